This is an optimization exercise on Yosys and OpenROAD, whose aim is small area, not a production implementation.
RTL that was checked went through simulation tests only; none was proved equivalent to the original.
The runs stand in the order in which they began. Some may have run side by side, so a run need not build on the results above it, and the first need not be the original design.
Some runs may be left out. An edit can pass the tests and still lose a function that they never use.
Function not checked in runs 7 to 9: the RTL went through the layout flow alone.
No driver is modelled on the clock port, so clocking that relies on it looks cheaper here than on a real chip.

<file path="flow/config.mk">
export PLATFORM = sky130hd
export DESIGN_NAME = cpu_top
export DESIGN_NICKNAME = cpu_top
export VERILOG_FILES = /design/flow/design.v
export SDC_FILE = /design/flow/constraint.sdc
export NUM_CORES = 4
export LEC_CHECK = 0
export CAP_MARGIN = 20
export CORE_MARGIN = 2
export CORE_UTILIZATION = 40
export SLEW_MARGIN = 20
</file>
<file path="flow/constraint.sdc">
create_clock -name core_clock -period 7.0 [get_ports {clk}]
set_input_delay 1.4000 -clock core_clock [delete_from_list [all_inputs] [get_ports {clk}]]
set_output_delay 1.4000 -clock core_clock [all_outputs]
set_load 0.01 [all_outputs]
</file>
<file path="flow/run.sh">
#!/bin/bash
# synth_recipe.tcl (not shown) runs the flow's synth.tcl, then flattens the netlist and writes it again
# the make line also repeats each setting of config.mk as NAME=value (left out here)
make -C /OpenROAD-flow-scripts/flow DESIGN_CONFIG=/design/flow/config.mk WORK_HOME=/design/flow/orfs CLKGATE_MAP_FILE= SYNTH_SCRIPT=/design/flow/synth_recipe.tcl finish
</file>
<file path="flow/design.v">
localparam logic [5:0] OP_HALT = 6'd0;
localparam logic [5:0] OP_NOT  = 6'd4;
localparam logic [5:0] OP_AND  = 6'd7;
localparam logic [5:0] OP_OR   = 6'd8;
localparam logic [5:0] OP_XOR  = 6'd9;
localparam logic [5:0] OP_ADD  = 6'd10;
localparam logic [5:0] OP_SUB  = 6'd12;
localparam logic [5:0] OP_CMP  = 6'd16;
localparam logic [5:0] OP_JMP  = 6'd23;
localparam logic [5:0] OP_JZ   = 6'd24;
localparam logic [5:0] OP_JNZ  = 6'd25;
localparam logic [5:0] OP_JC   = 6'd26;
localparam logic [5:0] OP_JNC  = 6'd27;
localparam logic [5:0] OP_MOV  = 6'd32;
localparam logic [5:0] OP_LD   = 6'd33;
localparam logic [5:0] OP_LDI  = 6'd35;
localparam logic [5:0] OP_ST   = 6'd37;
localparam logic [2:0] PH_FETCH   = 3'd0;
localparam logic [2:0] PH_FETCH_1 = 3'd1;
localparam logic [2:0] PH_DECODE  = 3'd2;
localparam logic [2:0] PH_MICRO   = 3'd3;
localparam logic [2:0] PH_HALT    = 3'd4;
localparam logic [2:0] BUS_NONE = 3'd0;
localparam logic [2:0] BUS_REG  = 3'd1;
localparam logic [2:0] BUS_TMP  = 3'd2;
localparam logic [2:0] BUS_SUM  = 3'd3;
localparam logic [2:0] BUS_IX   = 3'd4;
localparam logic [2:0] BUS_IY   = 3'd5;
localparam logic [2:0] BUS_MEM  = 3'd6;
localparam logic [2:0] BUS_PC   = 3'd7;
localparam logic [3:0] DST_NONE = 4'd0;
localparam logic [3:0] DST_A    = 4'd1;
localparam logic [3:0] DST_B    = 4'd2;
localparam logic [3:0] DST_REG  = 4'd3;
localparam logic [3:0] DST_TMP  = 4'd4;
localparam logic [3:0] DST_MAR  = 4'd5;
localparam logic [3:0] DST_PC   = 4'd6;
localparam logic [3:0] DST_RSEL = 4'd7;
localparam logic [3:0] DST_SUM  = 4'd8;
localparam logic [3:0] DST_MEM  = 4'd9;
localparam logic [2:0] ALU_NOP = 3'd0;
localparam logic [2:0] ALU_NOT = 3'd1;
localparam logic [2:0] ALU_ADD = 3'd2;
localparam logic [2:0] ALU_SUB = 3'd3;
localparam logic [2:0] ALU_AND = 3'd4;
localparam logic [2:0] ALU_OR  = 3'd5;
localparam logic [2:0] ALU_XOR = 3'd6;
localparam logic [2:0] FLOW_NONE   = 3'd0;
localparam logic [2:0] FLOW_PC_INC = 3'd1;
localparam logic [2:0] FLOW_DONE   = 3'd2;
localparam logic [2:0] FLOW_HALT   = 3'd3;
localparam logic [2:0] FLOW_FLAGS  = 3'd4;
localparam int MW_W = 8 + 13;
`timescale 1ns/1ns
module microcode_rom (
    input  logic [8-1:0] upc,
    output logic [8+12:0] word   
);
localparam logic [5:0] OP_HALT = 6'd0;
localparam logic [5:0] OP_NOT  = 6'd4;
localparam logic [5:0] OP_AND  = 6'd7;
localparam logic [5:0] OP_OR   = 6'd8;
localparam logic [5:0] OP_XOR  = 6'd9;
localparam logic [5:0] OP_ADD  = 6'd10;
localparam logic [5:0] OP_SUB  = 6'd12;
localparam logic [5:0] OP_CMP  = 6'd16;
localparam logic [5:0] OP_JMP  = 6'd23;
localparam logic [5:0] OP_JZ   = 6'd24;
localparam logic [5:0] OP_JNZ  = 6'd25;
localparam logic [5:0] OP_JC   = 6'd26;
localparam logic [5:0] OP_JNC  = 6'd27;
localparam logic [5:0] OP_MOV  = 6'd32;
localparam logic [5:0] OP_LD   = 6'd33;
localparam logic [5:0] OP_LDI  = 6'd35;
localparam logic [5:0] OP_ST   = 6'd37;
localparam logic [2:0] PH_FETCH   = 3'd0;
localparam logic [2:0] PH_FETCH_1 = 3'd1;
localparam logic [2:0] PH_DECODE  = 3'd2;
localparam logic [2:0] PH_MICRO   = 3'd3;
localparam logic [2:0] PH_HALT    = 3'd4;
localparam logic [2:0] BUS_NONE = 3'd0;
localparam logic [2:0] BUS_REG  = 3'd1;
localparam logic [2:0] BUS_TMP  = 3'd2;
localparam logic [2:0] BUS_SUM  = 3'd3;
localparam logic [2:0] BUS_IX   = 3'd4;
localparam logic [2:0] BUS_IY   = 3'd5;
localparam logic [2:0] BUS_MEM  = 3'd6;
localparam logic [2:0] BUS_PC   = 3'd7;
localparam logic [3:0] DST_NONE = 4'd0;
localparam logic [3:0] DST_A    = 4'd1;
localparam logic [3:0] DST_B    = 4'd2;
localparam logic [3:0] DST_REG  = 4'd3;
localparam logic [3:0] DST_TMP  = 4'd4;
localparam logic [3:0] DST_MAR  = 4'd5;
localparam logic [3:0] DST_PC   = 4'd6;
localparam logic [3:0] DST_RSEL = 4'd7;
localparam logic [3:0] DST_SUM  = 4'd8;
localparam logic [3:0] DST_MEM  = 4'd9;
localparam logic [2:0] ALU_NOP = 3'd0;
localparam logic [2:0] ALU_NOT = 3'd1;
localparam logic [2:0] ALU_ADD = 3'd2;
localparam logic [2:0] ALU_SUB = 3'd3;
localparam logic [2:0] ALU_AND = 3'd4;
localparam logic [2:0] ALU_OR  = 3'd5;
localparam logic [2:0] ALU_XOR = 3'd6;
localparam logic [2:0] FLOW_NONE   = 3'd0;
localparam logic [2:0] FLOW_PC_INC = 3'd1;
localparam logic [2:0] FLOW_DONE   = 3'd2;
localparam logic [2:0] FLOW_HALT   = 3'd3;
localparam logic [2:0] FLOW_FLAGS  = 3'd4;
localparam int MW_W = 8 + 13;
    localparam logic [8-1:0] UPC_END = 255;
    function automatic logic [MW_W-1:0] mw(input logic [8-1:0] nxt,
                                           input logic [2:0] bus, input logic [3:0] dst,
                                           input logic [2:0] alu, input logic [2:0] flow);
        mw = {nxt, bus, dst, alu, flow};
    endfunction
    function automatic logic [MW_W-1:0] bin_step(input logic [8-1:0] addr,
                                                 input logic [8-1:0] base,
                                                 input logic [2:0] op, input logic [2:0] last);
        logic [8-1:0] ofs;
        logic [8-1:0] nxt;
        logic [MW_W-1:0]       w;
        ofs = addr - base;
        nxt = (ofs[2:0] == last) ? UPC_END : addr + 8'd1;
        case (ofs[2:0])
            3'd0:    w = mw(nxt, BUS_REG, DST_A, ALU_NOP, FLOW_NONE);      
            3'd1:    w = mw(nxt, BUS_IY, DST_RSEL, ALU_NOP, FLOW_NONE);
            3'd2:    w = mw(nxt, BUS_REG, DST_B, ALU_NOP, FLOW_NONE);      
            3'd3:    w = mw(nxt, BUS_NONE, DST_SUM, op, FLOW_FLAGS);
            3'd4:    w = mw(nxt, BUS_IX, DST_RSEL, ALU_NOP, FLOW_NONE);
            default: w = mw(nxt, BUS_SUM, DST_REG, ALU_NOP, FLOW_NONE);    
        endcase
        bin_step = w;
    endfunction
    always_comb begin
        word = mw(UPC_END, BUS_NONE, DST_NONE, ALU_NOP, FLOW_DONE);   
        if (upc >= 8'd92 && upc <= 8'd97)
            word = bin_step(upc, 8'd92, ALU_AND, 3'd5);
        else if (upc >= 8'd99 && upc <= 8'd104)
            word = bin_step(upc, 8'd99, ALU_OR, 3'd5);
        else if (upc >= 8'd106 && upc <= 8'd111)
            word = bin_step(upc, 8'd106, ALU_XOR, 3'd5);
        else if (upc >= 8'd113 && upc <= 8'd118)
            word = bin_step(upc, 8'd113, ALU_ADD, 3'd5);
        else if (upc >= 8'd127 && upc <= 8'd132)
            word = bin_step(upc, 8'd127, ALU_SUB, 3'd5);
        else if (upc >= 8'd155 && upc <= 8'd158)
            word = bin_step(upc, 8'd155, ALU_SUB, 3'd3);   
        else if (upc >= 8'd23 && upc <= 8'd27)
            word = mw(8'd207, BUS_PC, DST_MAR, ALU_NOP, FLOW_NONE);   
        else begin
            case (upc)
                8'd0:   word = mw(UPC_END, BUS_NONE, DST_NONE, ALU_NOP, FLOW_HALT);
                8'd4:   word = mw(8'd80, BUS_IX, DST_RSEL, ALU_NOP, FLOW_NONE);
                8'd80:  word = mw(8'd81, BUS_REG, DST_A, ALU_NOP, FLOW_NONE);
                8'd81:  word = mw(8'd82, BUS_NONE, DST_SUM, ALU_NOT, FLOW_FLAGS);
                8'd82:  word = mw(UPC_END, BUS_SUM, DST_REG, ALU_NOP, FLOW_NONE);
                8'd7:   word = mw(8'd92, BUS_IX, DST_RSEL, ALU_NOP, FLOW_NONE);
                8'd8:   word = mw(8'd99, BUS_IX, DST_RSEL, ALU_NOP, FLOW_NONE);
                8'd9:   word = mw(8'd106, BUS_IX, DST_RSEL, ALU_NOP, FLOW_NONE);
                8'd10:  word = mw(8'd113, BUS_IX, DST_RSEL, ALU_NOP, FLOW_NONE);
                8'd12:  word = mw(8'd127, BUS_IX, DST_RSEL, ALU_NOP, FLOW_NONE);
                8'd16:  word = mw(8'd155, BUS_IX, DST_RSEL, ALU_NOP, FLOW_NONE);
                8'd207: word = mw(UPC_END, BUS_MEM, DST_PC, ALU_NOP, FLOW_NONE);
                8'd32:  word = mw(8'd208, BUS_IY, DST_RSEL, ALU_NOP, FLOW_NONE);      
                8'd208: word = mw(8'd209, BUS_REG, DST_TMP, ALU_NOP, FLOW_NONE);
                8'd209: word = mw(8'd210, BUS_IX, DST_RSEL, ALU_NOP, FLOW_NONE);
                8'd210: word = mw(UPC_END, BUS_TMP, DST_REG, ALU_NOP, FLOW_NONE);
                8'd33:  word = mw(8'd212, BUS_IY, DST_RSEL, ALU_NOP, FLOW_NONE);      
                8'd212: word = mw(8'd213, BUS_REG, DST_MAR, ALU_NOP, FLOW_NONE);
                8'd213: word = mw(8'd214, BUS_IX, DST_RSEL, ALU_NOP, FLOW_NONE);
                8'd214: word = mw(UPC_END, BUS_MEM, DST_REG, ALU_NOP, FLOW_NONE);
                8'd35:  word = mw(8'd225, BUS_PC, DST_MAR, ALU_NOP, FLOW_NONE);       
                8'd225: word = mw(8'd226, BUS_MEM, DST_TMP, ALU_NOP, FLOW_PC_INC);
                8'd226: word = mw(8'd227, BUS_IX, DST_RSEL, ALU_NOP, FLOW_NONE);
                8'd227: word = mw(UPC_END, BUS_TMP, DST_REG, ALU_NOP, FLOW_NONE);
                8'd37:  word = mw(8'd234, BUS_IX, DST_RSEL, ALU_NOP, FLOW_NONE);      
                8'd234: word = mw(8'd235, BUS_REG, DST_MAR, ALU_NOP, FLOW_NONE);
                8'd235: word = mw(8'd236, BUS_IY, DST_RSEL, ALU_NOP, FLOW_NONE);
                8'd236: word = mw(UPC_END, BUS_REG, DST_MEM, ALU_NOP, FLOW_NONE);
                default: ;
            endcase
        end
    end
endmodule
`timescale 1ns/1ns
module sequencer (
    input  logic       clk,
    input  logic       rst,
    input  logic [5:0] opcode,
    input  logic       z_flag,
    input  logic       c_flag,
    output logic [2:0] ctl_phase,
    output logic [2:0] ctl_bus_sel,
    output logic [3:0] ctl_reg_dst,
    output logic [2:0] ctl_alu_op,
    output logic [2:0] ctl_flow,
    output logic       halted
);
localparam logic [5:0] OP_HALT = 6'd0;
localparam logic [5:0] OP_NOT  = 6'd4;
localparam logic [5:0] OP_AND  = 6'd7;
localparam logic [5:0] OP_OR   = 6'd8;
localparam logic [5:0] OP_XOR  = 6'd9;
localparam logic [5:0] OP_ADD  = 6'd10;
localparam logic [5:0] OP_SUB  = 6'd12;
localparam logic [5:0] OP_CMP  = 6'd16;
localparam logic [5:0] OP_JMP  = 6'd23;
localparam logic [5:0] OP_JZ   = 6'd24;
localparam logic [5:0] OP_JNZ  = 6'd25;
localparam logic [5:0] OP_JC   = 6'd26;
localparam logic [5:0] OP_JNC  = 6'd27;
localparam logic [5:0] OP_MOV  = 6'd32;
localparam logic [5:0] OP_LD   = 6'd33;
localparam logic [5:0] OP_LDI  = 6'd35;
localparam logic [5:0] OP_ST   = 6'd37;
localparam logic [2:0] PH_FETCH   = 3'd0;
localparam logic [2:0] PH_FETCH_1 = 3'd1;
localparam logic [2:0] PH_DECODE  = 3'd2;
localparam logic [2:0] PH_MICRO   = 3'd3;
localparam logic [2:0] PH_HALT    = 3'd4;
localparam logic [2:0] BUS_NONE = 3'd0;
localparam logic [2:0] BUS_REG  = 3'd1;
localparam logic [2:0] BUS_TMP  = 3'd2;
localparam logic [2:0] BUS_SUM  = 3'd3;
localparam logic [2:0] BUS_IX   = 3'd4;
localparam logic [2:0] BUS_IY   = 3'd5;
localparam logic [2:0] BUS_MEM  = 3'd6;
localparam logic [2:0] BUS_PC   = 3'd7;
localparam logic [3:0] DST_NONE = 4'd0;
localparam logic [3:0] DST_A    = 4'd1;
localparam logic [3:0] DST_B    = 4'd2;
localparam logic [3:0] DST_REG  = 4'd3;
localparam logic [3:0] DST_TMP  = 4'd4;
localparam logic [3:0] DST_MAR  = 4'd5;
localparam logic [3:0] DST_PC   = 4'd6;
localparam logic [3:0] DST_RSEL = 4'd7;
localparam logic [3:0] DST_SUM  = 4'd8;
localparam logic [3:0] DST_MEM  = 4'd9;
localparam logic [2:0] ALU_NOP = 3'd0;
localparam logic [2:0] ALU_NOT = 3'd1;
localparam logic [2:0] ALU_ADD = 3'd2;
localparam logic [2:0] ALU_SUB = 3'd3;
localparam logic [2:0] ALU_AND = 3'd4;
localparam logic [2:0] ALU_OR  = 3'd5;
localparam logic [2:0] ALU_XOR = 3'd6;
localparam logic [2:0] FLOW_NONE   = 3'd0;
localparam logic [2:0] FLOW_PC_INC = 3'd1;
localparam logic [2:0] FLOW_DONE   = 3'd2;
localparam logic [2:0] FLOW_HALT   = 3'd3;
localparam logic [2:0] FLOW_FLAGS  = 3'd4;
localparam int MW_W = 8 + 13;
    localparam logic [8-1:0] UPC_END = 255;
    logic [2:0]            phase;
    logic [8-1:0] upc;
    logic [MW_W-1:0]       word;
    logic [8-1:0] w_next_upc;
    logic [2:0]            w_bus;
    logic [3:0]            w_dst;
    logic [2:0]            w_alu;
    logic [2:0]            w_flow;
    logic                  jump_taken;   
    microcode_rom u_rom (
        .upc  (upc),
        .word (word)
    );
    assign {w_next_upc, w_bus, w_dst, w_alu, w_flow} = word;
    always_comb begin
        case (opcode)
            OP_JZ:   jump_taken = z_flag;
            OP_JNZ:  jump_taken = ~z_flag;
            OP_JC:   jump_taken = c_flag;
            OP_JNC:  jump_taken = ~c_flag;
            default: jump_taken = 1'b1;
        endcase
    end
    always_ff @(posedge clk or posedge rst) begin
        if (rst) begin
            phase <= PH_FETCH;
            upc   <= UPC_END;
        end else begin
            case (phase)
                PH_FETCH:   phase <= PH_FETCH_1;
                PH_FETCH_1: phase <= PH_DECODE;
                PH_DECODE: begin
                    if (jump_taken) begin
                        upc   <= {{(8 - 6){1'b0}}, opcode};   
                        phase <= PH_MICRO;
                    end else begin
                        phase <= PH_FETCH;
                    end
                end
                PH_MICRO: begin
                    if (w_flow == FLOW_HALT)
                        phase <= PH_HALT;
                    else if (w_next_upc == UPC_END || w_flow == FLOW_DONE)
                        phase <= PH_FETCH;
                    else
                        upc <= w_next_upc;
                end
                PH_HALT:    phase <= PH_HALT;   
                default:    phase <= PH_FETCH;
            endcase
        end
    end
    always_comb begin
        ctl_phase   = phase;
        ctl_bus_sel = BUS_NONE;
        ctl_reg_dst = DST_NONE;
        ctl_alu_op  = ALU_NOP;
        ctl_flow    = FLOW_NONE;
        if (phase == PH_MICRO) begin
            ctl_bus_sel = w_bus;
            ctl_reg_dst = w_dst;
            ctl_alu_op  = w_alu;
            ctl_flow    = w_flow;
        end else if (phase == PH_DECODE && !jump_taken) begin
            ctl_flow = FLOW_PC_INC;   
        end
    end
    assign halted = (phase == PH_HALT);
endmodule
`timescale 1ns/1ns
module alu (
    input  logic [2:0]             op,
    input  logic [16-1:0] a,
    input  logic [16-1:0] b,
    output logic [16-1:0] result,
    output logic                   carry
);
localparam logic [5:0] OP_HALT = 6'd0;
localparam logic [5:0] OP_NOT  = 6'd4;
localparam logic [5:0] OP_AND  = 6'd7;
localparam logic [5:0] OP_OR   = 6'd8;
localparam logic [5:0] OP_XOR  = 6'd9;
localparam logic [5:0] OP_ADD  = 6'd10;
localparam logic [5:0] OP_SUB  = 6'd12;
localparam logic [5:0] OP_CMP  = 6'd16;
localparam logic [5:0] OP_JMP  = 6'd23;
localparam logic [5:0] OP_JZ   = 6'd24;
localparam logic [5:0] OP_JNZ  = 6'd25;
localparam logic [5:0] OP_JC   = 6'd26;
localparam logic [5:0] OP_JNC  = 6'd27;
localparam logic [5:0] OP_MOV  = 6'd32;
localparam logic [5:0] OP_LD   = 6'd33;
localparam logic [5:0] OP_LDI  = 6'd35;
localparam logic [5:0] OP_ST   = 6'd37;
localparam logic [2:0] PH_FETCH   = 3'd0;
localparam logic [2:0] PH_FETCH_1 = 3'd1;
localparam logic [2:0] PH_DECODE  = 3'd2;
localparam logic [2:0] PH_MICRO   = 3'd3;
localparam logic [2:0] PH_HALT    = 3'd4;
localparam logic [2:0] BUS_NONE = 3'd0;
localparam logic [2:0] BUS_REG  = 3'd1;
localparam logic [2:0] BUS_TMP  = 3'd2;
localparam logic [2:0] BUS_SUM  = 3'd3;
localparam logic [2:0] BUS_IX   = 3'd4;
localparam logic [2:0] BUS_IY   = 3'd5;
localparam logic [2:0] BUS_MEM  = 3'd6;
localparam logic [2:0] BUS_PC   = 3'd7;
localparam logic [3:0] DST_NONE = 4'd0;
localparam logic [3:0] DST_A    = 4'd1;
localparam logic [3:0] DST_B    = 4'd2;
localparam logic [3:0] DST_REG  = 4'd3;
localparam logic [3:0] DST_TMP  = 4'd4;
localparam logic [3:0] DST_MAR  = 4'd5;
localparam logic [3:0] DST_PC   = 4'd6;
localparam logic [3:0] DST_RSEL = 4'd7;
localparam logic [3:0] DST_SUM  = 4'd8;
localparam logic [3:0] DST_MEM  = 4'd9;
localparam logic [2:0] ALU_NOP = 3'd0;
localparam logic [2:0] ALU_NOT = 3'd1;
localparam logic [2:0] ALU_ADD = 3'd2;
localparam logic [2:0] ALU_SUB = 3'd3;
localparam logic [2:0] ALU_AND = 3'd4;
localparam logic [2:0] ALU_OR  = 3'd5;
localparam logic [2:0] ALU_XOR = 3'd6;
localparam logic [2:0] FLOW_NONE   = 3'd0;
localparam logic [2:0] FLOW_PC_INC = 3'd1;
localparam logic [2:0] FLOW_DONE   = 3'd2;
localparam logic [2:0] FLOW_HALT   = 3'd3;
localparam logic [2:0] FLOW_FLAGS  = 3'd4;
localparam int MW_W = 8 + 13;
    always_comb begin
        result = '0;
        carry  = 1'b0;   
        case (op)
            ALU_NOT: result = ~a;
            ALU_ADD: {carry, result} = {1'b0, a} + {1'b0, b};
            ALU_SUB: {carry, result} = {1'b0, a} - {1'b0, b};   
            ALU_AND: result = a & b;
            ALU_OR:  result = a | b;
            ALU_XOR: result = a ^ b;
            default: ;
        endcase
    end
endmodule
`timescale 1ns/1ns
module datapath (
    input  logic                   clk,
    input  logic                   rst,
    input  logic [2:0]             ctl_phase,
    input  logic [2:0]             ctl_bus_sel,
    input  logic [3:0]             ctl_reg_dst,
    input  logic [2:0]             ctl_alu_op,
    input  logic [2:0]             ctl_flow,
    input  logic [16-1:0] mem_rdata,
    output logic [5:0]             opcode,
    output logic                   z_flag,
    output logic                   c_flag,
    output logic [16-1:0] mem_addr,
    output logic [16-1:0] mem_wdata,
    output logic                   mem_we
);
localparam logic [5:0] OP_HALT = 6'd0;
localparam logic [5:0] OP_NOT  = 6'd4;
localparam logic [5:0] OP_AND  = 6'd7;
localparam logic [5:0] OP_OR   = 6'd8;
localparam logic [5:0] OP_XOR  = 6'd9;
localparam logic [5:0] OP_ADD  = 6'd10;
localparam logic [5:0] OP_SUB  = 6'd12;
localparam logic [5:0] OP_CMP  = 6'd16;
localparam logic [5:0] OP_JMP  = 6'd23;
localparam logic [5:0] OP_JZ   = 6'd24;
localparam logic [5:0] OP_JNZ  = 6'd25;
localparam logic [5:0] OP_JC   = 6'd26;
localparam logic [5:0] OP_JNC  = 6'd27;
localparam logic [5:0] OP_MOV  = 6'd32;
localparam logic [5:0] OP_LD   = 6'd33;
localparam logic [5:0] OP_LDI  = 6'd35;
localparam logic [5:0] OP_ST   = 6'd37;
localparam logic [2:0] PH_FETCH   = 3'd0;
localparam logic [2:0] PH_FETCH_1 = 3'd1;
localparam logic [2:0] PH_DECODE  = 3'd2;
localparam logic [2:0] PH_MICRO   = 3'd3;
localparam logic [2:0] PH_HALT    = 3'd4;
localparam logic [2:0] BUS_NONE = 3'd0;
localparam logic [2:0] BUS_REG  = 3'd1;
localparam logic [2:0] BUS_TMP  = 3'd2;
localparam logic [2:0] BUS_SUM  = 3'd3;
localparam logic [2:0] BUS_IX   = 3'd4;
localparam logic [2:0] BUS_IY   = 3'd5;
localparam logic [2:0] BUS_MEM  = 3'd6;
localparam logic [2:0] BUS_PC   = 3'd7;
localparam logic [3:0] DST_NONE = 4'd0;
localparam logic [3:0] DST_A    = 4'd1;
localparam logic [3:0] DST_B    = 4'd2;
localparam logic [3:0] DST_REG  = 4'd3;
localparam logic [3:0] DST_TMP  = 4'd4;
localparam logic [3:0] DST_MAR  = 4'd5;
localparam logic [3:0] DST_PC   = 4'd6;
localparam logic [3:0] DST_RSEL = 4'd7;
localparam logic [3:0] DST_SUM  = 4'd8;
localparam logic [3:0] DST_MEM  = 4'd9;
localparam logic [2:0] ALU_NOP = 3'd0;
localparam logic [2:0] ALU_NOT = 3'd1;
localparam logic [2:0] ALU_ADD = 3'd2;
localparam logic [2:0] ALU_SUB = 3'd3;
localparam logic [2:0] ALU_AND = 3'd4;
localparam logic [2:0] ALU_OR  = 3'd5;
localparam logic [2:0] ALU_XOR = 3'd6;
localparam logic [2:0] FLOW_NONE   = 3'd0;
localparam logic [2:0] FLOW_PC_INC = 3'd1;
localparam logic [2:0] FLOW_DONE   = 3'd2;
localparam logic [2:0] FLOW_HALT   = 3'd3;
localparam logic [2:0] FLOW_FLAGS  = 3'd4;
localparam int MW_W = 8 + 13;
    localparam int W     = 16;
    localparam int SEL_W = $clog2(8);
    logic [W-1:0]                    pc, ir, mar;
    logic [W-1:0]                    tmp, a_reg, b_reg, sum;
    logic [SEL_W-1:0]                reg_sel;
    logic [8-1:0][W-1:0]    regs;
    logic [W-1:0]                    bus;
    logic [W-1:0]                    alu_result;
    logic                            alu_carry;
    logic [SEL_W-1:0]                rx, ry;
    assign opcode = ir[W-1 -: 6];
    assign rx     = ir[9:7];
    assign ry     = ir[6:4];
    alu u_alu (
        .op     (ctl_alu_op),
        .a      (a_reg),
        .b      (b_reg),
        .result (alu_result),
        .carry  (alu_carry)
    );
    always_comb begin
        case (ctl_bus_sel)
            BUS_REG: bus = regs[reg_sel];
            BUS_TMP: bus = tmp;
            BUS_SUM: bus = sum;
            BUS_IX:  bus = {{(W - SEL_W){1'b0}}, rx};   
            BUS_IY:  bus = {{(W - SEL_W){1'b0}}, ry};
            BUS_MEM: bus = mem_rdata;
            BUS_PC:  bus = pc;
            default: bus = '0;
        endcase
    end
    always_ff @(posedge clk or posedge rst) begin
        if (rst) begin
            pc      <= '0;
            ir      <= '0;
            mar     <= '0;
            tmp     <= '0;
            a_reg   <= '0;
            b_reg   <= '0;
            sum     <= '0;
            reg_sel <= '0;
            z_flag  <= 1'b0;
            c_flag  <= 1'b0;
            regs    <= '0;
        end else begin
            case (ctl_phase)
                PH_FETCH:   mar <= pc;
                PH_FETCH_1: begin
                    ir <= mem_rdata;
                    pc <= pc + 1'b1;   
                end
                default: ;
            endcase
            if (ctl_flow == FLOW_PC_INC)
                pc <= pc + 1'b1;
            if (ctl_flow == FLOW_FLAGS) begin
                z_flag <= (alu_result == '0);
                c_flag <= alu_carry;
            end
            case (ctl_reg_dst)
                DST_A:    a_reg <= bus;
                DST_B:    b_reg <= bus;
                DST_REG:  regs[reg_sel] <= bus;
                DST_TMP:  tmp <= bus;
                DST_MAR:  mar <= bus;
                DST_PC:   pc <= bus;        
                DST_RSEL: reg_sel <= bus[SEL_W-1:0];
                DST_SUM:  sum <= alu_result;
                default:  ;                 
            endcase
        end
    end
    assign mem_addr  = mar;
    assign mem_wdata = bus;
    assign mem_we    = (ctl_reg_dst == DST_MEM);
endmodule
`timescale 1ns/1ns
module cpu_top (
    input  logic                   clk,
    input  logic                   rst,
    input  logic [16-1:0] mem_rdata,
    output logic [16-1:0] mem_addr,
    output logic [16-1:0] mem_wdata,
    output logic                   mem_we,
    output logic                   halted
);
    logic [5:0] opcode;
    logic       z_flag;
    logic       c_flag;
    logic [2:0] ctl_phase;
    logic [2:0] ctl_bus_sel;
    logic [3:0] ctl_reg_dst;
    logic [2:0] ctl_alu_op;
    logic [2:0] ctl_flow;
    sequencer u_seq (
        .clk         (clk),
        .rst         (rst),
        .opcode      (opcode),
        .z_flag      (z_flag),
        .c_flag      (c_flag),
        .ctl_phase   (ctl_phase),
        .ctl_bus_sel (ctl_bus_sel),
        .ctl_reg_dst (ctl_reg_dst),
        .ctl_alu_op  (ctl_alu_op),
        .ctl_flow    (ctl_flow),
        .halted      (halted)
    );
    datapath u_dp (
        .clk         (clk),
        .rst         (rst),
        .ctl_phase   (ctl_phase),
        .ctl_bus_sel (ctl_bus_sel),
        .ctl_reg_dst (ctl_reg_dst),
        .ctl_alu_op  (ctl_alu_op),
        .ctl_flow    (ctl_flow),
        .mem_rdata   (mem_rdata),
        .opcode      (opcode),
        .z_flag      (z_flag),
        .c_flag      (c_flag),
        .mem_addr    (mem_addr),
        .mem_wdata   (mem_wdata),
        .mem_we      (mem_we)
    );
endmodule
</file>
==> impl_results.md, run 1 <==
* Register Area at ~6300 µm²
* Routed WL at between 50000 and 60000 µm
* Flip-flop and latch count after synthesis at between 200 and 300
* DPL Wire Length at about 41000 µm
* Number of global-route vias before repair at ~15000
* Area grow syn2layout at 12.9%
* IO Port Bufs at 51
* CTS Sinks at between 200 and 300
* Clk Latency, worst-skew pair at approximately 0.54 ns
* Worst hold stages at 2
* Non-Filler Instances at roughly 2300
* I/O pin cnt at 52
* Register area share after synthesis at between 30% and 40%
* Leading area contributor after synthesis: dfrtp_1
* Peak fanout along the critical path at 34
* CTS Buf Count at 27
* DRC at 0
* Reg2Reg Setup Slack at 1.51 ns
* Wire per inst at between 20 and 30 µm
* Die X-Extent at between 200 and 250 µm
* Max FFs per register at between 100 and 150
* Critical path class: flop to output port
* CORE AREA at roughly 42000 µm²
* First-pass DRT Iterations at 5
* Share of synthesized registers carrying an async set or reset at 100%
* Capturing point of the worst reg2reg path: u_dp.regs[32]
* Reg2Reg Depth at 13
* Post-synth top cells: dfrtp_1 (244), a22o_1 (130), nor2_1 (119), nand2_1 (114), a21oi_1 (97)
* Total GRT Usage at a little over a quarter
* Worst min-delay path class: flop to flop
* Relative slew margins at between 20% and 30%
* First-pass GRT wire length at 89800 µm
* Root Buffer: clkbuf_16
* Clk buf depth at 3
* EDFF count, synth at 0
* Total negative slack at 0 ns
* Antenna violations before repair at 0
* Full die area at 44100 µm²
* Tightest Pin Transition at ~1.1 ns
* Highest Clock Rate at approximately 0.15 GHz
* Max Cap Violations at 0
* Die height at approximately 210 µm
* Final hold viol count at 0
* Fill cells at between 3000 and 4000
* Max Slew Vio Count at 0
* Setup repair after global routing missed its margin: false
* Status: finished clean
* Final worst path period need at about 6.8 ns
* Final Cycle Share at a little over nine tenths
* Clock Skew at roughly 0.018 ns
* Hold_sp: u_dp.z_flag
* CTS Hold Bufs at 0
* GRT overflow at 0
* Cells after DPL at between 2000 and 2500
* Endpoints failing setup at 0
* Htree depth at 1
* Critical path capture point type: output port
* Final core utilization at a little under half
* Vias at roughly 15000
* Top cell type's share of synthesized area at a little over a third
* Synth area leaders: dfrtp_1 (36%), a22o_1 (6.7%), ha_1 (4.9%)
* Proportion of layout cells with a drive suffix above 1 at roughly 16%
* Pin count of the biggest net entering global routing at about 140
* Starting Density at roughly two fifths
* Distinct cells, synth at 113
* Arr. time, crit path at 5.39 ns
* Initial DRC count at between 1000 and 1500
* GP Congestion at slightly below 1
* Largest Register: u_dp.regs
* Most frequent cell after synthesis: dfrtp_1
* Rows at 75
* Post-Syn Nets at approximately 1800
* Vias per Instance at 6.36
* Main synth FF type: dfrtp_1
* Mapped Cells at 1733
* N_diodes at 0
* Startpoint types: flop
* Syn avg cell area at roughly 10 µm²
* Worst r2r src: u_seq.upc[2]
* Clock slew at reported path FFs at 0.07 ns
* CTS tree: built
* Multi-input logic area at approximately 9800 µm²
* Final ANT Viol Nets at 0
* Fin nets at approximately 1800
* Worst min-delay path endpoint: u_dp.z_flag
* Required time of the critical path at 5.60 ns
* Yosys warning total at 4
* Netlist Area Pre-Place at 17000 µm²
repair_timing:
| item | in CTS | in global routing |
|---|---|---|
| setup buffers | 0 | 4 |
| endpoints found under the setup margin | 0 | 9 |
| resized for setup | 0 | 2 |
layer usage:
layer	GRT usage (%)	vias to the layer above	share of wire, %
met3	3.16	101	6.5
met2	42.4	630	46
met4	7.80	0	3.1
li1	-	6561	-
met1	37.1	7446	44
met5	0	-	0
cells by family (layout without fill, tap and decap cells):
kind of cell	after synthesis	in the layout	share of synthesized area, %
buffers and inverters	209	253	5.40
multiplexers	152	152	11.8
AO/OA/AOI/OAI	542	542	24.0
XOR/XNOR	23	23	1.19
flip-flops	252	252	37.2
AND/OR/NAND/NOR	486	486	15.2
adder cells (fa/ha/maj)	69	69	5.18
how the worst max path moves through the flow:
| stage | slack, ns | start | endpoint | cells after the start |
|---|---|---|---|---|
| 6_report | 0.21 | u_seq.upc[2] | mem_wdata[15] | 15 |
| 5_1_grt | 0.03 | u_seq.upc[2] | mem_wdata[9] | 16 |
| 4_1_cts | 0.17 | u_seq.upc[1] | mem_wdata[15] | 14 |
| 3_5_place_dp | 0.75 | u_seq.upc[1] | mem_wdata[15] | 14 |
| 3_3_place_gp | 0.73 | u_seq.upc[1] | mem_wdata[15] | 14 |
| 2_1_floorplan | 1.31 | u_seq.upc[2] | mem_wdata[11] | 17 |
cell type report:
type                    count  share of cell area, %
well taps                 539                   3.52
multi-input cells        1272                   51.3
repair buffers            128                   5.94
flip-flops and latches    252                   33.0
clock buffers              40                   4.25
clock inverters             8                  0.503
inverters                  77                   1.53
layout by cell type (no fill, tap or decap), types with 12 or more instances in the layout:
cell               n
mux2i_1           60
o21ai_0           68
o21a_1            12
a22o_1           130
nand2_1          114
a31oi_1           23
xnor2_1           15
a21oi_1           97
o21ai_1           12
ha_1              66
mux2_2            56
a211oi_1          12
and2_1            22
mux4_2            32
dfrtp_1          242
clkdlybuf4s50_1   51
nor2b_1           20
and3_1            16
buf_4             73
nand4_1           13
nor4_1            12
inv_1             74
a221o_1           25
nor2_1           118
nand3_1           39
or3_1             12
nor3_1            27
clkbuf_16         27
nand2b_1          20
o211ai_1          21
worst max-delay path, cell delays in order (launching register included):
cell and delay [ns]:
dfstp_2 0.82, clkinv_1 0.19, buf_4 0.22, ha_1 0.21
nor2b_1 0.15, o211ai_1 0.21, o21ai_1 0.10, buf_4 0.19
nor4_1 0.36, a21boi_0 0.23, o21ai_2 0.20, buf_4 0.37
nand2_1 0.28, a2bb2oi_1 0.21, o21ai_1 0.45, clkdlybuf4s50_1 0.64
stage by stage:
step | setup slack (ns) | hold slack (ns) | instance area (µm²)
4_1_cts | 0.169 | 0.474 | 19100
2_1_floorplan | 1.31 | 0.438 | 17000
5_1_grt | 0.0302 | 0.512 | 19200
3_5_place_dp | 0.755 | 0.461 | 18200
6_report | 0.214 | 0.476 | 19200
3_3_place_gp | 0.725 | 0.450 | 18200
Power of run 1 is not shown: the default activity estimate is doubtful for this run.
==> run 2: changes to the inputs <==
==> flow/design.v (replaced) <==
`timescale 1ns/1ns
module cpu_top (
    input  logic        clk,
    input  logic        rst,
    input  logic [15:0] mem_rdata,
    output logic [15:0] mem_addr,
    output logic [15:0] mem_wdata,
    output logic        mem_we,
    output logic        halted
);
    logic [3:0]        ph;      
    logic              init;    
    logic [11:0]       ir;      
    logic [7:0][15:0]  regs;
    logic [15:0]       pc;
    logic              pcc;     
    logic [13:0]       mar;
    logic [13:0]       mdr;
    logic              zf, cf;
    wire pb = ph[3];
    wire c0 = (ph[2:0] == 3'd0);
    wire [5:0] op = ir[11:6];
    wire [2:0] rx = ir[5:3];
    wire [2:0] ry = ir[2:0];
    wire i_halt = (op == 6'd0);
    wire i_not  = (op == 6'd4);
    wire i_and  = (op == 6'd7);
    wire i_or   = (op == 6'd8);
    wire i_xor  = (op == 6'd9);
    wire i_add  = (op == 6'd10);
    wire i_sub  = (op == 6'd12);
    wire i_cmp  = (op == 6'd16);
    wire i_jmp  = (op == 6'd23);
    wire i_jz   = (op == 6'd24);
    wire i_jnz  = (op == 6'd25);
    wire i_jc   = (op == 6'd26);
    wire i_jnc  = (op == 6'd27);
    wire i_mov  = (op == 6'd32);
    wire i_ld   = (op == 6'd33);
    wire i_ldi  = (op == 6'd35);
    wire i_st   = (op == 6'd37);
    wire i_jump = i_jmp | i_jz | i_jnz | i_jc | i_jnc;
    wire take   = i_jmp | (i_jz & zf) | (i_jnz & ~zf) | (i_jc & cf) | (i_jnc & ~cf);
    wire i_alu  = i_not | i_and | i_or | i_xor | i_add | i_sub | i_cmp;
    wire i_ari  = i_add | i_sub | i_cmp;
    wire i_subm = i_sub | i_cmp;
    wire i_wr   = i_not | i_and | i_or | i_xor | i_add | i_sub | i_mov | i_ld | i_ldi;
    wire [1:0] px = regs[rx][1:0];
    wire [1:0] py = regs[ry][1:0];
    wire [1:0] dat = c0 ? mem_rdata[1:0] : mdr[1:0];
    wire cin = c0 ? 1'b0 : cf;
    wire s0  = px[0] ^ py[0] ^ cin;
    wire a0  = px[0] ^ i_subm;
    wire k0  = (a0 & py[0]) | (a0 & cin) | (py[0] & cin);
    wire s1  = px[1] ^ py[1] ^ k0;
    wire a1  = px[1] ^ i_subm;
    wire k1  = (a1 & py[1]) | (a1 & k0) | (py[1] & k0);
    logic [1:0] res;
    always_comb begin
        res = {s1, s0};
        if (i_not)      res = ~px;
        else if (i_and) res = px & py;
        else if (i_or)  res = px | py;
        else if (i_xor) res = px ^ py;
        else if (i_mov) res = py;
        else if (i_ld | i_ldi) res = dat;
    end
    wire [1:0] wd = init ? 2'b00 : res;
    wire inc   = pb ? (i_ldi | (i_jump & ~take)) : 1'b1;
    wire pcin  = c0 ? inc : pcc;
    wire q0    = pc[0] ^ pcin;
    wire kq    = pc[0] & pcin;
    wire q1    = pc[1] ^ kq;
    wire [1:0] pc_new = init ? 2'b00 : ((pb & i_jump & take) ? dat : {q1, q0});
    wire       mrg  = ~pb & (i_st | i_ld);
    wire [1:0] pa   = i_st ? px : py;
    always_ff @(posedge clk or posedge rst) begin
        if (rst) begin
            ph     <= 4'b1000;
            init   <= 1'b1;
            halted <= 1'b0;
            zf     <= 1'b0;
            cf     <= 1'b0;
        end else begin
            ph <= ph + 4'd1;
            if (ph == 4'b1111)
                init <= 1'b0;
            if (!init && pb && i_halt)
                halted <= 1'b1;
            if (!init && pb && i_alu) begin
                zf <= (c0 | zf) & (res == 2'b00);
                cf <= i_ari & k1;
            end
        end
    end
    always_ff @(posedge clk) begin
        for (int r = 0; r < 8; r++) begin
            if (init || (pb && i_wr && rx == 3'(r)))
                regs[r] <= {wd, regs[r][15:2]};
            else
                regs[r] <= {regs[r][1:0], regs[r][15:2]};
        end
        pc  <= {pc_new, pc[15:2]};
        pcc <= pc[1] & kq;
        mar <= {(mrg ? pa : pc_new), mar[13:2]};
        if (pb && c0)
            mdr <= mem_rdata[15:2];
        else
            mdr <= {py, mdr[13:2]};
        if (!pb && c0)
            ir <= mem_rdata[15:4];
    end
    assign mem_addr  = {mar, (pb & (i_st | i_ld)) ? pa : pc[1:0]};
    assign mem_wdata = {mdr, py};
    assign mem_we    = pb & c0 & i_st & ~init & ~halted;
endmodule
==> run 2 against run 1 <==
Net effect: synthesized cell count decreased by 73%; die area fell by 65%; register-to-register slack gained 2.2 ns; sequential share of layout area up 24 points.
==> impl_results.md, run 2 <==
* Status: finished clean (unchanged)
* Register area share after synthesis at 69.1% (was 37.2%)
* CORE AREA at 14400 µm² (was 41900 µm²)
* Starting Density at 40.5% (about the same)
* CTS Buf Count at 17 (was 27)
* N_diodes at 0 (unchanged)
* Full die area at 15500 µm² (was 44100 µm²)
* Mapped Cells at 467 (was 1733)
* Worst setup margin at 2.74 ns (was 0.214 ns)
* Vias per Instance at 4.83 (was 6.36)
* Post-route design area at 7070 µm² (was 19200 µm²)
* Antenna violations before repair at 0 (unchanged)
* Top Registers: regs x128, pc x16
* DPL Wire Length at 7570 µm (was 41300 µm)
* Number of global-route vias before repair at 3431 (was 14500)
* Clock Skew at 0.00820 ns (was 0.0181 ns)
* Setup repair after global routing missed its margin: false (unchanged)
* Max Cap Violations at 0 (unchanged)
* Post-CTS setup buffers at 0 (unchanged)
* Total negative slack at 0 ns (unchanged)
* Met2 GRT Util at 21.2% (was 42.4%)
* Final Cycle Share at 60.8% (was 96.9%)
* Most frequent cell after synthesis: dfxtp_1 (was dfrtp_1)
* Htree depth at 4 (was 1)
* Required time of the critical path at 5.60 ns (about the same)
* Distinct cells, synth at 57 (was 113)
* Root Buffer: clkbuf_16 (unchanged)
* Area grow syn2layout at 21.4% (was 12.9%)
* Flip-flop and latch count after synthesis at 193 (was 252)
* GP Congestion at 0.867 (was 0.985)
* Worst hold slack at 0.323 ns (was 0.476 ns)
* Routed WL at 10800 µm (was 58000 µm)
* Final hold viol count at 0 (unchanged)
* GRT met3 Usage at 4.81% (was 3.16%)
* Share of synthesized registers carrying an async set or reset at 4.15% (was 100%)
* Die height at 125 µm (was 210 µm)
* GRT met1 Usage at 20.7% (was 37.1%)
* Rows at 44 (was 75)
* Critical path class: flop to output port (unchanged)
* GRT overflow at 0 (unchanged)
* Pin count of the biggest net entering global routing at 19 (was 143)
* Netlist Area Pre-Place at 5820 µm² (was 17000 µm²)
* Max Slew Vio Count at 0 (unchanged)
* First-pass GRT wire length at 17800 µm (was 89800 µm)
* Startpoint types: flop (unchanged)
* Fin nets at 544 (was 1845)
* Wire per inst at 15.1 µm (was 25.0 µm)
* CTS Hold Bufs at 0 (unchanged)
* Critical path capture point type: output port (unchanged)
* Proportion of layout cells with a drive suffix above 1 at 8.47% (was 15.9%)
* Leading cell type in the layout, fill and taps excluded: dfxtp_1 (was dfrtp_1)
* I/O pin cnt at 52 (unchanged)
* IO Port Bufs at 51 (unchanged)
* Relative slew margins at 34.5% (was 27.4%)
* Post-synth top cells: dfxtp_1 (173), nand2_1 (59), nor2_1 (27), mux2i_1 (23) (was dfrtp_1 (244), a22o_1 (130), nor2_1 (119), nand2_1 (114), a21oi_1 (97))
* # resized after CTS at 0 (unchanged)
* Clk buf depth at 2 (was 3)
* Main synth FF type: dfxtp_1 (was dfrtp_1)
* Tightest Pin Transition at 0.979 ns (was 1.08 ns)
* Arr. time, crit path at 2.86 ns (was 5.39 ns)
* Clock slew at reported path FFs at 0.07 ns (about the same)
* CTS Sinks at 193 (was 252)
* Fill cells at 1252 (was 3910)
* Max FFs per register at 128 (unchanged)
* Dpl ws at 3.19 ns (was 0.755 ns)
* Syn avg cell area at 12.5 µm² (was 9.79 µm²)
* Endpoints failing setup at 0 (unchanged)
* CTS tree: built (unchanged)
* Yosys warning total at 1 (was 4)
* Total GRT Usage at 14.8% (was 26.2%)
* Largest Register: regs (was u_dp.regs)
* Leading area contributor after synthesis: dfxtp_1 (was dfrtp_1)
* Top cell type's share of synthesized area at 59.5% (was 36.0%)
* DRC at 0 (unchanged)
* Clk Latency, worst-skew pair at 0.43 ns (was 0.54 ns)
* Vias at 3451 (was 14700)
* Worst min-delay path class: flop to flop (unchanged)
* Final worst path period need at 4.26 ns (was 6.79 ns)
* Post-Syn Nets at 493 (was 1820)
* Highest Clock Rate at 0.235 GHz (was 0.147 GHz)
* Synth area leaders: dfxtp_1 (59%), edfxtp_1 (6.2%), mux2i_1 (4.0%) (was dfrtp_1 (36%), a22o_1 (6.7%), ha_1 (4.9%))
* EDFF count, synth at 12 (was 0)
* Initial DRC count at 201 (was 1447)
* Area post-placement at 6470 µm² (was 18200 µm²)
* First-pass DRT Iterations at 5 (unchanged)
* Die X-Extent at 125 µm (was 210 µm)
* GR peak layer: met2 (unchanged)
* Final ANT Viol Nets at 0 (unchanged)
* Peak fanout along the critical path at 8 (was 34)
* Most frequent cells in the layout: dfxtp_1 (173), nand2_1 (59), clkdlybuf4s50_1 (51) (was dfrtp_1 (242), a22o_1 (130), nor2_1 (118))
[run 2: cell types whose count changed in the layout (fill, tap and decap cells not counted), moves of 37 or more]
cell     before  now
dfrtp_1     242    6
dfxtp_1       0  173
a22o_1      130    1
nor2_1      118   27
a21oi_1      97    8
buf_4        73    0
inv_1        74   12
o21ai_0      68    9
ha_1         66    8
nand2_1     114   59
mux2_2       56    5
mux2i_1      60   23
[run 2: worst max-delay path, stage by stage (launching register included)]
cell and delay [ns]:
edfxtp_1 0.56, mux4_1 0.65, mux2i_4 0.29, mux2i_1 0.15
mux2_2 0.30, clkdlybuf4s50_1 0.47
[run 2: logic make-up (layout without fill, tap and decap cells)]
logic type,Yosys count,in the layout,share of synthesized area (%)
adder cells (fa/ha/maj),8,8,1.72
flip-flops,193,193,69.1
XOR/XNOR,8,8,1.20
multiplexers,32,32,6.59
AND/OR/NAND/NOR,141,141,12.0
AO/OA/AOI/OAI,54,54,7.00
buffers and inverters,31,95,2.34
[run 2: cell type report]
class | count | area (µm²) | share of cell area [%]
Sequential cell | 193 | 4030 | 56.9
Multi-Input combinational cell | 243 | 1660 | 23.5
Timing Repair Buffer | 51 | 510 | 7.22
Clock buffer | 18 | 429 | 6.07
Tap cell | 184 | 230 | 3.26
Clock inverter | 14 | 169 | 2.39
Inverter | 12 | 45.0 | 0.637
[run 2: final timing paths]
kind,startpoint,to,slack [ns],cells after the start
min reg2reg,regs[38],regs[36],0.32,0
min in group asynchronous,rst,halted,1.23,2
max in group asynchronous,rst,ph[3],5.49,2
max,ir[4],mem_addr[0],2.74,5
min,regs[38],regs[36],0.32,0
max reg2reg,ir[4],regs[15],3.70,8
[run 2: through the flow]
stage | cells | utilization [%]
floorplan | 467 | -
global placement | 683 | 45.1
detailed placement | 683 | 45.1
CTS | 715 | 49.2
global route | 715 | 49.2
finish | 715 | 49.2
[run 2: layer usage]
layer	share of wire, %	routed length [µm]
met3	4.8	514
met1	51	5490
met2	43	4660
met5	0	0
met4	1.3	144
Power of run 2 is not shown: the default activity estimate is doubtful for this run.
==> run 3: changes to the inputs <==
--- a/flow/config.mk
+++ b/flow/config.mk
@@ -7,5 +7,7 @@
 export LEC_CHECK = 0
 export CAP_MARGIN = 20
 export CORE_MARGIN = 2
-export CORE_UTILIZATION = 40
+export CORE_UTILIZATION = 70
+export CTS_BUF_LIST = sky130_fd_sc_hd__clkbuf_8
+export CTS_CLUSTER_SIZE = 20
 export SLEW_MARGIN = 20
==> run 3 against run 2 <==
Net effect: still clean on timing, DRC and antenna; area after synthesis unchanged; utilization increased by 34 points; clock skew increased by 0.0062 ns; sequential cell count unchanged; synthesized cell count unchanged; worst hold slack improved by 0.0052 ns; first-iteration DRC count increased by 50%; register-to-register slack about the same; worst setup slack got worse by 0.078 ns; sequential share of layout area increased by 2.3 points; wire length increased by 14%; critical path depth unchanged; critical path type unchanged; critical endpoint unchanged.
==> impl_results.md, run 3 <==
* Flip-flop and latch count after synthesis at 193 (unchanged)
* CTS Sinks at 193 (unchanged)
* Number of global-route vias before repair at 3639 (was 3431)
* Distinct cells, synth at 57 (unchanged)
* Worst min-delay path class: flop to flop (unchanged)
* Most frequent cell after synthesis: dfxtp_1 (unchanged)
* CTS tree: built (unchanged)
* Wire per inst at 19.4 µm (was 15.1 µm)
* Startpoint types: flop (unchanged)
* Critical path class: flop to output port (unchanged)
* Syn avg cell area at 12.5 µm² (unchanged)
* Setup repair after global routing missed its margin: false (unchanged)
* First-pass DRT Iterations at 5 (unchanged)
* Final Cycle Share at 61.9% (was 60.8%)
* Highest routing layer actually used: met4 (unchanged)
* Pin count of the biggest net entering global routing at 22 (was 19)
* EDFF count, synth at 12 (unchanged)
* IO Port Bufs at 51 (unchanged)
* DPL Wire Length at 8270 µm (was 7570 µm)
* Mapped Cells at 467 (unchanged)
* Top Registers: regs x128, pc x16 (unchanged)
* Total GRT Usage at 29.3% (was 14.8%)
* Max Cap Violations at 0 (unchanged)
* Top cell type's share of synthesized area at 59.5% (unchanged)
* Largest Register: regs (unchanged)
* Netlist Area Pre-Place at 5820 µm² (unchanged)
* CTS Hold Bufs at 0 (unchanged)
* Worst hold stages at 0 (unchanged)
* Endpoints failing setup at 0 (unchanged)
* Critical path capture point type: output port (unchanged)
* Register Area at 4030 µm² (unchanged)
* Full die area at 9070 µm² (was 15500 µm²)
* Share of synthesized registers carrying an async set or reset at 4.15% (unchanged)
* GRT overflow at 0 (unchanged)
* Crit path max-delay cell type: mux4_1 (unchanged)
* Max FFs per register at 128 (unchanged)
* Final hold viol count at 0 (unchanged)
* Required time of the critical path at 5.60 ns (about the same)
* CTS Buf Count at 17 (unchanged)
* Root Buffer: clkbuf_8 (was clkbuf_16)
* Synth area leaders: dfxtp_1 (59%), edfxtp_1 (6.2%), mux2i_1 (4.0%) (unchanged)
* Vias at 3680 (was 3451)
* Crit path cell chain: mux4_1, mux2i_4, mux2i_1, mux2_2, clkdlybuf4s50_1 (unchanged)
* Reg2Reg Depth at 8 (unchanged)
* Post-route design area at 6800 µm² (was 7070 µm²)
* Clk Latency, worst-skew pair at 0.47 ns (was 0.43 ns)
* Post-synth top cells: dfxtp_1 (173), nand2_1 (59), nor2_1 (27), mux2i_1 (23) (unchanged)
* # resized after CTS at 0 (unchanged)
* Die height at 95.2 µm (was 125 µm)
* Status: finished clean (unchanged)
* First-pass GRT wire length at 19200 µm (was 17800 µm)
* Cells after DPL at 604 (was 683)
* Clk buf depth at 2 (unchanged)
* Leading area contributor after synthesis: dfxtp_1 (unchanged)
* Post-CTS setup buffers at 0 (unchanged)
* Starting Density at 71.6% (was 40.5%)
* Non-Filler Instances at 636 (was 715)
* Fill cells at 425 (was 1252)
* Clock Skew at 0.0144 ns (was 0.00820 ns)
* Worst hold slack at 0.328 ns (was 0.323 ns)
* Initial DRC count at 301 (was 201)
* GP Congestion at 0.894 (was 0.867)
* N_diodes at 0 (unchanged)
* Area post-placement at 6370 µm² (was 6470 µm²)
* Met3 wire length at 735 µm (was 514 µm)
* Highest Clock Rate at 0.231 GHz (was 0.235 GHz)
* M1 wire length at 5230 µm (was 5490 µm)
* Most frequent cells in the layout: dfxtp_1 (173), nand2_1 (59), clkdlybuf4s50_1 (51) (unchanged)
* Total negative slack at 0 ns (unchanged)
* I/O pin cnt at 52 (unchanged)
* Antenna violations before repair at 0 (unchanged)
* Met2 WL post-DR at 6180 µm (was 4660 µm)
* Leading cell type in the layout, fill and taps excluded: dfxtp_1 (unchanged)
* Htree depth at 4 (unchanged)
* Arr. time, crit path at 2.94 ns (was 2.86 ns)
* Relative slew margins at 27.4% (was 34.5%)
* Rows at 33 (was 44)
* Main synth FF type: dfxtp_1 (unchanged)
* Slowest stage delay, CP at 0.66 ns (was 0.65 ns)
* Fin nets at 544 (unchanged)
* Yosys warning total at 1 (unchanged)
* CORE AREA at 8130 µm² (was 14400 µm²)
* Clock slew at reported path FFs at 0.11 ns (was 0.07 ns)
* Multi-input logic area at 1660 µm² (unchanged)
* DRC at 0 (unchanged)
* Register area share after synthesis at 69.1% (unchanged)
* Routed WL at 12300 µm (was 10800 µm)
* Final ANT Viol Nets at 0 (unchanged)
* Max Slew Vio Count at 0 (unchanged)
* Tightest Pin Transition at 1.09 ns (was 0.979 ns)
* Area grow syn2layout at 16.7% (was 21.4%)
* Die X-Extent at 95.2 µm (was 125 µm)
* Post-Syn Nets at 493 (unchanged)
* Final worst path period need at 4.34 ns (was 4.26 ns)
* Peak fanout along the critical path at 8 (unchanged)
* Vias per Instance at 5.79 (was 4.83)
* Proportion of layout cells with a drive suffix above 1 at 8.66% (was 8.47%)
-- run 3: cell counts after synthesis --
No cell type changed its count.
-- run 3: cell families after synthesis --
family / share of synthesized area (%)
flip-flops: 69.1
AND/OR/NAND/NOR: 12.0
AO/OA/AOI/OAI: 7.00
multiplexers: 6.59
buffers and inverters: 2.34
XOR/XNOR: 1.20
adder cells (fa/ha/maj): 1.72
-- run 3: final cells by class --
| cell class | instances | share of cell area [%] |
|---|---|---|
| clock buffer | 18 | 3.65 |
| clock inverter | 14 | 2.54 |
| inverter | 12 | 0.663 |
| timing repair buffer | 51 | 7.51 |
| tap | 105 | 1.93 |
| sequential | 193 | 59.3 |
| multi-input combinational | 243 | 24.5 |
-- run 3: through the flow --
step,utilization (%),setup slack [ns]
after floorplan,-,3.92
after global placement,78.4,3.24
after detailed placement,78.4,3.20
after CTS,83.5,2.67
after global routing,83.5,2.52
final,83.5,2.66
-- run 3: worst max-delay path, delay by kind of cell (launching register included) --
| family | cells | cell delay (ns) |
|---|---|---|
| multiplexers | 4 | 1.40 |
| buffers and inverters | 1 | 0.47 |
| flip-flops | 1 | 0.60 |
-- run 3: worst paths after layout --
path | slack, ns | from | to
max in group asynchronous | 5.55 | rst | ph[3]
worst min-delay path | 0.33 | pc[11] | pc[9]
min in group asynchronous | 1.16 | rst | ph[1]
worst max-delay path | 2.66 | ir[4] | mem_addr[0]
worst max register to register | 3.69 | ir[4] | regs[30]
worst min register to register | 0.33 | pc[11] | pc[9]
-- run 3: per-layer routing --
metal / track usage [%] / up-vias
met5: 0 / -
met4: 9.90 / 0
met3: 7.19 / 21
met2: 48.2 / 161
met1: 38.0 / 1791
li1: - / 1707
Power of run 3 is not shown: the default activity estimate is doubtful for this run.
==> run 4: changes to the inputs <==
==> flow/flow/run.sh (new file) <==
#!/bin/bash
export BUFFER_PORTS_ARGS="-buffer_cell sky130_fd_sc_hd__buf_1"
export CTS_ARGS="-sink_clustering_enable -repair_clock_nets -dont_use_dummy_load -buf_list {sky130_fd_sc_hd__clkbuf_4 sky130_fd_sc_hd__clkbuf_8} -sink_clustering_size 24"
bash standard.sh > standard.log 2>&1
==> flow/standard.sh (new file) <==
#!/bin/bash
# synth_recipe.tcl (not shown) runs the flow's synth.tcl, then flattens the netlist and writes it again
# the make line also repeats each setting of config.mk as NAME=value (left out here)
make -C /OpenROAD-flow-scripts/flow DESIGN_CONFIG=/design/flow/config.mk WORK_HOME=/design/flow/orfs CLKGATE_MAP_FILE= SYNTH_SCRIPT=/design/flow/synth_recipe.tcl "${@:-finish}"
--- a/flow/config.mk
+++ b/flow/config.mk
@@ -8,6 +8,4 @@
 export CAP_MARGIN = 20
 export CORE_MARGIN = 2
 export CORE_UTILIZATION = 70
-export CTS_BUF_LIST = sky130_fd_sc_hd__clkbuf_8
-export CTS_CLUSTER_SIZE = 20
 export SLEW_MARGIN = 20
removed: flow/run.sh
==> run 4 against run 3 <==
Net effect: still clean on timing, DRC and antenna; synthesized cell count did not move; maximum frequency up 12%; register-to-register slack improved by 0.11 ns; sequential cell count did not move; cell count down 2.4%; via count down 3.9%; clock-buffer cell count is 1 lower; global-route usage is 3.4 points lower; sequential share of layout area is 4.8 points higher; worst hold slack worse by 0.038 ns; wire length fell by 11%; first-iteration DRC count down 18%; critical endpoint unchanged.
==> impl_results.md, run 4 <==
* Clk Latency, worst-skew pair at 0.45 ns (was 0.47 ns)
* Largest family of logic cells by synthesized area: simple AND/OR/NAND/NOR gates (unchanged)
* Relative slew margins at 29.8% (was 27.4%)
* Capturing point of the worst reg2reg path: regs[14] (was regs[30])
* Startpoint types: flop (unchanged)
* EDFF count, synth at 12 (unchanged)
* Reg2Reg Setup Slack at 3.80 ns (was 3.69 ns)
* First-pass DRT Iterations at 7 (was 5)
* CP endpoint: mem_addr[0] (unchanged)
* Flip-flop and latch count after synthesis at 193 (unchanged)
* Rows at 33 (unchanged)
* Most frequent cells in the layout: dfxtp_1 (173), nand2_1 (59), buf_1 (51) (was dfxtp_1 (173), nand2_1 (59), clkdlybuf4s50_1 (51))
* CTS Buf Count at 17 (unchanged)
* Clock Skew at 0.0396 ns (was 0.0144 ns)
* Top Registers: regs x128, pc x16 (unchanged)
* Critical path capture point type: output port (unchanged)
* Area grow syn2layout at 7.99% (was 16.7%)
* Die height at 95.2 µm (unchanged)
* M1 wire length at 4850 µm (was 5230 µm)
* Synth area leaders: dfxtp_1 (59%), edfxtp_1 (6.2%), mux2i_1 (4.0%) (unchanged)
* Register area share after synthesis at 69.1% (unchanged)
* Largest Register: regs (unchanged)
* GRT overflow at 0 (unchanged)
* Post-Syn Nets at 493 (unchanged)
* Clock slew at reported path FFs at 0.12 ns (was 0.11 ns)
* Clk buf depth at 2 (unchanged)
* Worst hold stages at 0 (unchanged)
* Crit path max-delay cell type: mux4_1 (unchanged)
* I/O pin cnt at 52 (unchanged)
* Highest Clock Rate at 0.258 GHz (was 0.231 GHz)
* Final Cycle Share at 55.4% (was 61.9%)
* First-pass GRT wire length at 17100 µm (was 19200 µm)
* Met2 WL post-DR at 5200 µm (was 6180 µm)
* Die X-Extent at 95.2 µm (unchanged)
* Post-synthesis xor/xnor area fraction at 1.20% (unchanged)
* Critical path buffers and inverters at 1 (unchanged)
* DRC at 0 (unchanged)
* DPL Wire Length at 7840 µm (was 8270 µm)
* Routed WL at 11000 µm (was 12300 µm)
* Slowest stage delay, CP at 0.66 ns (about the same)
* Final hold viol count at 0 (unchanged)
* N_diodes at 0 (unchanged)
* Pin count of the biggest net entering global routing at 23 (was 22)
* Simple-gate area share of the yosys netlist at 12.0% (unchanged)
* Most frequent cell after synthesis: dfxtp_1 (unchanged)
* Starting Density at 71.6% (unchanged)
* Antenna violations before repair at 0 (unchanged)
* CTS Hold Bufs at 0 (unchanged)
* Tightest Pin Transition at 1.05 ns (was 1.09 ns)
* Met3 wire length at 794 µm (was 735 µm)
* Crit path cell chain: mux4_1, mux2i_4, mux2i_1, mux2_2, buf_1 (was mux4_1, mux2i_4, mux2i_1, mux2_2, clkdlybuf4s50_1)
* Main synth FF type: dfxtp_1 (unchanged)
* Required time of the critical path at 5.60 ns (about the same)
* # resized after CTS at 0 (unchanged)
* Distinct cells, synth at 57 (unchanged)
* Initial DRC count at 248 (was 301)
* Highest routing layer actually used: met4 (unchanged)
* Final ANT Viol Nets at 0 (unchanged)
* Largest delay contributor family on the critical path: multiplexers (unchanged)
* Fin nets at 544 (unchanged)
* Worst r2r src: ir[4] (unchanged)
* Status: finished clean (unchanged)
* Max FFs per register at 128 (unchanged)
* Post-synth top cells: dfxtp_1 (173), nand2_1 (59), nor2_1 (27), mux2i_1 (23) (unchanged)
* Proportion of layout cells with a drive suffix above 1 at 6.01% (was 8.66%)
* Vias at 3536 (was 3680)
* Endpoints failing setup at 0 (unchanged)
* Final worst path period need at 3.88 ns (was 4.34 ns)
* Syn avg cell area at 12.5 µm² (unchanged)
* Full die area at 9070 µm² (unchanged)
* Worst min-delay path class: flop to flop (unchanged)
* IO Port Bufs at 51 (unchanged)
* Stages on the worst setup path at 5 (unchanged)
* Total negative slack at 0 ns (unchanged)
* Max Slew Vio Count at 0 (unchanged)
* Peak fanout along the critical path at 8 (unchanged)
* Total GRT Usage at 25.9% (was 29.3%)
* Share of synthesized registers carrying an async set or reset at 4.15% (unchanged)
* Htree depth at 4 (unchanged)
* Adder-Cell Fraction of Synth Area at 1.72% (unchanged)
* Compound-Gate Fraction of Synth Area at 7.00% (unchanged)
* Wire per inst at 17.7 µm (was 19.4 µm)
* GP Congestion at 0.911 (was 0.894)
* Mapped Cells at 467 (unchanged)
* CTS tree: built (unchanged)
* Max Cap Violations at 0 (unchanged)
* Yosys warning total at 1 (unchanged)
* Worst Setup SP: ir[4] (unchanged)
* Post-CTS setup buffers at 0 (unchanged)
* Setup repair after global routing missed its margin: false (unchanged)
* Post-synthesis mux area share at 6.60% (unchanged)
* Critical path class: flop to output port (unchanged)
* Netlist Area Pre-Place at 5820 µm² (unchanged)
* Leading cell type in the layout, fill and taps excluded: dfxtp_1 (unchanged)
* Number of global-route vias before repair at 3395 (was 3639)
* Arr. time, crit path at 2.48 ns (was 2.94 ns)
* Root Buffer: clkbuf_8 (unchanged)
* Reg2Reg Depth at 8 (unchanged)
* Top cell type's share of synthesized area at 59.5% (unchanged)
* Leading area contributor after synthesis: dfxtp_1 (unchanged)
* CTS Sinks at 193 (unchanged)
* Vias per Instance at 5.69 (was 5.79)
* CORE AREA at 8130 µm² (unchanged)
==> run 4: cell counts after synthesis <==
No cell type changed its count.
==> run 4: metrics by stage <==
step / cells / hold WS (ns) / utilization (%) / area [µm²] / setup WS (ns)
6_report: 621 / 0.290 / 77.3 / 6290 / 3.12
4_1_cts: 621 / 0.296 / 77.3 / 6290 / 3.09
3_3_place_gp: 604 / 0.310 / 74.5 / 6060 / 3.61
3_5_place_dp: 604 / 0.312 / 74.5 / 6060 / 3.56
2_1_floorplan: 467 / 0.310 / - / 5820 / 3.92
5_1_grt: 621 / 0.298 / 77.3 / 6290 / 3.01
==> run 4: cells by family (layout without fill, tap and decap cells) <==
kind of cell / count (synthesis) / in the layout
AO/OA/AOI/OAI: 54 / 54
XOR/XNOR: 8 / 8
adder cells (fa/ha/maj): 8 / 8
buffers and inverters: 31 / 80
flip-flops: 193 / 193
multiplexers: 32 / 32
AND/OR/NAND/NOR: 141 / 141
==> run 4: worst min path at each step <==
| stage | startpoint | to | slack [ns] |
|---|---|---|---|
| after global placement | regs[75] | regs[73] | 0.31 |
| after floorplan | pc[2] | pc[0] | 0.31 |
| after global routing | regs[27] | regs[25] | 0.30 |
| after CTS | regs[27] | regs[25] | 0.30 |
| final | regs[27] | regs[25] | 0.29 |
| after detailed placement | pc[13] | pc[11] | 0.31 |
==> run 4: final cells by class <==
cell class,count,area (µm²)
Sequential cell,193,4030
Fill cell,493,1840
Multi-Input combinational cell,243,1660
Clock buffer,17,234
Timing Repair Buffer,51,191
Tap cell,105,131
Inverter,12,45.0
==> run 4: layer usage <==
layer  GRT usage, %  vias to the layer above
li1               -                     1697
met1           32.7                     1676
met2           42.2                      144
met3           7.98                       19
met4           9.30                        0
met5              0                        -
Power of run 4 is not shown: the default activity estimate is doubtful for this run.
==> run 5: changes to the inputs <==
==> flow/flow/run.sh (replaced) <==
#!/bin/bash
export BUFFER_PORTS_ARGS="-buffer_cell sky130_fd_sc_hd__buf_1"
export CTS_ARGS="-sink_clustering_enable -repair_clock_nets -dont_use_dummy_load -buf_list sky130_fd_sc_hd__clkbuf_8"
bash standard.sh > standard.log 2>&1
==> run 5 against run 4 <==
Net effect: first-iteration DRC count is the same; maximum frequency stayed put; die area is the same; critical path depth unchanged; via count is the same; largest cell class unchanged; non-clock buffer count unchanged; cell area did not move; worst hold slack is the same; sequential cell count is the same; sequential share of layout area is the same.
==> impl_results.md, run 5 <==
* CTS Sinks at 193 (unchanged)
* First-pass DRT Iterations at 7 (unchanged)
* Largest delay contributor family on the critical path: multiplexers (unchanged)
* GP Congestion at 0.911 (unchanged)
* Capturing point of the worst reg2reg path: regs[14] (unchanged)
* CORE AREA at 8130 µm² (unchanged)
* Pin count of the biggest net entering global routing at 23 (unchanged)
* Highest Clock Rate at 0.258 GHz (unchanged)
* Critical path capture point type: output port (unchanged)
* Arr. time, crit path at 2.48 ns (about the same)
* Post-synth top cells: dfxtp_1 (173), nand2_1 (59), nor2_1 (27), mux2i_1 (23) (unchanged)
* Netlist Area Pre-Place at 5820 µm² (unchanged)
* Largest Register: regs (unchanged)
* Crit path max-delay cell type: mux4_1 (unchanged)
* Main synth FF type: dfxtp_1 (unchanged)
* EDFF count, synth at 12 (unchanged)
* Htree depth at 4 (unchanged)
* Clk buf depth at 2 (unchanged)
* Die X-Extent at 95.2 µm (unchanged)
* CP endpoint: mem_addr[0] (unchanged)
* Proportion of layout cells with a drive suffix above 1 at 6.01% (unchanged)
* Most frequent cell after synthesis: dfxtp_1 (unchanged)
* Worst r2r src: ir[4] (unchanged)
* Number of global-route vias before repair at 3395 (unchanged)
* Leading cell type in the layout, fill and taps excluded: dfxtp_1 (unchanged)
* CTS Hold Bufs at 0 (unchanged)
* Critical path buffers and inverters at 1 (unchanged)
* Initial DRC count at 248 (unchanged)
* Final Cycle Share at 55.4% (unchanged)
* Relative slew margins at 29.8% (unchanged)
* Post-Syn Nets at 493 (unchanged)
* Critical path class: flop to output port (unchanged)
* Flip-flop and latch count after synthesis at 193 (unchanged)
* Area grow syn2layout at 7.99% (unchanged)
* CTS tree: built (unchanged)
* Max Cap Violations at 0 (unchanged)
* Full die area at 9070 µm² (unchanged)
* Fin nets at 544 (unchanged)
* # resized after CTS at 0 (unchanged)
* Endpoints failing setup at 0 (unchanged)
* Die height at 95.2 µm (unchanged)
* Max Slew Vio Count at 0 (unchanged)
* Cells after DPL at 604 (unchanged)
* Slowest stage delay, CP at 0.66 ns (about the same)
* Vias per Instance at 5.69 (unchanged)
* Max FFs per register at 128 (unchanged)
* Most frequent cells in the layout: dfxtp_1 (173), nand2_1 (59), buf_1 (51) (unchanged)
* Clock Skew at 0.0396 ns (unchanged)
* Distinct cells, synth at 57 (unchanged)
* Top Registers: regs x128, pc x16 (unchanged)
* Crit path cell chain: mux4_1, mux2i_4, mux2i_1, mux2_2, buf_1 (unchanged)
* Required time of the critical path at 5.60 ns (about the same)
* Vias at 3536 (unchanged)
* Post-CTS setup buffers at 0 (unchanged)
* Reg2Reg Setup Slack at 3.80 ns (about the same)
* GRT overflow at 0 (unchanged)
* Clk Latency, worst-skew pair at 0.45 ns (about the same)
* Total GRT Usage at 25.9% (unchanged)
* Peak fanout along the critical path at 8 (unchanged)
* Clock slew at reported path FFs at 0.12 ns (about the same)
* Status: finished clean (unchanged)
* Synth area leaders: dfxtp_1 (59%), edfxtp_1 (6.2%), mux2i_1 (4.0%) (unchanged)
* Worst min-delay path class: flop to flop (unchanged)
* DPL Wire Length at 7840 µm (unchanged)
* Worst hold stages at 0 (unchanged)
* Setup repair after global routing missed its margin: false (unchanged)
* DRC at 0 (unchanged)
* Register area share after synthesis at 69.1% (unchanged)
* CTS Buf Count at 17 (unchanged)
* Share of synthesized registers carrying an async set or reset at 4.15% (unchanged)
* I/O pin cnt at 52 (unchanged)
* Startpoint types: flop (unchanged)
* IO Port Bufs at 51 (unchanged)
* Rows at 33 (unchanged)
* Routed WL at 11000 µm (unchanged)
* Top cell type's share of synthesized area at 59.5% (unchanged)
* Starting Density at 71.6% (unchanged)
* Final core utilization at 77.3% (unchanged)
* Antenna violations before repair at 0 (unchanged)
* Wire per inst at 17.7 µm (unchanged)
* Yosys warning total at 1 (unchanged)
* Syn avg cell area at 12.5 µm² (unchanged)
* Worst Setup SP: ir[4] (unchanged)
* Tightest Pin Transition at 1.05 ns (unchanged)
* Leading area contributor after synthesis: dfxtp_1 (unchanged)
* N_diodes at 0 (unchanged)
* Final worst path period need at 3.88 ns (unchanged)
* First-pass GRT wire length at 17100 µm (unchanged)
* Root Buffer: clkbuf_8 (unchanged)
* Mapped Cells at 467 (unchanged)
* Stages on the worst setup path at 5 (unchanged)
* Reg2Reg Depth at 8 (unchanged)
* Non-Filler Instances at 621 (unchanged)
* Final hold viol count at 0 (unchanged)
* Final ANT Viol Nets at 0 (unchanged)
* Total negative slack at 0 ns (unchanged)
==> run 5: area by class of cell <==
class                      instances  area, µm²
clock buffer                      17        234
fill                             493       1840
tap                              105        131
multi-input combinational        243       1660
inverter                          12       45.0
sequential                       193       4030
timing repair buffer              51        191
==> run 5: worst min path at each step <==
stage	startpoint	end	slack [ns]
2_1_floorplan	pc[2]	pc[0]	0.31
3_3_place_gp	regs[75]	regs[73]	0.31
3_5_place_dp	pc[13]	pc[11]	0.31
4_1_cts	regs[27]	regs[25]	0.30
5_1_grt	regs[27]	regs[25]	0.30
6_report	regs[27]	regs[25]	0.29
==> run 5: logic make-up after synthesis <==
logic type	count (synthesis)	share of synthesized area [%]
adder cells (fa/ha/maj)	8	1.72
XOR/XNOR	8	1.20
AND/OR/NAND/NOR	141	12.0
AO/OA/AOI/OAI	54	7.00
flip-flops	193	69.1
buffers and inverters	31	2.34
multiplexers	32	6.59
==> run 5: per-layer routing <==
layer	routed length, µm	track usage (%)	part of all wire (%)
met1	4850	32.7	44
met2	5200	42.2	47
met3	794	7.98	7.2
met4	178	9.30	1.6
met5	0	0	0
==> run 5: per-stage QoR <==
| stage | area [µm²] | setup WS, ns | hold slack (ns) |
|---|---|---|---|
| floorplan | 5820 | 3.92 | 0.310 |
| global placement | 6060 | 3.61 | 0.310 |
| detailed placement | 6060 | 3.56 | 0.312 |
| CTS | 6290 | 3.09 | 0.296 |
| global route | 6290 | 3.01 | 0.298 |
| finish | 6290 | 3.12 | 0.290 |
Power of run 5 is not shown: the default activity estimate is doubtful for this run.
==> run 6: changes to the inputs <==
==> flow/flow/run.sh (replaced) <==
#!/bin/bash
export BUFFER_PORTS_ARGS="-buffer_cell sky130_fd_sc_hd__buf_1"
export CTS_ARGS="-sink_clustering_enable -repair_clock_nets -dont_use_dummy_load -buf_list sky130_fd_sc_hd__clkbuf_8 -sink_clustering_size 30 -sink_clustering_max_diameter 80"
bash standard.sh > standard.log 2>&1
==> run 6 against run 5 <==
Net effect: die area stayed put; register-to-register slack hardly changed; sequential share of layout area stayed put; via count stayed put; global-route usage stayed put; area after synthesis stayed put; critical path type unchanged; highest routed layer unchanged; non-clock buffer count stayed put; wire length stayed put; maximum frequency stayed put; utilization stayed put.
==> impl_results.md, run 6 <==
* Status: finished clean (unchanged)
* Mapped Cells at 467 (unchanged)
* First-pass DRT Iterations at 7 (unchanged)
* Worst r2r src: ir[4] (unchanged)
* Critical path capture point type: output port (unchanged)
* Total negative slack at 0 ns (unchanged)
* Compound-Gate Fraction of Synth Area at 7.00% (unchanged)
* Critical path class: flop to output port (unchanged)
* Final worst path period need at 3.88 ns (unchanged)
* Highest Clock Rate at 0.258 GHz (unchanged)
* Worst min-delay path endpoint: regs[25] (unchanged)
* Slowest stage delay, CP at 0.66 ns (about the same)
* Syn avg cell area at 12.5 µm² (unchanged)
* GRT overflow at 0 (unchanged)
* Endpoints failing setup at 0 (unchanged)
* Tightest Pin Transition at 1.05 ns (unchanged)
* Crit path max-delay cell type: mux4_1 (unchanged)
* Register area share after synthesis at 69.1% (unchanged)
* Die height at 95.2 µm (unchanged)
* Post-synth top cells: dfxtp_1 (173), nand2_1 (59), nor2_1 (27), mux2i_1 (23) (unchanged)
* Worst hold slack at 0.290 ns (unchanged)
* Rows at 33 (unchanged)
* Netlist Area Pre-Place at 5820 µm² (unchanged)
* CTS tree: built (unchanged)
* Number of global-route vias before repair at 3395 (unchanged)
* Cells after DPL at 604 (unchanged)
* Largest family of logic cells by synthesized area: simple AND/OR/NAND/NOR gates (unchanged)
* Fin nets at 544 (unchanged)
* Clk Latency, worst-skew pair at 0.45 ns (about the same)
* N_diodes at 0 (unchanged)
* Crit path cell chain: mux4_1, mux2i_4, mux2i_1, mux2_2, buf_1 (unchanged)
* Largest Register: regs (unchanged)
* Simple-gate area share of the yosys netlist at 12.0% (unchanged)
* Main synth FF type: dfxtp_1 (unchanged)
* GP Congestion at 0.911 (unchanged)
* CORE AREA at 8130 µm² (unchanged)
* Initial DRC count at 248 (unchanged)
* Setup repair after global routing missed its margin: false (unchanged)
* DPL Wire Length at 7840 µm (unchanged)
* Total GRT Usage at 25.9% (unchanged)
* Register Area at 4030 µm² (unchanged)
* Yosys warning total at 1 (unchanged)
* Full die area at 9070 µm² (unchanged)
* Worst min-delay path class: flop to flop (unchanged)
* Top Registers: regs x128, pc x16 (unchanged)
* Hold_sp: regs[27] (unchanged)
* Reg2Reg Depth at 8 (unchanged)
* DRC at 0 (unchanged)
* Fill cells at 493 (unchanged)
* Synth area leaders: dfxtp_1 (59%), edfxtp_1 (6.2%), mux2i_1 (4.0%) (unchanged)
* Wire per inst at 17.7 µm (unchanged)
* Starting Density at 71.6% (unchanged)
* Required time of the critical path at 5.60 ns (about the same)
* Clk buf depth at 2 (unchanged)
* I/O pin cnt at 52 (unchanged)
* Htree depth at 4 (unchanged)
* Reg2Reg Setup Slack at 3.80 ns (about the same)
* First-pass GRT wire length at 17100 µm (unchanged)
* Relative slew margins at 29.8% (unchanged)
* EDFF count, synth at 12 (unchanged)
* Final Cycle Share at 55.4% (unchanged)
* Share of synthesized registers carrying an async set or reset at 4.15% (unchanged)
* Multi-input logic area at 1660 µm² (unchanged)
* Distinct cells, synth at 57 (unchanged)
* Final hold viol count at 0 (unchanged)
* Leading cell type in the layout, fill and taps excluded: dfxtp_1 (unchanged)
* Worst hold stages at 0 (unchanged)
* Die X-Extent at 95.2 µm (unchanged)
* Pin count of the biggest net entering global routing at 23 (unchanged)
* Max Cap Violations at 0 (unchanged)
* Arr. time, crit path at 2.48 ns (about the same)
* Max FFs per register at 128 (unchanged)
* IO Port Bufs at 51 (unchanged)
* # resized after CTS at 0 (unchanged)
* Post-Syn Nets at 493 (unchanged)
* Capturing point of the worst reg2reg path: regs[14] (unchanged)
* CTS Hold Bufs at 0 (unchanged)
* Proportion of layout cells with a drive suffix above 1 at 6.01% (unchanged)
* Startpoint types: flop (unchanged)
* Final ANT Viol Nets at 0 (unchanged)
* Vias at 3536 (unchanged)
* Peak fanout along the critical path at 8 (unchanged)
* Area grow syn2layout at 7.99% (unchanged)
* Clock slew at reported path FFs at 0.12 ns (about the same)
* Non-Filler Instances at 621 (unchanged)
* Adder-Cell Fraction of Synth Area at 1.72% (unchanged)
* Top cell type's share of synthesized area at 59.5% (unchanged)
* Most frequent cells in the layout: dfxtp_1 (173), nand2_1 (59), buf_1 (51) (unchanged)
* Routed WL at 11000 µm (unchanged)
* Max Slew Vio Count at 0 (unchanged)
* Antenna violations before repair at 0 (unchanged)
* Post-CTS setup buffers at 0 (unchanged)
* Post-synthesis mux area share at 6.60% (unchanged)
* Leading area contributor after synthesis: dfxtp_1 (unchanged)
* Root Buffer: clkbuf_8 (unchanged)
* CTS Buf Count at 17 (unchanged)
* Clock Skew at 0.0396 ns (unchanged)
* Most frequent cell after synthesis: dfxtp_1 (unchanged)
* Flip-flop and latch count after synthesis at 193 (unchanged)
* Vias per Instance at 5.69 (unchanged)
* CTS Sinks at 193 (unchanged)
* Post-synthesis xor/xnor area fraction at 1.20% (unchanged)
-- run 6: cell counts after synthesis --
Identical to the previous run, type by type.
-- run 6: final cells by class --
| type | instances | share of cell area, % |
|---|---|---|
| inverter | 12 | 0.716 |
| sequential | 193 | 64.0 |
| clock buffer | 17 | 3.72 |
| multi-input combinational | 243 | 26.4 |
| timing repair buffer | 51 | 3.04 |
| tap | 105 | 2.09 |
-- run 6: worst max-delay path: cells and delay by family, from the launching register on --
family / cells / cell delay [ns]
mux: 4 / 1.38
flops: 1 / 0.56
buf+inv: 1 / 0.13
-- run 6: worst max path at each step --
stage / from / end / slack (ns)
after floorplan: ir[4] / mem_addr[0] / 3.92
after global placement: ir[4] / mem_addr[0] / 3.61
after detailed placement: ir[4] / mem_addr[0] / 3.56
after CTS: ir[4] / mem_addr[0] / 3.09
after global routing: ir[4] / mem_addr[0] / 3.01
final: ir[4] / mem_addr[0] / 3.12
-- run 6: logic make-up (layout without fill, tap and decap cells) --
family | after synthesis | in the layout
flops | 193 | 193
simple gates | 141 | 141
compound gates | 54 | 54
mux | 32 | 32
buf+inv | 31 | 80
fa+ha+maj | 8 | 8
xor+xnor | 8 | 8
-- run 6: layer usage --
layer	global-route usage [%]	vias up	part of all wire, %
met2	42.2	144	47
met3	7.98	19	7.2
met1	32.7	1676	44
li1	-	1697	-
met5	0	-	0
met4	9.30	0	1.6
-- run 6: metrics by stage --
step           utilization, %  worst slack, ns  area [µm²]
5_1_grt                  77.3             3.01        6290
2_1_floorplan               -             3.92        5820
3_3_place_gp             74.5             3.61        6060
6_report                 77.3             3.12        6290
3_5_place_dp             74.5             3.56        6060
4_1_cts                  77.3             3.09        6290
Power of run 6 is not shown: the default activity estimate is doubtful for this run.
==> run 7: changes to the inputs <==
--- a/flow/design.v
+++ b/flow/design.v
@@ -22,29 +22,29 @@
     wire [5:0] op = ir[11:6];
     wire [2:0] rx = ir[5:3];
     wire [2:0] ry = ir[2:0];
+    wire lo   = ~op[5] & ~op[4];                  
     wire i_halt = (op == 6'd0);
-    wire i_not  = (op == 6'd4);
-    wire i_and  = (op == 6'd7);
-    wire i_or   = (op == 6'd8);
-    wire i_xor  = (op == 6'd9);
-    wire i_add  = (op == 6'd10);
-    wire i_sub  = (op == 6'd12);
     wire i_cmp  = (op == 6'd16);
+    wire i_alu  = (lo & ((op[3:0] == 4'd4) | (op[3:0] == 4'd7) | (op[3:0] == 4'd8) |
+                         (op[3:0] == 4'd9) | (op[3:0] == 4'd10) | (op[3:0] == 4'd12))) | i_cmp;
+    wire hi   = (op[5:3] == 3'b100);             
+    wire i_mov  = hi & (op[2:0] == 3'd0);
+    wire i_ld   = hi & (op[2:0] == 3'd1);
+    wire i_ldi  = hi & (op[2:0] == 3'd3);
+    wire i_st   = hi & (op[2:0] == 3'd5);
     wire i_jmp  = (op == 6'd23);
-    wire i_jz   = (op == 6'd24);
-    wire i_jnz  = (op == 6'd25);
-    wire i_jc   = (op == 6'd26);
-    wire i_jnc  = (op == 6'd27);
-    wire i_mov  = (op == 6'd32);
-    wire i_ld   = (op == 6'd33);
-    wire i_ldi  = (op == 6'd35);
-    wire i_st   = (op == 6'd37);
-    wire i_jump = i_jmp | i_jz | i_jnz | i_jc | i_jnc;
-    wire take   = i_jmp | (i_jz & zf) | (i_jnz & ~zf) | (i_jc & cf) | (i_jnc & ~cf);
-    wire i_alu  = i_not | i_and | i_or | i_xor | i_add | i_sub | i_cmp;
-    wire i_ari  = i_add | i_sub | i_cmp;
-    wire i_subm = i_sub | i_cmp;
-    wire i_wr   = i_not | i_and | i_or | i_xor | i_add | i_sub | i_mov | i_ld | i_ldi;
+    wire i_jcc  = (op[5:2] == 4'b0110);           
+    wire i_wr   = (i_alu & ~op[4]) | i_mov | i_ld | i_ldi;
+    wire cond   = (op[1] ? cf : zf) ^ op[0];
+    wire i_jt   = i_jmp | (i_jcc & cond);
+    wire i_jn   = i_jcc & ~cond;
+    wire i_ari  = op[4] | (op[3] & (op[2] | op[1]));    
+    wire i_subm = op[4] | op[2];                         
+    wire i_and  = ~op[3] & op[0];                        
+    wire i_not  = ~op[3] & ~op[0];
+    wire i_or   = op[3] & ~op[0];
+    wire i_xor  = op[3] & op[0];
+    wire i_dat  = op[5] & op[0];                         
     wire [1:0] px = regs[rx][1:0];
     wire [1:0] py = regs[ry][1:0];
     wire [1:0] dat = c0 ? mem_rdata[1:0] : mdr[1:0];
@@ -57,21 +57,20 @@
     wire k1  = (a1 & py[1]) | (a1 & k0) | (py[1] & k0);
     logic [1:0] res;
     always_comb begin
-        res = {s1, s0};
-        if (i_not)      res = ~px;
+        if (op[5])      res = op[0] ? dat : py;    
+        else if (i_ari) res = {s1, s0};
+        else if (i_not) res = ~px;
         else if (i_and) res = px & py;
         else if (i_or)  res = px | py;
-        else if (i_xor) res = px ^ py;
-        else if (i_mov) res = py;
-        else if (i_ld | i_ldi) res = dat;
+        else            res = px ^ py;
     end
     wire [1:0] wd = init ? 2'b00 : res;
-    wire inc   = pb ? (i_ldi | (i_jump & ~take)) : 1'b1;
+    wire inc   = pb ? (i_ldi | i_jn) : 1'b1;
     wire pcin  = c0 ? inc : pcc;
     wire q0    = pc[0] ^ pcin;
     wire kq    = pc[0] & pcin;
     wire q1    = pc[1] ^ kq;
-    wire [1:0] pc_new = init ? 2'b00 : ((pb & i_jump & take) ? dat : {q1, q0});
+    wire [1:0] pc_new = init ? 2'b00 : ((pb & i_jt) ? dat : {q1, q0});
     wire       mrg  = ~pb & (i_st | i_ld);
     wire [1:0] pa   = i_st ? px : py;
     always_ff @(posedge clk or posedge rst) begin
==> flow/flow/run.sh (replaced) <==
#!/bin/bash
export BUFFER_PORTS_ARGS="-buffer_cell sky130_fd_sc_hd__buf_1"
export CTS_ARGS="-sink_clustering_enable -repair_clock_nets -dont_use_dummy_load -buf_list sky130_fd_sc_hd__clkbuf_8 -sink_clustering_size 30"
bash standard.sh > standard.log 2>&1
==> run 7 against run 6 <==
Net effect: critical path depth is 1 higher; sequential share of layout area is 1.0 points higher; non-clock buffer count stayed put; cell count is 9.3% lower; via count is 9.2% lower; die area is 1.8% lower; register-to-register slack worse by 0.17 ns; clock-buffer cell count stayed put; global-route usage is 1.5 points higher; clock skew is 0.0021 ns lower; critical endpoint is now mem_we.
==> impl_results.md, run 7 <==
* Final hold viol count at 0 (unchanged)
* Final worst path period need at 3.84 ns (was 3.88 ns)
* Main synth FF type: dfxtp_1 (unchanged)
* CTS tree: built (unchanged)
* Highest Clock Rate at 0.260 GHz (was 0.258 GHz)
* Endpoints failing setup at 0 (unchanged)
* Total negative slack at 0 ns (unchanged)
* Rows at 32 (was 33)
* First-pass GRT wire length at 17500 µm (was 17100 µm)
* N_diodes at 0 (unchanged)
* CORE AREA at 7810 µm² (was 8130 µm²)
* Total GRT Usage at 27.4% (was 25.9%)
* Non-Filler Instances at 563 (was 621)
* Cells after DPL at 546 (was 604)
* Mapped Cells at 408 (was 467)
* # resized after CTS at 0 (unchanged)
* DRC at 0 (unchanged)
* EDFF count, synth at 12 (unchanged)
* Leading cell type in the layout, fill and taps excluded: dfxtp_1 (unchanged)
* Required time of the critical path at 5.60 ns (about the same)
* Netlist Area Pre-Place at 5720 µm² (was 5820 µm²)
* Clk Latency, worst-skew pair at 0.45 ns (about the same)
* Fill cells at 403 (was 493)
* CTS Hold Bufs at 0 (unchanged)
* Antenna violations before repair at 0 (unchanged)
* Fin nets at 489 (was 544)
* Most frequent cells in the layout: dfxtp_1 (173), buf_1 (51), nor2_1 (27) (was dfxtp_1 (173), nand2_1 (59), buf_1 (51))
* Area grow syn2layout at 8.34% (was 7.99%)
* Max FFs per register at 128 (unchanged)
* Worst Setup SP: ph[0] (was ir[4])
* Top Registers: regs x128, pc x16 (unchanged)
* Proportion of layout cells with a drive suffix above 1 at 13.0% (was 6.01%)
* Clock slew at reported path FFs at 0.10 ns (was 0.12 ns)
* Htree depth at 4 (unchanged)
* Synth area leaders: dfxtp_1 (61%), edfxtp_1 (6.3%), mux2_2 (3.7%) (was dfxtp_1 (59%), edfxtp_1 (6.2%), mux2i_1 (4.0%))
* Max Cap Violations at 0 (unchanged)
* Post-CTS setup buffers at 0 (unchanged)
* Share of synthesized registers carrying an async set or reset at 4.15% (unchanged)
* Top cell type's share of synthesized area at 60.6% (was 59.5%)
* Worst min-delay path class: flop to flop (unchanged)
* Relative slew margins at 38.4% (was 29.8%)
* Register Area at 4030 µm² (unchanged)
* First-pass DRT Iterations at 4 (was 7)
* Clk buf depth at 2 (unchanged)
* CTS Buf Count at 17 (unchanged)
* Pin count of the biggest net entering global routing at 24 (was 23)
* Multi-input logic area at 1560 µm² (was 1660 µm²)
* Critical path capture point type: output port (unchanged)
* Root Buffer: clkbuf_8 (unchanged)
* Tightest Pin Transition at 0.921 ns (was 1.05 ns)
* Initial DRC count at 308 (was 248)
* Full die area at 8910 µm² (was 9070 µm²)
* I/O pin cnt at 52 (unchanged)
* Die height at 94.4 µm (was 95.2 µm)
* Distinct cells, synth at 58 (was 57)
* Flip-flop and latch count after synthesis at 193 (unchanged)
* Starting Density at 73.2% (was 71.6%)
* Largest Register: regs (unchanged)
* GP Congestion at 0.866 (was 0.911)
* Post-Syn Nets at 434 (was 493)
* Routed WL at 11000 µm (about the same)
* Startpoint types: flop (unchanged)
* Max Slew Vio Count at 0 (unchanged)
* Clock Skew at 0.0375 ns (was 0.0396 ns)
* Peak fanout along the critical path at 16 (was 8)
* Leading area contributor after synthesis: dfxtp_1 (unchanged)
* Vias at 3210 (was 3536)
* Yosys warning total at 1 (unchanged)
* Worst r2r src: ir[4] (unchanged)
* Final Cycle Share at 54.9% (was 55.4%)
* Die X-Extent at 94.4 µm (was 95.2 µm)
* Setup repair after global routing missed its margin: false (unchanged)
* Final ANT Viol Nets at 0 (unchanged)
* Worst setup margin at 3.16 ns (was 3.12 ns)
* IO Port Bufs at 51 (unchanged)
* Most frequent cell after synthesis: dfxtp_1 (unchanged)
* Arr. time, crit path at 2.44 ns (was 2.48 ns)
* Hold_sp: regs[121] (was regs[27])
* Status: finished clean (unchanged)
* Critical path class: flop to output port (unchanged)
* Syn avg cell area at 14.0 µm² (was 12.5 µm²)
* Dpl ws at 3.59 ns (was 3.56 ns)
* Number of global-route vias before repair at 3259 (was 3395)
* CTS Sinks at 193 (unchanged)
* Vias per Instance at 5.70 (was 5.69)
* Worst hold slack at 0.295 ns (was 0.290 ns)
* Wire per inst at 19.5 µm (was 17.7 µm)
* Register area share after synthesis at 70.4% (was 69.1%)
* Post-synth top cells: dfxtp_1 (173), nor2_1 (27), mux2_2 (19), mux2i_1 (17), nand2_1 (16) (was dfxtp_1 (173), nand2_1 (59), nor2_1 (27), mux2i_1 (23))
* DPL Wire Length at 7600 µm (was 7840 µm)
* GRT overflow at 0 (unchanged)
run 7: cells by family (layout without fill, tap and decap cells):
logic type	count (synthesis)	count (layout)	synth area share [%]
XOR/XNOR	6	6	1.05
flip-flops	193	193	70.4
AND/OR/NAND/NOR	83	83	7.73
adder cells (fa/ha/maj)	8	8	1.75
AO/OA/AOI/OAI	43	43	6.46
multiplexers	45	45	10.3
buffers and inverters	30	83	2.32
run 7: layout make-up:
type	count	share of cell area (%)
inverters	15	0.909
repair buffers	51	3.09
clock buffers	17	3.78
flip-flops and latches	193	65.0
multi-input cells	185	25.2
well taps	102	2.06
run 7: routing by layer:
metal  up-vias  share of wire, %  GRT usage, %
li1       1512                 -             -
met1      1542                42          35.3
met4         0               2.2          9.42
met5         -                 0             0
met2       131                49          43.8
met3        25               7.4          9.34
run 7: stage by stage:
stage / area, µm² / utilization (%)
after CTS: 6190 / 79.3
after detailed placement: 5960 / 76.3
after global routing: 6190 / 79.3
after floorplan: 5720 / -
after global placement: 5960 / 76.3
final: 6190 / 79.3
run 7: worst max-delay path, stage by stage (launching register included):
cell and delay, ns:
dfrtp_1 0.40, inv_1 0.09, ha_1 0.16, nor2b_1 0.32, nand2_1 0.48, nor4_1 0.41
buf_1 0.18
run 7: final timing paths:
check	endpoint	slack [ns]	cells past startpoint
max	mem_we	3.16	6
min	regs[119]	0.29	0
max reg2reg	regs[79]	3.63	10
min reg2reg	regs[119]	0.29	0
max in group asynchronous	init	5.82	2
min in group asynchronous	ph[1]	0.86	2
Power of run 7 is not shown: the default activity estimate is doubtful for this run.
==> run 8: changes to the inputs <==
==> flow/flow/run.sh (replaced) <==
#!/bin/bash
export BUFFER_PORTS_ARGS="-buffer_cell sky130_fd_sc_hd__buf_1"
export CTS_ARGS="-repair_clock_nets -dont_use_dummy_load -buf_list sky130_fd_sc_hd__clkbuf_8"
bash standard.sh > standard.log 2>&1
==> run 8 against run 7 <==
Net effect: utilization unchanged; cell count stayed put; area after synthesis unchanged; wire length unchanged; non-clock buffer count did not move; register-to-register slack barely moved; sequential share of layout area did not move; global-route usage stayed put.
==> impl_results.md, run 8 <==
* Post-synth top cells: dfxtp_1 (173), nor2_1 (27), mux2_2 (19), mux2i_1 (17), nand2_1 (16) (unchanged)
* Most frequent cell after synthesis: dfxtp_1 (unchanged)
* Fill cells at 403 (unchanged)
* Fin nets at 489 (unchanged)
* Top cell type's share of synthesized area at 60.6% (unchanged)
* Leading area contributor after synthesis: dfxtp_1 (unchanged)
* Peak fanout along the critical path at 16 (unchanged)
* GP Congestion at 0.866 (unchanged)
* Worst min-delay path class: flop to flop (unchanged)
* Syn avg cell area at 14.0 µm² (unchanged)
* Number of global-route vias before repair at 3259 (unchanged)
* Yosys warning total at 1 (unchanged)
* Critical path class: flop to output port (unchanged)
* N_diodes at 0 (unchanged)
* Setup repair after global routing missed its margin: false (unchanged)
* Rows at 32 (unchanged)
* Slowest stage delay, CP at 0.48 ns (about the same)
* Relative slew margins at 38.4% (unchanged)
* Total negative slack at 0 ns (unchanged)
* Final Cycle Share at 54.9% (unchanged)
* Netlist Area Pre-Place at 5720 µm² (unchanged)
* Distinct cells, synth at 58 (unchanged)
* CTS Buf Count at 17 (unchanged)
* Final core utilization at 79.3% (unchanged)
* Clock slew at reported path FFs at 0.10 ns (about the same)
* Max FFs per register at 128 (unchanged)
* Synth area leaders: dfxtp_1 (61%), edfxtp_1 (6.3%), mux2_2 (3.7%) (unchanged)
* Total GRT Usage at 27.4% (unchanged)
* Highest Clock Rate at 0.260 GHz (unchanged)
* First-pass DRT Iterations at 4 (unchanged)
* Die height at 94.4 µm (unchanged)
* Area post-placement at 5960 µm² (unchanged)
* CTS Hold Bufs at 0 (unchanged)
* Final ANT Viol Nets at 0 (unchanged)
* Antenna violations before repair at 0 (unchanged)
* Pin count of the biggest net entering global routing at 24 (unchanged)
* Highest routing layer actually used: met4 (unchanged)
* DRC at 0 (unchanged)
* DPL Wire Length at 7600 µm (unchanged)
* Initial DRC count at 308 (unchanged)
* Final hold viol count at 0 (unchanged)
* Crit path max-delay cell type: nand2_1 (unchanged)
* I/O pin cnt at 52 (unchanged)
* Top Registers: regs x128, pc x16 (unchanged)
* Cells after DPL at 546 (unchanged)
* GRT overflow at 0 (unchanged)
* Post-Syn Nets at 434 (unchanged)
* Clock Skew at 0.0375 ns (unchanged)
* Status: finished clean (unchanged)
* Arr. time, crit path at 2.44 ns (about the same)
* CTS Sinks at 193 (unchanged)
* Main synth FF type: dfxtp_1 (unchanged)
* Htree depth at 4 (unchanged)
* Area grow syn2layout at 8.34% (unchanged)
* Flip-flop and latch count after synthesis at 193 (unchanged)
* Met2 WL post-DR at 5350 µm (unchanged)
* Full die area at 8910 µm² (unchanged)
* Mapped Cells at 408 (unchanged)
* Root Buffer: clkbuf_8 (unchanged)
* Tightest Pin Transition at 0.921 ns (unchanged)
* Die X-Extent at 94.4 µm (unchanged)
* Startpoint types: flop (unchanged)
* Endpoints failing setup at 0 (unchanged)
* Register area share after synthesis at 70.4% (unchanged)
* Wire per inst at 19.5 µm (unchanged)
* Vias per Instance at 5.70 (unchanged)
* Required time of the critical path at 5.60 ns (about the same)
* CTS tree: built (unchanged)
* Critical path capture point type: output port (unchanged)
* Starting Density at 73.2% (unchanged)
* Non-Filler Instances at 563 (unchanged)
* Leading cell type in the layout, fill and taps excluded: dfxtp_1 (unchanged)
* CORE AREA at 7810 µm² (unchanged)
* Largest Register: regs (unchanged)
* EDFF count, synth at 12 (unchanged)
* Crit path cell chain: inv_1, ha_1, nor2b_1, nand2_1, nor4_1, buf_1 (unchanged)
* Vias at 3210 (unchanged)
* Max Slew Vio Count at 0 (unchanged)
* Proportion of layout cells with a drive suffix above 1 at 13.0% (unchanged)
* Final worst path period need at 3.84 ns (unchanged)
* # resized after CTS at 0 (unchanged)
* Routed WL at 11000 µm (unchanged)
* IO Port Bufs at 51 (unchanged)
* Post-route design area at 6190 µm² (unchanged)
* Most frequent cells in the layout: dfxtp_1 (173), buf_1 (51), nor2_1 (27) (unchanged)
* Met3 wire length at 810 µm (unchanged)
* Share of synthesized registers carrying an async set or reset at 4.15% (unchanged)
* Post-CTS setup buffers at 0 (unchanged)
* M1 wire length at 4560 µm (unchanged)
* Clk Latency, worst-skew pair at 0.45 ns (about the same)
* Clk buf depth at 2 (unchanged)
* First-pass GRT wire length at 17500 µm (unchanged)
* Max Cap Violations at 0 (unchanged)
-- run 8: worst max-delay path: cells and delay by family, from the launching register on --
family,cells,cell delay (ns)
AND/OR/NAND/NOR,3,1.21
flip-flops,1,0.40
buffers and inverters,2,0.27
adder cells (fa/ha/maj),1,0.16
-- run 8: stage by stage --
step	hold slack (ns)	setup slack [ns]
floorplan	0.310	3.80
global placement	0.310	3.64
detailed placement	0.312	3.59
CTS	0.296	3.13
global route	0.292	3.01
finish	0.295	3.16
-- run 8: routing by layer --
layer	up-vias	global-route usage, %
met5	-	0
met4	0	9.42
met3	25	9.34
met2	131	43.8
met1	1542	35.3
li1	1512	-
-- run 8: final timing paths --
path                       startpoint         to  slack, ns  depth (start not counted)
min in group asynchronous         rst      ph[1]       0.86                          2
hold reg to reg             regs[121]  regs[119]       0.29                          0
setup reg to reg                ir[4]   regs[79]       3.63                         10
hold / removal              regs[121]  regs[119]       0.29                          0
setup / recovery                ph[0]     mem_we       3.16                          6
max in group asynchronous         rst       init       5.82                          2
-- run 8: layout make-up --
class / count / area (µm²) / area share (%)
Sequential cell: 193 / 4030 / 65.0
Multi-Input combinational cell: 185 / 1560 / 25.2
Clock buffer: 17 / 234 / 3.78
Timing Repair Buffer: 51 / 191 / 3.09
Tap cell: 102 / 128 / 2.06
Inverter: 15 / 56.3 / 0.909
-- run 8: cell families after synthesis --
| family | after synthesis | synth area share [%] |
|---|---|---|
| AO/OA/AOI/OAI | 43 | 6.46 |
| XOR/XNOR | 6 | 1.05 |
| buffers and inverters | 30 | 2.32 |
| flip-flops | 193 | 70.4 |
| adder cells (fa/ha/maj) | 8 | 1.75 |
| AND/OR/NAND/NOR | 83 | 7.73 |
| multiplexers | 45 | 10.3 |
Power of run 8 is not shown: the default activity estimate is doubtful for this run.
==> run 9: changes to the inputs <==
==> flow/flow/run.sh (replaced) <==
#!/bin/bash
# The standard layout, with three changes:
#  - synthesis maps logic with an area-oriented abc script (flow/area.abc)
#  - ports are buffered with buf_1
#  - the clock tree uses clkbuf_8 and no dummy loads
set -e
F=$PWD/flow
export MY_ABC_SCRIPT=$F/area.abc
export FLOW_SYNTH=$PWD/synth_recipe.tcl
sed "s#SYNTH_SCRIPT=[^ ]*#SYNTH_SCRIPT=$F/my_synth.tcl#" standard.sh > my_standard.sh
export BUFFER_PORTS_ARGS="-buffer_cell sky130_fd_sc_hd__buf_1"
export CTS_ARGS="-sink_clustering_enable -repair_clock_nets -dont_use_dummy_load -buf_list sky130_fd_sc_hd__clkbuf_8"
bash my_standard.sh > standard.log 2>&1
==> flow/flow/area.abc (new file) <==
strash
dc2
dch -f
amap -F 20 -A 30
==> flow/flow/my_synth.tcl (new file) <==
# The standard flow's synthesis, with an area-oriented abc script in place of ORFS's
proc abc {args} {
  set out {}
  set skip 0
  foreach a $args {
    if {$skip} { set skip 0; continue }
    if {$a eq "-script" || $a eq "-D"} { set skip 1; continue }
    lappend out $a
  }
  yosys abc -script $::env(MY_ABC_SCRIPT) {*}$out
}
source $::env(FLOW_SYNTH)
==> run 9 against run 8 <==
Net effect: maximum frequency down 9.3%; global-route usage down 0.72 points; largest cell class unchanged; cell area down 5.8%; wire length down 4.8%; still clean on timing, DRC and antenna; die area down 7.3%; utilization up 0.65 points; clock skew up 0.011 ns; clock-buffer cell count unchanged; critical path depth up 2; sequential cell count unchanged; synthesized cell count up 1.2%.
==> impl_results.md, run 9 <==
* Status: finished clean (unchanged)
* Final worst path period need at 4.23 ns (was 3.84 ns)
* Post-Syn Nets at 439 (was 434)
* Highest Clock Rate at 0.236 GHz (was 0.260 GHz)
* Synth area leaders: dfxtp_1 (66%), edfxtp_1 (6.8%), o22ai_1 (4.0%) (was dfxtp_1 (61%), edfxtp_1 (6.3%), mux2_2 (3.7%))
* Largest family of logic cells by synthesized area: compound AO/OA/AOI/OAI gates (was multiplexers)
* Non-Filler Instances at 580 (was 563)
* Post-synthesis mux area share at 0% (was 10.3%)
* Routed WL at 10400 µm (was 11000 µm)
* First-pass DRT Iterations at 5 (was 4)
* Peak fanout along the critical path at 6 (was 16)
* Setup repair after global routing missed its margin: false (unchanged)
* CTS Buf Count at 17 (unchanged)
* Antenna violations before repair at 0 (unchanged)
* Critical path class: flop to output port (unchanged)
* Wire per inst at 18.0 µm (was 19.5 µm)
* CORE AREA at 7290 µm² (was 7810 µm²)
* Rows at 31 (was 32)
* Vias per Instance at 5.82 (was 5.70)
* Proportion of layout cells with a drive suffix above 1 at 4.16% (was 13.0%)
* Distinct cells, synth at 31 (was 58)
* Leading area contributor after synthesis: dfxtp_1 (unchanged)
* Post-synth top cells: dfxtp_1 (173), clkinv_1 (46), o22ai_1 (34), nor2_1 (23), nand2_1 (18) (was dfxtp_1 (173), nor2_1 (27), mux2_2 (19), mux2i_1 (17), nand2_1 (16))
* Area grow syn2layout at 10.5% (was 8.34%)
* Max Slew Vio Count at 0 (unchanged)
* Post-synthesis xor/xnor area fraction at 0% (was 1.05%)
* Post-CTS setup buffers at 0 (unchanged)
* Clk Latency, worst-skew pair at 0.45 ns (about the same)
* Total negative slack at 0 ns (unchanged)
* Max Cap Violations at 0 (unchanged)
* Netlist Area Pre-Place at 5280 µm² (was 5720 µm²)
* Simple-gate area share of the yosys netlist at 6.33% (was 7.73%)
* EDFF count, synth at 12 (unchanged)
* CTS tree: built (unchanged)
* Most frequent cells in the layout: dfxtp_1 (173), buf_1 (51), clkinv_1 (46) (was dfxtp_1 (173), buf_1 (51), nor2_1 (27))
* Worst min-delay path class: flop to flop (unchanged)
* Mapped Cells at 413 (was 408)
* Most frequent cell after synthesis: dfxtp_1 (unchanged)
* Dpl ws at 3.10 ns (was 3.59 ns)
* Flip-flop and latch count after synthesis at 193 (unchanged)
* N_diodes at 0 (unchanged)
* Relative slew margins at 28.2% (was 38.4%)
* Fin nets at 509 (was 489)
* DPL Wire Length at 7070 µm (was 7600 µm)
* IO Port Bufs at 51 (unchanged)
* Final Cycle Share at 60.5% (was 54.9%)
* Clk buf depth at 2 (unchanged)
* Cells after DPL at 563 (was 546)
* Syn avg cell area at 12.8 µm² (was 14.0 µm²)
* Vias at 3375 (was 3210)
* Full die area at 8250 µm² (was 8910 µm²)
* Adder-Cell Fraction of Synth Area at 1.90% (was 1.75%)
* Compound-Gate Fraction of Synth Area at 12.3% (was 6.46%)
* Yosys warning total at 1 (unchanged)
* CTS Sinks at 193 (unchanged)
* Leading cell type in the layout, fill and taps excluded: dfxtp_1 (unchanged)
* Top cell type's share of synthesized area at 65.6% (was 60.6%)
* Max FFs per register at 128 (unchanged)
* Endpoints failing setup at 0 (unchanged)
* Clock Skew at 0.0480 ns (was 0.0375 ns)
* Critical path capture point type: output port (unchanged)
* Pin count of the biggest net entering global routing at 22 (was 24)
* Htree depth at 4 (unchanged)
* GRT overflow at 0 (unchanged)
* Register area share after synthesis at 76.3% (was 70.4%)
* Startpoint types: flop (unchanged)
* GP Congestion at 0.971 (was 0.866)
* Final hold viol count at 0 (unchanged)
* Die X-Extent at 90.9 µm (was 94.4 µm)
* DRC at 0 (unchanged)
* Initial DRC count at 278 (was 308)
* Clock slew at reported path FFs at 0.11 ns (was 0.10 ns)
* Required time of the critical path at 5.60 ns (about the same)
* Starting Density at 72.4% (was 73.2%)
* First-pass GRT wire length at 16700 µm (was 17500 µm)
* Share of synthesized registers carrying an async set or reset at 4.15% (unchanged)
* Largest Register: regs (unchanged)
* Total GRT Usage at 26.7% (was 27.4%)
* Arr. time, crit path at 2.83 ns (was 2.44 ns)
* Main synth FF type: dfxtp_1 (unchanged)
* CTS Hold Bufs at 0 (unchanged)
* Root Buffer: clkbuf_8 (unchanged)
* Final ANT Viol Nets at 0 (unchanged)
* Tightest Pin Transition at 1.07 ns (was 0.921 ns)
* Number of global-route vias before repair at 3341 (was 3259)
* Top Registers: regs x128, pc x16 (unchanged)
* I/O pin cnt at 52 (unchanged)
* Die height at 90.9 µm (was 94.4 µm)
* Worst setup margin at 2.77 ns (was 3.16 ns)
* # resized after CTS at 0 (unchanged)
run 9: layout make-up:
| cell class | count | area [µm²] |
|---|---|---|
| Tap cell | 99 | 124 |
| Fill cell | 426 | 1460 |
| Multi-Input combinational cell | 174 | 1080 |
| Inverter | 46 | 173 |
| Sequential cell | 193 | 4030 |
| Clock buffer | 17 | 234 |
| Timing Repair Buffer | 51 | 191 |
run 9: kinds of logic (layout without fill, tap and decap cells):
logic type,Yosys count,count (layout)
AO/OA/AOI/OAI,94,94
AND/OR/NAND/NOR,72,72
buffers and inverters,46,114
flip-flops,193,193
adder cells (fa/ha/maj),8,8
run 9: critical path: stages (launching register included):
cell and delay (ns):
edfxtp_1 0.47, clkinv_1 0.21, or3_1 0.44, or3_1 0.41, nor2_1 0.22, clkinv_1 0.18
o22ai_1 0.23, a21oi_1 0.11, buf_1 0.15
run 9: per-layer routing:
layer  global-route usage (%)  routed length [µm]  vias up
met5                        0                   0        -
met4                     11.9                 269        0
met3                     6.18                 704       33
met2                     43.4                5070      175
met1                     34.4                4390     1601
li1                         -                   -     1566
run 9: worst paths after layout:
| path | cells after the start | slack, ns | end | startpoint |
|---|---|---|---|---|
| max in group asynchronous | 2 | 5.88 | ph[3] | rst |
| min in group asynchronous | 2 | 0.85 | cf | rst |
| worst min register to register | 0 | 0.29 | regs[57] | regs[59] |
| worst max register to register | 13 | 3.27 | regs[31] | ir[3] |
| worst min-delay path | 0 | 0.29 | regs[57] | regs[59] |
| worst max-delay path | 8 | 2.77 | mem_addr[1] | ir[11] |
run 9: through the flow:
step	util (%)	hold WS (ns)	instance area, µm²
floorplan	-	0.310	5280
global placement	76.7	0.310	5600
detailed placement	76.7	0.312	5600
CTS	79.9	0.287	5830
global route	80.0	0.283	5830
finish	80.0	0.288	5830
Power of run 9 is not shown: the default activity estimate is doubtful for this run.
==> run 10: changes to the inputs <==
--- a/flow/design.v
+++ b/flow/design.v
@@ -71,8 +71,9 @@
     wire kq    = pc[0] & pcin;
     wire q1    = pc[1] ^ kq;
     wire [1:0] pc_new = init ? 2'b00 : ((pb & i_jt) ? dat : {q1, q0});
-    wire       mrg  = ~pb & (i_st | i_ld);
-    wire [1:0] pa   = i_st ? px : py;
+    wire       i_m  = hi & ~op[1] & op[0];           
+    wire       mrg  = ~pb & i_m;
+    wire [1:0] pa   = op[2] ? px : py;            
     always_ff @(posedge clk or posedge rst) begin
         if (rst) begin
             ph     <= 4'b1000;
@@ -102,14 +103,14 @@
         pc  <= {pc_new, pc[15:2]};
         pcc <= pc[1] & kq;
         mar <= {(mrg ? pa : pc_new), mar[13:2]};
-        if (pb && c0)
+        if (c0)
             mdr <= mem_rdata[15:2];
         else
             mdr <= {py, mdr[13:2]};
         if (!pb && c0)
             ir <= mem_rdata[15:4];
     end
-    assign mem_addr  = {mar, (pb & (i_st | i_ld)) ? pa : pc[1:0]};
+    assign mem_addr  = {mar, (pb & i_m) ? pa : pc[1:0]};
     assign mem_wdata = {mdr, py};
     assign mem_we    = pb & c0 & i_st & ~init & ~halted;
 endmodule
==> run 10 against run 9 <==
Net effect: still clean; clock skew decreased by 0.016 ns; clock-buffer cell count unchanged; area after synthesis about the same; die area is essentially flat; first-iteration DRC count is 4.7% higher.
==> impl_results.md, run 10 <==
* Status: finished clean (unchanged)
* Reg2Reg Depth at 14 (was 13)
* Top Registers: regs x128, pc x16 (unchanged)
* Reg2Reg Setup Slack at 3.02 ns (was 3.27 ns)
* Required time of the critical path at 5.60 ns (about the same)
* Routed WL at 10400 µm (about the same)
* Share of synthesized registers carrying an async set or reset at 4.15% (unchanged)
* CORE AREA at 7290 µm² (unchanged)
* Vias at 3346 (was 3375)
* Wire per inst at 18.0 µm (about the same)
* DPL Wire Length at 7100 µm (was 7070 µm)
* Root Buffer: clkbuf_8 (unchanged)
* Die X-Extent at 90.8 µm (was 90.9 µm)
* Clock slew at reported path FFs at 0.10 ns (was 0.11 ns)
* Register area share after synthesis at 76.3% (about the same)
* Total GRT Usage at 26.9% (was 26.7%)
* Dpl ws at 3.12 ns (was 3.10 ns)
* Setup repair after global routing missed its margin: false (unchanged)
* Area grow syn2layout at 10.4% (was 10.5%)
* CTS tree: built (unchanged)
* GRT overflow at 0 (unchanged)
* Critical path class: flop to output port (unchanged)
* Leading cell type in the layout, fill and taps excluded: dfxtp_1 (unchanged)
* Capturing point of the worst reg2reg path: regs[15] (was regs[31])
* First-pass GRT wire length at 16600 µm (was 16700 µm)
* CTS Hold Bufs at 0 (unchanged)
* Final worst path period need at 4.18 ns (was 4.23 ns)
* Main synth FF type: dfxtp_1 (unchanged)
* Total negative slack at 0 ns (unchanged)
* Arr. time, crit path at 2.78 ns (was 2.83 ns)
* Max FFs per register at 128 (unchanged)
* Post-Syn Nets at 436 (was 439)
* Final ANT Viol Nets at 0 (unchanged)
* Mapped Cells at 410 (was 413)
* Worst hold stages at 0 (unchanged)
* N_diodes at 0 (unchanged)
* Endpoints failing setup at 0 (unchanged)
* Starting Density at 72.3% (was 72.4%)
* DRC at 0 (unchanged)
* Clk Latency, worst-skew pair at 0.45 ns (about the same)
* # resized after CTS at 0 (unchanged)
* Yosys warning total at 1 (unchanged)
* Worst min-delay path endpoint: regs[53] (was regs[57])
* Critical path capture point type: output port (unchanged)
* Fin nets at 506 (was 509)
* IO Port Bufs at 51 (unchanged)
* Clock Skew at 0.0316 ns (was 0.0480 ns)
* Vias per Instance at 5.80 (was 5.82)
* Worst r2r src: ph[0] (was ir[3])
* Die height at 90.8 µm (was 90.9 µm)
* Final hold viol count at 0 (unchanged)
* Tightest Pin Transition at 0.963 ns (was 1.07 ns)
* Antenna violations before repair at 0 (unchanged)
* Most frequent cell after synthesis: dfxtp_1 (unchanged)
* Netlist Area Pre-Place at 5280 µm² (about the same)
* CTS Sinks at 193 (unchanged)
* Highest Clock Rate at 0.239 GHz (was 0.236 GHz)
* Leading area contributor after synthesis: dfxtp_1 (unchanged)
* Pin count of the biggest net entering global routing at 22 (unchanged)
* CTS Buf Count at 17 (unchanged)
* Startpoint types: flop (unchanged)
* Post-synth top cells: dfxtp_1 (173), clkinv_1 (48), o22ai_1 (36), nand2_1 (19), nor2_1 (17) (was dfxtp_1 (173), clkinv_1 (46), o22ai_1 (34), nor2_1 (23), nand2_1 (18))
* Initial DRC count at 291 (was 278)
* Top cell type's share of synthesized area at 65.7% (was 65.6%)
* Max Slew Vio Count at 0 (unchanged)
* Htree depth at 4 (unchanged)
* Most frequent cells in the layout: dfxtp_1 (173), buf_1 (51), clkinv_1 (48) (was dfxtp_1 (173), buf_1 (51), clkinv_1 (46))
* Flip-flop and latch count after synthesis at 193 (unchanged)
* Clk buf depth at 2 (unchanged)
* Full die area at 8250 µm² (about the same)
* GP Congestion at 0.920 (was 0.971)
* Peak fanout along the critical path at 9 (was 6)
* Final Cycle Share at 59.7% (was 60.5%)
* Proportion of layout cells with a drive suffix above 1 at 3.97% (was 4.16%)
* First-pass DRT Iterations at 5 (unchanged)
* Worst min-delay path class: flop to flop (unchanged)
* Worst setup margin at 2.82 ns (was 2.77 ns)
* Rows at 31 (unchanged)
* Relative slew margins at 35.1% (was 28.2%)
* I/O pin cnt at 52 (unchanged)
* Distinct cells, synth at 30 (was 31)
* EDFF count, synth at 12 (unchanged)
* Post-CTS setup buffers at 0 (unchanged)
* Syn avg cell area at 12.9 µm² (was 12.8 µm²)
* Synth area leaders: dfxtp_1 (66%), edfxtp_1 (6.8%), o22ai_1 (4.3%) (was dfxtp_1 (66%), edfxtp_1 (6.8%), o22ai_1 (4.0%))
* Largest Register: regs (unchanged)
* Hold_sp: regs[55] (was regs[59])
* Max Cap Violations at 0 (unchanged)
* Number of global-route vias before repair at 3269 (was 3341)
-- run 10: kinds of logic after synthesis --
logic type / synth area share (%)
DFF: 76.3
AOI/OAI and AO/OA: 12.8
adders and majority gates: 1.90
buffers and inverters: 3.42
and+or+nand+nor: 5.53
-- run 10: layout make-up --
type	count	area, µm²
sequential	193	4030
fill	440	1470
multi-input combinational	169	1070
clock buffer	17	234
timing repair buffer	51	191
inverter	48	180
tap	99	124
-- run 10: metal layers --
metal	global-route usage (%)	share of wire, %	up-vias
met3	7.76	6.2	37
met5	0	0	-
met4	11.4	2.9	0
met2	42.5	47	164
li1	-	-	1565
met1	35.1	44	1580
-- run 10: worst max-delay path by stage --
stage	start	endpoint	slack (ns)	cells after the start
floorplan	ir[2]	mem_addr[1]	3.88	7
detailed placement	ph[0]	regs[31]	3.12	14
global placement	ir[2]	mem_addr[1]	3.40	8
CTS	ir[2]	mem_addr[1]	2.87	8
global route	ph[0]	regs[111]	2.52	14
finish	ir[2]	mem_addr[1]	2.82	8
-- run 10: critical path, cell delays in order (launching register included) --
cell      delay, ns
edfxtp_1       0.53
clkinv_1       0.21
a22oi_1        0.12
o22a_1         0.22
o22ai_1        0.47
clkinv_1       0.31
o22ai_1        0.26
a21oi_1        0.10
buf_1          0.14
-- run 10: per-stage QoR --
stage	cells	utilization [%]	hold slack, ns	instance area (µm²)
after floorplan	410	-	0.310	5280
after global placement	560	76.7	0.310	5590
after detailed placement	560	76.7	0.312	5590
after CTS	577	79.9	0.293	5820
after global routing	577	79.9	0.299	5820
final	577	79.9	0.292	5820
Power of run 10 is not shown: the default activity estimate is doubtful for this run.
==> run 11: changes to the inputs <==
--- a/flow/flow/run.sh
+++ b/flow/flow/run.sh
@@ -9,5 +9,5 @@
 export FLOW_SYNTH=$PWD/synth_recipe.tcl
 sed "s#SYNTH_SCRIPT=[^ ]*#SYNTH_SCRIPT=$F/my_synth.tcl#" standard.sh > my_standard.sh
 export BUFFER_PORTS_ARGS="-buffer_cell sky130_fd_sc_hd__buf_1"
-export CTS_ARGS="-sink_clustering_enable -repair_clock_nets -dont_use_dummy_load -buf_list sky130_fd_sc_hd__clkbuf_8"
+export CTS_ARGS="-sink_clustering_enable -repair_clock_nets -dont_use_dummy_load -buf_list sky130_fd_sc_hd__clkbuf_16 -sink_clustering_size 30 -sink_clustering_levels 1"
 bash my_standard.sh > standard.log 2>&1
==> run 11 against run 10 <==
Net effect: maximum frequency shrank 1.9%; non-clock buffer count is the same; sequential cell count is the same; still clean; area after synthesis is the same.
==> impl_results.md, run 11 <==
* Syn avg cell area at 12.9 µm² (unchanged)
* Worst min-delay path class: flop to flop (unchanged)
* Mapped Cells at 410 (unchanged)
* Fill cells at 390 (was 440)
* Worst hold stages at 0 (unchanged)
* CORE AREA at 7290 µm² (unchanged)
* Largest family of logic cells by synthesized area: compound AO/OA/AOI/OAI gates (unchanged)
* Max Cap Violations at 0 (unchanged)
* EDFF count, synth at 12 (unchanged)
* Leading area contributor after synthesis: dfxtp_1 (unchanged)
* Most frequent cell after synthesis: dfxtp_1 (unchanged)
* Compound-Gate Fraction of Synth Area at 12.8% (unchanged)
* Register area share after synthesis at 76.3% (unchanged)
* Flip-flop and latch count after synthesis at 193 (unchanged)
* Setup repair after global routing missed its margin: false (unchanged)
* Reg2Reg Depth at 14 (unchanged)
* Htree depth at 4 (unchanged)
* IO Port Bufs at 51 (unchanged)
* Proportion of layout cells with a drive suffix above 1 at 3.97% (unchanged)
* Wire per inst at 19.3 µm (was 18.0 µm)
* Final hold viol count at 0 (unchanged)
* # resized after CTS at 0 (unchanged)
* CTS Hold Bufs at 0 (unchanged)
* Final ANT Viol Nets at 0 (unchanged)
* Final worst path period need at 4.26 ns (was 4.18 ns)
* Routed WL at 11100 µm (was 10400 µm)
* Initial DRC count at 289 (was 291)
* Adder-Cell Fraction of Synth Area at 1.90% (unchanged)
* Top cell type's share of synthesized area at 65.7% (unchanged)
* Full die area at 8250 µm² (unchanged)
* Distinct cells, synth at 30 (unchanged)
* Arr. time, crit path at 2.86 ns (was 2.78 ns)
* Largest Register: regs (unchanged)
* Leading cell type in the layout, fill and taps excluded: dfxtp_1 (unchanged)
* Relative slew margins at 35.1% (about the same)
* CTS Buf Count at 17 (unchanged)
* Max Slew Vio Count at 0 (unchanged)
* Critical path class: flop to output port (unchanged)
* CTS Sinks at 193 (unchanged)
* Clk buf depth at 2 (unchanged)
* Vias at 3371 (was 3346)
* I/O pin cnt at 52 (unchanged)
* DRC at 0 (unchanged)
* GP Congestion at 0.920 (unchanged)
* Post-synth top cells: dfxtp_1 (173), clkinv_1 (48), o22ai_1 (36), nand2_1 (19), nor2_1 (17) (unchanged)
* Post-synthesis xor/xnor area fraction at 0% (unchanged)
* Startpoint types: flop (unchanged)
* Area grow syn2layout at 14.0% (was 10.4%)
* Final Cycle Share at 60.8% (was 59.7%)
* Clock slew at reported path FFs at 0.08 ns (was 0.10 ns)
* First-pass GRT wire length at 17400 µm (was 16600 µm)
* Yosys warning total at 1 (unchanged)
* Multi-input logic area at 1070 µm² (unchanged)
* Register Area at 4030 µm² (unchanged)
* N_diodes at 0 (unchanged)
* Clk Latency, worst-skew pair at 0.42 ns (was 0.45 ns)
* Root Buffer: clkbuf_16 (was clkbuf_8)
* Peak fanout along the critical path at 9 (unchanged)
* Total GRT Usage at 28.3% (was 26.9%)
* Synth area leaders: dfxtp_1 (66%), edfxtp_1 (6.8%), o22ai_1 (4.3%) (unchanged)
* First-pass DRT Iterations at 4 (was 5)
* DPL Wire Length at 7100 µm (unchanged)
* Endpoints failing setup at 0 (unchanged)
* Fin nets at 506 (unchanged)
* Most frequent cells in the layout: dfxtp_1 (173), buf_1 (51), clkinv_1 (48) (unchanged)
* Die X-Extent at 90.8 µm (unchanged)
* Clock Skew at 0.0217 ns (was 0.0316 ns)
* Required time of the critical path at 5.60 ns (about the same)
* Post-Syn Nets at 436 (unchanged)
* Die height at 90.8 µm (unchanged)
* Highest Clock Rate at 0.235 GHz (was 0.239 GHz)
* Starting Density at 72.3% (unchanged)
* GRT overflow at 0 (unchanged)
* Pin count of the biggest net entering global routing at 22 (unchanged)
* Max FFs per register at 128 (unchanged)
* Main synth FF type: dfxtp_1 (unchanged)
* Post-synthesis mux area share at 0% (unchanged)
* Tightest Pin Transition at 0.970 ns (was 0.963 ns)
* Simple-gate area share of the yosys netlist at 5.53% (unchanged)
* Post-CTS setup buffers at 0 (unchanged)
* Vias per Instance at 5.84 (was 5.80)
* Number of global-route vias before repair at 3356 (was 3269)
* Critical path capture point type: output port (unchanged)
* Netlist Area Pre-Place at 5280 µm² (unchanged)
* Total negative slack at 0 ns (unchanged)
* Antenna violations before repair at 0 (unchanged)
* Rows at 31 (unchanged)
* Status: finished clean (unchanged)
* CTS tree: built (unchanged)
* Share of synthesized registers carrying an async set or reset at 4.15% (unchanged)
* Top Registers: regs x128, pc x16 (unchanged)
## run 11: cells by family after synthesis
| family | after synthesis |
|---|---|
| DFF | 193 |
| AOI/OAI and AO/OA | 99 |
| and+or+nand+nor | 62 |
| buffers and inverters | 48 |
| adders and majority gates | 8 |
## run 11: per-stage QoR
| stage | cells | instance area, µm² | worst slack (ns) | utilization, % | hold WS [ns] |
|---|---|---|---|---|---|
| after floorplan | 410 | 5280 | 3.88 | - | 0.310 |
| after global routing | 577 | 6020 | 2.58 | 82.5 | 0.309 |
| after detailed placement | 560 | 5590 | 3.12 | 76.7 | 0.312 |
| final | 577 | 6020 | 2.74 | 82.5 | 0.305 |
| after global placement | 560 | 5590 | 3.40 | 76.7 | 0.310 |
| after CTS | 577 | 6020 | 2.80 | 82.5 | 0.305 |
## run 11: cell type report
cell class / instances / share of cell area, %
inverters: 48 / 3.00
clock buffers: 17 / 7.07
multi-input cells: 169 / 17.8
flip-flops and latches: 193 / 66.9
well taps: 99 / 2.06
repair buffers: 51 / 3.18
## run 11: path summary, 6_finish.rpt
path / start / endpoint / slack (ns)
max in group asynchronous: rst / init / 5.85
min: regs[55] / regs[53] / 0.30
min reg2reg: regs[55] / regs[53] / 0.30
min in group asynchronous: rst / zf / 0.90
max reg2reg: ph[0] / regs[15] / 3.00
max: ir[2] / mem_addr[1] / 2.74
## run 11: critical path: stages (launching register included)
cell,delay (ns)
edfxtp_1,0.55
clkinv_1,0.24
a22oi_1,0.13
o22a_1,0.24
o22ai_1,0.49
clkinv_1,0.31
o22ai_1,0.27
a21oi_1,0.10
buf_1,0.14
## run 11: per-layer routing
metal	track usage [%]	routed length, µm	vias up
li1	-	-	1569
met1	36.0	4650	1609
met2	47.1	5500	173
met3	7.60	747	20
met4	9.72	212	0
met5	0	0	-
Power of run 11 is not shown: the default activity estimate is doubtful for this run.
==> run 12: changes to the inputs <==
--- a/flow/flow/run.sh
+++ b/flow/flow/run.sh
@@ -9,5 +9,5 @@
 export FLOW_SYNTH=$PWD/synth_recipe.tcl
 sed "s#SYNTH_SCRIPT=[^ ]*#SYNTH_SCRIPT=$F/my_synth.tcl#" standard.sh > my_standard.sh
 export BUFFER_PORTS_ARGS="-buffer_cell sky130_fd_sc_hd__buf_1"
-export CTS_ARGS="-sink_clustering_enable -repair_clock_nets -dont_use_dummy_load -buf_list sky130_fd_sc_hd__clkbuf_16 -sink_clustering_size 30 -sink_clustering_levels 1"
+export CTS_ARGS="-sink_clustering_enable -repair_clock_nets -dont_use_dummy_load -buf_list sky130_fd_sc_hd__clkbuf_16 -sink_clustering_size 50 -wire_unit 200"
 bash my_standard.sh > standard.log 2>&1
==> run 12 against run 11 <==
Net effect: still clean on timing, DRC and antenna; worst hold slack improved by 0.0026 ns; register-to-register slack got worse by 0.02 ns; wire length grew 5.3%; via count increased by 1.1%; area after synthesis did not move; non-clock buffer count is the same; sequential share of layout area is the same; cell count unchanged; highest routed layer unchanged; largest cell class unchanged; maximum frequency decreased by 0.96%; sequential cell count stayed put; critical path type unchanged.
==> impl_results.md, run 12 <==
* CTS Buf Count at 17 (unchanged)
* Initial DRC count at 271 (was 289)
* Most frequent cells in the layout: dfxtp_1 (173), buf_1 (51), clkinv_1 (48) (unchanged)
* Non-Filler Instances at 577 (unchanged)
* Worst Setup SP: ir[2] (unchanged)
* Post-CTS setup buffers at 0 (unchanged)
* Top cell type's share of synthesized area at 65.7% (unchanged)
* Endpoints failing setup at 0 (unchanged)
* Clk Latency, worst-skew pair at 0.43 ns (was 0.42 ns)
* Leading cell type in the layout, fill and taps excluded: dfxtp_1 (unchanged)
* Vias per Instance at 5.91 (was 5.84)
* Root Buffer: clkbuf_16 (unchanged)
* Leading area contributor after synthesis: dfxtp_1 (unchanged)
* Reg2Reg Setup Slack at 2.98 ns (was 3.00 ns)
* Worst min-delay path endpoint: regs[122] (was regs[53])
* # resized after CTS at 0 (unchanged)
* Largest Register: regs (unchanged)
* GP Congestion at 0.920 (unchanged)
* Netlist Area Pre-Place at 5280 µm² (unchanged)
* Total negative slack at 0 ns (unchanged)
* Area grow syn2layout at 14.0% (unchanged)
* I/O pin cnt at 52 (unchanged)
* Clock slew at reported path FFs at 0.06 ns (was 0.08 ns)
* CTS Sinks at 193 (unchanged)
* Arr. time, crit path at 2.90 ns (was 2.86 ns)
* Max Slew Vio Count at 0 (unchanged)
* Final Cycle Share at 61.4% (was 60.8%)
* CTS tree: built (unchanged)
* First-pass DRT Iterations at 5 (was 4)
* Wire per inst at 20.3 µm (was 19.3 µm)
* Most frequent cell after synthesis: dfxtp_1 (unchanged)
* Starting Density at 72.3% (unchanged)
* Proportion of layout cells with a drive suffix above 1 at 3.97% (unchanged)
* Max FFs per register at 128 (unchanged)
* Largest delay contributor family on the critical path: compound AO/OA/AOI/OAI gates (unchanged)
* DRC at 0 (unchanged)
* Tightest Pin Transition at 1.07 ns (was 0.970 ns)
* Final hold viol count at 0 (unchanged)
* EDFF count, synth at 12 (unchanged)
* Critical path buffers and inverters at 3 (unchanged)
* Capturing point of the worst reg2reg path: regs[127] (was regs[15])
* Post-Syn Nets at 436 (unchanged)
* Post-synth top cells: dfxtp_1 (173), clkinv_1 (48), o22ai_1 (36), nand2_1 (19), nor2_1 (17) (unchanged)
* Top Registers: regs x128, pc x16 (unchanged)
* Distinct cells, synth at 30 (unchanged)
* Worst setup margin at 2.70 ns (was 2.74 ns)
* Total GRT Usage at 30.3% (was 28.3%)
* Worst min-delay path class: flop to flop (unchanged)
* CP most frequent cell: o22ai_1
* CTS Hold Bufs at 0 (unchanged)
* Worst hold stages at 0 (unchanged)
* Antenna violations before repair at 0 (unchanged)
* Peak fanout along the critical path at 9 (unchanged)
* Mapped Cells at 410 (unchanged)
* Yosys warning total at 1 (unchanged)
* Clk buf depth at 2 (unchanged)
* Worst hold slack at 0.307 ns (was 0.305 ns)
* Synth area leaders: dfxtp_1 (66%), edfxtp_1 (6.8%), o22ai_1 (4.3%) (unchanged)
* Worst r2r src: ph[0] (unchanged)
* Clock Skew at 0.0201 ns (was 0.0217 ns)
* Register area share after synthesis at 76.3% (unchanged)
* Htree depth at 4 (unchanged)
* Relative slew margins at 28.6% (was 35.1%)
* Startpoint types: flop (unchanged)
* Status: finished clean (unchanged)
* Number of global-route vias before repair at 3465 (was 3356)
* Vias at 3408 (was 3371)
* Final worst path period need at 4.30 ns (was 4.26 ns)
* GRT overflow at 0 (unchanged)
* Syn avg cell area at 12.9 µm² (unchanged)
* Dpl ws at 3.12 ns (unchanged)
* Setup repair after global routing missed its margin: false (unchanged)
* Flip-flop and latch count after synthesis at 193 (unchanged)
* Max Cap Violations at 0 (unchanged)
* Main synth FF type: dfxtp_1 (unchanged)
* Crit path max-delay cell type: edfxtp_1 (unchanged)
* Slowest stage delay, CP at 0.54 ns (was 0.55 ns)
* Hold_sp: regs[124] (was regs[55])
* Highest Clock Rate at 0.233 GHz (was 0.235 GHz)
* CORE AREA at 7290 µm² (unchanged)
* IO Port Bufs at 51 (unchanged)
* Rows at 31 (unchanged)
* Die X-Extent at 90.8 µm (unchanged)
* Required time of the critical path at 5.60 ns (about the same)
* Die height at 90.8 µm (unchanged)
* DPL Wire Length at 7100 µm (unchanged)
* Routed WL at 11700 µm (was 11100 µm)
* Critical path capture point type: output port (unchanged)
* First-pass GRT wire length at 18500 µm (was 17400 µm)
* Critical path class: flop to output port (unchanged)
* Crit path cell chain: clkinv_1, o22ai_1, o22a_1, o22ai_1, clkinv_1, o22ai_1, a21oi_1, buf_1 (was clkinv_1, a22oi_1, o22a_1, o22ai_1, clkinv_1, o22ai_1, a21oi_1, buf_1)
* Reg2Reg Depth at 14 (unchanged)
* Fin nets at 506 (unchanged)
* Full die area at 8250 µm² (unchanged)
* N_diodes at 0 (unchanged)
* Share of synthesized registers carrying an async set or reset at 4.15% (unchanged)
* Cells after DPL at 560 (unchanged)
* Pin count of the biggest net entering global routing at 22 (unchanged)
* Final ANT Viol Nets at 0 (unchanged)
## run 12: cell counts in the layout (fill, tap and decap cells not counted)
Identical to the previous run, type by type.
## run 12: how the worst max path moves through the flow
stage	cells after the start	to
floorplan	7	mem_addr[1]
global placement	8	mem_addr[1]
detailed placement	14	regs[31]
CTS	8	mem_addr[1]
global route	14	regs[79]
finish	8	mem_addr[1]
## run 12: cell type report
class / instances / area [µm²]
flip-flops and latches: 193 / 4030
fillers: 393 / 1280
multi-input cells: 169 / 1070
clock buffers: 17 / 425
repair buffers: 51 / 191
inverters: 48 / 180
well taps: 99 / 124
## run 12: metal layers
layer	up-vias	track usage, %	part of all wire (%)
met4	0	11.6	2.6
met2	193	51.3	49
li1	1566	-	-
met5	-	0	0
met3	35	9.43	7.7
met1	1614	36.4	40
## run 12: cell families after synthesis
| family | after synthesis | synth area share, % |
|---|---|---|
| compound gates | 99 | 12.8 |
| flops | 193 | 76.3 |
| buf+inv | 48 | 3.42 |
| simple gates | 62 | 5.53 |
| fa+ha+maj | 8 | 1.90 |
## run 12: worst register-to-register path: stages (launching register included)
cell      delay, ns
dfrtp_1        0.37
clkinv_1       0.11
ha_1           0.20
nand2_1        0.51
clkinv_1       0.73
nor2_1         0.40
clkinv_1       0.13
o21ai_0        0.16
o21ai_0        0.19
nor2_1         0.13
a21oi_1        0.05
or2_0          0.22
a31oi_1        0.21
nand2_1        0.25
o22ai_1        0.28
## run 12: per-stage QoR
stage	utilization [%]	instance area [µm²]
2_1_floorplan	-	5280
3_3_place_gp	76.7	5590
3_5_place_dp	76.7	5590
4_1_cts	82.5	6020
5_1_grt	82.5	6020
6_report	82.5	6020
Power of run 12 is not shown: the default activity estimate is doubtful for this run.
==> run 13: changes to the inputs <==
--- a/flow/design.v
+++ b/flow/design.v
@@ -40,30 +40,21 @@
     wire i_jn   = i_jcc & ~cond;
     wire i_ari  = op[4] | (op[3] & (op[2] | op[1]));    
     wire i_subm = op[4] | op[2];                         
-    wire i_and  = ~op[3] & op[0];                        
-    wire i_not  = ~op[3] & ~op[0];
-    wire i_or   = op[3] & ~op[0];
-    wire i_xor  = op[3] & op[0];
-    wire i_dat  = op[5] & op[0];                         
     wire [1:0] px = regs[rx][1:0];
     wire [1:0] py = regs[ry][1:0];
     wire [1:0] dat = c0 ? mem_rdata[1:0] : mdr[1:0];
     wire cin = c0 ? 1'b0 : cf;
-    wire s0  = px[0] ^ py[0] ^ cin;
     wire a0  = px[0] ^ i_subm;
     wire k0  = (a0 & py[0]) | (a0 & cin) | (py[0] & cin);
-    wire s1  = px[1] ^ py[1] ^ k0;
     wire a1  = px[1] ^ i_subm;
     wire k1  = (a1 & py[1]) | (a1 & k0) | (py[1] & k0);
-    logic [1:0] res;
-    always_comb begin
-        if (op[5])      res = op[0] ? dat : py;    
-        else if (i_ari) res = {s1, s0};
-        else if (i_not) res = ~px;
-        else if (i_and) res = px & py;
-        else if (i_or)  res = px | py;
-        else            res = px ^ py;
-    end
+    wire t0 = ~op[5] & ~op[4] & ~op[3] & ~op[0];                     
+    wire t1 = op[5] | op[4] | op[3] | ~op[0];                        
+    wire t2 = ~op[5] & (op[4] | op[3]);                              
+    wire t3 = op[5] | (~op[4] & ~op[3] & op[0]) | (op[3] & ~op[2] & ~op[1] & ~op[0]);   
+    wire [3:0] tt = {t3, t2, t1, t0};
+    wire [1:0] lg = {tt[{px[1], py[1]}], tt[{px[0], py[0]}]};
+    wire [1:0] res = (op[5] & op[0]) ? dat : (lg ^ ({k0, cin} & {2{i_ari}}));
     wire [1:0] wd = init ? 2'b00 : res;
     wire inc   = pb ? (i_ldi | i_jn) : 1'b1;
     wire pcin  = c0 ? inc : pcc;
@@ -75,18 +66,21 @@
     wire       mrg  = ~pb & i_m;
     wire [1:0] pa   = op[2] ? px : py;            
     always_ff @(posedge clk or posedge rst) begin
+        if (rst)
+            ir[6] <= 1'b1;
+        else if (!pb && c0 && !i_halt)
+            ir[6] <= mem_rdata[10];
+    end
+    always_ff @(posedge clk or posedge rst) begin
         if (rst) begin
             ph     <= 4'b1000;
             init   <= 1'b1;
-            halted <= 1'b0;
             zf     <= 1'b0;
             cf     <= 1'b0;
         end else begin
             ph <= ph + 4'd1;
             if (ph == 4'b1111)
                 init <= 1'b0;
-            if (!init && pb && i_halt)
-                halted <= 1'b1;
             if (!init && pb && i_alu) begin
                 zf <= (c0 | zf) & (res == 2'b00);
                 cf <= i_ari & k1;
@@ -107,10 +101,13 @@
             mdr <= mem_rdata[15:2];
         else
             mdr <= {py, mdr[13:2]};
-        if (!pb && c0)
-            ir <= mem_rdata[15:4];
+        if (!pb && c0 && !i_halt)
+            ir[11:7] <= mem_rdata[15:11];
+        if (!pb && c0 && !i_halt)
+            ir[5:0] <= mem_rdata[9:4];
     end
     assign mem_addr  = {mar, (pb & i_m) ? pa : pc[1:0]};
     assign mem_wdata = {mdr, py};
-    assign mem_we    = pb & c0 & i_st & ~init & ~halted;
+    assign mem_we    = pb & c0 & i_st & ~init;
+    assign halted    = i_halt;
 endmodule
--- a/flow/flow/run.sh
+++ b/flow/flow/run.sh
@@ -9,5 +9,5 @@
 export FLOW_SYNTH=$PWD/synth_recipe.tcl
 sed "s#SYNTH_SCRIPT=[^ ]*#SYNTH_SCRIPT=$F/my_synth.tcl#" standard.sh > my_standard.sh
 export BUFFER_PORTS_ARGS="-buffer_cell sky130_fd_sc_hd__buf_1"
-export CTS_ARGS="-sink_clustering_enable -repair_clock_nets -dont_use_dummy_load -buf_list sky130_fd_sc_hd__clkbuf_16 -sink_clustering_size 50 -wire_unit 200"
+export CTS_ARGS="-sink_clustering_enable -repair_clock_nets -dont_use_dummy_load -buf_list sky130_fd_sc_hd__clkbuf_8"
 bash my_standard.sh > standard.log 2>&1
==> run 13 against run 12 <==
Net effect: sequential cell count decreased by 1; clock-buffer cell count unchanged; wire length decreased by 15%; utilization decreased by 2.8 points; cell area decreased by 4.5%; clock skew increased by 0.016 ns; worst setup slack improved by 0.31 ns; via count decreased by 5.2%; worst hold slack got worse by 0.012 ns; critical endpoint is now mem_addr[0].
==> impl_results.md, run 13 <==
* Register Area at 4000 µm² (was 4030 µm²)
* Non-Filler Instances at 576 (was 577)
* Total GRT Usage at 26.1% (was 30.3%)
* Full die area at 8120 µm² (was 8250 µm²)
* Proportion of layout cells with a drive suffix above 1 at 4.40% (was 3.97%)
* Arr. time, crit path at 2.59 ns (was 2.90 ns)
* Syn avg cell area at 12.7 µm² (was 12.9 µm²)
* Leading cell type in the layout, fill and taps excluded: dfxtp_1 (unchanged)
* Tightest Pin Transition at 1.05 ns (was 1.07 ns)
* Reg2Reg Setup Slack at 3.49 ns (was 2.98 ns)
* Worst r2r src: ph[0] (unchanged)
* Largest family of logic cells by synthesized area: compound AO/OA/AOI/OAI gates (unchanged)
* N_diodes at 0 (unchanged)
* GRT overflow at 0 (unchanged)
* Wire per inst at 17.3 µm (was 20.3 µm)
* Worst hold stages at 0 (unchanged)
* Endpoints failing setup at 0 (unchanged)
* Capturing point of the worst reg2reg path: regs[111] (was regs[127])
* CORE AREA at 7210 µm² (was 7290 µm²)
* Post-CTS setup buffers at 0 (unchanged)
* CTS tree: built (unchanged)
* Largest Register: regs (unchanged)
* Mapped Cells at 408 (was 410)
* # resized after CTS at 0 (unchanged)
* Cells after DPL at 559 (was 560)
* Worst min-delay path endpoint: regs[58] (was regs[122])
* Setup repair after global routing missed its margin: false (unchanged)
* Flip-flop and latch count after synthesis at 192 (was 193)
* Adder-Cell Fraction of Synth Area at 0.964% (was 1.90%)
* EDFF count, synth at 11 (was 12)
* Simple-gate area share of the yosys netlist at 5.95% (was 5.53%)
* Die height at 90.1 µm (was 90.8 µm)
* Multi-input logic area at 1020 µm² (was 1070 µm²)
* Main synth FF type: dfxtp_1 (unchanged)
* CTS Sinks at 192 (was 193)
* Root Buffer: clkbuf_8 (was clkbuf_16)
* Starting Density at 71.9% (was 72.3%)
* Post-synthesis mux area share at 0% (unchanged)
* Status: finished clean (unchanged)
* Routed WL at 9960 µm (was 11700 µm)
* IO Port Bufs at 51 (unchanged)
* Total negative slack at 0 ns (unchanged)
* Final worst path period need at 3.99 ns (was 4.30 ns)
* Synth area leaders: dfxtp_1 (67%), edfxtp_1 (6.4%), o22ai_1 (4.3%) (was dfxtp_1 (66%), edfxtp_1 (6.8%), o22ai_1 (4.3%))
* Max Slew Vio Count at 0 (unchanged)
* Worst min-delay path class: flop to flop (unchanged)
* Vias per Instance at 5.61 (was 5.91)
* Startpoint types: flop (unchanged)
* Final hold viol count at 0 (unchanged)
* Antenna violations before repair at 0 (unchanged)
* Required time of the critical path at 5.60 ns (about the same)
* Number of global-route vias before repair at 3158 (was 3465)
* Yosys warning total at 1 (unchanged)
* Clock slew at reported path FFs at 0.10 ns (was 0.06 ns)
* Final Cycle Share at 57.0% (was 61.4%)
* Hold_sp: regs[60] (was regs[124])
* Final ANT Viol Nets at 0 (unchanged)
* Critical path capture point type: output port (unchanged)
* Register area share after synthesis at 77.0% (was 76.3%)
* Share of synthesized registers carrying an async set or reset at 4.17% (was 4.15%)
* Post-Syn Nets at 430 (was 436)
* Rows at 31 (unchanged)
* Compound-Gate Fraction of Synth Area at 12.7% (was 12.8%)
* Relative slew margins at 29.0% (was 28.6%)
* Clock Skew at 0.0364 ns (was 0.0201 ns)
* CTS Buf Count at 17 (unchanged)
* First-pass DRT Iterations at 5 (unchanged)
* I/O pin cnt at 52 (unchanged)
* Highest Clock Rate at 0.251 GHz (was 0.233 GHz)
* Pin count of the biggest net entering global routing at 23 (was 22)
* Most frequent cells in the layout: dfxtp_1 (173), buf_1 (51), clkinv_1 (46) (was dfxtp_1 (173), buf_1 (51), clkinv_1 (48))
* Clk buf depth at 2 (unchanged)
* Htree depth at 4 (unchanged)
* Max FFs per register at 128 (unchanged)
* Leading area contributor after synthesis: dfxtp_1 (unchanged)
* Top cell type's share of synthesized area at 66.7% (was 65.7%)
* CTS Hold Bufs at 0 (unchanged)
* Die X-Extent at 90.1 µm (was 90.8 µm)
* Distinct cells, synth at 28 (was 30)
* Peak fanout along the critical path at 9 (unchanged)
* Critical path class: flop to output port (unchanged)
* DPL Wire Length at 6680 µm (was 7100 µm)
* GP Congestion at 0.905 (was 0.920)
* Area grow syn2layout at 10.7% (was 14.0%)
* Post-synthesis xor/xnor area fraction at 0% (unchanged)
* Most frequent cell after synthesis: dfxtp_1 (unchanged)
* DRC at 0 (unchanged)
* Top Registers: regs x128, pc x16 (unchanged)
* Max Cap Violations at 0 (unchanged)
* Fill cells at 422 (was 393)
* Post-synth top cells: dfxtp_1 (173), clkinv_1 (46), o22ai_1 (36), nand2_1 (25), nor2_1 (21) (was dfxtp_1 (173), clkinv_1 (48), o22ai_1 (36), nand2_1 (19), nor2_1 (17))
* Reg2Reg Depth at 12 (was 14)
* Netlist Area Pre-Place at 5190 µm² (was 5280 µm²)
* Fin nets at 501 (was 506)
* First-pass GRT wire length at 16100 µm (was 18500 µm)
* Initial DRC count at 203 (was 271)
* Clk Latency, worst-skew pair at 0.44 ns (was 0.43 ns)
* Vias at 3232 (was 3408)
[run 13: per-stage QoR]
stage | util, % | hold slack, ns | area (µm²) | setup slack, ns
3_3_place_gp | 76.4 | 0.310 | 5510 | 3.55
3_5_place_dp | 76.4 | 0.312 | 5510 | 3.47
6_report | 79.7 | 0.295 | 5750 | 3.01
2_1_floorplan | - | 0.310 | 5190 | 3.87
4_1_cts | 79.7 | 0.296 | 5750 | 3.03
5_1_grt | 79.7 | 0.298 | 5750 | 2.73
[run 13: cell type report]
class | count | area share [%]
clock buffer | 17 | 4.07
multi-input combinational | 170 | 17.7
inverter | 46 | 3.00
timing repair buffer | 52 | 3.46
sequential | 192 | 69.6
tap | 99 | 2.16
[run 13: logic make-up (layout without fill, tap and decap cells)]
| kind of cell | after synthesis | in the layout |
|---|---|---|
| AND/OR/NAND/NOR | 70 | 70 |
| AO/OA/AOI/OAI | 96 | 96 |
| buffers and inverters | 46 | 115 |
| flip-flops | 192 | 192 |
| adder cells (fa/ha/maj) | 4 | 4 |
[run 13: worst max-delay path by stage]
stage	from	endpoint	slack, ns	cells past startpoint
6_report	ir[2]	mem_addr[0]	3.01	8
5_1_grt	ir[2]	mem_addr[0]	2.73	8
4_1_cts	ir[2]	mem_addr[0]	3.03	8
3_5_place_dp	ir[2]	mem_addr[0]	3.47	8
3_3_place_gp	ir[2]	mem_addr[0]	3.55	8
2_1_floorplan	ir[2]	mem_addr[1]	3.87	7
[run 13: worst max-delay path, cell delays in order, from the launching register on]
cell and delay (ns):
edfxtp_1 0.50, clkinv_1 0.19, a22oi_1 0.11, o22a_1 0.21, o22ai_1 0.42, clkinv_1 0.26, o22ai_1 0.24, a21oi_1 0.12
buf_1 0.14
[run 13: routing by layer]
layer | vias up | track usage, % | part of all wire [%]
met5 | - | 0 | 0
met4 | 0 | 8.97 | 1.4
met1 | 1501 | 33.5 | 42
met3 | 17 | 7.63 | 6.7
li1 | 1555 | - | -
met2 | 159 | 42.9 | 50
Power of run 13 is not shown: the default activity estimate is doubtful for this run.
==> run 14: changes to the inputs <==
==> flow/flow/run.sh (replaced) <==
#!/bin/bash
# The standard layout, with four changes:
#  - synthesis maps logic with an area-oriented abc script (flow/area.abc)
#  - ports are buffered with buf_1
#  - the clock tree is built from clkbuf_4 with no dummy loads, then each
#    clock buffer whose flip-flops see a slow clock edge is upsized
#    (flow/fixclk.tcl, run at the end of the cts step)
set -e
F=$PWD/flow
export MY_ABC_SCRIPT=$F/area.abc
export FLOW_SYNTH=$PWD/synth_recipe.tcl
sed "s#SYNTH_SCRIPT=[^ ]*#SYNTH_SCRIPT=$F/my_synth.tcl#" standard.sh > my_standard.sh
export BUFFER_PORTS_ARGS="-buffer_cell sky130_fd_sc_hd__buf_1"
export CTS_ARGS="-sink_clustering_enable -repair_clock_nets -dont_use_dummy_load -buf_list sky130_fd_sc_hd__clkbuf_4"
export POST_CTS_TCL=$F/fixclk.tcl
export CLK_SLEW_LIM=0.112
bash my_standard.sh > standard.log 2>&1
==> flow/flow/fixclk.tcl (new file) <==
# (sourced by ORFS cts.tcl through POST_CTS_TCL)
set_propagated_clock [all_clocks]
estimate_parasitics -placement
# Upsize, one step at a time, each clock buffer whose flip-flop sinks see a
# clock edge slower than the limit.
set lim [expr {[info exists ::env(CLK_SLEW_LIM)] ? $::env(CLK_SLEW_LIM) : 0.115}]
set sizes {sky130_fd_sc_hd__clkbuf_1 sky130_fd_sc_hd__clkbuf_2 sky130_fd_sc_hd__clkbuf_4 sky130_fd_sc_hd__clkbuf_8 sky130_fd_sc_hd__clkbuf_16}
for {set pass 0} {$pass < 8} {incr pass} {
  set todo {}
  foreach p [get_pins -hierarchical */CLK] {
    if {[get_property $p slew_max] > $lim} {
      set net [get_nets -of_objects $p]
      foreach d [get_pins -of_objects $net -filter "direction==output"] {
        set nm [get_full_name [get_cells -of_objects $d]]
        if {[lsearch $todo $nm] < 0} { lappend todo $nm }
      }
    }
  }
  if {[llength $todo] == 0} break
  set changed 0
  foreach nm $todo {
    set inst [get_cells $nm]
    set i [lsearch $sizes [get_property $inst ref_name]]
    if {$i >= 0 && $i < [llength $sizes] - 1} {
      set to [lindex $sizes [expr {$i + 1}]]
      puts "clock slew fix: $nm -> $to"
      replace_cell $inst $to
      set changed 1
    }
  }
  if {!$changed} break
  detailed_placement
  estimate_parasitics -placement
}
==> run 14 against run 13 <==
Net effect: first-iteration DRC count is 8.4% lower; clock-buffer cell count stayed put; worst setup slack worse by 0.11 ns; via count is 1.1% lower; wire length is 5.2% lower; critical endpoint unchanged; register-to-register slack better by 0.08 ns; clock skew is 0.0047 ns higher; global-route usage is 1.2 points lower; worst hold slack better by 0.0065 ns; highest routed layer unchanged; area after synthesis stayed put.
==> impl_results.md, run 14 <==
* Flip-flop and latch count after synthesis at 192 (unchanged)
* Total GRT Usage at 24.9% (was 26.1%)
* Syn avg cell area at 12.7 µm² (unchanged)
* Status: finished clean (unchanged)
* DPL Wire Length at 6680 µm (unchanged)
* Final Cycle Share at 58.5% (was 57.0%)
* CTS Sinks at 192 (unchanged)
* DRC at 0 (unchanged)
* Full die area at 8120 µm² (unchanged)
* Synth area leaders: dfxtp_1 (67%), edfxtp_1 (6.4%), o22ai_1 (4.3%) (unchanged)
* Final ANT Viol Nets at 0 (unchanged)
* IO Port Bufs at 51 (unchanged)
* Area grow syn2layout at 9.52% (was 10.7%)
* Proportion of layout cells with a drive suffix above 1 at 4.40% (unchanged)
* Leading cell type in the layout, fill and taps excluded: dfxtp_1 (unchanged)
* Register Area at 4000 µm² (unchanged)
* Post-Syn Nets at 430 (unchanged)
* Distinct cells, synth at 28 (unchanged)
* Yosys warning total at 1 (unchanged)
* Most frequent cell after synthesis: dfxtp_1 (unchanged)
* Top Registers: regs x128, pc x16 (unchanged)
* Critical path buffers and inverters at 3 (unchanged)
* N_diodes at 0 (unchanged)
* GRT overflow at 0 (unchanged)
* Main synth FF type: dfxtp_1 (unchanged)
* Critical path capture point type: output port (unchanged)
* Slowest stage delay, CP at 0.51 ns (was 0.50 ns)
* Crit path cell chain: clkinv_1, a22oi_1, o22a_1, o22ai_1, clkinv_1, o22ai_1, a21oi_1, buf_1 (unchanged)
* Clock slew at reported path FFs at 0.10 ns (about the same)
* Post-route design area at 5680 µm² (was 5750 µm²)
* Highest Clock Rate at 0.244 GHz (was 0.251 GHz)
* Post-synth top cells: dfxtp_1 (173), clkinv_1 (46), o22ai_1 (36), nand2_1 (25), nor2_1 (21) (unchanged)
* I/O pin cnt at 52 (unchanged)
* Pin count of the biggest net entering global routing at 23 (unchanged)
* Register area share after synthesis at 77.0% (unchanged)
* First-pass DRT Iterations at 4 (was 5)
* Crit path max-delay cell type: edfxtp_1 (unchanged)
* Max FFs per register at 128 (unchanged)
* Clk Latency, worst-skew pair at 0.53 ns (was 0.44 ns)
* Most frequent cells in the layout: dfxtp_1 (173), buf_1 (51), clkinv_1 (46) (unchanged)
* Routed WL at 9430 µm (was 9960 µm)
* Final core utilization at 78.8% (was 79.7%)
* Starting Density at 71.9% (unchanged)
* Largest Register: regs (unchanged)
* Initial DRC count at 186 (was 203)
* CORE AREA at 7210 µm² (unchanged)
* Endpoints failing setup at 0 (unchanged)
* Peak fanout along the critical path at 9 (unchanged)
* Startpoint types: flop (unchanged)
* CTS tree: built (unchanged)
* Total negative slack at 0 ns (unchanged)
* Final hold viol count at 0 (unchanged)
* First-pass GRT wire length at 15500 µm (was 16100 µm)
* Largest delay contributor family on the critical path: compound AO/OA/AOI/OAI gates (unchanged)
* Wire per inst at 16.4 µm (was 17.3 µm)
* Max Cap Violations at 0 (unchanged)
* Top cell type's share of synthesized area at 66.7% (unchanged)
* GP Congestion at 0.905 (unchanged)
* Tightest Pin Transition at 1.02 ns (was 1.05 ns)
* Share of synthesized registers carrying an async set or reset at 4.17% (unchanged)
* Arr. time, crit path at 2.70 ns (was 2.59 ns)
* Clock Skew at 0.0412 ns (was 0.0364 ns)
* Worst hold slack at 0.301 ns (was 0.295 ns)
* Antenna violations before repair at 0 (unchanged)
* Final worst path period need at 4.10 ns (was 3.99 ns)
* Die height at 90.1 µm (unchanged)
* Setup repair after global routing missed its margin: false (unchanged)
* Number of global-route vias before repair at 3170 (was 3158)
* Rows at 31 (unchanged)
* Leading area contributor after synthesis: dfxtp_1 (unchanged)
* Area post-placement at 5510 µm² (unchanged)
* Max Slew Vio Count at 0 (unchanged)
* Vias per Instance at 5.55 (was 5.61)
* Vias at 3198 (was 3232)
* Fin nets at 501 (unchanged)
* Die X-Extent at 90.1 µm (unchanged)
* Fill cells at 429 (was 422)
* Required time of the critical path at 5.60 ns (about the same)
* Critical path class: flop to output port (unchanged)
* Mapped Cells at 408 (unchanged)
* Worst min-delay path class: flop to flop (unchanged)
* Multi-input logic area at 1020 µm² (unchanged)
* Relative slew margins at 31.3% (was 29.0%)
* EDFF count, synth at 11 (unchanged)
* Netlist Area Pre-Place at 5190 µm² (unchanged)
run 14: cell count changes in the layout (fill, tap and decap cells not counted):
cell / previous run / this run
clkbuf_4: 0 / 10
clkbuf_8: 17 / 7
run 14: metrics by stage:
step | cells | setup WS [ns]
2_1_floorplan | 408 | 3.87
3_3_place_gp | 559 | 3.55
3_5_place_dp | 559 | 3.47
5_1_grt | 576 | 2.65
6_report | 576 | 2.90
run 14: area by class of cell:
cell class / count / share of cell area (%)
clock buffer: 17 / 3.02
inverter: 46 / 3.04
multi-input combinational: 170 / 17.9
sequential: 192 / 70.3
tap: 99 / 2.18
timing repair buffer: 52 / 3.50
run 14: routing by layer:
| metal | GRT usage (%) | routed length [µm] |
|---|---|---|
| met4 | 12.1 | 200 |
| met3 | 5.36 | 576 |
| met1 | 32.5 | 4140 |
| met2 | 40.1 | 4520 |
| met5 | 0 | 0 |
run 14: worst paths after layout:
path | endpoint | cells past startpoint | slack, ns | startpoint
setup / recovery | mem_addr[0] | 8 | 2.90 | ir[2]
hold / removal | regs[104] | 0 | 0.30 | regs[106]
setup reg to reg | regs[111] | 12 | 3.57 | ph[0]
hold reg to reg | regs[104] | 0 | 0.30 | regs[106]
max in group asynchronous | ir[6] | 2 | 6.01 | rst
min in group asynchronous | ph[1] | 2 | 0.74 | rst
run 14: kinds of logic after synthesis:
logic type	share of synthesized area [%]
fa+ha+maj	0.964
simple gates	5.95
compound gates	12.7
flops	77.0
buf+inv	3.33
run 14: worst reg2reg max path, delay by kind of cell (launching register included):
family | cells | cell delay, ns
adder cells (fa/ha/maj) | 1 | 0.21
flip-flops | 1 | 0.36
buffers and inverters | 2 | 0.79
AND/OR/NAND/NOR | 5 | 1.45
AO/OA/AOI/OAI | 4 | 0.51
Power of run 14 is not shown: the default activity estimate is doubtful for this run.
==> run 15: changes to the inputs <==
--- a/flow/flow/run.sh
+++ b/flow/flow/run.sh
@@ -13,5 +13,5 @@
 export BUFFER_PORTS_ARGS="-buffer_cell sky130_fd_sc_hd__buf_1"
 export CTS_ARGS="-sink_clustering_enable -repair_clock_nets -dont_use_dummy_load -buf_list sky130_fd_sc_hd__clkbuf_4"
 export POST_CTS_TCL=$F/fixclk.tcl
-export CLK_SLEW_LIM=0.112
+export CLK_SLEW_LIM=0.108
 bash my_standard.sh > standard.log 2>&1
==> run 15 against run 14 <==
Net effect: cell area increased by 0.42%; sequential share of layout area decreased by 0.29 points; register-to-register slack got worse by 0.02 ns; first-iteration DRC count increased by 14%; cell count unchanged; largest cell class unchanged.
==> impl_results.md, run 15 <==
* Synth area leaders: dfxtp_1 (67%), edfxtp_1 (6.4%), o22ai_1 (4.3%) (unchanged)
* Max Cap Violations at 0 (unchanged)
* Register area share after synthesis at 77.0% (unchanged)
* Number of global-route vias before repair at 3171 (was 3170)
* Worst hold stages at 0 (unchanged)
* Starting Density at 71.9% (unchanged)
* First-pass DRT Iterations at 7 (was 4)
* Yosys warning total at 1 (unchanged)
* Tightest Pin Transition at 0.999 ns (was 1.02 ns)
* Final Cycle Share at 58.8% (was 58.5%)
* GRT overflow at 0 (unchanged)
* Final ANT Viol Nets at 0 (unchanged)
* IO Port Bufs at 51 (unchanged)
* Antenna violations before repair at 0 (unchanged)
* Most frequent cell after synthesis: dfxtp_1 (unchanged)
* Final worst path period need at 4.12 ns (was 4.10 ns)
* Vias at 3221 (was 3198)
* Setup repair after global routing missed its margin: false (unchanged)
* Share of synthesized registers carrying an async set or reset at 4.17% (unchanged)
* Clk Latency, worst-skew pair at 0.55 ns (was 0.53 ns)
* Clock Skew at 0.0303 ns (was 0.0412 ns)
* Pin count of the biggest net entering global routing at 23 (unchanged)
* Final hold viol count at 0 (unchanged)
* Area grow syn2layout at 9.98% (was 9.52%)
* Largest Register: regs (unchanged)
* Wire per inst at 16.9 µm (was 16.4 µm)
* CORE AREA at 7210 µm² (unchanged)
* GP Congestion at 0.905 (unchanged)
* Critical path capture point type: output port (unchanged)
* Top cell type's share of synthesized area at 66.7% (unchanged)
* N_diodes at 0 (unchanged)
* Proportion of layout cells with a drive suffix above 1 at 4.40% (unchanged)
* Worst min-delay path class: flop to flop (unchanged)
* Routed WL at 9710 µm (was 9430 µm)
* Stages on the worst setup path at 8 (unchanged)
* EDFF count, synth at 11 (unchanged)
* Max Slew Vio Count at 0 (unchanged)
* Syn avg cell area at 12.7 µm² (unchanged)
* Die X-Extent at 90.1 µm (unchanged)
* Crit path cell chain: clkinv_1, a22oi_1, o22a_1, o22ai_1, clkinv_1, o22ai_1, a21oi_1, buf_1 (unchanged)
* Arr. time, crit path at 2.72 ns (was 2.70 ns)
* Die height at 90.1 µm (unchanged)
* Total GRT Usage at 25.5% (was 24.9%)
* First-pass GRT wire length at 15900 µm (was 15500 µm)
* I/O pin cnt at 52 (unchanged)
* Startpoint types: flop (unchanged)
* CTS tree: built (unchanged)
* Highest Clock Rate at 0.243 GHz (was 0.244 GHz)
* Critical path class: flop to output port (unchanged)
* Mapped Cells at 408 (unchanged)
* Leading cell type in the layout, fill and taps excluded: dfxtp_1 (unchanged)
* Reg2Reg Setup Slack at 3.55 ns (was 3.57 ns)
* Post-Syn Nets at 430 (unchanged)
* Relative slew margins at 32.7% (was 31.3%)
* Worst min-delay path endpoint: regs[92] (was regs[104])
* Netlist Area Pre-Place at 5190 µm² (unchanged)
* CTS Sinks at 192 (unchanged)
* Max FFs per register at 128 (unchanged)
* DRC at 0 (unchanged)
* Initial DRC count at 212 (was 186)
* Main synth FF type: dfxtp_1 (unchanged)
* Full die area at 8120 µm² (unchanged)
* Largest delay contributor family on the critical path: compound AO/OA/AOI/OAI gates (unchanged)
* Slowest stage delay, CP at 0.51 ns (about the same)
* Leading area contributor after synthesis: dfxtp_1 (unchanged)
* Endpoints failing setup at 0 (unchanged)
* Rows at 31 (unchanged)
* Status: finished clean (unchanged)
* Top Registers: regs x128, pc x16 (unchanged)
* Reg2Reg Depth at 12 (unchanged)
* Clock slew at reported path FFs at 0.10 ns (about the same)
* Vias per Instance at 5.59 (was 5.55)
* Distinct cells, synth at 28 (unchanged)
* Crit path max-delay cell type: edfxtp_1 (unchanged)
* Total negative slack at 0 ns (unchanged)
* DPL Wire Length at 6680 µm (unchanged)
* Critical path buffers and inverters at 3 (unchanged)
* Post-synth top cells: dfxtp_1 (173), clkinv_1 (46), o22ai_1 (36), nand2_1 (25), nor2_1 (21) (unchanged)
* Most frequent cells in the layout: dfxtp_1 (173), buf_1 (51), clkinv_1 (46) (unchanged)
* Flip-flop and latch count after synthesis at 192 (unchanged)
* Capturing point of the worst reg2reg path: regs[47] (was regs[111])
* Required time of the critical path at 5.60 ns (about the same)
* Worst r2r src: ph[0] (unchanged)
* Peak fanout along the critical path at 9 (unchanged)
* Fin nets at 501 (unchanged)
* Hold_sp: regs[94] (was regs[106])
[run 15: kinds of logic after synthesis]
group,Yosys count,synth area share [%]
simple gates,70,5.95
flops,192,77.0
fa+ha+maj,4,0.964
compound gates,96,12.7
buf+inv,46,3.33
[run 15: final cells by class]
type                       instances  area [µm²]
multi-input combinational        170        1020
timing repair buffer              52         199
tap                               99         124
fill                             425        1510
clock buffer                      17         195
sequential                       192        4000
inverter                          46         173
[run 15: how the worst max path moves through the flow]
| stage | startpoint | end |
|---|---|---|
| 2_1_floorplan | ir[2] | mem_addr[1] |
| 3_3_place_gp | ir[2] | mem_addr[0] |
| 3_5_place_dp | ir[2] | mem_addr[0] |
| 5_1_grt | ir[2] | mem_addr[0] |
| 6_report | ir[2] | mem_addr[0] |
[run 15: metrics by stage]
step	cell area, µm²	setup WS (ns)	cells	utilization, %	hold WS, ns
floorplan	5190	3.87	408	-	0.310
global placement	5510	3.55	559	76.4	0.310
detailed placement	5510	3.47	559	76.4	0.312
global route	5710	2.59	576	79.1	0.317
finish	5710	2.88	576	79.1	0.310
[run 15: routing by layer]
| layer | up-vias | global-route usage (%) | routed length, µm |
|---|---|---|---|
| li1 | 1553 | - | - |
| met1 | 1500 | 33.3 | 4190 |
| met2 | 149 | 42.2 | 4750 |
| met3 | 19 | 5.45 | 655 |
| met4 | 0 | 9.74 | 114 |
| met5 | - | 0 | 0 |
Power of run 15 is not shown: the default activity estimate is doubtful for this run.
==> run 16: changes to the inputs <==
--- a/flow/config.mk
+++ b/flow/config.mk
@@ -7,5 +7,5 @@
 export LEC_CHECK = 0
 export CAP_MARGIN = 20
 export CORE_MARGIN = 2
-export CORE_UTILIZATION = 70
+export CORE_UTILIZATION = 80
 export SLEW_MARGIN = 20
==> run 16 against run 15 <==
Net effect: still clean; cell area fell by 0.68%; die area is 12% lower; sequential share of layout area up 0.48 points; sequential cell count stayed put; maximum frequency shrank 3.6%; critical endpoint unchanged; highest routed layer unchanged.
==> impl_results.md, run 16 <==
* Syn avg cell area at 12.7 µm² (unchanged)
* Routed WL at 12900 µm (was 9710 µm)
* Post-Syn Nets at 430 (unchanged)
* Proportion of layout cells with a drive suffix above 1 at 4.40% (unchanged)
* Pin count of the biggest net entering global routing at 23 (unchanged)
* CTS Sinks at 192 (unchanged)
* Arr. time, crit path at 2.87 ns (was 2.72 ns)
* Most frequent cell after synthesis: dfxtp_1 (unchanged)
* Vias at 3630 (was 3221)
* Total negative slack at 0 ns (unchanged)
* Worst min-delay path class: flop to flop (unchanged)
* Post-synth top cells: dfxtp_1 (173), clkinv_1 (46), o22ai_1 (36), nand2_1 (25), nor2_1 (21) (unchanged)
* Distinct cells, synth at 28 (unchanged)
* Yosys warning total at 1 (unchanged)
* Top Registers: regs x128, pc x16 (unchanged)
* Largest Register: regs (unchanged)
* Max FFs per register at 128 (unchanged)
* Wire per inst at 23.3 µm (was 16.9 µm)
* Die height at 84.5 µm (was 90.1 µm)
* Register area share after synthesis at 77.0% (unchanged)
* Initial DRC count at 632 (was 212)
* Number of global-route vias before repair at 3593 (was 3171)
* Mapped Cells at 408 (unchanged)
* Relative slew margins at 32.2% (was 32.7%)
* Setup repair after global routing missed its margin: false (unchanged)
* Clk Latency, worst-skew pair at 0.57 ns (was 0.55 ns)
* DPL Wire Length at 7150 µm (was 6680 µm)
* I/O pin cnt at 52 (unchanged)
* Full die area at 7150 µm² (was 8120 µm²)
* Clock Skew at 0.0420 ns (was 0.0303 ns)
* DRC at 0 (unchanged)
* Synth area leaders: dfxtp_1 (67%), edfxtp_1 (6.4%), o22ai_1 (4.3%) (unchanged)
* Clock slew at reported path FFs at 0.12 ns (was 0.10 ns)
* EDFF count, synth at 11 (unchanged)
* Final worst path period need at 4.27 ns (was 4.12 ns)
* Antenna violations before repair at 0 (unchanged)
* Leading area contributor after synthesis: dfxtp_1 (unchanged)
* Endpoints failing setup at 0 (unchanged)
* First-pass GRT wire length at 19600 µm (was 15900 µm)
* CTS tree: built (unchanged)
* Main synth FF type: dfxtp_1 (unchanged)
* Starting Density at 82.2% (was 71.9%)
* Total GRT Usage at 37.3% (was 25.5%)
* Die X-Extent at 84.5 µm (was 90.1 µm)
* Area grow syn2layout at 9.23% (was 9.98%)
* Fin nets at 501 (unchanged)
* Reg2Reg Setup Slack at 3.38 ns (was 3.55 ns)
* Max Cap Violations at 0 (unchanged)
* CORE AREA at 6310 µm² (was 7210 µm²)
* Final ANT Viol Nets at 0 (unchanged)
* Critical path class: flop to output port (unchanged)
* Final hold viol count at 0 (unchanged)
* Share of synthesized registers carrying an async set or reset at 4.17% (unchanged)
* Flip-flop and latch count after synthesis at 192 (unchanged)
* GP Congestion at 0.973 (was 0.905)
* Highest Clock Rate at 0.234 GHz (was 0.243 GHz)
* Tightest Pin Transition at 1.01 ns (was 0.999 ns)
* Rows at 29 (was 31)
* Required time of the critical path at 5.60 ns (about the same)
* Critical path capture point type: output port (unchanged)
* Leading cell type in the layout, fill and taps excluded: dfxtp_1 (unchanged)
* IO Port Bufs at 51 (unchanged)
* GRT overflow at 0 (unchanged)
* N_diodes at 0 (unchanged)
* First-pass DRT Iterations at 6 (was 7)
* Final Cycle Share at 61.0% (was 58.8%)
* Vias per Instance at 6.55 (was 5.59)
* Peak fanout along the critical path at 6 (was 9)
* Max Slew Vio Count at 0 (unchanged)
* Netlist Area Pre-Place at 5190 µm² (unchanged)
* Status: finished clean (unchanged)
* Most frequent cells in the layout: dfxtp_1 (173), buf_1 (51), clkinv_1 (46) (unchanged)
* Startpoint types: flop (unchanged)
* Top cell type's share of synthesized area at 66.7% (unchanged)
-- run 16: cell types whose count changed in the layout (fill, tap and decap cells not counted) --
| cell | previous run | this run |
|---|---|---|
| clkbuf_16 | 1 | 0 |
| clkbuf_8 | 8 | 9 |
-- run 16: path summary, 6_finish.rpt --
check | endpoint | from | cells past startpoint
max in group asynchronous | ph[3] | rst | 2
min in group asynchronous | cf | rst | 2
worst min register to register | regs[109] | regs[111] | 0
worst max-delay path | mem_addr[0] | ir[3] | 8
worst max register to register | regs[63] | ph[0] | 12
worst min-delay path | regs[109] | regs[111] | 0
-- run 16: layout make-up --
cell class / instances / area (µm²)
Multi-Input combinational cell: 170 / 1020
Fill cell: 253 / 644
Timing Repair Buffer: 52 / 199
Sequential cell: 192 / 4000
Clock buffer: 17 / 184
Tap cell: 77 / 96.3
Inverter: 46 / 173
-- run 16: critical path, stage by stage, from the launching register on --
cell,delay [ns]
edfxtp_1,0.40
clkinv_1,0.10
nand2_1,0.25
o22ai_1,0.13
o32ai_1,0.66
clkinv_1,0.30
o22ai_1,0.27
a21oi_1,0.10
buf_1,0.14
-- run 16: stage by stage --
stage | cells | setup WS, ns | util [%] | cell area (µm²) | hold slack (ns)
finish | 554 | 2.73 | 89.8 | 5670 | 0.297
global route | 554 | 2.66 | 89.8 | 5670 | 0.303
detailed placement | 537 | 3.55 | 86.9 | 5490 | 0.312
global placement | 537 | 3.69 | 86.9 | 5490 | 0.310
floorplan | 408 | 3.87 | - | 5190 | 0.310
-- run 16: cell families after synthesis --
kind of cell	Yosys count	synth area share, %
simple gates	70	5.95
compound gates	96	12.7
fa+ha+maj	4	0.964
flops	192	77.0
buf+inv	46	3.33
-- run 16: layer usage --
layer  vias up  track usage (%)  share of wire (%)
li1       1557                -                  -
met1      1668             43.8                 36
met2       323             63.5                 49
met3        82             11.0                 10
met4         0             16.9                5.4
met5         -                0                  0
Power of run 16 is not shown: the default activity estimate is doubtful for this run.
==> run 17: changes to the inputs <==
--- a/flow/config.mk
+++ b/flow/config.mk
@@ -7,5 +7,6 @@
 export LEC_CHECK = 0
 export CAP_MARGIN = 20
 export CORE_MARGIN = 2
-export CORE_UTILIZATION = 80
+export CORE_UTILIZATION = 75
+export PLACE_DENSITY = 0.85
 export SLEW_MARGIN = 20
==> run 17 against run 16 <==
Net effect: worst setup slack better by 0.23 ns; die area up 6.3%; critical endpoint is now mem_addr[1]; synthesized cell count unchanged; cell area up 0.26%; maximum frequency up 5.6%.
==> impl_results.md, run 17 <==
* Worst r2r src: ph[0] (unchanged)
* Yosys warning total at 1 (unchanged)
* Pin count of the biggest net entering global routing at 23 (unchanged)
* Die X-Extent at 87.2 µm (was 84.5 µm)
* I/O pin cnt at 52 (unchanged)
* Top Registers: regs x128, pc x16 (unchanged)
* Post-Syn Nets at 430 (unchanged)
* Setup repair after global routing missed its margin: false (unchanged)
* Share of synthesized registers carrying an async set or reset at 4.17% (unchanged)
* Startpoint types: flop (unchanged)
* Worst Setup SP: ir[2] (was ir[3])
* Flip-flop and latch count after synthesis at 192 (unchanged)
* GP Congestion at 0.954 (was 0.973)
* Fin nets at 501 (unchanged)
* GRT overflow at 0 (unchanged)
* Largest Register: regs (unchanged)
* Final ANT Viol Nets at 0 (unchanged)
* Worst hold slack at 0.311 ns (was 0.297 ns)
* CTS Sinks at 192 (unchanged)
* Netlist Area Pre-Place at 5190 µm² (unchanged)
* Status: finished clean (unchanged)
* Clock slew at reported path FFs at 0.10 ns (was 0.12 ns)
* Worst min-delay path class: flop to flop (unchanged)
* Hold_sp: regs[78] (was regs[111])
* CTS tree: built (unchanged)
* Required time of the critical path at 5.60 ns (about the same)
* Top cell type's share of synthesized area at 66.7% (unchanged)
* Most frequent cells in the layout: dfxtp_1 (173), buf_1 (51), clkinv_1 (46) (unchanged)
* DPL Wire Length at 6870 µm (was 7150 µm)
* Leading area contributor after synthesis: dfxtp_1 (unchanged)
* Final hold viol count at 0 (unchanged)
* Relative slew margins at 36.5% (was 32.2%)
* Post-synth top cells: dfxtp_1 (173), clkinv_1 (46), o22ai_1 (36), nand2_1 (25), nor2_1 (21) (unchanged)
* Clk Latency, worst-skew pair at 0.54 ns (was 0.57 ns)
* Register area share after synthesis at 77.0% (unchanged)
* Total GRT Usage at 27.9% (was 37.3%)
* Syn avg cell area at 12.7 µm² (unchanged)
* Vias per Instance at 5.92 (was 6.55)
* Final Cycle Share at 57.8% (was 61.0%)
* Max Slew Vio Count at 0 (unchanged)
* Tightest Pin Transition at 0.943 ns (was 1.01 ns)
* Leading cell type in the layout, fill and taps excluded: dfxtp_1 (unchanged)
* Peak fanout along the critical path at 9 (was 6)
* Final worst path period need at 4.04 ns (was 4.27 ns)
* Area post-placement at 5490 µm² (about the same)
* Full die area at 7600 µm² (was 7150 µm²)
* N_diodes at 0 (unchanged)
* Wire per inst at 17.8 µm (was 23.3 µm)
* Total negative slack at 0 ns (unchanged)
* CORE AREA at 6760 µm² (was 6310 µm²)
* Mapped Cells at 408 (unchanged)
* Highest Clock Rate at 0.247 GHz (was 0.234 GHz)
* DRC at 0 (unchanged)
* Critical path class: flop to output port (unchanged)
* Max FFs per register at 128 (unchanged)
* EDFF count, synth at 11 (unchanged)
* Proportion of layout cells with a drive suffix above 1 at 4.40% (unchanged)
* Starting Density at 76.8% (was 82.2%)
* First-pass GRT wire length at 15700 µm (was 19600 µm)
* Routed WL at 9940 µm (was 12900 µm)
* Distinct cells, synth at 28 (unchanged)
* Max Cap Violations at 0 (unchanged)
* Arr. time, crit path at 2.64 ns (was 2.87 ns)
* Vias at 3300 (was 3630)
* Antenna violations before repair at 0 (unchanged)
* Post-route design area at 5680 µm² (was 5670 µm²)
* Endpoints failing setup at 0 (unchanged)
* IO Port Bufs at 51 (unchanged)
* Initial DRC count at 397 (was 632)
* Main synth FF type: dfxtp_1 (unchanged)
* Rows at 30 (was 29)
* Critical path capture point type: output port (unchanged)
* Synth area leaders: dfxtp_1 (67%), edfxtp_1 (6.4%), o22ai_1 (4.3%) (unchanged)
* Die height at 87.2 µm (was 84.5 µm)
* Number of global-route vias before repair at 3219 (was 3593)
* Area grow syn2layout at 9.52% (was 9.23%)
* First-pass DRT Iterations at 5 (was 6)
* Final core utilization at 84.1% (was 89.8%)
* Most frequent cell after synthesis: dfxtp_1 (unchanged)
* Clock Skew at 0.0241 ns (was 0.0420 ns)
[run 17: cell type report]
class                           count  area [µm²]
Timing Repair Buffer               52         199
Inverter                           46         173
Fill cell                         338        1070
Tap cell                           80         100
Clock buffer                       17         195
Sequential cell                   192        4000
Multi-Input combinational cell    170        1020
[run 17: worst paths after layout]
check / end / slack [ns] / depth (start not counted)
worst max-delay path: mem_addr[1] / 2.96 / 8
worst min-delay path: regs[76] / 0.31 / 0
worst min register to register: regs[76] / 0.31 / 0
max in group asynchronous: init / 6.02 / 2
min in group asynchronous: cf / 0.72 / 2
worst max register to register: regs[79] / 3.53 / 12
[run 17: critical path, cell delays in order, from the launching register on]
cell      delay, ns
edfxtp_1       0.52
clkinv_1       0.19
a22oi_1        0.11
o22a_1         0.22
o22ai_1        0.38
clkinv_1       0.22
o22ai_1        0.23
a21oi_1        0.10
buf_1          0.13
[run 17: metal layers]
metal  up-vias  track usage [%]  share of wire (%)  routed length, µm
met5         -                0                  0                  0
met4         0             12.2                2.0                202
met3        32             6.07                6.4                637
met2       186             45.3                 49               4880
met1      1525             36.5                 42               4220
li1       1557                -                  -                  -
[run 17: kinds of logic after synthesis]
family	share of synthesized area [%]
DFF	77.0
AOI/OAI and AO/OA	12.7
and+or+nand+nor	5.95
buffers and inverters	3.33
adders and majority gates	0.964
[run 17: metrics by stage]
step                      setup WS [ns]  std cells
final                              2.96        557
after global routing               2.81        557
after detailed placement           3.57        540
after global placement             3.70        540
after floorplan                    3.87        408
Power of run 17 is not shown: the default activity estimate is doubtful for this run.
==> run 18: changes to the inputs <==
--- a/flow/config.mk
+++ b/flow/config.mk
@@ -8,5 +8,5 @@
 export CAP_MARGIN = 20
 export CORE_MARGIN = 2
 export CORE_UTILIZATION = 75
-export PLACE_DENSITY = 0.85
+export PLACE_DENSITY = 0.7
 export SLEW_MARGIN = 20
==> run 18 against run 17 <==
Net effect: sequential share of layout area increased by 0.14 points; clock skew up 0.0040 ns; worst setup slack worse by 0.045 ns; synthesized cell count did not move; die area is the same; critical path depth unchanged; register-to-register slack better by 0.04 ns; critical endpoint unchanged; cell count is the same; clock-buffer cell count unchanged; utilization is 0.17 points lower.
==> impl_results.md, run 18 <==
* Total negative slack at 0 ns (unchanged)
* Dpl ws at 3.59 ns (was 3.57 ns)
* Wire per inst at 17.7 µm (was 17.8 µm)
* Relative slew margins at 37.2% (was 36.5%)
* Clock Skew at 0.0282 ns (was 0.0241 ns)
* Worst setup margin at 2.91 ns (was 2.96 ns)
* Yosys warning total at 1 (unchanged)
* Final Cycle Share at 58.4% (was 57.8%)
* Max FFs per register at 128 (unchanged)
* Vias per Instance at 5.92 (about the same)
* Required time of the critical path at 5.60 ns (about the same)
* Post-Syn Nets at 430 (unchanged)
* Worst hold slack at 0.312 ns (was 0.311 ns)
* GP Congestion at 0.923 (was 0.954)
* Most frequent cells in the layout: dfxtp_1 (173), buf_1 (51), clkinv_1 (46) (unchanged)
* Arr. time, crit path at 2.69 ns (was 2.64 ns)
* Vias at 3298 (was 3300)
* Die X-Extent at 87.2 µm (unchanged)
* Most frequent cell after synthesis: dfxtp_1 (unchanged)
* Pin count of the biggest net entering global routing at 23 (unchanged)
* Final ANT Viol Nets at 0 (unchanged)
* DPL Wire Length at 6870 µm (about the same)
* Total GRT Usage at 27.6% (was 27.9%)
* Syn avg cell area at 12.7 µm² (unchanged)
* Area grow syn2layout at 9.31% (was 9.52%)
* Endpoints failing setup at 0 (unchanged)
* Routed WL at 9860 µm (was 9940 µm)
* I/O pin cnt at 52 (unchanged)
* Tightest Pin Transition at 0.932 ns (was 0.943 ns)
* Initial DRC count at 326 (was 397)
* CTS tree: built (unchanged)
* Worst min-delay path class: flop to flop (unchanged)
* Highest Clock Rate at 0.245 GHz (was 0.247 GHz)
* Post-synth top cells: dfxtp_1 (173), clkinv_1 (46), o22ai_1 (36), nand2_1 (25), nor2_1 (21) (unchanged)
* Critical path class: flop to output port (unchanged)
* Netlist Area Pre-Place at 5190 µm² (unchanged)
* Clock slew at reported path FFs at 0.10 ns (about the same)
* Leading cell type in the layout, fill and taps excluded: dfxtp_1 (unchanged)
* Area post-placement at 5490 µm² (unchanged)
* EDFF count, synth at 11 (unchanged)
* Status: finished clean (unchanged)
* Max Slew Vio Count at 0 (unchanged)
* Starting Density at 76.8% (unchanged)
* Share of synthesized registers carrying an async set or reset at 4.17% (unchanged)
* IO Port Bufs at 51 (unchanged)
* Clk Latency, worst-skew pair at 0.56 ns (was 0.54 ns)
* Startpoint types: flop (unchanged)
* Distinct cells, synth at 28 (unchanged)
* Fin nets at 501 (unchanged)
* Leading area contributor after synthesis: dfxtp_1 (unchanged)
* Flip-flop and latch count after synthesis at 192 (unchanged)
* Number of global-route vias before repair at 3187 (was 3219)
* CTS Sinks at 192 (unchanged)
* DRC at 0 (unchanged)
* Peak fanout along the critical path at 9 (unchanged)
* Mapped Cells at 408 (unchanged)
* Max Cap Violations at 0 (unchanged)
* Synth area leaders: dfxtp_1 (67%), edfxtp_1 (6.4%), o22ai_1 (4.3%) (unchanged)
* N_diodes at 0 (unchanged)
* Antenna violations before repair at 0 (unchanged)
* Final hold viol count at 0 (unchanged)
* Proportion of layout cells with a drive suffix above 1 at 4.40% (unchanged)
* Top Registers: regs x128, pc x16 (unchanged)
* Die height at 87.2 µm (unchanged)
* Setup repair after global routing missed its margin: false (unchanged)
* GRT overflow at 0 (unchanged)
* Rows at 30 (unchanged)
* First-pass GRT wire length at 15200 µm (was 15700 µm)
* CORE AREA at 6760 µm² (unchanged)
* Final worst path period need at 4.09 ns (was 4.04 ns)
* Post-route design area at 5670 µm² (was 5680 µm²)
* Register area share after synthesis at 77.0% (unchanged)
* Top cell type's share of synthesized area at 66.7% (unchanged)
* Full die area at 7600 µm² (unchanged)
* Critical path capture point type: output port (unchanged)
* First-pass DRT Iterations at 7 (was 5)
* Largest Register: regs (unchanged)
* Main synth FF type: dfxtp_1 (unchanged)
* Fill cells at 331 (was 338)
run 18: changes by cell type in the layout (fill, tap and decap cells not counted):
cell / delta
clkbuf_8: +1
clkbuf_16: -1
run 18: worst paths after layout:
path	from	end	slack, ns	depth (start not counted)
max	ir[2]	mem_addr[1]	2.91	8
max in group asynchronous	rst	ir[6]	6.03	2
min	regs[108]	regs[106]	0.31	0
max reg2reg	ph[0]	regs[47]	3.57	12
min reg2reg	regs[108]	regs[106]	0.31	0
min in group asynchronous	rst	zf	0.70	2
run 18: area by class of cell:
class / instances / area (µm²) / area share [%]
Inverter: 46 / 173 / 3.04
Multi-Input combinational cell: 170 / 1020 / 18.0
Tap cell: 80 / 100 / 1.76
Sequential cell: 192 / 4000 / 70.5
Clock buffer: 17 / 184 / 3.24
Timing Repair Buffer: 52 / 199 / 3.51
run 18: cell families (layout without fill, tap and decap cells):
family | after synthesis | after routing | share of synthesized area, %
fa+ha+maj | 4 | 4 | 0.964
simple gates | 70 | 70 | 5.95
buf+inv | 46 | 115 | 3.33
compound gates | 96 | 96 | 12.7
flops | 192 | 192 | 77.0
run 18: routing by layer:
| metal | wire, µm | part of all wire (%) | track usage [%] |
|---|---|---|---|
| met1 | 4120 | 42 | 33.4 |
| met5 | 0 | 0 | 0 |
| met2 | 4610 | 47 | 44.8 |
| met3 | 761 | 7.7 | 8.34 |
| met4 | 369 | 3.7 | 14.0 |
run 18: metrics by stage:
step	util, %	instances
finish	84.0	557
global route	84.0	557
detailed placement	81.2	540
global placement	81.2	540
floorplan	-	408
run 18: worst max-delay path: stages, from the launching register on:
cell and delay [ns]:
edfxtp_1 0.53, clkinv_1 0.19, a22oi_1 0.10, o22a_1 0.21
o22ai_1 0.42, clkinv_1 0.22, o22ai_1 0.22, a21oi_1 0.10
buf_1 0.14
Power of run 18 is not shown: the default activity estimate is doubtful for this run.
==> run 19: changes to the inputs <==
--- a/flow/config.mk
+++ b/flow/config.mk
@@ -8,5 +8,4 @@
 export CAP_MARGIN = 20
 export CORE_MARGIN = 2
 export CORE_UTILIZATION = 75
-export PLACE_DENSITY = 0.7
 export SLEW_MARGIN = 20
==> run 19 against run 18 <==
Net effect: still clean on timing, DRC and antenna; wire length unchanged; non-clock buffer count unchanged; cell area unchanged; critical path type unchanged.
==> impl_results.md, run 19 <==
* Status: finished clean (unchanged)
* Critical path class: flop to output port (unchanged)
* EDFF count, synth at 11 (unchanged)
* Total GRT Usage at 27.6% (unchanged)
* Final Cycle Share at 58.4% (unchanged)
* Routed WL at 9860 µm (unchanged)
* Final hold viol count at 0 (unchanged)
* Slowest stage delay, CP at 0.53 ns (about the same)
* Largest delay contributor family on the critical path: compound AO/OA/AOI/OAI gates (unchanged)
* Worst setup margin at 2.91 ns (unchanged)
* Antenna violations before repair at 0 (unchanged)
* GR peak layer: met2 (unchanged)
* Pin count of the biggest net entering global routing at 23 (unchanged)
* Critical path capture point type: output port (unchanged)
* Wire per inst at 17.7 µm (unchanged)
* GRT met3 Usage at 8.34% (unchanged)
* CORE AREA at 6760 µm² (unchanged)
* Die X-Extent at 87.2 µm (unchanged)
* Netlist Area Pre-Place at 5190 µm² (unchanged)
* Most frequent cell after synthesis: dfxtp_1 (unchanged)
* GP Congestion at 0.923 (unchanged)
* Area grow syn2layout at 9.31% (unchanged)
* CTS tree: built (unchanged)
* Initial DRC count at 326 (unchanged)
* Leading area contributor after synthesis: dfxtp_1 (unchanged)
* Leading cell type in the layout, fill and taps excluded: dfxtp_1 (unchanged)
* Reg2Reg Setup Slack at 3.57 ns (about the same)
* Startpoint types: flop (unchanged)
* Required time of the critical path at 5.60 ns (about the same)
* Top cell type's share of synthesized area at 66.7% (unchanged)
* Mapped Cells at 408 (unchanged)
* Rows at 30 (unchanged)
* Synth area leaders: dfxtp_1 (67%), edfxtp_1 (6.4%), o22ai_1 (4.3%) (unchanged)
* Setup repair after global routing missed its margin: false (unchanged)
* Max FFs per register at 128 (unchanged)
* Highest Clock Rate at 0.245 GHz (unchanged)
* Starting Density at 76.8% (unchanged)
* Crit path max-delay cell type: edfxtp_1 (unchanged)
* Top Registers: regs x128, pc x16 (unchanged)
* Distinct cells, synth at 28 (unchanged)
* Max Cap Violations at 0 (unchanged)
* Share of synthesized registers carrying an async set or reset at 4.17% (unchanged)
* GRT met1 Usage at 33.4% (unchanged)
* Max Slew Vio Count at 0 (unchanged)
* Clk Latency, worst-skew pair at 0.56 ns (about the same)
* Post-Syn Nets at 430 (unchanged)
* Most frequent cells in the layout: dfxtp_1 (173), buf_1 (51), clkinv_1 (46) (unchanged)
* DRC at 0 (unchanged)
* Met2 GRT Util at 44.8% (unchanged)
* Relative slew margins at 37.2% (unchanged)
* Endpoints failing setup at 0 (unchanged)
* IO Port Bufs at 51 (unchanged)
* Fin nets at 501 (unchanged)
* Number of global-route vias before repair at 3187 (unchanged)
* Proportion of layout cells with a drive suffix above 1 at 4.40% (unchanged)
* Final worst path period need at 4.09 ns (unchanged)
* Worst min-delay path class: flop to flop (unchanged)
* Arr. time, crit path at 2.69 ns (about the same)
* Main synth FF type: dfxtp_1 (unchanged)
* Register area share after synthesis at 77.0% (unchanged)
* First-pass GRT wire length at 15200 µm (unchanged)
* DPL Wire Length at 6870 µm (unchanged)
* Die height at 87.2 µm (unchanged)
* Syn avg cell area at 12.7 µm² (unchanged)
* Yosys warning total at 1 (unchanged)
* Worst hold slack at 0.312 ns (unchanged)
* Crit path cell chain: clkinv_1, a22oi_1, o22a_1, o22ai_1, clkinv_1, o22ai_1, a21oi_1, buf_1 (unchanged)
* CTS Sinks at 192 (unchanged)
* GRT overflow at 0 (unchanged)
* N_diodes at 0 (unchanged)
* Clock Skew at 0.0282 ns (unchanged)
* I/O pin cnt at 52 (unchanged)
* Post-synth top cells: dfxtp_1 (173), clkinv_1 (46), o22ai_1 (36), nand2_1 (25), nor2_1 (21) (unchanged)
* Full die area at 7600 µm² (unchanged)
* Vias at 3298 (unchanged)
* Total negative slack at 0 ns (unchanged)
* Critical path buffers and inverters at 3 (unchanged)
* Final ANT Viol Nets at 0 (unchanged)
* Largest Register: regs (unchanged)
* Clock slew at reported path FFs at 0.10 ns (about the same)
* Vias per Instance at 5.92 (unchanged)
* Dpl ws at 3.59 ns (unchanged)
* Tightest Pin Transition at 0.932 ns (unchanged)
* Flip-flop and latch count after synthesis at 192 (unchanged)
* Peak fanout along the critical path at 9 (unchanged)
* First-pass DRT Iterations at 7 (unchanged)
==> run 19: cell counts after synthesis <==
Identical to the previous run, type by type.
==> run 19: final cells by class <==
cell class	count	area (µm²)
timing repair buffer	52	199
clock buffer	17	184
tap	80	100
inverter	46	173
fill	331	1080
multi-input combinational	170	1020
sequential	192	4000
==> run 19: worst register-to-register path: cells and delay by family (launching register included) <==
kind            cells  cell delay [ns]
simple gates        5             1.46
buf+inv             2             0.78
compound gates      4             0.52
flops               1             0.37
fa+ha+maj           1             0.21
==> run 19: worst paths after layout <==
check                           from           to  cells past startpoint
setup / recovery               ir[2]  mem_addr[1]                      8
hold reg to reg            regs[108]    regs[106]                      0
setup reg to reg               ph[0]     regs[47]                     12
hold / removal             regs[108]    regs[106]                      0
min in group asynchronous        rst           zf                      2
max in group asynchronous        rst        ir[6]                      2
==> run 19: layer usage <==
metal,share of wire (%),vias up,wire [µm]
met1,42,1492,4120
met4,3.7,0,369
met5,0,-,0
met2,47,204,4610
li1,-,1557,-
met3,7.7,45,761
==> run 19: logic make-up after synthesis <==
| kind of cell | Yosys count | synth area share [%] |
|---|---|---|
| AO/OA/AOI/OAI | 96 | 12.7 |
| AND/OR/NAND/NOR | 70 | 5.95 |
| flip-flops | 192 | 77.0 |
| buffers and inverters | 46 | 3.33 |
| adder cells (fa/ha/maj) | 4 | 0.964 |
==> run 19: per-stage QoR <==
stage	instances	area, µm²	util [%]
after floorplan	408	5190	-
after global placement	540	5490	81.2
after detailed placement	540	5490	81.2
after global routing	557	5670	84.0
final	557	5670	84.0
Power of run 19 is not shown: the default activity estimate is doubtful for this run.

separate check: timing with driven ports:
How much do the figures lean on ideal ports? The routed layouts below were timed once more, with nothing changed but the port constraints. Step 1 (the two cells are an assumption about what drives the block):
set clk [get_ports {clk}]
set_driving_cell -lib_cell sky130_fd_sc_hd__clkbuf_16 $clk
set_driving_cell -lib_cell sky130_fd_sc_hd__buf_2 [delete_from_list [all_inputs] $clk]
Step 2 moves the port delays by t, midway between the first and last clock arrival at a register: inputs arrive t later, outputs are due t later. That takes back most of the time a late clock gives input paths. a / b / c = no drivers / after step 1 / after step 2; a / b = the first two.
run | shift t [ns] | slack for setup (ns) | pins driven straight from the clock port
run 1 | 0.587 | 0.214 / 0.162 / 0.749 | 1
run 2 | 0.458 | 2.742 / 2.706 / 3.164 | 1
run 3 | 0.497 | 2.664 / 2.632 / 3.129 | 1
run 4 | 0.462 | 3.119 / 3.085 / 3.547 | 1
run 5 | 0.462 | 3.119 / 3.085 / 3.547 | 1
run 6 | 0.462 | 3.119 / 3.085 / 3.547 | 1
run 7 | 0.462 | 3.158 / 3.124 / 3.586 | 1
run 8 | 0.462 | 3.158 / 3.124 / 3.586 | 1
run 9 | 0.456 | 2.766 / 2.735 / 3.190 | 1
run 10 | 0.463 | 2.823 / 2.790 / 3.024 | 1
run 11 | 0.446 | 2.744 / 2.704 / 3.004 | 1
run 12 | 0.454 | 2.703 / 2.663 / 2.984 | 1
run 13 | 0.451 | 3.012 / 2.978 / 3.429 | 1
run 14 | 0.539 | 2.902 / 2.871 / 3.410 | 1
run 15 | 0.569 | 2.884 / 2.850 / 3.419 | 1
run 16 | 0.576 | 2.729 / 2.697 / 3.273 | 1
run 17 | 0.556 | 2.957 / 2.926 / 3.482 | 1
run 18 | 0.580 | 2.911 / 2.879 / 3.459 | 1
run 19 | 0.580 | 2.911 / 2.879 / 3.459 | 1
After both steps every run listed still meets setup and hold.
